What follows belongs to an exercise in optimizing a design on an open flow for small area, a short achievable clock period and few clock cycles; a production flow would make more cautious choices. RTL that was checked went through simulation tests only; none was proved equivalent to the original. Runs are listed by start time; runs that overlapped did not see each other's results, and the first one shown may already differ from the original design. Not every run is shown, and edits may drop behaviour that the tests do not exercise. The RTL of runs 3 to 7, 9 to 11 and 15 was laid out without a check of its function. Power figures rest on the tool's default switching activity, not on a simulated workload.

[design/flow/run.sh]
#!/bin/bash
# synth_recipe.tcl (not shown) runs the flow's synth.tcl, then flattens the netlist and writes it again
# the make line also repeats each setting of config.mk as NAME=value (left out here)
make -C /OpenROAD-flow-scripts/flow DESIGN_CONFIG=/design/flow/config.mk WORK_HOME=/design/flow/orfs CLKGATE_MAP_FILE= SYNTH_SCRIPT=/design/flow/synth_recipe.tcl finish
[design/flow/config.mk]
export PLATFORM = sky130hd
export DESIGN_NAME = cpu_core
export DESIGN_NICKNAME = cpu_core
export VERILOG_FILES = /design/flow/design.v
export SDC_FILE = /design/flow/constraint.sdc
export NUM_CORES = 4
export LEC_CHECK = 0
export CAP_MARGIN = 20
export CELL_PAD_IN_SITES_DETAIL_PLACEMENT = 1
export CELL_PAD_IN_SITES_GLOBAL_PLACEMENT = 2
export CORE_MARGIN = 2
export CORE_UTILIZATION = 30
export PLACE_DENSITY = 0.45
export SLEW_MARGIN = 20
[design/flow/design.v]
package cpu6502_pkg;
  typedef logic [7:0] byte_t;
  typedef logic [7:0] addr_t;
  localparam int MEM_BYTES = 256;
  localparam int SB_SLOTS = 12;
  localparam int FLAG_N = 7;
  localparam int FLAG_V = 6;
  localparam int FLAG_B = 4;
  localparam int FLAG_Z = 1;
  localparam int FLAG_C = 0;
  localparam logic [4:0] K_ORA = 5'd0;
  localparam logic [4:0] K_AND = 5'd1;
  localparam logic [4:0] K_EOR = 5'd2;
  localparam logic [4:0] K_ADC = 5'd3;
  localparam logic [4:0] K_STA = 5'd4;
  localparam logic [4:0] K_LDA = 5'd5;
  localparam logic [4:0] K_CMP = 5'd6;
  localparam logic [4:0] K_SBC = 5'd7;
  localparam logic [4:0] K_LDX = 5'd8;
  localparam logic [4:0] K_LDY = 5'd9;
  localparam logic [4:0] K_TAX = 5'd10;
  localparam logic [4:0] K_TAY = 5'd11;
  localparam logic [4:0] K_TXA = 5'd12;
  localparam logic [4:0] K_TYA = 5'd13;
  localparam logic [4:0] K_INX = 5'd14;
  localparam logic [4:0] K_INY = 5'd15;
  localparam logic [4:0] K_DEX = 5'd16;
  localparam logic [4:0] K_DEY = 5'd17;
  localparam logic [4:0] K_CLC = 5'd18;
  localparam logic [4:0] K_SEC = 5'd19;
  localparam logic [4:0] K_NOP = 5'd20;
endpackage
`timescale 1ns/10ps
module program_rom (
  input  logic               raw_clk,
  input  logic               we,
  input  cpu6502_pkg::addr_t wa,
  input  cpu6502_pkg::byte_t wd,
  input  cpu6502_pkg::addr_t ra,
  output cpu6502_pkg::byte_t rd
);
  cpu6502_pkg::byte_t mem [0:cpu6502_pkg::MEM_BYTES-1];
  always_ff @(posedge raw_clk)
  begin
    if (we)
      mem[wa] <= wd;
  end
  assign rd = mem[ra];
endmodule
`timescale 1ns/10ps
module fetch_decode (
  input  cpu6502_pkg::byte_t op,
  output logic [4:0]         kind,
  output logic               two_byte,
  output logic               zp,
  output logic               brk,
  output logic               illegal
);
  logic g1;
  assign g1 = (op[1:0] == 2'b01) &&
              ((op[4:2] == 3'b001) || ((op[4:2] == 3'b010) && (op[7:5] != 3'b100)));
  always_comb
  begin
    kind     = cpu6502_pkg::K_NOP;
    two_byte = 1'b0;
    zp       = 1'b0;
    brk      = 1'b0;
    illegal  = 1'b0;
    if (g1)
    begin
      kind     = {2'b00, op[7:5]};
      two_byte = 1'b1;
      zp       = (op[4:2] == 3'b001) && (op[7:5] != 3'b100);
    end
    else
    begin
      case (op)
        8'hA2: begin kind = cpu6502_pkg::K_LDX; two_byte = 1'b1; end
        8'hA0: begin kind = cpu6502_pkg::K_LDY; two_byte = 1'b1; end
        8'hAA: kind = cpu6502_pkg::K_TAX;
        8'hA8: kind = cpu6502_pkg::K_TAY;
        8'h8A: kind = cpu6502_pkg::K_TXA;
        8'h98: kind = cpu6502_pkg::K_TYA;
        8'hE8: kind = cpu6502_pkg::K_INX;
        8'hC8: kind = cpu6502_pkg::K_INY;
        8'hCA: kind = cpu6502_pkg::K_DEX;
        8'h88: kind = cpu6502_pkg::K_DEY;
        8'h18: kind = cpu6502_pkg::K_CLC;
        8'h38: kind = cpu6502_pkg::K_SEC;
        8'hEA: kind = cpu6502_pkg::K_NOP;
        8'h00: brk  = 1'b1;
        default: illegal = 1'b1;
      endcase
    end
  end
endmodule
`timescale 1ns/10ps
module op_queue #(
  parameter int K = cpu6502_pkg::SB_SLOTS
) (
  input  logic               raw_clk,
  input  logic               drop,
  input  logic               commit,
  input  cpu6502_pkg::addr_t la,
  output logic [K-1:0]       m_spec,
  output logic [K-1:0]       m_comm,
  output logic               hit,
  output cpu6502_pkg::byte_t hit_data,
  output logic [K-1:0]       alloc_oh,
  output logic               free_any,
  input  logic               alloc_en,
  input  logic [K-1:0]       dw_oh,
  input  cpu6502_pkg::byte_t dw_data,
  input  logic [K-1:0]       inv,
  input  logic               drain_ok,
  output logic               drain_v,
  output cpu6502_pkg::addr_t drain_addr,
  output cpu6502_pkg::byte_t drain_data
);
  logic               sv [0:K-1];
  logic               ss [0:K-1];
  logic               sh [0:K-1];
  cpu6502_pkg::addr_t sa [0:K-1];
  cpu6502_pkg::byte_t sd [0:K-1];
  logic [K-1:0]       comm;
  logic [K-1:0]       drain_oh;
  logic               hit_s;
  cpu6502_pkg::byte_t data_s;
  cpu6502_pkg::byte_t data_c;
  always_comb
  begin
    for (int i = 0; i < K; i++)
    begin
      m_spec[i] = sv[i] && ss[i] && (sa[i] == la);
      m_comm[i] = sv[i] && !ss[i] && (sa[i] == la);
      comm[i]   = sv[i] && !ss[i];
    end
  end
  always_comb
  begin
    hit_s  = |m_spec;
    hit    = |m_spec || |m_comm;
    data_s = '0;
    data_c = '0;
    for (int i = 0; i < K; i++)
    begin
      data_s = data_s | (sd[i] & {8{m_spec[i]}});
      data_c = data_c | (sd[i] & {8{m_comm[i]}});
    end
    hit_data = hit_s ? data_s : data_c;
  end
  always_comb
  begin
    alloc_oh = '0;
    free_any = 1'b0;
    for (int i = 0; i < K; i++)
    begin
      if (!sv[i] && !free_any)
      begin
        alloc_oh[i] = 1'b1;
        free_any    = 1'b1;
      end
    end
  end
  always_comb
  begin
    drain_oh = '0;
    drain_v  = 1'b0;
    for (int i = 0; i < K; i++)
    begin
      if (comm[i] && !drain_v)
      begin
        drain_oh[i] = 1'b1;
        drain_v     = 1'b1;
      end
    end
    drain_addr = '0;
    drain_data = '0;
    for (int i = 0; i < K; i++)
    begin
      drain_addr = drain_addr | (sa[i] & {8{drain_oh[i]}});
      drain_data = drain_data | (sd[i] & {8{drain_oh[i]}});
    end
  end
  always_ff @(posedge raw_clk)
  begin
    for (int i = 0; i < K; i++)
    begin
      if (alloc_en && alloc_oh[i])
      begin
        sv[i] <= 1'b1;
        ss[i] <= 1'b1;
        sh[i] <= 1'b0;
        sa[i] <= la;
      end
      else
      begin
        if ((drain_ok && drain_oh[i]) || inv[i] || (drop && ss[i]) || (commit && sh[i]))
          sv[i] <= 1'b0;
        if (commit || drop)
        begin
          ss[i] <= 1'b0;
          sh[i] <= 1'b0;
        end
        else if (alloc_en && m_comm[i])
        begin
          sh[i] <= 1'b1;
        end
      end
      if (dw_oh[i])
        sd[i] <= dw_data;
    end
  end
endmodule
`timescale 1ns/10ps
module execute_unit (
  input  logic               raw_clk,
  input  logic               w_en,
  input  logic               w_rst,
  input  logic               w_rst_p,
  input  cpu6502_pkg::addr_t w_addr,
  input  cpu6502_pkg::byte_t w_data,
  output cpu6502_pkg::addr_t fpc,
  input  cpu6502_pkg::byte_t prd,
  output cpu6502_pkg::byte_t reg_a,
  output cpu6502_pkg::byte_t reg_x,
  output cpu6502_pkg::byte_t reg_y,
  output cpu6502_pkg::byte_t status,
  output logic               halted_i,
  output logic               fault_i
);
  localparam int K = cpu6502_pkg::SB_SLOTS;
  logic [8:0]         hw;
  logic               spec_live;
  logic               restart;
  logic               inorder;
  logic               bad;
  logic               flush;
  logic               w_zero;
  cpu6502_pkg::byte_t bq;
  logic               bv;
  logic               avail;
  cpu6502_pkg::byte_t byte_f;
  logic [4:0]         dk_kind;
  logic               dk_two;
  logic               dk_zp;
  logic               dk_brk;
  logic               dk_ill;
  logic               d_arg;
  logic [4:0]         d_kind;
  logic               d_zp;
  logic               d_sta;
  logic               d_stop;
  logic               d_stall;
  logic               consume;
  logic               e_valid;
  logic [4:0]         e_kind;
  cpu6502_pkg::addr_t e_addr;
  cpu6502_pkg::byte_t m_q;
  logic               e_spec;
  logic [K-1:0]       e_tgt;
  logic [K-1:0]       e_inv;
  logic               e_sta;
  logic               e_direct;
  cpu6502_pkg::byte_t ra, rx, ry;
  logic               fn, fv, fb, fz, fc;
  logic               zp_we;
  cpu6502_pkg::addr_t zp_wa;
  cpu6502_pkg::byte_t zp_wd;
  cpu6502_pkg::byte_t zp_rd;
  cpu6502_pkg::byte_t zp_val;
  logic [K-1:0]       m_spec;
  logic [K-1:0]       m_comm;
  logic               sb_hit;
  cpu6502_pkg::byte_t sb_data;
  logic [K-1:0]       alloc_oh;
  logic               free_any;
  logic               alloc_en;
  logic               drain_ok;
  logic               drain_v;
  cpu6502_pkg::addr_t drain_addr;
  cpu6502_pkg::byte_t drain_data;
  assign reg_a  = ra;
  assign reg_x  = rx;
  assign reg_y  = ry;
  assign status = {fn, fv, 1'b0, fb, 2'b00, fz, fc};
  assign w_zero  = w_en && (w_addr == 8'h00);
  assign restart = w_rst && (!w_rst_p || w_zero);
  assign inorder = w_en && !hw[8] && (w_addr == hw[7:0]);
  assign bad     = w_rst && w_en && !restart && !inorder;
  assign flush   = restart || bad;
  always_ff @(posedge raw_clk)
  begin
    if (restart)
    begin
      hw        <= {8'h00, w_zero};
      spec_live <= !w_en || w_zero;
    end
    else if (bad)
    begin
      spec_live <= 1'b0;
    end
    else if (w_rst && inorder)
    begin
      hw <= hw + 9'd1;
    end
  end
  assign avail  = !w_rst ||
                  (spec_live && (({1'b0, fpc} < hw) || (inorder && (w_addr == fpc))));
  assign byte_f = (w_en && (w_addr == fpc)) ? w_data : prd;
  always_ff @(posedge raw_clk)
  begin
    if (flush)
    begin
      bq  <= w_data;
      bv  <= restart && w_zero;
      fpc <= {7'd0, restart && w_zero};
    end
    else if (!bv || consume)
    begin
      bv <= avail;
      if (avail)
      begin
        bq  <= byte_f;
        fpc <= fpc + 8'd1;
      end
    end
  end
  fetch_decode dec (
    .op       (bq),
    .kind     (dk_kind),
    .two_byte (dk_two),
    .zp       (dk_zp),
    .brk      (dk_brk),
    .illegal  (dk_ill)
  );
  assign d_stall  = d_arg && d_sta && w_rst && !(|m_spec) && !free_any;
  assign consume  = bv && !d_stop && !d_stall;
  assign alloc_en = consume && d_arg && d_sta && w_rst && !(|m_spec) && !flush;
  assign e_sta    = e_valid && (e_kind == cpu6502_pkg::K_STA);
  assign e_direct = e_sta && !e_spec;
  assign zp_val   = sb_hit ? sb_data : zp_rd;
  always_ff @(posedge raw_clk)
  begin
    if (flush)
    begin
      d_arg   <= 1'b0;
      d_stop  <= 1'b0;
      e_valid <= 1'b0;
    end
    else
    begin
      e_valid <= 1'b0;
      if (consume)
      begin
        if (!d_arg)
        begin
          if (dk_brk || dk_ill)
          begin
            d_stop <= 1'b1;
          end
          else if (dk_two)
          begin
            d_arg  <= 1'b1;
            d_kind <= dk_kind;
            d_zp   <= dk_zp;
            d_sta  <= (dk_kind == cpu6502_pkg::K_STA);
          end
          else
          begin
            e_valid <= 1'b1;
            e_kind  <= dk_kind;
          end
        end
        else
        begin
          d_arg   <= 1'b0;
          e_valid <= 1'b1;
          e_kind  <= d_kind;
          e_addr  <= bq;
          m_q     <= d_zp ? zp_val : bq;
          e_spec  <= w_rst;
          e_tgt   <= (|m_spec) ? m_spec : alloc_oh;
          e_inv   <= m_spec | m_comm;
        end
      end
    end
  end
  assign drain_ok = !e_direct;
  assign zp_we    = e_direct ? !flush : drain_v;
  assign zp_wa    = e_direct ? e_addr : drain_addr;
  assign zp_wd    = e_direct ? ra : drain_data;
  program_rom zp (
    .raw_clk (raw_clk),
    .we      (zp_we),
    .wa      (zp_wa),
    .wd      (zp_wd),
    .ra      (bq),
    .rd      (zp_rd)
  );
  op_queue #(.K(K)) sb (
    .raw_clk    (raw_clk),
    .drop       (flush),
    .commit     (!w_rst),
    .la         (bq),
    .m_spec     (m_spec),
    .m_comm     (m_comm),
    .hit        (sb_hit),
    .hit_data   (sb_data),
    .alloc_oh   (alloc_oh),
    .free_any   (free_any),
    .alloc_en   (alloc_en),
    .dw_oh      ((e_sta && e_spec && !flush) ? e_tgt : {K{1'b0}}),
    .dw_data    (ra),
    .inv        ((e_direct && !flush) ? e_inv : {K{1'b0}}),
    .drain_ok   (drain_ok),
    .drain_v    (drain_v),
    .drain_addr (drain_addr),
    .drain_data (drain_data)
  );
  cpu6502_pkg::byte_t m_alu;
  logic               cin;
  logic [8:0]         sum;
  cpu6502_pkg::byte_t a_nxt, x_nxt, y_nxt, nz_src;
  logic               c_nxt, v_nxt, nz_upd;
  always_comb
  begin
    m_alu = ((e_kind == cpu6502_pkg::K_SBC) || (e_kind == cpu6502_pkg::K_CMP)) ? ~m_q : m_q;
    cin   = (e_kind == cpu6502_pkg::K_CMP) ? 1'b1 : fc;
    sum   = {1'b0, ra} + {1'b0, m_alu} + {8'd0, cin};
    a_nxt  = ra;
    x_nxt  = rx;
    y_nxt  = ry;
    c_nxt  = fc;
    v_nxt  = fv;
    nz_upd = 1'b1;
    case (e_kind)
      cpu6502_pkg::K_ORA: a_nxt = ra | m_q;
      cpu6502_pkg::K_AND: a_nxt = ra & m_q;
      cpu6502_pkg::K_EOR: a_nxt = ra ^ m_q;
      cpu6502_pkg::K_LDA: a_nxt = m_q;
      cpu6502_pkg::K_ADC, cpu6502_pkg::K_SBC:
      begin
        a_nxt = sum[7:0];
        c_nxt = sum[8];
        v_nxt = (ra[7] == m_alu[7]) && (sum[7] != ra[7]);
      end
      cpu6502_pkg::K_CMP: c_nxt = sum[8];
      cpu6502_pkg::K_LDX: x_nxt = m_q;
      cpu6502_pkg::K_LDY: y_nxt = m_q;
      cpu6502_pkg::K_TAX: x_nxt = ra;
      cpu6502_pkg::K_TAY: y_nxt = ra;
      cpu6502_pkg::K_TXA: a_nxt = rx;
      cpu6502_pkg::K_TYA: a_nxt = ry;
      cpu6502_pkg::K_INX: x_nxt = rx + 8'd1;
      cpu6502_pkg::K_INY: y_nxt = ry + 8'd1;
      cpu6502_pkg::K_DEX: x_nxt = rx - 8'd1;
      cpu6502_pkg::K_DEY: y_nxt = ry - 8'd1;
      cpu6502_pkg::K_CLC: begin c_nxt = 1'b0; nz_upd = 1'b0; end
      cpu6502_pkg::K_SEC: begin c_nxt = 1'b1; nz_upd = 1'b0; end
      default: nz_upd = 1'b0;    
    endcase
    case (e_kind)
      cpu6502_pkg::K_LDX, cpu6502_pkg::K_TAX,
      cpu6502_pkg::K_INX, cpu6502_pkg::K_DEX: nz_src = x_nxt;
      cpu6502_pkg::K_LDY, cpu6502_pkg::K_TAY,
      cpu6502_pkg::K_INY, cpu6502_pkg::K_DEY: nz_src = y_nxt;
      cpu6502_pkg::K_CMP: nz_src = sum[7:0];
      default: nz_src = a_nxt;
    endcase
  end
  always_ff @(posedge raw_clk)
  begin
    if (flush)
    begin
      ra       <= '0;
      rx       <= '0;
      ry       <= '0;
      fn       <= 1'b0;
      fv       <= 1'b0;
      fb       <= 1'b0;
      fz       <= 1'b0;
      fc       <= 1'b0;
      halted_i <= 1'b0;
      fault_i  <= 1'b0;
    end
    else
    begin
      if (e_valid)
      begin
        ra <= a_nxt;
        rx <= x_nxt;
        ry <= y_nxt;
        fc <= c_nxt;
        fv <= v_nxt;
        if (nz_upd)
        begin
          fn <= nz_src[7];
          fz <= (nz_src == 8'd0);
        end
      end
      if (consume && !d_arg && dk_brk)
      begin
        fb       <= 1'b1;
        halted_i <= 1'b1;
      end
      if (consume && !d_arg && dk_ill)
        fault_i <= 1'b1;
    end
  end
endmodule
`timescale 1ns/10ps
module cpu_core (
  input  logic               raw_clk,
  input  logic               button_reset,
  input  logic               prog_we,
  input  cpu6502_pkg::addr_t prog_addr,
  input  cpu6502_pkg::byte_t prog_data,
  output cpu6502_pkg::byte_t reg_a,
  output cpu6502_pkg::byte_t reg_x,
  output cpu6502_pkg::byte_t reg_y,
  output cpu6502_pkg::byte_t status,
  output logic               halted,
  output logic               fault
);
  logic               w_en;
  logic               w_rst;
  logic               w_rst_p;
  cpu6502_pkg::addr_t w_addr;
  cpu6502_pkg::byte_t w_data;
  logic               out_en;
  cpu6502_pkg::addr_t fpc;
  cpu6502_pkg::byte_t prd;
  cpu6502_pkg::byte_t a_i, x_i, y_i, st_i;
  logic               halted_i, fault_i;
  always_ff @(posedge raw_clk)
  begin
    w_en    <= prog_we;
    w_addr  <= prog_addr;
    w_data  <= prog_data;
    w_rst   <= !button_reset;
    w_rst_p <= w_rst;
    out_en  <= button_reset;
  end
  program_rom rom (
    .raw_clk (raw_clk),
    .we      (w_en),
    .wa      (w_addr),
    .wd      (w_data),
    .ra      (fpc),
    .rd      (prd)
  );
  execute_unit core (
    .raw_clk  (raw_clk),
    .w_en     (w_en),
    .w_rst    (w_rst),
    .w_rst_p  (w_rst_p),
    .w_addr   (w_addr),
    .w_data   (w_data),
    .fpc      (fpc),
    .prd      (prd),
    .reg_a    (a_i),
    .reg_x    (x_i),
    .reg_y    (y_i),
    .status   (st_i),
    .halted_i (halted_i),
    .fault_i  (fault_i)
  );
  assign reg_a  = a_i  & {8{out_en}};
  assign reg_x  = x_i  & {8{out_en}};
  assign reg_y  = y_i  & {8{out_en}};
  assign status = st_i & {8{out_en}};
  assign halted = halted_i & out_en;
  assign fault  = fault_i & out_en;
endmodule
[design/flow/constraint.sdc]
create_clock -name core_clock -period 8.0 [get_ports {raw_clk}]
set_input_delay 1.6000 -clock core_clock [delete_from_list [all_inputs] [get_ports {raw_clk}]]
set_output_delay 1.6000 -clock core_clock [all_outputs]
set_load 0.01 [all_outputs]
==> results.py, run 1 <==
metrics = {
    "setup_path": {
        "crit_end": "core.zp.mem[177][3]",
        "crit_fanout": 18,
        "r2r_slack_ns": 2.37,
        "reg2reg_depth": 10,
        "endpoint_kind": "register",
        "r2r_end": "core.zp.mem[177][3]",
        "critPathRequiredTime_ns": 8.65,
        "cp-startpoint": "core.sb.ss[4]",
        "crit_type": "reg2reg",
        "regToRegStartpoint": "core.sb.ss[4]",
        "worst_setup_path_start_kind": "register",
        "crit_arrival_ns": 6.27,
    },
    "cells_and_area": {
        "drive_above_1_share_pct": 22.9,
        "layout_common_cells": "edfxtp_1, mux4_2, nor2_1, clkbuf_16, buf_4",
        "final_common_cell": "edfxtp_1",
        "layout.nets": 9675,
        "utilization_pct": 34.9,
        "final_area_um2": 207000,
        "areaGrowthSynthToFinish_pct": 15.6,
    },
    "sta": {
        "clock.fmax_ghz": 0.178,
        "maxSlewViolCount": 0,
        "slew_headroom_pct": 24.3,
        "period_share_pct": 70.3,
        "finalClockSkew_ns": 0.0641,
        "rsz0062_at_grt": "no",
        "hold_viol_final": 0,
        "period_minus_slack_ns": 5.63,
        "finalSetupViolCount": 0,
        "worst_pin_slew_ns": 1.13,
    },
    "synthesis": {
        "syn_area_per_cell_um2": 19.4,
        "yosys_warnings": 10,
        "synth.cell_area_um2": 179000,
        "synth_ff_type": "edfxtp_1",
        "synthesis.instances": 9230,
        "synth_seq_cells": 4465,
        "yosys.area.top_type": "edfxtp_1",
        "synth_area_leaders": "edfxtp_1, mux4_2, nor2_1",
        "synth_edf_count": 4353,
        "ys_seq_area_share_pct": 74.2,
        "async_flop_share_pct": 0,
        "yosysUniqueCellTypes": 102,
        "synth.top_cell.area_share_pct": 72.9,
    },
    "clock_tree": {
        "clock-sinks": 4465,
        "ctsHoldBuffers": 0,
        "htreeDepth": 6,
        "root_buffer": "clkbuf_16",
        "cts_tree": "built",
        "postCtsSetupBuffers": 0,
        "cts_resized": 0,
        "clkLatencyLatePin_ns": 1.05,
        "clk_pin_slew_worst_paths_ns": 0.06,
        "cts_buffer_depth": 4,
        "cts_buffers": 537,
    },
    "global_routing": {
        "grt_usage_pct": 20.7,
        "grt_max_degree": 152,
        "grt_pass1_wl_um": 875000,
        "gr-total-overflow": 0,
        "grt_pass1_vias": 100418,
        "antenna_found_initial": 46,
    },
    "die": {
        "fp-row-count": 283,
        "io_pins": 53,
        "initial_core_util_pct": 30.1,
        "dieArea_um2": 604000,
        "die_h_um": 777,
        "die_w_um": 777,
        "core_um2": 595000,
    },
    "route": {
        "wirelength_um": 634000,
        "drc": 0,
        "drt_first_pass_iters": 7,
        "drt_iter0_markers": 7927,
        "wl_per_cell_um": 35.5,
        "detail-route-antenna-nets": 0,
        "via_per_inst": 5.27,
        "num_vias": 94104,
    },
    "placement": {
        "placed_cell_area_um2": 190000,
        "port_buffers": 49,
        "gp_congestion": 0.800,
        "dp_hpwl_um": 409000,
    },
    "power": {
        "power_leakage_nw": 68.0,
        "ir_worst_vdd_v": 0.000248,
        "p_per_area_nw_per_um2": 294,
    },
    "hold_path": {
        "holdCritPathClass": "reg2reg",
    },
    "run": {
        "maxCapViolCount": 0,
    },
    "run_status": {
        "status": "no timing/DRC/antenna violations",
    },
}
power breakdown:
part	switching (mW)	total, mW	internal, mW
registers	0.522	26.2	25.7
logic	6.88	11.1	4.23
clock network	10.1	23.7	13.6
cells in the mapped netlist, types with 29 or more instances:
cell type,n
nor2b_1,57
buf_4,81
nor4_1,49
nand2b_1,58
a221oi_1,88
buf_6,41
nand4_1,69
mux2i_1,231
o22ai_1,78
buf_2,148
inv_1,77
and3_1,45
nand2_1,276
nand3_1,152
a22oi_1,166
ha_1,42
a31oi_1,50
mux4_2,1029
a21oi_1,128
a211oi_1,58
nor2_1,658
dfxtp_1,112
nor3_1,97
edfxtp_1,4353
buf_1,44
xor2_1,38
xnor2_1,108
a22o_1,52
clkbuf_1,233
mux2_2,53
a222oi_1,29
and2_1,64
o21ai_0,88
cell families after synthesis:
family                   count (synthesis)  synth area share [%]
AO/OA/AOI/OAI                          960                  3.89
AND/OR/NAND/NOR                       1672                  4.57
flip-flops                            4465                  74.2
other                                    1               0.00209
adder cells (fa/ha/maj)                 45                 0.327
XOR/XNOR                               146                 0.713
buffers and inverters                  628                  1.77
multiplexers                          1313                  14.6
critical path: stages (launching register included):
cell and delay [ns]:
dfxtp_1 0.50, nand2b_1 0.55, nand3_2 0.54, a2111oi_0 0.77, a2111oi_1 0.10, buf_4 0.19
and3_1 0.24, nor4_4 0.47, nand3_2 0.61, buf_4 0.49, nor2_1 0.69
how the worst min path moves through the flow:
stage,startpoint,endpoint,slack [ns],cells past startpoint
2_1_floorplan,w_rst,w_rst_p,0.38,0
4_1_cts,core.halted_i,core.halted_i,0.47,2
3_5_place_dp,core.fault_i,core.fault_i,0.46,2
3_3_place_gp,core.fault_i,core.fault_i,0.45,2
5_1_grt,core.halted_i,core.halted_i,0.49,2
6_report,core.halted_i,core.halted_i,0.47,2
layout make-up:
cell class | count | area [µm²]
fillers | 58065 | 387000
flip-flops and latches | 4465 | 133000
multi-input cells | 4139 | 43700
clock buffers | 672 | 14200
well taps | 7837 | 9810
repair buffers | 388 | 3590
clock inverters | 282 | 2640
inverters | 80 | 303
diodes | 8 | 20.0
layer usage:
metal | up-vias | global-route usage (%) | routed length [µm]
met5 | - | 0 | 0
met1 | 52002 | 28.5 | 281000
met4 | 0 | 4.70 | 15400
li1 | 39059 | - | -
met3 | 709 | 2.30 | 23900
met2 | 2334 | 35.2 | 314000
stage by stage:
step | worst slack [ns] | power, mW | hold WS, ns | instances | setup TNS [ns]
after floorplan | -2.69 | 33.5 | 0.382 | 9232 | -1375.23
final | 2.37 | 61.0 | 0.467 | 17871 | 0
after global routing | 1.96 | 63.1 | 0.494 | 17864 | 0
after CTS | 2.35 | 62.1 | 0.475 | 17863 | 0
after detailed placement | 2.40 | 38.2 | 0.461 | 16909 | 0
after global placement | 2.32 | 38.2 | 0.447 | 16905 | 0
registers in the layout, indices dropped and copies added, names as in the netlist, 12 cells and up, named ones only:
register / flops
rom.mem: 2048
core.zp.mem: 2048
core.e_tgt: 12
core.e_inv: 12
core.sb.sv: 12
core.sb.sa: 96
core.sb.sd: 96
core.sb.ss: 12
core.sb.sh: 12
Testbench counts, summed over its fixed seeds: cycles 27,512.
==> inputs of run 2 (changes only) <==
--- a/design/flow/config.mk
+++ b/design/flow/config.mk
@@ -5,10 +5,12 @@
 export SDC_FILE = /design/flow/constraint.sdc
 export NUM_CORES = 4
 export LEC_CHECK = 0
+export ABC_CLOCK_PERIOD_IN_PS = 3500
 export CAP_MARGIN = 20
 export CELL_PAD_IN_SITES_DETAIL_PLACEMENT = 1
 export CELL_PAD_IN_SITES_GLOBAL_PLACEMENT = 2
 export CORE_MARGIN = 2
 export CORE_UTILIZATION = 30
 export PLACE_DENSITY = 0.45
+export SETUP_SLACK_MARGIN = 4.5
 export SLEW_MARGIN = 20
==> results.py, run 2 <==
metrics = {
    "global_routing": {
        "grt_usage_pct": 22.0,
        "antenna_found_initial": 33,
        "grt_pass1_wl_um": 922000,
        "gr-total-overflow": 0,
        "grt_pass1_vias": 103896,
        "grt_max_degree": 168,
    },
    "synthesis": {
        "synthMuxAreaShare_pct": 14.6,
        "synth_seq_cells": 4465,
        "syn_area_per_cell_um2": 19.4,
        "synthesis.instances": 9230,
        "synth_fa_ha_area_share_pct": 0.327,
        "synth_ff_type": "edfxtp_1",
        "yosysUniqueCellTypes": 102,
        "async_flop_share_pct": 0,
        "synth_xor_area_share_pct": 0.713,
        "synth_comb_area_leader": "multiplexers",
        "synth_simple_gate_area_share_pct": 4.57,
        "synth.top_cell.area_share_pct": 72.9,
        "ys_seq_area_share_pct": 74.2,
        "yosys.area.top_type": "edfxtp_1",
        "synthMostInstantiatedCell": "edfxtp_1",
        "synth_edf_count": 4353,
        "synth.cell_area_um2": 179000,
        "yosys-top-cells-count": "edfxtp_1, mux4_2, nor2_1, nand2_1, clkbuf_1",
        "yosys_warnings": 10,
        "synth_area_leaders": "edfxtp_1, mux4_2, nor2_1",
        "synth_compound_area_share_pct": 3.89,
    },
    "clock_tree": {
        "htreeDepth": 6,
        "clock-sinks": 4465,
        "root_buffer": "clkbuf_16",
        "cts_buffers": 534,
        "clkLatencyLatePin_ns": 1.06,
        "ctsHoldBuffers": 0,
        "clk_pin_slew_worst_paths_ns": 0.06,
        "cts_buffer_depth": 4,
        "cts_tree": "built",
    },
    "hold_path": {
        "holdCritPathClass": "reg2reg",
    },
    "placement": {
        "port_buffers": 49,
        "dp_hpwl_um": 410000,
        "gp_congestion": 0.804,
    },
    "sta": {
        "finalSetupViolCount": 0,
        "hold_viol_final": 0,
        "clock.fmax_ghz": 0.263,
        "period_share_pct": 47.5,
        "maxSlewViolCount": 0,
        "rsz0062_at_grt": "yes",
        "fin_setup_tns_ns": 0,
        "finalClockSkew_ns": 0.0597,
        "period_minus_slack_ns": 3.80,
        "worst_pin_slew_ns": 1.17,
        "slew_headroom_pct": 21.9,
    },
    "power": {
        "power_leakage_nw": 74.9,
        "total_power_mw": 66.2,
        "p_per_area_nw_per_um2": 294,
        "ir_worst_vdd_v": 0.000216,
    },
    "cells_and_area": {
        "layout.nets": 10429,
        "layout_common_cells": "edfxtp_1, mux4_2, buf_4, clkbuf_16, nor2_1",
        "drive_above_1_share_pct": 35.8,
        "largestRegisters": "core.zp.mem x2048, rom.mem x2048",
        "final_common_cell": "edfxtp_1",
        "utilization_pct": 37.8,
        "areaGrowthSynthToFinish_pct": 25.5,
    },
    "die": {
        "core_um2": 595000,
        "initial_core_util_pct": 30.1,
        "io_pins": 53,
        "dieArea_um2": 604000,
        "die_w_um": 777,
        "fp-row-count": 283,
        "die_h_um": 777,
    },
    "route": {
        "via_per_inst": 5.30,
        "drt_iter0_markers": 8026,
        "num_vias": 98786,
        "drc": 0,
        "drt_first_pass_iters": 8,
        "wirelength_um": 685000,
        "wl_per_cell_um": 36.8,
        "detail-route-antenna-nets": 0,
    },
    "setup_path": {
        "crit_fanout": 64,
        "crit_type": "reg2reg",
        "critPathRequiredTime_ns": 8.91,
        "worst_setup_path_start_kind": "register",
        "endpoint_kind": "register",
        "crit_arrival_ns": 4.71,
    },
    "run": {
        "maxCapViolCount": 0,
    },
    "run_status": {
        "status": "no timing/DRC/antenna violations",
    },
}
run 2: area by class of cell:
type | count | area, µm²
Multi-Input combinational cell | 4143 | 49300
Sequential cell | 4465 | 133000
Antenna cell | 14 | 35.0
Clock buffer | 657 | 14000
Tap cell | 7837 | 9810
Clock inverter | 285 | 3070
Fill cell | 56881 | 370000
Timing Repair Buffer | 1141 | 15300
Inverter | 80 | 329
run 2: path summary, 6_finish.rpt:
path | slack, ns | cells past startpoint | startpoint | to
worst max-delay path | 4.20 | 11 | core.fpc[1] | register
worst min-delay path | 0.48 | 2 | core.halted_i | core.halted_i
worst max register to register | 4.20 | 11 | core.fpc[1] | register
worst min register to register | 0.48 | 2 | core.halted_i | core.halted_i
run 2: worst max-delay path, stage by stage, from the launching register on:
cell	delay [ns]
dfxtp_4	0.39
buf_12	0.15
buf_4	0.14
buf_12	0.33
mux4_2	0.41
a32oi_2	0.29
o211ai_1	0.28
a221o_1	0.43
o311a_1	0.19
a221o_2	0.38
mux2_4	0.29
mux2_2	0.26
run 2: routing by layer:
metal,GRT usage (%),vias up,routed length [µm]
met3,2.40,741,28200
met1,30.1,54637,297000
met5,0,-,0
met4,4.39,0,16400
li1,-,40725,-
met2,37.9,2683,343000
run 2: stage by stage:
stage / std cells / instance area (µm²) / hold slack (ns) / setup slack, ns
after floorplan: 9232 / 179000 / 0.382 / 2.93
after global placement: 16894 / 190000 / 0.477 / 1.74
after detailed placement: 16896 / 190000 / 0.466 / 1.77
after CTS: 18359 / 220000 / 0.483 / 4.18
after global routing: 18610 / 225000 / 0.524 / 4.17
final: 18622 / 225000 / 0.480 / 4.20
run 2: what timing repair did:
| action | CTS | global route |
|---|---|---|
| cloned | 70 | 30 |
| resized for setup | 1483 | 372 |
| setup buffers | 451 | 217 |
| setup endpoints to repair | 4999 | 3676 |
| pin swaps | 256 | 189 |
run 2: logic make-up after synthesis:
logic type | after synthesis
DFF | 4465
and+or+nand+nor | 1672
muxes | 1313
AOI/OAI and AO/OA | 960
buffers and inverters | 628
xor gates and xnor gates | 146
adders and majority gates | 45
other | 1
run 2: power by group:
group | internal [mW] | total (mW) | switching, mW | leakage [nW]
clock network | 13.9 | 24.0 | 10.1 | 8.27
registers | 25.7 | 25.9 | 0.199 | 44.9
logic | 7.20 | 16.3 | 9.09 | 21.7
total | 46.7 | 66.2 | 19.4 | 74.9
==> inputs of run 3 (changes only) <==
--- a/design/flow/design.v
+++ b/design/flow/design.v
@@ -36,16 +36,31 @@
   input  logic               we,
   input  cpu6502_pkg::addr_t wa,
   input  cpu6502_pkg::byte_t wd,
-  input  cpu6502_pkg::addr_t ra,
+  input  logic [15:0]        rhi,
+  input  logic [15:0]        rlo,
   output cpu6502_pkg::byte_t rd
 );
-  cpu6502_pkg::byte_t mem [0:cpu6502_pkg::MEM_BYTES-1];
-  always_ff @(posedge raw_clk)
+  logic [8*cpu6502_pkg::MEM_BYTES-1:0] mem;
+  for (genvar i = 0; i < cpu6502_pkg::MEM_BYTES; i++)
+  begin : g_byte
+    always_ff @(posedge raw_clk)
+    begin
+      if (we && (wa == i))
+        mem[8*i +: 8] <= wd;
+    end
+  end
+  always_comb
   begin
-    if (we)
-      mem[wa] <= wd;
+    cpu6502_pkg::byte_t row;
+    rd = '0;
+    for (int h = 0; h < 16; h++)
+    begin
+      row = '0;
+      for (int l = 0; l < 16; l++)
+        row = row | (mem[8*(16*h+l) +: 8] & {8{rlo[l]}});
+      rd = rd | (row & {8{rhi[h]}});
+    end
   end
-  assign rd = mem[ra];
 endmodule
 `timescale 1ns/10ps
 module fetch_decode (
@@ -220,7 +235,8 @@
   input  logic               w_rst_p,
   input  cpu6502_pkg::addr_t w_addr,
   input  cpu6502_pkg::byte_t w_data,
-  output cpu6502_pkg::addr_t fpc,
+  output logic [15:0]        fpc_hi_o,
+  output logic [15:0]        fpc_lo_o,
   input  cpu6502_pkg::byte_t prd,
   output cpu6502_pkg::byte_t reg_a,
   output cpu6502_pkg::byte_t reg_x,
@@ -230,6 +246,7 @@
   output logic               fault_i
 );
   localparam int K = cpu6502_pkg::SB_SLOTS;
+  cpu6502_pkg::addr_t fpc;
   logic [8:0]         hw;
   logic               spec_live;
   logic               restart;
@@ -241,6 +258,8 @@
   logic               bv;
   logic               avail;
   cpu6502_pkg::byte_t byte_f;
+  logic [15:0]        fpc_hi;
+  logic [15:0]        fpc_lo;
   logic [4:0]         dk_kind;
   logic               dk_two;
   logic               dk_zp;
@@ -264,9 +283,11 @@
   logic               e_direct;
   cpu6502_pkg::byte_t ra, rx, ry;
   logic               fn, fv, fb, fz, fc;
-  logic               zp_we;
-  cpu6502_pkg::addr_t zp_wa;
-  cpu6502_pkg::byte_t zp_wd;
+  logic               pw_v;
+  cpu6502_pkg::addr_t pw_a;
+  cpu6502_pkg::byte_t pw_d;
+  logic [15:0]        bq_hi;
+  logic [15:0]        bq_lo;
   cpu6502_pkg::byte_t zp_rd;
   cpu6502_pkg::byte_t zp_val;
   logic [K-1:0]       m_spec;
@@ -314,18 +335,25 @@
     begin
       bq  <= w_data;
       bv  <= restart && w_zero;
-      fpc <= {7'd0, restart && w_zero};
+      fpc    <= {7'd0, restart && w_zero};
+      fpc_hi <= 16'd1;
+      fpc_lo <= {14'd0, restart && w_zero, !(restart && w_zero)};
     end
     else if (!bv || consume)
     begin
       bv <= avail;
       if (avail)
       begin
-        bq  <= byte_f;
-        fpc <= fpc + 8'd1;
+        bq     <= byte_f;
+        fpc    <= fpc + 8'd1;
+        fpc_lo <= {fpc_lo[14:0], fpc_lo[15]};
+        if (fpc_lo[15])
+          fpc_hi <= {fpc_hi[14:0], fpc_hi[15]};
       end
     end
   end
+  assign fpc_hi_o = fpc_hi;
+  assign fpc_lo_o = fpc_lo;
   fetch_decode dec (
     .op       (bq),
     .kind     (dk_kind),
@@ -334,12 +362,12 @@
     .brk      (dk_brk),
     .illegal  (dk_ill)
   );
-  assign d_stall  = d_arg && d_sta && w_rst && !(|m_spec) && !free_any;
+  assign d_stall  = d_arg && d_sta && w_rst && !free_any;
   assign consume  = bv && !d_stop && !d_stall;
   assign alloc_en = consume && d_arg && d_sta && w_rst && !(|m_spec) && !flush;
   assign e_sta    = e_valid && (e_kind == cpu6502_pkg::K_STA);
   assign e_direct = e_sta && !e_spec;
-  assign zp_val   = sb_hit ? sb_data : zp_rd;
+  assign zp_val   = sb_hit ? sb_data : ((pw_v && (pw_a == bq)) ? pw_d : zp_rd);
   always_ff @(posedge raw_clk)
   begin
     if (flush)
@@ -387,15 +415,27 @@
     end
   end
   assign drain_ok = !e_direct;
-  assign zp_we    = e_direct ? !flush : drain_v;
-  assign zp_wa    = e_direct ? e_addr : drain_addr;
-  assign zp_wd    = e_direct ? ra : drain_data;
+  always_ff @(posedge raw_clk)
+  begin
+    pw_v <= e_direct ? !flush : drain_v;
+    pw_a <= e_direct ? e_addr : drain_addr;
+    pw_d <= e_direct ? ra : drain_data;
+  end
+  always_comb
+  begin
+    for (int i = 0; i < 16; i++)
+    begin
+      bq_hi[i] = (bq[7:4] == i);
+      bq_lo[i] = (bq[3:0] == i);
+    end
+  end
   program_rom zp (
     .raw_clk (raw_clk),
-    .we      (zp_we),
-    .wa      (zp_wa),
-    .wd      (zp_wd),
-    .ra      (bq),
+    .we      (pw_v),
+    .wa      (pw_a),
+    .wd      (pw_d),
+    .rhi     (bq_hi),
+    .rlo     (bq_lo),
     .rd      (zp_rd)
   );
   op_queue #(.K(K)) sb (
@@ -423,11 +463,14 @@
   logic [8:0]         sum;
   cpu6502_pkg::byte_t a_nxt, x_nxt, y_nxt, nz_src;
   logic               c_nxt, v_nxt, nz_upd;
+  logic               sum_zero;
+  logic               z_nxt;
   always_comb
   begin
     m_alu = ((e_kind == cpu6502_pkg::K_SBC) || (e_kind == cpu6502_pkg::K_CMP)) ? ~m_q : m_q;
     cin   = (e_kind == cpu6502_pkg::K_CMP) ? 1'b1 : fc;
     sum   = {1'b0, ra} + {1'b0, m_alu} + {8'd0, cin};
+    sum_zero = ((ra ^ m_alu) == {ra[6:0] | m_alu[6:0], cin});
     a_nxt  = ra;
     x_nxt  = rx;
     y_nxt  = ry;
@@ -468,6 +511,10 @@
       cpu6502_pkg::K_CMP: nz_src = sum[7:0];
       default: nz_src = a_nxt;
     endcase
+    case (e_kind)
+      cpu6502_pkg::K_ADC, cpu6502_pkg::K_SBC, cpu6502_pkg::K_CMP: z_nxt = sum_zero;
+      default: z_nxt = (nz_src == 8'd0);
+    endcase
   end
   always_ff @(posedge raw_clk)
   begin
@@ -496,7 +543,7 @@
         if (nz_upd)
         begin
           fn <= nz_src[7];
-          fz <= (nz_src == 8'd0);
+          fz <= z_nxt;
         end
       end
       if (consume && !d_arg && dk_brk)
@@ -529,7 +576,10 @@
   cpu6502_pkg::addr_t w_addr;
   cpu6502_pkg::byte_t w_data;
   logic               out_en;
-  cpu6502_pkg::addr_t fpc;
+  cpu6502_pkg::byte_t o_a, o_x, o_y, o_st;
+  logic               o_halt, o_fault;
+  logic [15:0]        fpc_hi;
+  logic [15:0]        fpc_lo;
   cpu6502_pkg::byte_t prd;
   cpu6502_pkg::byte_t a_i, x_i, y_i, st_i;
   logic               halted_i, fault_i;
@@ -547,7 +597,8 @@
     .we      (w_en),
     .wa      (w_addr),
     .wd      (w_data),
-    .ra      (fpc),
+    .rhi     (fpc_hi),
+    .rlo     (fpc_lo),
     .rd      (prd)
   );
   execute_unit core (
@@ -557,7 +608,8 @@
     .w_rst_p  (w_rst_p),
     .w_addr   (w_addr),
     .w_data   (w_data),
-    .fpc      (fpc),
+    .fpc_hi_o (fpc_hi),
+    .fpc_lo_o (fpc_lo),
     .prd      (prd),
     .reg_a    (a_i),
     .reg_x    (x_i),
@@ -566,10 +618,31 @@
     .halted_i (halted_i),
     .fault_i  (fault_i)
   );
-  assign reg_a  = a_i  & {8{out_en}};
-  assign reg_x  = x_i  & {8{out_en}};
-  assign reg_y  = y_i  & {8{out_en}};
-  assign status = st_i & {8{out_en}};
-  assign halted = halted_i & out_en;
-  assign fault  = fault_i & out_en;
+  always_ff @(posedge raw_clk)
+  begin
+    if (!button_reset || !out_en)
+    begin
+      o_a     <= '0;
+      o_x     <= '0;
+      o_y     <= '0;
+      o_st    <= '0;
+      o_halt  <= 1'b0;
+      o_fault <= 1'b0;
+    end
+    else
+    begin
+      o_a     <= a_i;
+      o_x     <= x_i;
+      o_y     <= y_i;
+      o_st    <= st_i;
+      o_halt  <= halted_i;
+      o_fault <= fault_i;
+    end
+  end
+  assign reg_a  = o_a;
+  assign reg_x  = o_x;
+  assign reg_y  = o_y;
+  assign status = o_st;
+  assign halted = o_halt;
+  assign fault  = o_fault;
 endmodule
==> results.py, run 3 <==
metrics = {
    "run_status": {
        "status": "no timing/DRC/antenna violations",
    },
    "cells_and_area": {
        "n_fill_cell": 56121,
        "utilization_pct": 37.0,
        "layout.nets": 11170,
        "largestRegisters": "core.zp.mem x2048, rom.mem x2048",
        "areaGrowthSynthToFinish_pct": 23.1,
        "drive_above_1_share_pct": 23.2,
        "seqCellArea_um2": 135000,
        "multi_input_area_um2": 39000,
        "layout_common_cells": "edfxtp_1, a22oi_1, buf_4, a22o_1, clkbuf_16",
        "final_area_um2": 212000,
        "final_common_cell": "edfxtp_1",
    },
    "clock_tree": {
        "cts_tree": "built",
        "root_buffer": "clkbuf_16",
        "clock-sinks": 4536,
        "htreeDepth": 6,
        "cts_buffers": 539,
        "cts_buffer_depth": 4,
        "clkLatencyLatePin_ns": 1.08,
        "clk_pin_slew_worst_paths_ns": 0.06,
    },
    "sta": {
        "finalSetupViolCount": 0,
        "clock.fmax_ghz": 0.234,
        "slew_headroom_pct": 5.91,
        "maxSlewViolCount": 0,
        "period_minus_slack_ns": 4.27,
        "rsz0062_at_grt": "yes",
        "worst_pin_slew_ns": 1.41,
        "fin_setup_tns_ns": 0,
        "period_share_pct": 53.4,
        "finalClockSkew_ns": 0.0673,
        "hold_viol_final": 0,
    },
    "placement": {
        "placed_cell_area_um2": 186000,
        "port_buffers": 49,
        "dp_hpwl_um": 511000,
        "gp_congestion": 0.866,
    },
    "route": {
        "wirelength_um": 854000,
        "num_vias": 113157,
        "drc": 0,
        "drt_iter0_markers": 14021,
        "drt_first_pass_iters": 6,
        "detail-route-antenna-nets": 0,
        "via_per_inst": 5.92,
        "wl_per_cell_um": 44.7,
    },
    "global_routing": {
        "grt_pass1_vias": 112781,
        "gr-total-overflow": 0,
        "grt_pass1_wl_um": 1120000,
        "grt_max_degree": 160,
        "antenna_found_initial": 65,
        "grt_usage_pct": 28.5,
    },
    "power": {
        "power_leakage_nw": 67.6,
        "total_power_mw": 58.1,
        "p_per_area_nw_per_um2": 274,
        "ir_worst_vdd_v": 0.000238,
    },
    "setup_path": {
        "crit_arrival_ns": 5.06,
        "endpoint_kind": "register",
        "crit_fanout": 21,
        "reg2reg_depth": 15,
        "worst_setup_path_start_kind": "register",
        "crit_type": "reg2reg",
        "critPathRequiredTime_ns": 8.79,
    },
    "synthesis": {
        "synthMostInstantiatedCell": "edfxtp_1",
        "ys_seq_area_share_pct": 78.1,
        "synth.cell_area_um2": 172000,
        "async_flop_share_pct": 0,
        "synth.top_cell.area_share_pct": 76.0,
        "yosys-top-cells-count": "edfxtp_1, a22oi_1, nor2_1, a221oi_1, a22o_1",
        "synth_ff_type": "edfxtp_1",
        "yosysUniqueCellTypes": 86,
        "synth_seq_cells": 4536,
        "synth_area_leaders": "edfxtp_1, a22oi_1, a221oi_1",
        "yosys_warnings": 10,
        "syn_area_per_cell_um2": 16.9,
        "synth_edf_count": 4355,
        "synthesis.instances": 10206,
        "yosys.area.top_type": "edfxtp_1",
    },
    "die": {
        "initial_core_util_pct": 30.1,
        "die_h_um": 761,
        "dieArea_um2": 580000,
        "core_um2": 572000,
        "fp-row-count": 278,
        "die_w_um": 761,
        "io_pins": 53,
    },
    "hold_path": {
        "min_path_cells": 2,
        "holdCritPathClass": "reg2reg",
    },
    "run": {
        "maxCapViolCount": 0,
    },
}
## run 3: cell count changes in the layout (fill, tap and decap cells not counted), moves of 119 or more
cell	before	now
nor2_2	36	249
mux2i_1	186	67
nor2_4	283	27
mux4_2	1029	6
buf_12	244	86
a22oi_1	138	726
nand4_1	69	223
a22o_1	51	617
a221oi_1	67	544
## run 3: report_power, final
part / switching (mW) / internal, mW / total, mW
Clock: 10.5 / 14.0 / 24.5
Sequential: 0.129 / 26.1 / 26.2
Combinational: 5.26 / 2.14 / 7.40
Total: 15.9 / 42.2 / 58.1
## run 3: routing by layer
metal | track usage, % | vias up | part of all wire [%]
met4 | 10.5 | 16 | 4.5
met1 | 39.1 | 62210 | 43
met5 | 0 | - | 0.012
met3 | 4.36 | 1336 | 6.6
met2 | 45.7 | 5233 | 46
li1 | - | 44362 | -
## run 3: worst max-delay path: stages (launching register included)
cell	delay, ns
edfxtp_1	0.43
buf_12	0.17
buf_12	0.15
buf_16	0.14
nor4bb_4	0.17
buf_12	0.16
buf_6	0.30
a22oi_1	0.27
nand4_1	0.33
o21ai_2	0.37
buf_4	0.21
o2111ai_4	0.19
nor4_2	0.33
o2111a_2	0.30
a211o_4	0.20
a21oi_1	0.07
## run 3: per-stage QoR
step / setup slack, ns / hold slack, ns / std cells
2_1_floorplan: 4.52 / 0.391 / 10208
3_3_place_gp: 1.78 / 0.494 / 17741
5_1_grt: 3.84 / 0.536 / 19081
6_report: 3.73 / 0.493 / 19104
3_5_place_dp: 1.86 / 0.491 / 17758
4_1_cts: 3.86 / 0.505 / 19012
## run 3: area by class of cell
cell class | instances | share of cell area (%)
sequential | 4536 | 63.5
multi-input combinational | 4931 | 18.4
clock buffer | 682 | 6.80
timing repair buffer | 1020 | 5.31
tap | 7560 | 4.47
clock inverter | 279 | 1.33
inverter | 67 | 0.128
antenna | 28 | 0.0331
timing repair inverter | 1 | 0.00236
## run 3: worst paths after layout
path / startpoint / to / slack, ns
max: core.bq[2] / core.m_q[6] / 3.73
min: core.fb / core.fb / 0.49
max reg2reg: core.bq[2] / core.m_q[6] / 3.73
min reg2reg: core.fb / core.fb / 0.49
## run 3: logic make-up (layout without fill, tap and decap cells)
kind of cell	after synthesis	count (layout)	share of synthesized area, %
simple gates	1782	1783	4.95
xor+xnor	160	160	0.814
buf+inv	742	2049	1.84
mux	148	148	0.966
flops	4536	4536	78.1
compound gates	2782	2782	12.9
fa+ha+maj	55	55	0.417
other cells	1	31	0.00218
## run 3: what timing repair did
| action | in CTS | in global routing |
|---|---|---|
| setup endpoints to repair | 1150 | 667 |
| hold endpoints to repair | 0 | 0 |
| pin swaps | 205 | 147 |
| resized for setup | 821 | 267 |
| hold buffers | 0 | 0 |
| gates cloned | 48 | 8 |
| setup buffers | 245 | 54 |
==> inputs of run 4 (changes only) <==
--- a/design/flow/config.mk
+++ b/design/flow/config.mk
@@ -11,6 +11,8 @@
 export CELL_PAD_IN_SITES_GLOBAL_PLACEMENT = 2
 export CORE_MARGIN = 2
 export CORE_UTILIZATION = 30
+export CTS_BUF_LIST = sky130_fd_sc_hd__clkbuf_4 sky130_fd_sc_hd__clkbuf_8
+export CTS_CLUSTER_SIZE = 20
 export PLACE_DENSITY = 0.45
 export SETUP_SLACK_MARGIN = 4.5
 export SLEW_MARGIN = 20
==> results.py, run 4 <==
metrics = {
    "run_status": {
        "status": "no timing/DRC/antenna violations",
    },
    "synthesis": {
        "synth_area_leaders": "edfxtp_1, a22oi_1, a221oi_1",
        "yosys.area.top_type": "edfxtp_1",
        "synthesis.instances": 10206,
        "yosysUniqueCellTypes": 86,
        "synth.cell_area_um2": 172000,
        "ys_seq_area_share_pct": 78.1,
        "synth.top_cell.area_share_pct": 76.0,
        "synth_ff_type": "edfxtp_1",
        "synth_seq_cells": 4536,
        "yosys-top-cells-count": "edfxtp_1, a22oi_1, nor2_1, a221oi_1, a22o_1",
        "async_flop_share_pct": 0,
        "synthMostInstantiatedCell": "edfxtp_1",
        "syn_area_per_cell_um2": 16.9,
        "synth_edf_count": 4355,
        "yosys_warnings": 10,
    },
    "cells_and_area": {
        "drive_above_1_share_pct": 26.4,
        "final_area_um2": 209000,
        "largestRegisters": "core.zp.mem x2048, rom.mem x2048",
        "layout_common_cells": "edfxtp_1, clkbuf_8, a22oi_1, buf_4, a22o_1",
        "n_fill_cell": 56742,
        "areaGrowthSynthToFinish_pct": 21.8,
        "final_common_cell": "edfxtp_1",
        "layout.nets": 11379,
    },
    "sta": {
        "slew_headroom_pct": 12.3,
        "fin_setup_tns_ns": 0,
        "period_share_pct": 53.1,
        "worst_pin_slew_ns": 1.32,
        "maxSlewViolCount": 0,
        "period_minus_slack_ns": 4.25,
        "clock.fmax_ghz": 0.235,
        "hold_viol_final": 0,
        "finalSetupViolCount": 0,
        "rsz0062_at_grt": "yes",
        "finalClockSkew_ns": 0.112,
    },
    "setup_path": {
        "r2r_end": "core.m_q[0]",
        "crit_type": "reg2reg",
        "reg2reg_depth": 13,
        "critPathRequiredTime_ns": 9.03,
        "endpoint_kind": "register",
        "crit_fanout": 18,
        "crit_arrival_ns": 5.27,
        "r2r_slack_ns": 3.75,
        "regToRegStartpoint": "core.bq[1]",
        "worst_setup_path_start_kind": "register",
    },
    "clock_tree": {
        "clkLatencyLatePin_ns": 1.35,
        "clk_pin_slew_worst_paths_ns": 0.07,
        "cts_buffer_depth": 4,
        "clock-sinks": 4536,
        "cts_tree": "built",
        "htreeDepth": 6,
        "ctsHoldBuffers": 0,
        "root_buffer": "clkbuf_8",
        "cts_buffers": 805,
    },
    "global_routing": {
        "gr-total-overflow": 0,
        "grt_pass1_vias": 114373,
        "grt_pass1_wl_um": 1110000,
        "grt_max_degree": 160,
        "grt_usage_pct": 28.4,
        "antenna_found_initial": 77,
    },
    "hold_path": {
        "hold_path_end": "core.pw_a[1]",
        "hold_start": "core.e_addr[1]",
        "holdCritPathClass": "reg2reg",
        "min_path_cells": 2,
    },
    "power": {
        "clkPwrFrac_pct": 39.8,
        "ir_worst_vdd_v": 0.000211,
        "p_sw_mw": 15.8,
        "seqPwrFrac_pct": 47.1,
        "power_leakage_nw": 67.0,
        "internal-power_mw": 39.8,
        "p_per_area_nw_per_um2": 266,
        "p_sw_share_pct": 28.4,
        "pwr-share-comb_pct": 13.1,
    },
    "die": {
        "die_h_um": 761,
        "fp-row-count": 278,
        "io_pins": 53,
        "dieArea_um2": 580000,
        "die_w_um": 761,
        "core_um2": 572000,
        "initial_core_util_pct": 30.1,
    },
    "placement": {
        "port_buffers": 49,
        "dp_hpwl_um": 511000,
        "placed_cell_area_um2": 186000,
        "gp_congestion": 0.866,
    },
    "route": {
        "drt_first_pass_iters": 9,
        "detail-route-antenna-nets": 0,
        "wirelength_um": 853000,
        "num_vias": 114081,
        "wl_per_cell_um": 43.7,
        "drc": 0,
        "drt_iter0_markers": 14425,
        "via_per_inst": 5.84,
    },
    "run": {
        "maxCapViolCount": 0,
    },
}
## run 4: cell counts after synthesis
No cell type changed its count.
## run 4: timing repair
item / CTS / global route
gates cloned: 37 / 10
endpoints found under the setup margin: 1114 / 672
pin swaps: 192 / 144
endpoints found under the hold margin: 0 / 0
setup buffers: 189 / 59
resized for setup: 918 / 223
## run 4: power by group through the flow
stage	sequential, mW	combinational [mW]	clock [mW]
2_1_floorplan	26.8	2.33	0
3_3_place_gp	26.7	5.91	0
3_5_place_dp	26.7	5.94	0
4_1_cts	26.2	6.97	22.6
5_1_grt	26.2	7.29	23.5
6_report	26.2	7.29	22.2
## run 4: worst max path at each step
stage	slack, ns	to	cells after the start	from
floorplan	4.52	core.fz	14	core.e_kind[4]
global placement	1.78	core.m_q[6]	11	core.bq[3]
detailed placement	1.86	core.m_q[6]	11	core.bq[2]
CTS	3.88	core.m_q[7]	12	core.bq[0]
global route	3.84	core.m_q[7]	15	core.bq[1]
finish	3.75	core.m_q[0]	13	core.bq[1]
## run 4: critical path, stage by stage, from the launching register on
cell and delay, ns:
edfxtp_1 0.39, buf_6 0.17, buf_4 0.20, buf_6 0.22, nor3b_2 0.21, buf_4 0.32, a22o_1 0.31, o21ai_2 0.25
nand4b_1 0.59, a221oi_4 0.60, buf_4 0.19, nand4_1 0.12, o211ai_1 0.17, a21oi_1 0.11
## run 4: routing by layer
| metal | GRT usage, % | vias up | routed length [µm] |
|---|---|---|---|
| li1 | - | 44834 | - |
| met1 | 38.9 | 62489 | 363000 |
| met2 | 45.7 | 5377 | 396000 |
| met3 | 4.45 | 1367 | 58900 |
| met4 | 10.2 | 14 | 35800 |
| met5 | 0 | - | 82 |
## run 4: cell families (layout without fill, tap and decap cells)
logic type | Yosys count | in the layout | share of synthesized area (%)
multiplexers | 148 | 148 | 0.966
adder cells (fa/ha/maj) | 55 | 55 | 0.417
AO/OA/AOI/OAI | 2782 | 2782 | 12.9
other | 1 | 26 | 0.00218
XOR/XNOR | 160 | 160 | 0.814
flip-flops | 4536 | 4536 | 78.1
AND/OR/NAND/NOR | 1782 | 1784 | 4.95
buffers and inverters | 742 | 2477 | 1.84
## run 4: final cells by class
type	instances	area, µm²	area share (%)
Sequential cell	4536	135000	64.2
Multi-Input combinational cell	4932	38700	18.5
Clock buffer	1121	13500	6.47
Timing Repair Buffer	962	10400	4.98
Tap cell	7560	9460	4.52
Clock inverter	326	2450	1.17
Inverter	67	268	0.128
Antenna cell	23	57.6	0.0275
Timing Repair inverter	1	7.51	0.00358
## run 4: per-stage QoR
| step | utilization (%) | power [mW] | worst slack (ns) | std cells | hold WS, ns |
|---|---|---|---|---|---|
| 6_report | 36.6 | 55.6 | 3.75 | 19528 | 0.496 |
| 3_3_place_gp | 32.3 | 32.6 | 1.78 | 17741 | 0.494 |
| 5_1_grt | 36.6 | 57.0 | 3.84 | 19509 | 0.536 |
| 3_5_place_dp | 32.4 | 32.7 | 1.86 | 17758 | 0.491 |
| 2_1_floorplan | - | 29.1 | 4.52 | 10208 | 0.391 |
| 4_1_cts | 36.3 | 55.7 | 3.88 | 19431 | 0.503 |
==> inputs of run 5 (changes only) <==
--- a/design/flow/design.v
+++ b/design/flow/design.v
@@ -33,8 +33,8 @@
 `timescale 1ns/10ps
 module program_rom (
   input  logic               raw_clk,
-  input  logic               we,
-  input  cpu6502_pkg::addr_t wa,
+  input  logic [15:0]        whi,
+  input  logic [15:0]        wlo,
   input  cpu6502_pkg::byte_t wd,
   input  logic [15:0]        rhi,
   input  logic [15:0]        rlo,
@@ -45,7 +45,7 @@
   begin : g_byte
     always_ff @(posedge raw_clk)
     begin
-      if (we && (wa == i))
+      if (whi[i / 16] && wlo[i % 16])
         mem[8*i +: 8] <= wd;
     end
   end
@@ -123,6 +123,7 @@
   output cpu6502_pkg::byte_t hit_data,
   output logic [K-1:0]       alloc_oh,
   output logic               free_any,
+  output logic               free_two,
   input  logic               alloc_en,
   input  logic [K-1:0]       dw_oh,
   input  cpu6502_pkg::byte_t dw_data,
@@ -168,8 +169,11 @@
   begin
     alloc_oh = '0;
     free_any = 1'b0;
+    free_two = 1'b0;
     for (int i = 0; i < K; i++)
     begin
+      if (!sv[i] && free_any)
+        free_two = 1'b1;
       if (!sv[i] && !free_any)
       begin
         alloc_oh[i] = 1'b1;
@@ -246,7 +250,6 @@
   output logic               fault_i
 );
   localparam int K = cpu6502_pkg::SB_SLOTS;
-  cpu6502_pkg::addr_t fpc;
   logic [8:0]         hw;
   logic               spec_live;
   logic               restart;
@@ -254,12 +257,13 @@
   logic               bad;
   logic               flush;
   logic               w_zero;
+  cpu6502_pkg::addr_t fpc;
+  logic [15:0]        fpc_hi;
+  logic [15:0]        fpc_lo;
   cpu6502_pkg::byte_t bq;
   logic               bv;
   logic               avail;
   cpu6502_pkg::byte_t byte_f;
-  logic [15:0]        fpc_hi;
-  logic [15:0]        fpc_lo;
   logic [4:0]         dk_kind;
   logic               dk_two;
   logic               dk_zp;
@@ -272,13 +276,22 @@
   logic               d_stop;
   logic               d_stall;
   logic               consume;
+  logic               r_valid;
+  logic [4:0]         r_kind;
+  logic               r_zp;
+  logic               r_sta;
+  logic               r_brk;
+  logic               r_ill;
+  cpu6502_pkg::addr_t r_addr;
+  logic [15:0]        r_hi;
+  logic [15:0]        r_lo;
+  logic               r_alloc;
   logic               e_valid;
-  logic [4:0]         e_kind;
   cpu6502_pkg::addr_t e_addr;
   cpu6502_pkg::byte_t m_q;
   logic               e_spec;
   logic [K-1:0]       e_tgt;
-  logic [K-1:0]       e_inv;
+  logic [K-1:0]       e_inv_m;
   logic               e_sta;
   logic               e_direct;
   cpu6502_pkg::byte_t ra, rx, ry;
@@ -286,8 +299,6 @@
   logic               pw_v;
   cpu6502_pkg::addr_t pw_a;
   cpu6502_pkg::byte_t pw_d;
-  logic [15:0]        bq_hi;
-  logic [15:0]        bq_lo;
   cpu6502_pkg::byte_t zp_rd;
   cpu6502_pkg::byte_t zp_val;
   logic [K-1:0]       m_spec;
@@ -296,6 +307,7 @@
   cpu6502_pkg::byte_t sb_data;
   logic [K-1:0]       alloc_oh;
   logic               free_any;
+  logic               free_two;
   logic               alloc_en;
   logic               drain_ok;
   logic               drain_v;
@@ -333,8 +345,8 @@
   begin
     if (flush)
     begin
-      bq  <= w_data;
-      bv  <= restart && w_zero;
+      bq     <= w_data;
+      bv     <= restart && w_zero;
       fpc    <= {7'd0, restart && w_zero};
       fpc_hi <= 16'd1;
       fpc_lo <= {14'd0, restart && w_zero, !(restart && w_zero)};
@@ -362,97 +374,162 @@
     .brk      (dk_brk),
     .illegal  (dk_ill)
   );
-  assign d_stall  = d_arg && d_sta && w_rst && !free_any;
-  assign consume  = bv && !d_stop && !d_stall;
-  assign alloc_en = consume && d_arg && d_sta && w_rst && !(|m_spec) && !flush;
-  assign e_sta    = e_valid && (e_kind == cpu6502_pkg::K_STA);
-  assign e_direct = e_sta && !e_spec;
-  assign zp_val   = sb_hit ? sb_data : ((pw_v && (pw_a == bq)) ? pw_d : zp_rd);
+  assign d_stall = d_arg && d_sta && w_rst && !(r_alloc ? free_two : free_any);
+  assign consume = bv && !d_stop && !d_stall;
   always_ff @(posedge raw_clk)
   begin
     if (flush)
     begin
       d_arg   <= 1'b0;
       d_stop  <= 1'b0;
-      e_valid <= 1'b0;
+      r_valid <= 1'b0;
+      r_brk   <= 1'b0;
+      r_ill   <= 1'b0;
+      r_alloc <= 1'b0;
     end
     else
     begin
-      e_valid <= 1'b0;
+      r_valid <= consume && (d_arg || (!dk_two && !dk_brk && !dk_ill));
+      r_brk   <= consume && !d_arg && dk_brk;
+      r_ill   <= consume && !d_arg && dk_ill;
+      r_alloc <= consume && d_arg && d_sta && w_rst;
       if (consume)
       begin
         if (!d_arg)
         begin
           if (dk_brk || dk_ill)
-          begin
             d_stop <= 1'b1;
-          end
           else if (dk_two)
-          begin
-            d_arg  <= 1'b1;
-            d_kind <= dk_kind;
-            d_zp   <= dk_zp;
-            d_sta  <= (dk_kind == cpu6502_pkg::K_STA);
-          end
-          else
-          begin
-            e_valid <= 1'b1;
-            e_kind  <= dk_kind;
-          end
+            d_arg <= 1'b1;
         end
         else
         begin
-          d_arg   <= 1'b0;
-          e_valid <= 1'b1;
-          e_kind  <= d_kind;
-          e_addr  <= bq;
-          m_q     <= d_zp ? zp_val : bq;
-          e_spec  <= w_rst;
-          e_tgt   <= (|m_spec) ? m_spec : alloc_oh;
-          e_inv   <= m_spec | m_comm;
+          d_arg <= 1'b0;
         end
       end
     end
   end
-  assign drain_ok = !e_direct;
   always_ff @(posedge raw_clk)
   begin
-    pw_v <= e_direct ? !flush : drain_v;
-    pw_a <= e_direct ? e_addr : drain_addr;
-    pw_d <= e_direct ? ra : drain_data;
+    if (consume && !d_arg)
+    begin
+      d_kind <= dk_kind;
+      d_zp   <= dk_zp;
+      d_sta  <= (dk_kind == cpu6502_pkg::K_STA);
+    end
   end
-  always_comb
+  always_ff @(posedge raw_clk)
   begin
+    r_kind <= d_arg ? d_kind : dk_kind;
+    r_zp   <= d_arg && d_zp;
+    r_sta  <= d_arg && d_sta;
+    r_addr <= bq;
     for (int i = 0; i < 16; i++)
     begin
-      bq_hi[i] = (bq[7:4] == i);
-      bq_lo[i] = (bq[3:0] == i);
+      r_hi[i] <= (bq[7:4] == i);
+      r_lo[i] <= (bq[3:0] == i);
+    end
+  end
+  logic               pw_hit;
+  logic               sel_sb, sel_pw, sel_zp, sel_imm;
+  assign pw_hit   = pw_v && (pw_a == r_addr);
+  assign sel_sb   = r_zp && sb_hit;
+  assign sel_pw   = r_zp && !sb_hit && pw_hit;
+  assign sel_zp   = r_zp && !sb_hit && !pw_hit;
+  assign sel_imm  = !r_zp;
+  assign zp_val   = (zp_rd & {8{sel_zp}}) | (sb_data & {8{sel_sb}}) |
+                    (pw_d & {8{sel_pw}}) | (r_addr & {8{sel_imm}});
+  assign alloc_en = r_valid && r_sta && w_rst && !(|m_spec) && !flush;
+  logic e_ora, e_and, e_eor, e_lda, e_add, e_cmp, e_inv, e_ldx, e_ldy;
+  logic e_tax, e_tay, e_txa, e_tya, e_inx, e_iny, e_dex, e_dey, e_clc, e_sec;
+  logic e_wa, e_wx, e_wy, e_wc, e_wnz;
+  always_ff @(posedge raw_clk)
+  begin
+    logic v;
+    v = r_valid && !flush;
+    e_valid <= v;
+    e_sta   <= v && (r_kind == cpu6502_pkg::K_STA);
+    e_ora   <= v && (r_kind == cpu6502_pkg::K_ORA);
+    e_and   <= v && (r_kind == cpu6502_pkg::K_AND);
+    e_eor   <= v && (r_kind == cpu6502_pkg::K_EOR);
+    e_lda   <= v && (r_kind == cpu6502_pkg::K_LDA);
+    e_add   <= v && ((r_kind == cpu6502_pkg::K_ADC) || (r_kind == cpu6502_pkg::K_SBC));
+    e_cmp   <= v && (r_kind == cpu6502_pkg::K_CMP);
+    e_inv   <= (r_kind == cpu6502_pkg::K_SBC) || (r_kind == cpu6502_pkg::K_CMP);
+    e_ldx   <= v && (r_kind == cpu6502_pkg::K_LDX);
+    e_ldy   <= v && (r_kind == cpu6502_pkg::K_LDY);
+    e_tax   <= v && (r_kind == cpu6502_pkg::K_TAX);
+    e_tay   <= v && (r_kind == cpu6502_pkg::K_TAY);
+    e_txa   <= v && (r_kind == cpu6502_pkg::K_TXA);
+    e_tya   <= v && (r_kind == cpu6502_pkg::K_TYA);
+    e_inx   <= v && (r_kind == cpu6502_pkg::K_INX);
+    e_iny   <= v && (r_kind == cpu6502_pkg::K_INY);
+    e_dex   <= v && (r_kind == cpu6502_pkg::K_DEX);
+    e_dey   <= v && (r_kind == cpu6502_pkg::K_DEY);
+    e_clc   <= v && (r_kind == cpu6502_pkg::K_CLC);
+    e_sec   <= v && (r_kind == cpu6502_pkg::K_SEC);
+    e_wa    <= v && ((r_kind <= cpu6502_pkg::K_LDA) && (r_kind != cpu6502_pkg::K_STA) ||
+                     (r_kind == cpu6502_pkg::K_SBC) || (r_kind == cpu6502_pkg::K_TXA) ||
+                     (r_kind == cpu6502_pkg::K_TYA));
+    e_wx    <= v && ((r_kind == cpu6502_pkg::K_LDX) || (r_kind == cpu6502_pkg::K_TAX) ||
+                     (r_kind == cpu6502_pkg::K_INX) || (r_kind == cpu6502_pkg::K_DEX));
+    e_wy    <= v && ((r_kind == cpu6502_pkg::K_LDY) || (r_kind == cpu6502_pkg::K_TAY) ||
+                     (r_kind == cpu6502_pkg::K_INY) || (r_kind == cpu6502_pkg::K_DEY));
+    e_wc    <= v && ((r_kind == cpu6502_pkg::K_ADC) || (r_kind == cpu6502_pkg::K_SBC) ||
+                     (r_kind == cpu6502_pkg::K_CMP) || (r_kind == cpu6502_pkg::K_CLC) ||
+                     (r_kind == cpu6502_pkg::K_SEC));
+    e_wnz   <= v && (r_kind != cpu6502_pkg::K_STA) && (r_kind != cpu6502_pkg::K_CLC) &&
+                    (r_kind != cpu6502_pkg::K_SEC) && (r_kind != cpu6502_pkg::K_NOP);
+    e_addr  <= r_addr;
+    m_q     <= zp_val;
+    e_spec  <= w_rst;
+    e_tgt   <= (|m_spec) ? m_spec : alloc_oh;
+    e_inv_m <= m_spec | m_comm;
+  end
+  logic               pw_n;
+  cpu6502_pkg::addr_t pw_an;
+  logic [15:0]        pw_hi;
+  logic [15:0]        pw_lo;
+  assign e_direct = e_sta && !e_spec;
+  assign drain_ok = !e_direct;
+  assign pw_n     = e_direct ? !flush : drain_v;
+  assign pw_an    = e_direct ? e_addr : drain_addr;
+  always_ff @(posedge raw_clk)
+  begin
+    pw_v <= pw_n;
+    pw_a <= pw_an;
+    pw_d <= e_direct ? ra : drain_data;
+    for (int i = 0; i < 16; i++)
+    begin
+      pw_hi[i] <= pw_n && (pw_an[7:4] == i);
+      pw_lo[i] <= (pw_an[3:0] == i);
     end
   end
   program_rom zp (
     .raw_clk (raw_clk),
-    .we      (pw_v),
-    .wa      (pw_a),
+    .whi     (pw_hi),
+    .wlo     (pw_lo),
     .wd      (pw_d),
-    .rhi     (bq_hi),
-    .rlo     (bq_lo),
+    .rhi     (r_hi),
+    .rlo     (r_lo),
     .rd      (zp_rd)
   );
   op_queue #(.K(K)) sb (
     .raw_clk    (raw_clk),
     .drop       (flush),
     .commit     (!w_rst),
-    .la         (bq),
+    .la         (r_addr),
     .m_spec     (m_spec),
     .m_comm     (m_comm),
     .hit        (sb_hit),
     .hit_data   (sb_data),
     .alloc_oh   (alloc_oh),
     .free_any   (free_any),
+    .free_two   (free_two),
     .alloc_en   (alloc_en),
     .dw_oh      ((e_sta && e_spec && !flush) ? e_tgt : {K{1'b0}}),
     .dw_data    (ra),
-    .inv        ((e_direct && !flush) ? e_inv : {K{1'b0}}),
+    .inv        ((e_direct && !flush) ? e_inv_m : {K{1'b0}}),
     .drain_ok   (drain_ok),
     .drain_v    (drain_v),
     .drain_addr (drain_addr),
@@ -461,60 +538,41 @@
   cpu6502_pkg::byte_t m_alu;
   logic               cin;
   logic [8:0]         sum;
-  cpu6502_pkg::byte_t a_nxt, x_nxt, y_nxt, nz_src;
-  logic               c_nxt, v_nxt, nz_upd;
+  cpu6502_pkg::byte_t x_inc, x_dec, y_inc, y_dec;
+  cpu6502_pkg::byte_t a_res, x_res, y_res;
   logic               sum_zero;
-  logic               z_nxt;
+  logic               c_res, v_res, n_res, z_res;
   always_comb
   begin
-    m_alu = ((e_kind == cpu6502_pkg::K_SBC) || (e_kind == cpu6502_pkg::K_CMP)) ? ~m_q : m_q;
-    cin   = (e_kind == cpu6502_pkg::K_CMP) ? 1'b1 : fc;
+    m_alu = e_inv ? ~m_q : m_q;
+    cin   = e_cmp || fc;
     sum   = {1'b0, ra} + {1'b0, m_alu} + {8'd0, cin};
     sum_zero = ((ra ^ m_alu) == {ra[6:0] | m_alu[6:0], cin});
-    a_nxt  = ra;
-    x_nxt  = rx;
-    y_nxt  = ry;
-    c_nxt  = fc;
-    v_nxt  = fv;
-    nz_upd = 1'b1;
-    case (e_kind)
-      cpu6502_pkg::K_ORA: a_nxt = ra | m_q;
-      cpu6502_pkg::K_AND: a_nxt = ra & m_q;
-      cpu6502_pkg::K_EOR: a_nxt = ra ^ m_q;
-      cpu6502_pkg::K_LDA: a_nxt = m_q;
-      cpu6502_pkg::K_ADC, cpu6502_pkg::K_SBC:
-      begin
-        a_nxt = sum[7:0];
-        c_nxt = sum[8];
-        v_nxt = (ra[7] == m_alu[7]) && (sum[7] != ra[7]);
-      end
-      cpu6502_pkg::K_CMP: c_nxt = sum[8];
-      cpu6502_pkg::K_LDX: x_nxt = m_q;
-      cpu6502_pkg::K_LDY: y_nxt = m_q;
-      cpu6502_pkg::K_TAX: x_nxt = ra;
-      cpu6502_pkg::K_TAY: y_nxt = ra;
-      cpu6502_pkg::K_TXA: a_nxt = rx;
-      cpu6502_pkg::K_TYA: a_nxt = ry;
-      cpu6502_pkg::K_INX: x_nxt = rx + 8'd1;
-      cpu6502_pkg::K_INY: y_nxt = ry + 8'd1;
-      cpu6502_pkg::K_DEX: x_nxt = rx - 8'd1;
-      cpu6502_pkg::K_DEY: y_nxt = ry - 8'd1;
-      cpu6502_pkg::K_CLC: begin c_nxt = 1'b0; nz_upd = 1'b0; end
-      cpu6502_pkg::K_SEC: begin c_nxt = 1'b1; nz_upd = 1'b0; end
-      default: nz_upd = 1'b0;    
-    endcase
-    case (e_kind)
-      cpu6502_pkg::K_LDX, cpu6502_pkg::K_TAX,
-      cpu6502_pkg::K_INX, cpu6502_pkg::K_DEX: nz_src = x_nxt;
-      cpu6502_pkg::K_LDY, cpu6502_pkg::K_TAY,
-      cpu6502_pkg::K_INY, cpu6502_pkg::K_DEY: nz_src = y_nxt;
-      cpu6502_pkg::K_CMP: nz_src = sum[7:0];
-      default: nz_src = a_nxt;
-    endcase
-    case (e_kind)
-      cpu6502_pkg::K_ADC, cpu6502_pkg::K_SBC, cpu6502_pkg::K_CMP: z_nxt = sum_zero;
-      default: z_nxt = (nz_src == 8'd0);
-    endcase
+    x_inc = rx + 8'd1;
+    x_dec = rx - 8'd1;
+    y_inc = ry + 8'd1;
+    y_dec = ry - 8'd1;
+    a_res = ((ra | m_q) & {8{e_ora}}) | ((ra & m_q) & {8{e_and}}) |
+            ((ra ^ m_q) & {8{e_eor}}) | (m_q & {8{e_lda}}) |
+            (sum[7:0] & {8{e_add}}) | (rx & {8{e_txa}}) | (ry & {8{e_tya}});
+    x_res = (m_q & {8{e_ldx}}) | (ra & {8{e_tax}}) |
+            (x_inc & {8{e_inx}}) | (x_dec & {8{e_dex}});
+    y_res = (m_q & {8{e_ldy}}) | (ra & {8{e_tay}}) |
+            (y_inc & {8{e_iny}}) | (y_dec & {8{e_dey}});
+    c_res = ((e_add || e_cmp) && sum[8]) || e_sec;
+    v_res = (ra[7] == m_alu[7]) && (sum[7] != ra[7]);
+    n_res = ((ra[7] | m_q[7]) && e_ora) || ((ra[7] & m_q[7]) && e_and) ||
+            ((ra[7] ^ m_q[7]) && e_eor) || (m_q[7] && (e_lda || e_ldx || e_ldy)) ||
+            (sum[7] && (e_add || e_cmp)) || (ra[7] && (e_tax || e_tay)) ||
+            (rx[7] && e_txa) || (ry[7] && e_tya) ||
+            (x_inc[7] && e_inx) || (x_dec[7] && e_dex) ||
+            (y_inc[7] && e_iny) || (y_dec[7] && e_dey);
+    z_res = (((ra | m_q) == 8'd0) && e_ora) || (((ra & m_q) == 8'd0) && e_and) ||
+            ((ra == m_q) && e_eor) || ((m_q == 8'd0) && (e_lda || e_ldx || e_ldy)) ||
+            (sum_zero && (e_add || e_cmp)) || ((ra == 8'd0) && (e_tax || e_tay)) ||
+            ((rx == 8'd0) && e_txa) || ((ry == 8'd0) && e_tya) ||
+            ((rx == 8'hFF) && e_inx) || ((rx == 8'h01) && e_dex) ||
+            ((ry == 8'hFF) && e_iny) || ((ry == 8'h01) && e_dey);
   end
   always_ff @(posedge raw_clk)
   begin
@@ -533,25 +591,27 @@
     end
     else
     begin
-      if (e_valid)
+      if (e_wa)
+        ra <= a_res;
+      if (e_wx)
+        rx <= x_res;
+      if (e_wy)
+        ry <= y_res;
+      if (e_wc)
+        fc <= c_res;
+      if (e_add)
+        fv <= v_res;
+      if (e_wnz)
       begin
-        ra <= a_nxt;
-        rx <= x_nxt;
-        ry <= y_nxt;
-        fc <= c_nxt;
-        fv <= v_nxt;
-        if (nz_upd)
-        begin
-          fn <= nz_src[7];
-          fz <= z_nxt;
-        end
+        fn <= n_res;
+        fz <= z_res;
       end
-      if (consume && !d_arg && dk_brk)
+      if (r_brk)
       begin
         fb       <= 1'b1;
         halted_i <= 1'b1;
       end
-      if (consume && !d_arg && dk_ill)
+      if (r_ill)
         fault_i <= 1'b1;
     end
   end
@@ -576,6 +636,8 @@
   cpu6502_pkg::addr_t w_addr;
   cpu6502_pkg::byte_t w_data;
   logic               out_en;
+  logic [15:0]        w_hi;
+  logic [15:0]        w_lo;
   cpu6502_pkg::byte_t o_a, o_x, o_y, o_st;
   logic               o_halt, o_fault;
   logic [15:0]        fpc_hi;
@@ -591,11 +653,16 @@
     w_rst   <= !button_reset;
     w_rst_p <= w_rst;
     out_en  <= button_reset;
+    for (int i = 0; i < 16; i++)
+    begin
+      w_hi[i] <= prog_we && (prog_addr[7:4] == i);
+      w_lo[i] <= (prog_addr[3:0] == i);
+    end
   end
   program_rom rom (
     .raw_clk (raw_clk),
-    .we      (w_en),
-    .wa      (w_addr),
+    .whi     (w_hi),
+    .wlo     (w_lo),
     .wd      (w_data),
     .rhi     (fpc_hi),
     .rlo     (fpc_lo),
--- a/design/flow/config.mk
+++ b/design/flow/config.mk
@@ -11,8 +11,6 @@
 export CELL_PAD_IN_SITES_GLOBAL_PLACEMENT = 2
 export CORE_MARGIN = 2
 export CORE_UTILIZATION = 30
-export CTS_BUF_LIST = sky130_fd_sc_hd__clkbuf_4 sky130_fd_sc_hd__clkbuf_8
-export CTS_CLUSTER_SIZE = 20
 export PLACE_DENSITY = 0.45
 export SETUP_SLACK_MARGIN = 4.5
 export SLEW_MARGIN = 20
==> results.py, run 5 <==
metrics = {
    "run_status": {
        "status": "no timing/DRC/antenna violations",
    },
    "die": {
        "io_pins": 53,
        "fp-row-count": 279,
        "dieArea_um2": 586000,
        "die_w_um": 766,
        "die_h_um": 766,
        "core_um2": 577000,
        "initial_core_util_pct": 30.1,
    },
    "synthesis": {
        "synth_ff_type": "edfxtp_1",
        "synth_comb_area_leader": "compound AO/OA/AOI/OAI gates",
        "yosys-top-cells-count": "edfxtp_1, a221oi_1, a22o_1, a22oi_1, and2_1",
        "synthesis.instances": 10115,
        "async_flop_share_pct": 0,
        "synth_seq_cells": 4668,
        "synthMuxAreaShare_pct": 0.165,
        "synth_xor_area_share_pct": 0.810,
        "synthMostInstantiatedCell": "edfxtp_1",
        "syn_area_per_cell_um2": 17.2,
        "yosysUniqueCellTypes": 93,
        "synth_fa_ha_area_share_pct": 0.373,
        "yosys_warnings": 10,
        "synth_compound_area_share_pct": 12.6,
        "synth_edf_count": 4309,
        "yosys.area.top_type": "edfxtp_1",
        "ys_seq_area_share_pct": 78.5,
        "synth.top_cell.area_share_pct": 74.4,
        "synth.cell_area_um2": 174000,
        "synth_area_leaders": "edfxtp_1, a221oi_1, dfxtp_1",
        "synth_simple_gate_area_share_pct": 5.79,
    },
    "clock_tree": {
        "root_buffer": "clkbuf_16",
        "clkLatencyLatePin_ns": 1.06,
        "clock-sinks": 4668,
        "cts_tree": "built",
        "cts_buffers": 549,
        "htreeDepth": 6,
        "cts_buffer_depth": 4,
        "clk_pin_slew_worst_paths_ns": 0.06,
    },
    "global_routing": {
        "grt_max_degree": 194,
        "grt_usage_pct": 24.3,
        "grt_pass1_wl_um": 984000,
        "grt_pass1_vias": 107067,
        "gr-total-overflow": 0,
        "antenna_found_initial": 52,
    },
    "setup_path": {
        "endpoint_kind": "register",
        "crit_arrival_ns": 4.60,
        "cpMaxStageDelayCell": "nor3b_4",
        "regToRegStartpoint": "core.r_lo[2]",
        "crit_fanout": 12,
        "r2r_end": "core.m_q[4]",
        "r2r_slack_ns": 4.32,
        "critPathRequiredTime_ns": 8.92,
        "cp_cell_sequence": "buf_4 -> bufbuf_16 -> a22o_1 -> a221oi_1 -> nand4_1 -> a22oi_2 -> nand4_1 -> nor3b_4 -> o311ai_1",
        "cpMostUsedCell": "nand4_1",
        "crit_type": "reg2reg",
        "worst_setup_path_start_kind": "register",
        "max_stage_delay_ns": 0.67,
        "reg2reg_depth": 9,
    },
    "cells_and_area": {
        "drive_above_1_share_pct": 13.2,
        "n_fill_cell": 57213,
        "seqCellArea_um2": 137000,
        "final_common_cell": "edfxtp_1",
        "multi_input_area_um2": 35300,
        "areaGrowthSynthToFinish_pct": 17.8,
        "final_area_um2": 205000,
        "largestRegisters": "core.zp.mem x2048, rom.mem x2048",
        "layout.nets": 10532,
        "utilization_pct": 35.5,
        "layout_common_cells": "edfxtp_1, a22o_1, a221oi_1, a22oi_1, clkbuf_16",
    },
    "placement": {
        "gp_congestion": 0.822,
        "port_buffers": 49,
        "dp_hpwl_um": 418000,
        "pre_cts_slack_ns": 3.54,
        "placed_cell_area_um2": 185000,
    },
    "sta": {
        "finalSetupViolCount": 0,
        "hold_slack_ns": 0.451,
        "maxSlewViolCount": 0,
        "period_minus_slack_ns": 3.68,
        "rsz0062_at_grt": "yes",
        "worst_pin_slew_ns": 1.43,
        "hold_viol_final": 0,
        "clock.fmax_ghz": 0.272,
        "slew_headroom_pct": 4.89,
        "finalClockSkew_ns": 0.0374,
        "fin_setup_tns_ns": 0,
        "period_share_pct": 46.0,
        "setup_slack_ns": 4.32,
    },
    "power": {
        "clkPwrFrac_pct": 42.2,
        "ir_worst_vdd_v": 0.000226,
        "p_sw_share_pct": 26.4,
        "seqPwrFrac_pct": 46.8,
        "p_sw_mw": 15.5,
        "p_per_area_nw_per_um2": 285,
        "power_leakage_nw": 64.7,
        "pwr-share-comb_pct": 11.0,
        "internal-power_mw": 43.1,
    },
    "route": {
        "drc": 0,
        "wirelength_um": 730000,
        "drt_first_pass_iters": 8,
        "num_vias": 104054,
        "wl_per_cell_um": 39.0,
        "via_per_inst": 5.57,
        "detail-route-antenna-nets": 0,
        "drt_iter0_markers": 9730,
    },
    "run": {
        "maxCapViolCount": 0,
    },
    "hold_path": {
        "hold_path_end": "core.fb",
        "min_path_cells": 2,
        "hold_start": "core.r_brk",
        "holdCritPathClass": "reg2reg",
    },
}
-- run 5: through the flow --
stage	cells	power, mW
after floorplan	10117	30.4
after global placement	17511	33.7
after detailed placement	17516	33.8
after CTS	18618	59.1
after global routing	18645	60.1
final	18697	58.5
-- run 5: area by class of cell --
| class | instances | area share, % |
|---|---|---|
| clock buffers | 722 | 7.24 |
| flip-flops and latches | 4668 | 66.7 |
| inverters | 76 | 0.140 |
| well taps | 7727 | 4.72 |
| diodes | 69 | 0.0842 |
| clock inverters | 266 | 1.21 |
| multi-input cells | 4696 | 17.2 |
| repair buffers | 473 | 2.69 |
-- run 5: logic make-up (layout without fill, tap and decap cells) --
group                      after synthesis  after routing
AOI/OAI and AO/OA                     2689           2689
xor gates and xnor gates               160            160
muxes                                   28             28
buffers and inverters                  753           1537
and+or+nand+nor                       1765           1765
other                                    1             72
DFF                                   4668           4668
adders and majority gates               51             51
-- run 5: worst max-delay path: cells and delay by family, from the launching register on --
family,cells,cell delay (ns)
AO/OA/AOI/OAI,4,1.14
buffers and inverters,2,0.54
flip-flops,1,0.45
AND/OR/NAND/NOR,3,1.38
-- run 5: power groups by stage --
stage / clock network [mW] / registers [mW] / logic, mW
floorplan: 0 / 27.8 / 2.53
global placement: 0 / 28.0 / 5.76
detailed placement: 0 / 28.0 / 5.82
CTS: 25.2 / 27.4 / 6.51
global route: 26.0 / 27.4 / 6.67
finish: 24.7 / 27.4 / 6.45
-- run 5: repair_timing --
item                       CTS  global route
setup endpoints to repair  285           133
gates cloned                22             0
pin swaps                   66            14
setup buffers               92            10
gates resized for setup    237            40
hold buffers                 0             0
hold endpoints to repair     0             0
-- run 5: metal layers --
| layer | global-route usage (%) | part of all wire [%] | up-vias |
|---|---|---|---|
| met1 | 33.3 | 44 | 57299 |
| met2 | 41.7 | 49 | 3066 |
| li1 | - | - | 42864 |
| met5 | 0 | 0 | - |
| met3 | 2.48 | 4.2 | 825 |
| met4 | 5.55 | 2.4 | 0 |
-- run 5: worst max-delay path by stage --
stage                     cells past startpoint            start  slack (ns)          endpoint
after floorplan                              10   core.r_addr[4]        5.05  core.sb.sa[6][0]
after global placement                        8    core.r_lo[10]        2.81       core.m_q[2]
after detailed placement                     10   core.fpc_lo[0]        3.54        core.bq[5]
after CTS                                     9  core.fpc_lo[14]        4.49        core.bq[5]
after global routing                         11     core.r_lo[6]        4.43       core.m_q[3]
final                                         9     core.r_lo[2]        4.32       core.m_q[4]
==> inputs of run 6 (changes only) <==
--- a/design/flow/design.v
+++ b/design/flow/design.v
@@ -123,7 +123,6 @@
   output cpu6502_pkg::byte_t hit_data,
   output logic [K-1:0]       alloc_oh,
   output logic               free_any,
-  output logic               free_two,
   input  logic               alloc_en,
   input  logic [K-1:0]       dw_oh,
   input  cpu6502_pkg::byte_t dw_data,
@@ -169,11 +168,8 @@
   begin
     alloc_oh = '0;
     free_any = 1'b0;
-    free_two = 1'b0;
     for (int i = 0; i < K; i++)
     begin
-      if (!sv[i] && free_any)
-        free_two = 1'b1;
       if (!sv[i] && !free_any)
       begin
         alloc_oh[i] = 1'b1;
@@ -236,18 +232,20 @@
   input  logic               raw_clk,
   input  logic               w_en,
   input  logic               w_rst,
-  input  logic               w_rst_p,
+  input  logic               rs_q,
+  input  logic               wz_q,
   input  cpu6502_pkg::addr_t w_addr,
   input  cpu6502_pkg::byte_t w_data,
   output logic [15:0]        fpc_hi_o,
   output logic [15:0]        fpc_lo_o,
   input  cpu6502_pkg::byte_t prd,
+  input  logic               out_ok,
   output cpu6502_pkg::byte_t reg_a,
   output cpu6502_pkg::byte_t reg_x,
   output cpu6502_pkg::byte_t reg_y,
   output cpu6502_pkg::byte_t status,
-  output logic               halted_i,
-  output logic               fault_i
+  output logic               halted,
+  output logic               fault
 );
   localparam int K = cpu6502_pkg::SB_SLOTS;
   logic [8:0]         hw;
@@ -285,7 +283,6 @@
   cpu6502_pkg::addr_t r_addr;
   logic [15:0]        r_hi;
   logic [15:0]        r_lo;
-  logic               r_alloc;
   logic               e_valid;
   cpu6502_pkg::addr_t e_addr;
   cpu6502_pkg::byte_t m_q;
@@ -296,6 +293,7 @@
   logic               e_direct;
   cpu6502_pkg::byte_t ra, rx, ry;
   logic               fn, fv, fb, fz, fc;
+  logic               halted_i, fault_i;
   logic               pw_v;
   cpu6502_pkg::addr_t pw_a;
   cpu6502_pkg::byte_t pw_d;
@@ -307,18 +305,13 @@
   cpu6502_pkg::byte_t sb_data;
   logic [K-1:0]       alloc_oh;
   logic               free_any;
-  logic               free_two;
   logic               alloc_en;
   logic               drain_ok;
   logic               drain_v;
   cpu6502_pkg::addr_t drain_addr;
   cpu6502_pkg::byte_t drain_data;
-  assign reg_a  = ra;
-  assign reg_x  = rx;
-  assign reg_y  = ry;
-  assign status = {fn, fv, 1'b0, fb, 2'b00, fz, fc};
-  assign w_zero  = w_en && (w_addr == 8'h00);
-  assign restart = w_rst && (!w_rst_p || w_zero);
+  assign w_zero  = wz_q;
+  assign restart = rs_q;
   assign inorder = w_en && !hw[8] && (w_addr == hw[7:0]);
   assign bad     = w_rst && w_en && !restart && !inorder;
   assign flush   = restart || bad;
@@ -338,23 +331,33 @@
       hw <= hw + 9'd1;
     end
   end
-  assign avail  = !w_rst ||
-                  (spec_live && (({1'b0, fpc} < hw) || (inorder && (w_addr == fpc))));
-  assign byte_f = (w_en && (w_addr == fpc)) ? w_data : prd;
+  logic               direct;
+  logic               d_use_b;
+  cpu6502_pkg::byte_t d_byte;
+  logic               d_valid;
+  logic               d_arg_e;
+  logic               d_stop_e;
+  assign direct  = restart ? w_zero :
+                   (!bv && w_rst && spec_live && inorder && (w_addr == fpc));
+  assign avail   = !w_rst ||
+                   (spec_live && (({1'b0, fpc} < hw) || (inorder && (w_addr == fpc))));
+  assign byte_f  = (w_en && (w_addr == fpc)) ? w_data : prd;
   always_ff @(posedge raw_clk)
   begin
     if (flush)
     begin
-      bq     <= w_data;
-      bv     <= restart && w_zero;
+      bv     <= 1'b0;
       fpc    <= {7'd0, restart && w_zero};
       fpc_hi <= 16'd1;
       fpc_lo <= {14'd0, restart && w_zero, !(restart && w_zero)};
     end
-    else if (!bv || consume)
+    else if (bv ? consume : (direct || avail))
     begin
-      bv <= avail;
-      if (avail)
+      if (bv)
+        bv <= avail;
+      else
+        bv <= !direct || !consume;
+      if (bv ? avail : 1'b1)
       begin
         bq     <= byte_f;
         fpc    <= fpc + 8'd1;
@@ -366,52 +369,58 @@
   end
   assign fpc_hi_o = fpc_hi;
   assign fpc_lo_o = fpc_lo;
+  assign d_use_b  = bv && !restart;
+  assign d_byte   = d_use_b ? bq : w_data;
+  assign d_valid  = d_use_b || direct;
+  assign d_arg_e  = d_arg && !restart;
+  assign d_stop_e = d_stop && !restart;
   fetch_decode dec (
-    .op       (bq),
+    .op       (d_byte),
     .kind     (dk_kind),
     .two_byte (dk_two),
     .zp       (dk_zp),
     .brk      (dk_brk),
     .illegal  (dk_ill)
   );
-  assign d_stall = d_arg && d_sta && w_rst && !(r_alloc ? free_two : free_any);
-  assign consume = bv && !d_stop && !d_stall;
+  assign d_stall = d_arg_e && d_sta && w_rst && !free_any;
+  assign consume = d_valid && !d_stop_e && !d_stall;
   always_ff @(posedge raw_clk)
   begin
-    if (flush)
+    if (bad)
     begin
       d_arg   <= 1'b0;
       d_stop  <= 1'b0;
       r_valid <= 1'b0;
       r_brk   <= 1'b0;
       r_ill   <= 1'b0;
-      r_alloc <= 1'b0;
     end
     else
     begin
-      r_valid <= consume && (d_arg || (!dk_two && !dk_brk && !dk_ill));
-      r_brk   <= consume && !d_arg && dk_brk;
-      r_ill   <= consume && !d_arg && dk_ill;
-      r_alloc <= consume && d_arg && d_sta && w_rst;
+      r_valid <= consume && (d_arg_e || (!dk_two && !dk_brk && !dk_ill));
+      r_brk   <= consume && !d_arg_e && dk_brk;
+      r_ill   <= consume && !d_arg_e && dk_ill;
       if (consume)
       begin
-        if (!d_arg)
+        if (!d_arg_e)
         begin
-          if (dk_brk || dk_ill)
-            d_stop <= 1'b1;
-          else if (dk_two)
-            d_arg <= 1'b1;
+          d_stop <= dk_brk || dk_ill;
+          d_arg  <= dk_two;
         end
         else
         begin
           d_arg <= 1'b0;
         end
       end
+      else if (restart)
+      begin
+        d_arg  <= 1'b0;
+        d_stop <= 1'b0;
+      end
     end
   end
   always_ff @(posedge raw_clk)
   begin
-    if (consume && !d_arg)
+    if (consume && !d_arg_e)
     begin
       d_kind <= dk_kind;
       d_zp   <= dk_zp;
@@ -420,14 +429,14 @@
   end
   always_ff @(posedge raw_clk)
   begin
-    r_kind <= d_arg ? d_kind : dk_kind;
-    r_zp   <= d_arg && d_zp;
-    r_sta  <= d_arg && d_sta;
-    r_addr <= bq;
+    r_kind <= d_arg_e ? d_kind : dk_kind;
+    r_zp   <= d_arg_e && d_zp;
+    r_sta  <= d_arg_e && d_sta;
+    r_addr <= d_byte;
     for (int i = 0; i < 16; i++)
     begin
-      r_hi[i] <= (bq[7:4] == i);
-      r_lo[i] <= (bq[3:0] == i);
+      r_hi[i] <= (d_byte[7:4] == i);
+      r_lo[i] <= (d_byte[3:0] == i);
     end
   end
   logic               pw_hit;
@@ -525,7 +534,6 @@
     .hit_data   (sb_data),
     .alloc_oh   (alloc_oh),
     .free_any   (free_any),
-    .free_two   (free_two),
     .alloc_en   (alloc_en),
     .dw_oh      ((e_sta && e_spec && !flush) ? e_tgt : {K{1'b0}}),
     .dw_data    (ra),
@@ -574,45 +582,63 @@
             ((rx == 8'hFF) && e_inx) || ((rx == 8'h01) && e_dex) ||
             ((ry == 8'hFF) && e_iny) || ((ry == 8'h01) && e_dey);
   end
-  always_ff @(posedge raw_clk)
+  cpu6502_pkg::byte_t ra_n, rx_n, ry_n;
+  logic               fn_n, fv_n, fb_n, fz_n, fc_n, halted_n, fault_n;
+  always_comb
   begin
+    ra_n     = e_wa ? a_res : ra;
+    rx_n     = e_wx ? x_res : rx;
+    ry_n     = e_wy ? y_res : ry;
+    fc_n     = e_wc ? c_res : fc;
+    fv_n     = e_add ? v_res : fv;
+    fn_n     = e_wnz ? n_res : fn;
+    fz_n     = e_wnz ? z_res : fz;
+    fb_n     = fb || r_brk;
+    halted_n = halted_i || r_brk;
+    fault_n  = fault_i || r_ill;
     if (flush)
     begin
-      ra       <= '0;
-      rx       <= '0;
-      ry       <= '0;
-      fn       <= 1'b0;
-      fv       <= 1'b0;
-      fb       <= 1'b0;
-      fz       <= 1'b0;
-      fc       <= 1'b0;
-      halted_i <= 1'b0;
-      fault_i  <= 1'b0;
+      ra_n     = '0;
+      rx_n     = '0;
+      ry_n     = '0;
+      fc_n     = 1'b0;
+      fv_n     = 1'b0;
+      fn_n     = 1'b0;
+      fz_n     = 1'b0;
+      fb_n     = 1'b0;
+      halted_n = 1'b0;
+      fault_n  = 1'b0;
+    end
+  end
+  always_ff @(posedge raw_clk)
+  begin
+    ra       <= ra_n;
+    rx       <= rx_n;
+    ry       <= ry_n;
+    fc       <= fc_n;
+    fv       <= fv_n;
+    fn       <= fn_n;
+    fz       <= fz_n;
+    fb       <= fb_n;
+    halted_i <= halted_n;
+    fault_i  <= fault_n;
+    if (!out_ok)
+    begin
+      reg_a  <= '0;
+      reg_x  <= '0;
+      reg_y  <= '0;
+      status <= '0;
+      halted <= 1'b0;
+      fault  <= 1'b0;
     end
     else
     begin
-      if (e_wa)
-        ra <= a_res;
-      if (e_wx)
-        rx <= x_res;
-      if (e_wy)
-        ry <= y_res;
-      if (e_wc)
-        fc <= c_res;
-      if (e_add)
-        fv <= v_res;
-      if (e_wnz)
-      begin
-        fn <= n_res;
-        fz <= z_res;
-      end
-      if (r_brk)
-      begin
-        fb       <= 1'b1;
-        halted_i <= 1'b1;
-      end
-      if (r_ill)
-        fault_i <= 1'b1;
+      reg_a  <= ra_n;
+      reg_x  <= rx_n;
+      reg_y  <= ry_n;
+      status <= {fn_n, fv_n, 1'b0, fb_n, 2'b00, fz_n, fc_n};
+      halted <= halted_n;
+      fault  <= fault_n;
     end
   end
 endmodule
@@ -632,27 +658,23 @@
 );
   logic               w_en;
   logic               w_rst;
-  logic               w_rst_p;
+  logic               rs_q;
+  logic               wz_q;
   cpu6502_pkg::addr_t w_addr;
   cpu6502_pkg::byte_t w_data;
-  logic               out_en;
   logic [15:0]        w_hi;
   logic [15:0]        w_lo;
-  cpu6502_pkg::byte_t o_a, o_x, o_y, o_st;
-  logic               o_halt, o_fault;
   logic [15:0]        fpc_hi;
   logic [15:0]        fpc_lo;
   cpu6502_pkg::byte_t prd;
-  cpu6502_pkg::byte_t a_i, x_i, y_i, st_i;
-  logic               halted_i, fault_i;
   always_ff @(posedge raw_clk)
   begin
     w_en    <= prog_we;
     w_addr  <= prog_addr;
     w_data  <= prog_data;
     w_rst   <= !button_reset;
-    w_rst_p <= w_rst;
-    out_en  <= button_reset;
+    rs_q    <= !button_reset && (!w_rst || (prog_we && (prog_addr == 8'h00)));
+    wz_q    <= prog_we && (prog_addr == 8'h00);
     for (int i = 0; i < 16; i++)
     begin
       w_hi[i] <= prog_we && (prog_addr[7:4] == i);
@@ -672,44 +694,19 @@
     .raw_clk  (raw_clk),
     .w_en     (w_en),
     .w_rst    (w_rst),
-    .w_rst_p  (w_rst_p),
+    .rs_q     (rs_q),
+    .wz_q     (wz_q),
     .w_addr   (w_addr),
     .w_data   (w_data),
     .fpc_hi_o (fpc_hi),
     .fpc_lo_o (fpc_lo),
     .prd      (prd),
-    .reg_a    (a_i),
-    .reg_x    (x_i),
-    .reg_y    (y_i),
-    .status   (st_i),
-    .halted_i (halted_i),
-    .fault_i  (fault_i)
+    .out_ok   (button_reset),
+    .reg_a    (reg_a),
+    .reg_x    (reg_x),
+    .reg_y    (reg_y),
+    .status   (status),
+    .halted   (halted),
+    .fault    (fault)
   );
-  always_ff @(posedge raw_clk)
-  begin
-    if (!button_reset || !out_en)
-    begin
-      o_a     <= '0;
-      o_x     <= '0;
-      o_y     <= '0;
-      o_st    <= '0;
-      o_halt  <= 1'b0;
-      o_fault <= 1'b0;
-    end
-    else
-    begin
-      o_a     <= a_i;
-      o_x     <= x_i;
-      o_y     <= y_i;
-      o_st    <= st_i;
-      o_halt  <= halted_i;
-      o_fault <= fault_i;
-    end
-  end
-  assign reg_a  = o_a;
-  assign reg_x  = o_x;
-  assign reg_y  = o_y;
-  assign status = o_st;
-  assign halted = o_halt;
-  assign fault  = o_fault;
 endmodule
--- a/design/flow/config.mk
+++ b/design/flow/config.mk
@@ -10,7 +10,9 @@
 export CELL_PAD_IN_SITES_DETAIL_PLACEMENT = 1
 export CELL_PAD_IN_SITES_GLOBAL_PLACEMENT = 2
 export CORE_MARGIN = 2
-export CORE_UTILIZATION = 30
-export PLACE_DENSITY = 0.45
+export CORE_UTILIZATION = 55
+export CTS_CLUSTER_DIAMETER = 60
+export CTS_CLUSTER_SIZE = 40
+export PLACE_DENSITY = 0.65
 export SETUP_SLACK_MARGIN = 4.5
 export SLEW_MARGIN = 20
==> results.py, run 6 <==
metrics = {
    "sta": {
        "maxSlewViolCount": 0,
        "worst_pin_slew_ns": 1.31,
        "hold_viol_final": 0,
        "period_minus_slack_ns": 3.68,
        "fin_setup_tns_ns": 0,
        "period_share_pct": 46.0,
        "finalSetupViolCount": 0,
        "rsz0062_at_grt": "yes",
        "clock.fmax_ghz": 0.272,
        "finalClockSkew_ns": 0.0782,
        "slew_headroom_pct": 11.9,
    },
    "placement": {
        "dp_hpwl_um": 346000,
        "placed_cell_area_um2": 179000,
        "gp_congestion": 0.902,
        "port_buffers": 49,
    },
    "power": {
        "internal-power_mw": 36.8,
        "p_sw_mw": 12.9,
        "clkPwrFrac_pct": 36.2,
        "ir_worst_vdd_v": 0.000231,
        "seqPwrFrac_pct": 55.5,
        "power_leakage_nw": 60.8,
        "p_sw_share_pct": 26.0,
        "p_per_area_nw_per_um2": 258,
        "pwr-share-comb_pct": 8.3,
    },
    "route": {
        "detail-route-antenna-nets": 0,
        "wirelength_um": 595000,
        "via_per_inst": 7.15,
        "drt_iter0_markers": 13782,
        "drc": 0,
        "num_vias": 104382,
        "drt_first_pass_iters": 6,
        "wl_per_cell_um": 40.7,
    },
    "synthesis": {
        "synth_edf_count": 4308,
        "yosys-top-cells-count": "edfxtp_1, a221oi_1, a22o_1, a22oi_1, and2_1",
        "ys_seq_area_share_pct": 78.8,
        "yosysUniqueCellTypes": 78,
        "synthesis.instances": 10078,
        "yosys.area.top_type": "edfxtp_1",
        "synth_ff_type": "edfxtp_1",
        "synth_area_leaders": "edfxtp_1, a221oi_1, dfxtp_1",
        "synth_seq_cells": 4670,
        "synth.cell_area_um2": 173000,
        "synth.top_cell.area_share_pct": 74.6,
        "syn_area_per_cell_um2": 17.2,
        "async_flop_share_pct": 0,
        "yosys_warnings": 10,
        "synthMostInstantiatedCell": "edfxtp_1",
    },
    "global_routing": {
        "grt_usage_pct": 36.7,
        "antenna_found_initial": 38,
        "grt_pass1_wl_um": 824000,
        "gr-total-overflow": 0,
        "grt_max_degree": 205,
        "grt_pass1_vias": 104117,
    },
    "run": {
        "maxCapViolCount": 0,
    },
    "cells_and_area": {
        "layout_common_cells": "edfxtp_1, a221oi_1, a22o_1, a22oi_1, and2_1",
        "layout.nets": 10182,
        "drive_above_1_share_pct": 11.0,
        "final_common_cell": "edfxtp_1",
        "areaGrowthSynthToFinish_pct": 11.1,
        "multi_input_area_um2": 34700,
        "seqCellArea_um2": 137000,
        "largestRegisters": "core.zp.mem x2048, rom.mem x2048",
        "final_area_um2": 193000,
        "n_fill_cell": 26881,
    },
    "clock_tree": {
        "root_buffer": "clkbuf_16",
        "cts_buffers": 314,
        "clock-sinks": 4670,
        "cts_buffer_depth": 4,
        "ctsHoldBuffers": 0,
        "clkLatencyLatePin_ns": 0.97,
        "clk_pin_slew_worst_paths_ns": 0.09,
        "cts_tree": "built",
        "htreeDepth": 5,
    },
    "run_status": {
        "status": "no timing/DRC/antenna violations",
    },
    "setup_path": {
        "worst_setup_path_start_kind": "register",
        "crit_type": "reg2reg",
        "endpoint_kind": "register",
        "critPathRequiredTime_ns": 8.75,
        "crit_arrival_ns": 4.43,
        "crit_fanout": 67,
    },
    "hold_path": {
        "holdCritPathClass": "reg2reg",
    },
    "die": {
        "io_pins": 53,
        "core_um2": 314000,
        "dieArea_um2": 320000,
        "die_w_um": 566,
        "die_h_um": 566,
        "initial_core_util_pct": 55.1,
        "fp-row-count": 206,
    },
}
-- run 6: what timing repair did --
| item | in CTS | in global routing |
|---|---|---|
| setup buffers | 53 | 43 |
| endpoints found under the setup margin | 322 | 248 |
| cloned | 14 | 6 |
| gates resized for setup | 192 | 60 |
| pin swaps | 33 | 25 |
-- run 6: power groups by stage --
stage / clock network, mW / registers, mW / logic, mW
finish: 18.0 / 27.6 / 4.15
global route: 18.8 / 27.6 / 4.27
CTS: 18.0 / 27.6 / 3.98
detailed placement: 0 / 28.1 / 3.71
global placement: 0 / 28.1 / 3.62
floorplan: 0 / 28.0 / 1.79
-- run 6: final cells by class --
| type | instances | area share [%] |
|---|---|---|
| diodes | 54 | 0.0701 |
| clock buffers | 340 | 4.24 |
| clock inverters | 245 | 1.59 |
| inverters | 94 | 0.193 |
| multi-input cells | 4655 | 18.0 |
| flip-flops and latches | 4670 | 71.0 |
| well taps | 4160 | 2.70 |
| repair buffers | 376 | 2.18 |
| repair inverters | 3 | 0.0117 |
-- run 6: path summary, 6_finish.rpt --
kind / startpoint / slack (ns) / endpoint / cells past startpoint
hold / removal: core.fb / 0.47 / core.fb / 2
hold reg to reg: core.fb / 0.47 / core.fb / 2
setup / recovery: core.r_lo[4] / 4.32 / core.m_q[7] / 8
setup reg to reg: core.r_lo[4] / 4.32 / core.m_q[7] / 8
-- run 6: metal layers --
| metal | GRT usage (%) | share of wire (%) |
|---|---|---|
| met5 | 0 | 0.022 |
| met4 | 16.9 | 5.0 |
| met3 | 5.32 | 8.7 |
| met2 | 59.7 | 48 |
| met1 | 49.4 | 38 |
-- run 6: kinds of logic after synthesis --
group | share of synthesized area, %
XOR/XNOR | 0.788
AND/OR/NAND/NOR | 5.57
AO/OA/AOI/OAI | 12.6
multiplexers | 0.180
other | 0.00216
flip-flops | 78.8
adder cells (fa/ha/maj) | 0.362
buffers and inverters | 1.68
-- run 6: stage by stage --
| stage | util (%) | hold slack (ns) | setup WS (ns) | total power, mW | instances |
|---|---|---|---|---|---|
| after floorplan | - | 0.329 | 4.69 | 29.8 | 10080 |
| after global placement | 56.9 | 0.439 | 2.66 | 31.7 | 13840 |
| after detailed placement | 56.9 | 0.449 | 2.52 | 31.9 | 13840 |
| after CTS | 61.0 | 0.472 | 4.37 | 49.6 | 14492 |
| after global routing | 61.2 | 0.504 | 4.42 | 50.7 | 14553 |
| final | 61.3 | 0.468 | 4.32 | 49.7 | 14597 |
-- run 6: critical path, stage by stage, from the launching register on --
cell       delay [ns]
dfxtp_4          0.46
buf_12           0.26
a22o_1           0.33
a221oi_1         0.32
nand4_1          0.33
a22oi_2          0.60
nand4_1          0.46
o21bai_4         0.37
o2111ai_1        0.16
==> inputs of run 7 (changes only) <==
--- a/design/flow/config.mk
+++ b/design/flow/config.mk
@@ -11,8 +11,8 @@
 export CELL_PAD_IN_SITES_GLOBAL_PLACEMENT = 2
 export CORE_MARGIN = 2
 export CORE_UTILIZATION = 55
-export CTS_CLUSTER_DIAMETER = 60
-export CTS_CLUSTER_SIZE = 40
+export CTS_CLUSTER_DIAMETER = 100
+export CTS_CLUSTER_SIZE = 30
 export PLACE_DENSITY = 0.65
 export SETUP_SLACK_MARGIN = 4.5
 export SLEW_MARGIN = 20
==> results.py, run 7 <==
metrics = {
    "clock_tree": {
        "root_buffer": "clkbuf_16",
        "clkLatencyLatePin_ns": 0.94,
        "cts_buffers": 182,
        "clock-sinks": 4670,
        "htreeDepth": 4,
        "cts_buffer_depth": 4,
        "cts_tree": "built",
        "ctsHoldBuffers": 0,
        "clk_pin_slew_worst_paths_ns": 0.11,
    },
    "sta": {
        "fin_setup_tns_ns": 0,
        "rsz0062_at_grt": "yes",
        "period_share_pct": 46.1,
        "worst_pin_slew_ns": 1.18,
        "clock.fmax_ghz": 0.271,
        "finalClockSkew_ns": 0.0576,
        "setup_slack_ns": 4.31,
        "hold_viol_final": 0,
        "hold_slack_ns": 0.473,
        "slew_headroom_pct": 21.2,
        "finalSetupViolCount": 0,
        "maxSlewViolCount": 0,
        "period_minus_slack_ns": 3.69,
    },
    "cells_and_area": {
        "drive_above_1_share_pct": 7.90,
        "fin_cells": 14317,
        "utilization_pct": 59.4,
        "layout.nets": 10056,
        "final_area_um2": 187000,
        "final_common_cell": "edfxtp_1",
        "layout_common_cells": "edfxtp_1, a221oi_1, a22o_1, a22oi_1, and2_1",
        "largestRegisters": "core.zp.mem x2048, rom.mem x2048",
        "areaGrowthSynthToFinish_pct": 7.79,
    },
    "run_status": {
        "status": "no timing/DRC/antenna violations",
    },
    "route": {
        "num_vias": 103144,
        "drc": 0,
        "via_per_inst": 7.20,
        "drt_iter0_markers": 14064,
        "drt_first_pass_iters": 7,
        "wl_per_cell_um": 41.3,
        "detail-route-antenna-nets": 0,
        "wirelength_um": 591000,
    },
    "synthesis": {
        "synth.cell_area_um2": 173000,
        "yosys_warnings": 10,
        "async_flop_share_pct": 0,
        "synth_ff_type": "edfxtp_1",
        "synth.top_cell.area_share_pct": 74.6,
        "synth_seq_cells": 4670,
        "synthesis.instances": 10078,
        "ys_seq_area_share_pct": 78.8,
        "yosys-top-cells-count": "edfxtp_1, a221oi_1, a22o_1, a22oi_1, and2_1",
        "yosys.area.top_type": "edfxtp_1",
        "synth_area_leaders": "edfxtp_1, a221oi_1, dfxtp_1",
        "syn_area_per_cell_um2": 17.2,
        "synth_edf_count": 4308,
        "synthMostInstantiatedCell": "edfxtp_1",
        "yosysUniqueCellTypes": 78,
    },
    "power": {
        "p_per_area_nw_per_um2": 234,
        "power_leakage_nw": 58.0,
        "total_power_mw": 43.7,
        "ir_worst_vdd_v": 0.000287,
    },
    "setup_path": {
        "critPathRequiredTime_ns": 8.79,
        "crit_arrival_ns": 4.48,
        "cpLargestDelayFamily": "compound AO/OA/AOI/OAI gates",
        "endpoint_kind": "register",
        "worst-path-buf-inv": 1,
        "r2r_slack_ns": 4.31,
        "reg2reg_depth": 7,
        "crit_type": "reg2reg",
        "cpMostUsedCell": "nand4_1",
        "crit_fanout": 91,
        "max_stage_delay_ns": 0.62,
        "worst_setup_path_start_kind": "register",
        "crit_cells": 7,
        "cp_cell_sequence": "buf_12 -> a221oi_2 -> nand4_1 -> a22oi_2 -> nand4_1 -> o21bai_4 -> o2111ai_1",
        "r2r_end": "core.m_q[7]",
        "cpMaxStageDelayCell": "a22oi_2",
        "regToRegStartpoint": "core.r_lo[6]",
    },
    "hold_path": {
        "hold_path_end": "core.fb",
        "min_path_cells": 2,
        "hold_start": "core.fb",
        "holdCritPathClass": "reg2reg",
    },
    "die": {
        "die_w_um": 566,
        "fp-row-count": 206,
        "core_um2": 314000,
        "dieArea_um2": 320000,
        "initial_core_util_pct": 55.1,
        "io_pins": 53,
        "die_h_um": 566,
    },
    "placement": {
        "port_buffers": 49,
        "pre_cts_slack_ns": 2.52,
        "gp_congestion": 0.902,
        "placed_cell_area_um2": 179000,
        "dp_cells": 13840,
        "dp_hpwl_um": 346000,
    },
    "run": {
        "maxCapViolCount": 0,
    },
    "global_routing": {
        "antenna_found_initial": 33,
        "grt_usage_pct": 36.2,
        "grt_max_degree": 205,
        "grt_pass1_wl_um": 813000,
        "gr-total-overflow": 0,
        "grt_pass1_vias": 102390,
    },
}
run 7: worst max-delay path by stage:
stage / startpoint / endpoint / slack, ns
after floorplan: core.r_addr[1] / core.sb.sa[1][0] / 4.69
after global routing: core.r_addr[1] / core.sb.sa[3][4] / 4.33
after global placement: core.r_addr[3] / core.sb.sa[7][3] / 2.66
final: core.r_lo[6] / core.m_q[7] / 4.31
after CTS: core.r_addr[4] / core.sb.sa[3][1] / 4.39
after detailed placement: core.r_addr[3] / core.sb.sa[7][1] / 2.52
run 7: worst min-delay path, cell delays in order, from the launching register on:
cell and delay, ns:
dfxtp_1 0.33, nor2_1 0.05, nor2_1 0.07
run 7: repair_timing:
item	CTS	global route
pin swaps	35	29
endpoints found under the setup margin	322	353
cloned	11	8
resized for setup	182	76
setup buffers	36	66
run 7: cells by family after synthesis:
logic type      count (synthesis)  share of synthesized area [%]
flops                        4670                           78.8
compound gates               2698                           12.6
simple gates                 1718                           5.57
buf+inv                       756                           1.68
xor+xnor                      156                          0.788
fa+ha+maj                      49                          0.362
mux                            30                          0.180
other cells                     1                        0.00216
run 7: area by class of cell:
type                    instances  area (µm²)
clock buffers                 274        5000
diodes                         56         140
repair buffers                383        4350
repair inverters                2        15.0
inverters                      94         370
clock inverters                23         302
multi-input cells            4655       34700
well taps                    4160        5200
flip-flops and latches       4670      137000
fillers                     27127      128000
run 7: where the power goes:
group | switching [mW] | internal, mW
Sequential | 0.514 | 27.0
Combinational | 2.96 | 1.21
Clock | 7.41 | 4.53
run 7: layer usage:
layer	wire [µm]	GRT usage, %	share of wire [%]	up-vias
met3	50200	4.52	8.5	1100
met1	226000	49.3	38	54735
met4	29200	15.6	4.9	4
met2	286000	59.3	48	5936
met5	25	0	0.0042	-
li1	-	-	-	41369
==> inputs of run 8 (changes only) <==
--- a/design/flow/design.v
+++ b/design/flow/design.v
@@ -116,6 +116,7 @@
   input  logic               raw_clk,
   input  logic               drop,
   input  logic               commit,
+  input  cpu6502_pkg::addr_t ld,
   input  cpu6502_pkg::addr_t la,
   output logic [K-1:0]       m_spec,
   output logic [K-1:0]       m_comm,
@@ -124,6 +125,7 @@
   output logic [K-1:0]       alloc_oh,
   output logic               free_any,
   input  logic               alloc_en,
+  input  logic               sa_en,
   input  logic [K-1:0]       dw_oh,
   input  cpu6502_pkg::byte_t dw_data,
   input  logic [K-1:0]       inv,
@@ -138,6 +140,7 @@
   cpu6502_pkg::addr_t sa [0:K-1];
   cpu6502_pkg::byte_t sd [0:K-1];
   logic [K-1:0]       comm;
+  logic [K-1:0]       mq;
   logic [K-1:0]       drain_oh;
   logic               hit_s;
   cpu6502_pkg::byte_t data_s;
@@ -146,8 +149,8 @@
   begin
     for (int i = 0; i < K; i++)
     begin
-      m_spec[i] = sv[i] && ss[i] && (sa[i] == la);
-      m_comm[i] = sv[i] && !ss[i] && (sa[i] == la);
+      m_spec[i] = mq[i] && sv[i] && ss[i];
+      m_comm[i] = mq[i] && sv[i] && !ss[i];
       comm[i]   = sv[i] && !ss[i];
     end
   end
@@ -200,13 +203,19 @@
   always_ff @(posedge raw_clk)
   begin
     for (int i = 0; i < K; i++)
+      mq[i] <= (sa[i] == ld) || (alloc_en && alloc_oh[i] && (la == ld));
+  end
+  always_ff @(posedge raw_clk)
+  begin
+    for (int i = 0; i < K; i++)
     begin
+      if (sa_en && alloc_oh[i])
+        sa[i] <= la;
       if (alloc_en && alloc_oh[i])
       begin
         sv[i] <= 1'b1;
         ss[i] <= 1'b1;
         sh[i] <= 1'b0;
-        sa[i] <= la;
       end
       else
       begin
@@ -232,8 +241,8 @@
   input  logic               raw_clk,
   input  logic               w_en,
   input  logic               w_rst,
-  input  logic               rs_q,
-  input  logic               wz_q,
+  input  logic               rs_n,
+  input  logic               wz_n,
   input  cpu6502_pkg::addr_t w_addr,
   input  cpu6502_pkg::byte_t w_data,
   output logic [15:0]        fpc_hi_o,
@@ -248,6 +257,8 @@
   output logic               fault
 );
   localparam int K = cpu6502_pkg::SB_SLOTS;
+  logic               rs_q;
+  logic               wz_q;
   logic [8:0]         hw;
   logic               spec_live;
   logic               restart;
@@ -342,34 +353,47 @@
   assign avail   = !w_rst ||
                    (spec_live && (({1'b0, fpc} < hw) || (inorder && (w_addr == fpc))));
   assign byte_f  = (w_en && (w_addr == fpc)) ? w_data : prd;
+  logic               bv_n;
+  logic               dub_q;
+  always_comb
+  begin
+    bv_n = bv;
+    if (flush)
+      bv_n = 1'b0;
+    else if (bv)
+    begin
+      if (consume)
+        bv_n = avail;
+    end
+    else if (direct)
+      bv_n = !consume;
+    else
+      bv_n = avail;
+  end
   always_ff @(posedge raw_clk)
   begin
+    bv <= bv_n;
+    dub_q <= bv_n && !rs_n;
+    rs_q  <= rs_n;
+    wz_q  <= wz_n;
     if (flush)
     begin
-      bv     <= 1'b0;
       fpc    <= {7'd0, restart && w_zero};
       fpc_hi <= 16'd1;
       fpc_lo <= {14'd0, restart && w_zero, !(restart && w_zero)};
     end
-    else if (bv ? consume : (direct || avail))
+    else if (bv ? (consume && avail) : (direct || avail))
     begin
-      if (bv)
-        bv <= avail;
-      else
-        bv <= !direct || !consume;
-      if (bv ? avail : 1'b1)
-      begin
-        bq     <= byte_f;
-        fpc    <= fpc + 8'd1;
-        fpc_lo <= {fpc_lo[14:0], fpc_lo[15]};
-        if (fpc_lo[15])
-          fpc_hi <= {fpc_hi[14:0], fpc_hi[15]};
-      end
+      bq     <= byte_f;
+      fpc    <= fpc + 8'd1;
+      fpc_lo <= {fpc_lo[14:0], fpc_lo[15]};
+      if (fpc_lo[15])
+        fpc_hi <= {fpc_hi[14:0], fpc_hi[15]};
     end
   end
   assign fpc_hi_o = fpc_hi;
   assign fpc_lo_o = fpc_lo;
-  assign d_use_b  = bv && !restart;
+  assign d_use_b  = dub_q;
   assign d_byte   = d_use_b ? bq : w_data;
   assign d_valid  = d_use_b || direct;
   assign d_arg_e  = d_arg && !restart;
@@ -501,7 +525,7 @@
   logic [15:0]        pw_lo;
   assign e_direct = e_sta && !e_spec;
   assign drain_ok = !e_direct;
-  assign pw_n     = e_direct ? !flush : drain_v;
+  assign pw_n     = e_direct || drain_v;
   assign pw_an    = e_direct ? e_addr : drain_addr;
   always_ff @(posedge raw_clk)
   begin
@@ -527,6 +551,7 @@
     .raw_clk    (raw_clk),
     .drop       (flush),
     .commit     (!w_rst),
+    .ld         (d_byte),
     .la         (r_addr),
     .m_spec     (m_spec),
     .m_comm     (m_comm),
@@ -535,9 +560,10 @@
     .alloc_oh   (alloc_oh),
     .free_any   (free_any),
     .alloc_en   (alloc_en),
-    .dw_oh      ((e_sta && e_spec && !flush) ? e_tgt : {K{1'b0}}),
+    .sa_en      (r_valid && r_sta && w_rst),
+    .dw_oh      ((e_sta && e_spec) ? e_tgt : {K{1'b0}}),
     .dw_data    (ra),
-    .inv        ((e_direct && !flush) ? e_inv_m : {K{1'b0}}),
+    .inv        (e_direct ? e_inv_m : {K{1'b0}}),
     .drain_ok   (drain_ok),
     .drain_v    (drain_v),
     .drain_addr (drain_addr),
@@ -658,8 +684,8 @@
 );
   logic               w_en;
   logic               w_rst;
-  logic               rs_q;
-  logic               wz_q;
+  logic               rs_n;
+  logic               wz_n;
   cpu6502_pkg::addr_t w_addr;
   cpu6502_pkg::byte_t w_data;
   logic [15:0]        w_hi;
@@ -673,14 +699,14 @@
     w_addr  <= prog_addr;
     w_data  <= prog_data;
     w_rst   <= !button_reset;
-    rs_q    <= !button_reset && (!w_rst || (prog_we && (prog_addr == 8'h00)));
-    wz_q    <= prog_we && (prog_addr == 8'h00);
     for (int i = 0; i < 16; i++)
     begin
       w_hi[i] <= prog_we && (prog_addr[7:4] == i);
       w_lo[i] <= (prog_addr[3:0] == i);
     end
   end
+  assign wz_n = prog_we && (prog_addr == 8'h00);
+  assign rs_n = !button_reset && (!w_rst || wz_n);
   program_rom rom (
     .raw_clk (raw_clk),
     .whi     (w_hi),
@@ -694,8 +720,8 @@
     .raw_clk  (raw_clk),
     .w_en     (w_en),
     .w_rst    (w_rst),
-    .rs_q     (rs_q),
-    .wz_q     (wz_q),
+    .rs_n     (rs_n),
+    .wz_n     (wz_n),
     .w_addr   (w_addr),
     .w_data   (w_data),
     .fpc_hi_o (fpc_hi),
--- a/design/flow/config.mk
+++ b/design/flow/config.mk
@@ -11,8 +11,8 @@
 export CELL_PAD_IN_SITES_GLOBAL_PLACEMENT = 2
 export CORE_MARGIN = 2
 export CORE_UTILIZATION = 55
-export CTS_CLUSTER_DIAMETER = 100
-export CTS_CLUSTER_SIZE = 30
+export CTS_CLUSTER_DIAMETER = 60
+export CTS_CLUSTER_SIZE = 40
 export PLACE_DENSITY = 0.65
 export SETUP_SLACK_MARGIN = 4.5
 export SLEW_MARGIN = 20
==> results.py, run 8 <==
metrics = {
    "synthesis": {
        "synthMostInstantiatedCell": "edfxtp_1",
        "synth_ff_type": "edfxtp_1",
        "synth_seq_cells": 4683,
        "yosys.area.top_type": "edfxtp_1",
        "synth_comb_area_leader": "compound AO/OA/AOI/OAI gates",
        "synthesis.instances": 10180,
        "synth_compound_area_share_pct": 12.7,
        "yosysUniqueCellTypes": 90,
        "synthMuxAreaShare_pct": 0.285,
        "synth_xor_area_share_pct": 0.839,
        "synth_fa_ha_area_share_pct": 0.360,
        "synth.cell_area_um2": 174000,
        "yosys_warnings": 10,
        "synth_simple_gate_area_share_pct": 5.69,
        "synth.top_cell.area_share_pct": 74.2,
        "yosys-top-cells-count": "edfxtp_1, a221oi_1, a22o_1, a22oi_1, and2_1",
        "ys_seq_area_share_pct": 78.5,
        "synth_area_leaders": "edfxtp_1, dfxtp_1, a221oi_1",
        "syn_area_per_cell_um2": 17.1,
        "synth_edf_count": 4308,
        "async_flop_share_pct": 0,
    },
    "cells_and_area": {
        "layout.nets": 10200,
        "drive_above_1_share_pct": 9.41,
        "final_common_cell": "edfxtp_1",
        "areaGrowthSynthToFinish_pct": 10.1,
        "fin_cells": 14629,
        "largestRegisters": "core.zp.mem x2048, rom.mem x2048",
        "n_fill_cell": 27028,
        "final_area_um2": 192000,
        "utilization_pct": 60.9,
        "layout_common_cells": "edfxtp_1, a221oi_1, a22o_1, a22oi_1, and2_1",
    },
    "setup_path": {
        "worst_setup_path_start_kind": "register",
        "crit_arrival_ns": 4.55,
        "max_stage_delay_ns": 0.52,
        "critPathRequiredTime_ns": 8.85,
        "endpoint_kind": "register",
        "cp_cell_sequence": "buf_12 -> a22o_1 -> a221oi_1 -> nand4_1 -> a22oi_1 -> nand4_1 -> o31a_1 -> a211o_1",
        "cpMaxStageDelayCell": "nand4_1",
        "cpMostUsedCell": "nand4_1",
        "crit_type": "reg2reg",
        "crit_fanout": 49,
    },
    "global_routing": {
        "gr-total-overflow": 0,
        "antenna_found_initial": 30,
        "grt_pass1_vias": 104954,
        "grt_max_degree": 239,
        "grt_pass1_wl_um": 824000,
        "grt_usage_pct": 36.2,
    },
    "clock_tree": {
        "cts_tree": "built",
        "clkLatencyLatePin_ns": 0.99,
        "cts_buffers": 317,
        "cts_buffer_depth": 4,
        "htreeDepth": 5,
        "root_buffer": "clkbuf_16",
        "clock-sinks": 4683,
        "clk_pin_slew_worst_paths_ns": 0.09,
        "ctsHoldBuffers": 0,
    },
    "die": {
        "fp-row-count": 206,
        "die_h_um": 567,
        "initial_core_util_pct": 55.3,
        "core_um2": 315000,
        "io_pins": 53,
        "die_w_um": 567,
        "dieArea_um2": 322000,
    },
    "placement": {
        "gp_congestion": 0.905,
        "port_buffers": 49,
        "placed_cell_area_um2": 180000,
        "dp_cells": 13951,
        "pre_cts_slack_ns": 3.92,
        "dp_hpwl_um": 350000,
    },
    "sta": {
        "period_share_pct": 46.3,
        "worst_pin_slew_ns": 1.22,
        "setup_slack_ns": 4.30,
        "rsz0062_at_grt": "yes",
        "slew_headroom_pct": 18.5,
        "finalClockSkew_ns": 0.0698,
        "clock.fmax_ghz": 0.270,
        "hold_viol_final": 0,
        "maxSlewViolCount": 0,
        "period_minus_slack_ns": 3.70,
        "hold_slack_ns": 0.458,
        "finalSetupViolCount": 0,
        "fin_setup_tns_ns": 0,
    },
    "run": {
        "maxCapViolCount": 0,
    },
    "power": {
        "p_per_area_nw_per_um2": 251,
        "ir_worst_vdd_v": 0.000272,
        "power_leakage_nw": 60.8,
        "total_power_mw": 48.2,
    },
    "route": {
        "detail-route-antenna-nets": 0,
        "drt_iter0_markers": 15349,
        "wirelength_um": 591000,
        "wl_per_cell_um": 40.4,
        "drc": 0,
        "drt_first_pass_iters": 7,
        "via_per_inst": 7.20,
        "num_vias": 105310,
    },
    "hold_path": {
        "holdCritPathClass": "reg2reg",
    },
    "run_status": {
        "status": "no timing/DRC/antenna violations",
    },
}
[run 8: layout make-up]
| type | instances | area [µm²] | area share, % |
|---|---|---|---|
| diodes | 75 | 188 | 0.0978 |
| clock buffers | 333 | 8120 | 4.23 |
| clock inverters | 248 | 3220 | 1.68 |
| inverters | 85 | 324 | 0.169 |
| multi-input cells | 4754 | 34900 | 18.2 |
| flip-flops and latches | 4683 | 137000 | 71.4 |
| well taps | 4160 | 5200 | 2.71 |
| repair buffers | 291 | 2850 | 1.49 |
[run 8: metal layers]
metal  GRT usage (%)  routed length (µm)  up-vias  share of wire, %
met1            48.9              226000    55663                38
li1                -                   -    42120                 -
met4            17.9               32100       10               5.4
met5               0                  66        -             0.011
met3            5.58               52200     1293               8.8
met2            57.8              281000     6224                48
[run 8: path summary, 6_finish.rpt]
path	from	end	slack, ns	depth (start not counted)
worst max-delay path	core.r_lo[14]	core.m_q[1]	4.30	8
worst min-delay path	core.d_zp	core.r_zp	0.46	1
worst max register to register	core.r_lo[14]	core.m_q[1]	4.30	8
worst min register to register	core.d_zp	core.r_zp	0.46	1
[run 8: critical path: cells and delay by family (launching register included)]
family                 cells  cell delay [ns]
AO/OA/AOI/OAI              5             1.82
buffers and inverters      1             0.26
flip-flops                 1             0.50
AND/OR/NAND/NOR            2             0.82
[run 8: power by group]
group | internal, mW | switching [mW] | total (mW)
clock | 8.45 | 9.62 | 18.1
sequential | 26.9 | 0.438 | 27.4
combinational | 0.758 | 2.01 | 2.76
[run 8: what timing repair did]
item                                    4_1_cts  5_1_grt
cloned                                        0        1
endpoints found under the setup margin      133      125
pin swaps                                     7       16
resized for setup                            68       39
setup buffers                                 0       20
[run 8: logic make-up (layout without fill, tap and decap cells)]
logic type      count (synthesis)  count (layout)
xor+xnor                      167             167
buf+inv                       745             957
fa+ha+maj                      49              49
mux                            47              47
flops                        4683            4683
simple gates                 1750            1750
compound gates               2738            2738
other cells                     1              78
Testbench counts for the RTL of run 8, summed over its fixed seeds: cycles 27,525.
==> inputs of run 9 (changes only) <==
--- a/design/flow/design.v
+++ b/design/flow/design.v
@@ -33,11 +33,11 @@
 `timescale 1ns/10ps
 module program_rom (
   input  logic               raw_clk,
-  input  logic [15:0]        whi,
-  input  logic [15:0]        wlo,
+  input  logic [15:0]        whi_n,
+  input  logic [15:0]        wlo_n,
   input  cpu6502_pkg::byte_t wd,
   input  logic [15:0]        rhi,
-  input  logic [15:0]        rlo,
+  input  logic [63:0]        rlo,
   output cpu6502_pkg::byte_t rd
 );
   logic [8*cpu6502_pkg::MEM_BYTES-1:0] mem;
@@ -45,7 +45,7 @@
   begin : g_byte
     always_ff @(posedge raw_clk)
     begin
-      if (whi[i / 16] && wlo[i % 16])
+      if (!(whi_n[i / 16] || wlo_n[i % 16]))
         mem[8*i +: 8] <= wd;
     end
   end
@@ -57,7 +57,7 @@
     begin
       row = '0;
       for (int l = 0; l < 16; l++)
-        row = row | (mem[8*(16*h+l) +: 8] & {8{rlo[l]}});
+        row = row | (mem[8*(16*h+l) +: 8] & {8{rlo[16*(h/4)+l]}});
       rd = rd | (row & {8{rhi[h]}});
     end
   end
@@ -246,7 +246,7 @@
   input  cpu6502_pkg::addr_t w_addr,
   input  cpu6502_pkg::byte_t w_data,
   output logic [15:0]        fpc_hi_o,
-  output logic [15:0]        fpc_lo_o,
+  output logic [63:0]        fpc_lo_o,
   input  cpu6502_pkg::byte_t prd,
   input  logic               out_ok,
   output cpu6502_pkg::byte_t reg_a,
@@ -268,7 +268,9 @@
   logic               w_zero;
   cpu6502_pkg::addr_t fpc;
   logic [15:0]        fpc_hi;
-  logic [15:0]        fpc_lo;
+  logic [63:0]        fpc_lo;
+  logic               lo_end;
+  logic               q_end;
   cpu6502_pkg::byte_t bq;
   logic               bv;
   logic               avail;
@@ -293,7 +295,7 @@
   logic               r_ill;
   cpu6502_pkg::addr_t r_addr;
   logic [15:0]        r_hi;
-  logic [15:0]        r_lo;
+  logic [63:0]        r_lo;
   logic               e_valid;
   cpu6502_pkg::addr_t e_addr;
   cpu6502_pkg::byte_t m_q;
@@ -380,17 +382,23 @@
     begin
       fpc    <= {7'd0, restart && w_zero};
       fpc_hi <= 16'd1;
-      fpc_lo <= {14'd0, restart && w_zero, !(restart && w_zero)};
+      fpc_lo <= {62'd0, restart && w_zero, !(restart && w_zero)};
     end
     else if (bv ? (consume && avail) : (direct || avail))
     begin
       bq     <= byte_f;
       fpc    <= fpc + 8'd1;
-      fpc_lo <= {fpc_lo[14:0], fpc_lo[15]};
-      if (fpc_lo[15])
+      if (lo_end && q_end)
+        fpc_lo <= {fpc_lo[62:0], fpc_lo[63]};
+      else
+        for (int q = 0; q < 4; q++)
+          fpc_lo[16*q +: 16] <= {fpc_lo[16*q +: 15], fpc_lo[16*q+15]};
+      if (lo_end)
         fpc_hi <= {fpc_hi[14:0], fpc_hi[15]};
     end
   end
+  assign lo_end   = fpc_lo[15] || fpc_lo[31] || fpc_lo[47] || fpc_lo[63];
+  assign q_end    = fpc_hi[3] || fpc_hi[7] || fpc_hi[11] || fpc_hi[15];
   assign fpc_hi_o = fpc_hi;
   assign fpc_lo_o = fpc_lo;
   assign d_use_b  = dub_q;
@@ -460,7 +468,8 @@
     for (int i = 0; i < 16; i++)
     begin
       r_hi[i] <= (d_byte[7:4] == i);
-      r_lo[i] <= (d_byte[3:0] == i);
+      for (int q = 0; q < 4; q++)
+        r_lo[16*q+i] <= (d_byte[3:0] == i) && (d_byte[7:6] == q);
     end
   end
   logic               pw_hit;
@@ -521,8 +530,8 @@
   end
   logic               pw_n;
   cpu6502_pkg::addr_t pw_an;
-  logic [15:0]        pw_hi;
-  logic [15:0]        pw_lo;
+  logic [15:0]        pw_hi_n;
+  logic [15:0]        pw_lo_n;
   assign e_direct = e_sta && !e_spec;
   assign drain_ok = !e_direct;
   assign pw_n     = e_direct || drain_v;
@@ -534,14 +543,14 @@
     pw_d <= e_direct ? ra : drain_data;
     for (int i = 0; i < 16; i++)
     begin
-      pw_hi[i] <= pw_n && (pw_an[7:4] == i);
-      pw_lo[i] <= (pw_an[3:0] == i);
+      pw_hi_n[i] <= !(pw_n && (pw_an[7:4] == i));
+      pw_lo_n[i] <= !(pw_an[3:0] == i);
     end
   end
   program_rom zp (
     .raw_clk (raw_clk),
-    .whi     (pw_hi),
-    .wlo     (pw_lo),
+    .whi_n   (pw_hi_n),
+    .wlo_n   (pw_lo_n),
     .wd      (pw_d),
     .rhi     (r_hi),
     .rlo     (r_lo),
@@ -688,10 +697,10 @@
   logic               wz_n;
   cpu6502_pkg::addr_t w_addr;
   cpu6502_pkg::byte_t w_data;
-  logic [15:0]        w_hi;
-  logic [15:0]        w_lo;
+  logic [15:0]        w_hi_n;
+  logic [15:0]        w_lo_n;
   logic [15:0]        fpc_hi;
-  logic [15:0]        fpc_lo;
+  logic [63:0]        fpc_lo;
   cpu6502_pkg::byte_t prd;
   always_ff @(posedge raw_clk)
   begin
@@ -701,16 +710,16 @@
     w_rst   <= !button_reset;
     for (int i = 0; i < 16; i++)
     begin
-      w_hi[i] <= prog_we && (prog_addr[7:4] == i);
-      w_lo[i] <= (prog_addr[3:0] == i);
+      w_hi_n[i] <= !(prog_we && (prog_addr[7:4] == i));
+      w_lo_n[i] <= !(prog_addr[3:0] == i);
     end
   end
   assign wz_n = prog_we && (prog_addr == 8'h00);
   assign rs_n = !button_reset && (!w_rst || wz_n);
   program_rom rom (
     .raw_clk (raw_clk),
-    .whi     (w_hi),
-    .wlo     (w_lo),
+    .whi_n   (w_hi_n),
+    .wlo_n   (w_lo_n),
     .wd      (w_data),
     .rhi     (fpc_hi),
     .rlo     (fpc_lo),
==> results.py, run 9 <==
metrics = {
    "synthesis": {
        "synth.cell_area_um2": 176000,
        "synth_xor_area_share_pct": 0.831,
        "synth_area_leaders": "edfxtp_1, dfxtp_1, a221oi_1",
        "synth.top_cell.area_share_pct": 73.5,
        "synth_comb_area_leader": "compound AO/OA/AOI/OAI gates",
        "syn_area_per_cell_um2": 16.7,
        "synth_edf_count": 4308,
        "yosys_warnings": 10,
        "synthMuxAreaShare_pct": 0.581,
        "yosysUniqueCellTypes": 89,
        "synth_simple_gate_area_share_pct": 5.25,
        "yosys.area.top_type": "edfxtp_1",
        "ys_seq_area_share_pct": 78.8,
        "synthMostInstantiatedCell": "edfxtp_1",
        "synth_compound_area_share_pct": 12.4,
        "synthesis.instances": 10521,
        "synth_seq_cells": 4779,
        "yosys-top-cells-count": "edfxtp_1, a22oi_1, a221oi_1, nor2_1, a22o_1",
        "synth_ff_type": "edfxtp_1",
        "synth_fa_ha_area_share_pct": 0.357,
        "async_flop_share_pct": 0,
    },
    "die": {
        "die_w_um": 570,
        "core_um2": 318000,
        "fp-row-count": 207,
        "io_pins": 53,
        "die_h_um": 570,
        "initial_core_util_pct": 55.3,
        "dieArea_um2": 325000,
    },
    "global_routing": {
        "grt_pass1_vias": 106561,
        "grt_pass1_wl_um": 843000,
        "grt_usage_pct": 37.0,
        "gr-total-overflow": 0,
        "grt_max_degree": 193,
        "antenna_found_initial": 49,
    },
    "sta": {
        "clock.fmax_ghz": 0.279,
        "worst_pin_slew_ns": 1.29,
        "finalClockSkew_ns": 0.0788,
        "fin_setup_tns_ns": 0,
        "rsz0062_at_grt": "yes",
        "slew_headroom_pct": 14.2,
        "period_share_pct": 44.8,
        "finalSetupViolCount": 0,
        "hold_viol_final": 0,
        "maxSlewViolCount": 0,
        "period_minus_slack_ns": 3.59,
    },
    "power": {
        "p_sw_mw": 12.2,
        "internal-power_mw": 37.2,
        "ir_worst_vdd_v": 0.000259,
        "total_power_mw": 49.4,
        "seqPwrFrac_pct": 56.6,
        "p_sw_share_pct": 24.7,
        "pwr-share-comb_pct": 5.1,
        "p_per_area_nw_per_um2": 254,
        "power_leakage_nw": 60.9,
        "clkPwrFrac_pct": 38.3,
    },
    "route": {
        "num_vias": 108197,
        "wl_per_cell_um": 40.7,
        "drt_iter0_markers": 16389,
        "wirelength_um": 609000,
        "via_per_inst": 7.23,
        "detail-route-antenna-nets": 0,
        "drc": 0,
        "drt_first_pass_iters": 6,
    },
    "clock_tree": {
        "cts_buffers": 326,
        "cts_tree": "built",
        "cts_buffer_depth": 4,
        "root_buffer": "clkbuf_16",
        "clk_pin_slew_worst_paths_ns": 0.09,
        "clkLatencyLatePin_ns": 0.98,
        "htreeDepth": 5,
        "clock-sinks": 4779,
        "ctsHoldBuffers": 0,
    },
    "setup_path": {
        "critPathRequiredTime_ns": 8.75,
        "regToRegStartpoint": "core.r_lo[49]",
        "endpoint_kind": "register",
        "crit_cells": 8,
        "reg2reg_depth": 8,
        "worst_setup_path_start_kind": "register",
        "cpMostUsedCell": "nand4_1",
        "cpMaxStageDelayCell": "nand4_1",
        "crit_arrival_ns": 4.33,
        "cp-startpoint": "core.r_lo[49]",
        "crit_type": "reg2reg",
        "cpLargestDelayFamily": "compound AO/OA/AOI/OAI gates",
        "crit_fanout": 32,
        "cp_cell_sequence": "buf_4 -> a22o_1 -> a221oi_1 -> nand4_1 -> a22oi_1 -> nand4_1 -> nor3_4 -> o221ai_1",
        "worst-path-buf-inv": 1,
        "max_stage_delay_ns": 0.64,
    },
    "run": {
        "maxCapViolCount": 0,
    },
    "cells_and_area": {
        "largestRegisters": "core.zp.mem x2048, rom.mem x2048",
        "layout.nets": 10545,
        "drive_above_1_share_pct": 10.6,
        "final_common_cell": "edfxtp_1",
        "areaGrowthSynthToFinish_pct": 10.3,
        "layout_common_cells": "edfxtp_1, a22oi_1, a221oi_1, a22o_1, nor2_1",
    },
    "hold_path": {
        "min_path_cells": 2,
        "hold_start": "core.halted_i",
        "holdCritPathClass": "reg2reg",
    },
    "placement": {
        "gp_congestion": 0.917,
        "dp_hpwl_um": 373000,
        "port_buffers": 49,
    },
    "run_status": {
        "status": "no timing/DRC/antenna violations",
    },
}
-- run 9: changes by cell type after synthesis, sizes merged, moves of 39 or more --
| cell | previous run | this run |
|---|---|---|
| mux2i | 42 | 92 |
| dfxtp | 375 | 471 |
| a221oi | 785 | 725 |
| buf | 190 | 114 |
| clkbuf | 470 | 600 |
| a22oi | 729 | 843 |
| and2 | 545 | 43 |
| a22o | 761 | 707 |
| nor2 | 226 | 721 |
| nand3 | 194 | 233 |
| nand2 | 162 | 290 |
-- run 9: path summary, 6_finish.rpt --
kind / endpoint / slack (ns)
setup / recovery: core.m_q[3] / 4.41
hold / removal: core.halted_i / 0.47
setup reg to reg: core.m_q[3] / 4.41
hold reg to reg: core.halted_i / 0.47
-- run 9: timing repair --
item / 4_1_cts / 5_1_grt
gates resized for setup: 100 / 47
setup buffers: 3 / 5
pin swaps: 6 / 14
endpoints found under the setup margin: 144 / 139
cloned: 1 / 0
-- run 9: through the flow --
stage | util [%] | instances | setup WS [ns] | area, µm² | hold slack [ns]
global placement | 57.0 | 14302 | 3.66 | 181000 | 0.440
global route | 61.0 | 14938 | 4.50 | 194000 | 0.492
CTS | 60.8 | 14918 | 4.47 | 194000 | 0.477
finish | 61.0 | 14965 | 4.41 | 194000 | 0.474
detailed placement | 57.0 | 14308 | 3.68 | 181000 | 0.458
floorplan | - | 10523 | 4.89 | 176000 | 0.383
-- run 9: area by class of cell --
class                      count  area, µm²
antenna                       30       75.1
sequential                  4779     139000
fill                       27487     124000
inverter                      81        305
multi-input combinational   4950      34700
clock buffer                 356       8590
clock inverter               250       3390
tap                         4180       5230
timing repair buffer         339       2850
-- run 9: layer usage --
| layer | routed length [µm] | GRT usage, % |
|---|---|---|
| met5 | 79 | 0 |
| met1 | 244000 | 53.9 |
| met3 | 71600 | 8.82 |
| met4 | 20800 | 12.0 |
| met2 | 273000 | 55.4 |
-- run 9: logic make-up (layout without fill, tap and decap cells) --
| family | after synthesis | in the layout |
|---|---|---|
| flip-flops | 4779 | 4779 |
| multiplexers | 97 | 97 |
| XOR/XNOR | 167 | 167 |
| AO/OA/AOI/OAI | 2721 | 2721 |
| adder cells (fa/ha/maj) | 49 | 49 |
| AND/OR/NAND/NOR | 1912 | 1913 |
| buffers and inverters | 795 | 1026 |
| other | 1 | 33 |
-- run 9: power by group through the flow --
stage | clock (mW) | combinational, mW | sequential, mW
finish | 18.9 | 2.52 | 27.9
global route | 19.7 | 2.61 | 27.9
CTS | 19.0 | 2.40 | 27.9
detailed placement | 0 | 2.39 | 28.5
global placement | 0 | 2.32 | 28.5
floorplan | 0 | 1.04 | 28.5
-- run 9: worst reg2reg max path, delay by kind of cell (launching register included) --
family	cells	cell delay, ns
simple gates	3	1.19
buf+inv	1	0.29
compound gates	4	1.58
flops	1	0.33
==> inputs of run 10 (changes only) <==
--- a/design/flow/config.mk
+++ b/design/flow/config.mk
@@ -14,5 +14,5 @@
 export CTS_CLUSTER_DIAMETER = 60
 export CTS_CLUSTER_SIZE = 40
 export PLACE_DENSITY = 0.65
-export SETUP_SLACK_MARGIN = 4.5
+export SETUP_SLACK_MARGIN = 5.0
 export SLEW_MARGIN = 20
==> results.py, run 10 <==
metrics = {
    "hold_path": {
        "hold_start": "core.fb",
        "hold_path_end": "core.fb",
        "holdCritPathClass": "reg2reg",
        "min_path_cells": 2,
    },
    "sta": {
        "fin_setup_tns_ns": 0,
        "period_minus_slack_ns": 3.37,
        "setup_slack_ns": 4.63,
        "finalClockSkew_ns": 0.0649,
        "hold_viol_final": 0,
        "slew_headroom_pct": 12.1,
        "worst_pin_slew_ns": 1.32,
        "rsz0062_at_grt": "yes",
        "finalSetupViolCount": 0,
        "maxSlewViolCount": 0,
        "period_share_pct": 42.2,
        "clock.fmax_ghz": 0.296,
    },
    "die": {
        "core_um2": 318000,
        "dieArea_um2": 325000,
        "die_h_um": 570,
        "die_w_um": 570,
        "io_pins": 53,
        "fp-row-count": 207,
        "initial_core_util_pct": 55.3,
    },
    "power": {
        "ir_worst_vdd_v": 0.000287,
        "total_power_mw": 49.3,
        "power_leakage_nw": 62.0,
        "p_per_area_nw_per_um2": 250,
    },
    "route": {
        "drt_first_pass_iters": 8,
        "wirelength_um": 624000,
        "drc": 0,
        "detail-route-antenna-nets": 0,
        "drt_iter0_markers": 16319,
        "num_vias": 108580,
        "via_per_inst": 7.22,
        "wl_per_cell_um": 41.5,
    },
    "synthesis": {
        "synth_seq_cells": 4779,
        "synth.cell_area_um2": 176000,
        "synth_ff_type": "edfxtp_1",
        "async_flop_share_pct": 0,
        "synth_area_leaders": "edfxtp_1, dfxtp_1, a221oi_1",
        "yosys_warnings": 10,
        "yosys.area.top_type": "edfxtp_1",
        "synth.top_cell.area_share_pct": 73.5,
        "synthMostInstantiatedCell": "edfxtp_1",
        "ys_seq_area_share_pct": 78.8,
        "synth_edf_count": 4308,
        "yosysUniqueCellTypes": 89,
        "yosys-top-cells-count": "edfxtp_1, a22oi_1, a221oi_1, nor2_1, a22o_1",
        "synthesis.instances": 10521,
        "syn_area_per_cell_um2": 16.7,
    },
    "global_routing": {
        "grt_usage_pct": 37.7,
        "gr-total-overflow": 0,
        "grt_pass1_wl_um": 858000,
        "grt_pass1_vias": 107706,
        "grt_max_degree": 177,
        "antenna_found_initial": 41,
    },
    "clock_tree": {
        "clk_pin_slew_worst_paths_ns": 0.09,
        "cts_buffers": 322,
        "clock-sinks": 4779,
        "clkLatencyLatePin_ns": 0.98,
        "ctsHoldBuffers": 0,
        "cts_tree": "built",
        "root_buffer": "clkbuf_16",
        "htreeDepth": 5,
        "cts_buffer_depth": 4,
    },
    "cells_and_area": {
        "final_area_um2": 197000,
        "drive_above_1_share_pct": 13.6,
        "areaGrowthSynthToFinish_pct": 12.0,
        "layout.nets": 10650,
        "n_fill_cell": 27281,
        "largestRegisters": "core.zp.mem x2048, rom.mem x2048",
        "layout_common_cells": "edfxtp_1, a22oi_1, a22o_1, nor2_1, a221oi_1",
        "seqCellArea_um2": 139000,
        "final_common_cell": "edfxtp_1",
        "multi_input_area_um2": 35900,
    },
    "setup_path": {
        "critPathRequiredTime_ns": 8.81,
        "cpMaxStageDelayCell": "a22oi_2",
        "max_stage_delay_ns": 0.63,
        "worst_setup_path_start_kind": "register",
        "cpLargestDelayFamily": "simple AND/OR/NAND/NOR gates",
        "crit_fanout": 16,
        "crit_arrival_ns": 4.18,
        "endpoint_kind": "register",
        "cpMostUsedCell": "nand4_1",
        "r2r_slack_ns": 4.63,
        "reg2reg_depth": 8,
        "worst-path-buf-inv": 2,
        "regToRegStartpoint": "core.r_lo[49]",
        "crit_type": "reg2reg",
        "r2r_end": "core.m_q[5]",
        "cp_cell_sequence": "buf_12 -> bufbuf_16 -> a221oi_1 -> nand4_1 -> a22oi_2 -> nand4_1 -> nor3_4 -> o221ai_1",
    },
    "run": {
        "maxCapViolCount": 0,
    },
    "run_status": {
        "status": "no timing/DRC/antenna violations",
    },
    "placement": {
        "placed_cell_area_um2": 181000,
        "dp_hpwl_um": 376000,
        "pre_cts_slack_ns": 3.17,
        "port_buffers": 49,
        "gp_congestion": 0.912,
    },
}
run 10: cell families (layout without fill, tap and decap cells):
group           Yosys count  count (layout)  synth area share, %
simple gates           1912            1913                 5.25
compound gates         2721            2721                 12.4
other cells               1              17              0.00213
mux                      97              97                0.581
flops                  4779            4779                 78.8
xor+xnor                167             167                0.831
fa+ha+maj                49              49                0.357
buf+inv                 795            1123                 1.74
run 10: area by class of cell:
| type | instances | share of cell area, % |
|---|---|---|
| flip-flops and latches | 4779 | 70.5 |
| multi-input cells | 4950 | 18.2 |
| clock buffers | 346 | 4.27 |
| well taps | 4180 | 2.65 |
| repair buffers | 448 | 2.51 |
| clock inverters | 248 | 1.66 |
| inverters | 81 | 0.167 |
| diodes | 14 | 0.0178 |
run 10: per-stage QoR:
step                instances  util, %  hold slack [ns]
global placement        14315     57.0            0.434
global route            15033     62.0            0.496
finish                  15046     62.0            0.475
floorplan               10523        -            0.383
detailed placement      14319     57.0            0.447
CTS                     14965     61.4            0.469
run 10: where the power goes:
group / total (mW) / internal, mW / switching [mW]
registers: 27.9 / 27.5 / 0.342
logic: 2.74 / 0.707 / 2.04
clock network: 18.6 / 8.80 / 9.84
total: 49.3 / 37.1 / 12.2
run 10: what timing repair did:
action                     4_1_cts  5_1_grt
resized for setup              659      182
pin swaps                       98       76
setup buffers                   43       46
cloned                           9       10
setup endpoints to repair      431      303
run 10: worst reg2reg max path, stage by stage (launching register included):
cell	delay, ns
dfxtp_4	0.38
buf_12	0.14
bufbuf_16	0.31
a221oi_1	0.33
nand4_1	0.25
a22oi_2	0.63
nand4_1	0.46
nor3_4	0.52
o221ai_1	0.19
run 10: worst max path at each step:
stage	start	endpoint	slack, ns	cells past startpoint
5_1_grt	core.r_lo[48]	core.m_q[4]	4.70	10
6_report	core.r_lo[49]	core.m_q[5]	4.63	8
4_1_cts	core.reg_a[6]	reg_a[6]	4.74	1
2_1_floorplan	w_data[0]	core.d_stop	4.90	8
3_3_place_gp	core.fpc_lo[33]	core.bq[6]	3.27	8
3_5_place_dp	core.sb.sv[0]	core.pw_hi_n[4]	3.17	7
run 10: routing by layer:
layer | vias to the layer above | track usage (%) | share of wire, %
met5 | - | 0 | 0.020
met4 | 20 | 18.2 | 5.5
met1 | 57219 | 52.1 | 38
met2 | 6896 | 57.6 | 46
met3 | 1232 | 7.75 | 11
li1 | 43213 | - | -
==> inputs of run 11 (changes only) <==
--- a/design/flow/config.mk
+++ b/design/flow/config.mk
@@ -14,5 +14,5 @@
 export CTS_CLUSTER_DIAMETER = 60
 export CTS_CLUSTER_SIZE = 40
 export PLACE_DENSITY = 0.65
-export SETUP_SLACK_MARGIN = 5.0
+export SETUP_SLACK_MARGIN = 4.0
 export SLEW_MARGIN = 20
==> results.py, run 11 <==
metrics = {
    "run_status": {
        "status": "no timing/DRC/antenna violations",
    },
    "clock_tree": {
        "clock-sinks": 4779,
        "cts_tree": "built",
        "htreeDepth": 5,
        "clk_pin_slew_worst_paths_ns": 0.10,
        "cts_buffers": 319,
        "ctsHoldBuffers": 0,
        "root_buffer": "clkbuf_16",
        "cts_buffer_depth": 4,
        "clkLatencyLatePin_ns": 1.00,
    },
    "cells_and_area": {
        "largestRegisters": "core.zp.mem x2048, rom.mem x2048",
        "final_common_cell": "edfxtp_1",
        "utilization_pct": 60.8,
        "areaGrowthSynthToFinish_pct": 9.88,
        "n_fill_cell": 27486,
        "drive_above_1_share_pct": 10.0,
        "final_area_um2": 193000,
        "layout.nets": 10551,
        "layout_common_cells": "edfxtp_1, a22oi_1, a221oi_1, a22o_1, nor2_1",
    },
    "synthesis": {
        "synth_fa_ha_area_share_pct": 0.357,
        "synth_comb_area_leader": "compound AO/OA/AOI/OAI gates",
        "yosys-top-cells-count": "edfxtp_1, a22oi_1, a221oi_1, nor2_1, a22o_1",
        "synthMostInstantiatedCell": "edfxtp_1",
        "yosys.area.top_type": "edfxtp_1",
        "synth_edf_count": 4308,
        "synth_simple_gate_area_share_pct": 5.25,
        "async_flop_share_pct": 0,
        "synthMuxAreaShare_pct": 0.581,
        "synth_xor_area_share_pct": 0.831,
        "synth_area_leaders": "edfxtp_1, dfxtp_1, a221oi_1",
        "ys_seq_area_share_pct": 78.8,
        "synthesis.instances": 10521,
        "synth_compound_area_share_pct": 12.4,
        "synth.top_cell.area_share_pct": 73.5,
        "yosysUniqueCellTypes": 89,
        "yosys_warnings": 10,
        "synth_seq_cells": 4779,
        "synth_ff_type": "edfxtp_1",
        "syn_area_per_cell_um2": 16.7,
        "synth.cell_area_um2": 176000,
    },
    "route": {
        "drt_first_pass_iters": 8,
        "via_per_inst": 7.16,
        "drc": 0,
        "drt_iter0_markers": 14558,
        "wl_per_cell_um": 40.9,
        "detail-route-antenna-nets": 0,
        "wirelength_um": 612000,
        "num_vias": 107136,
    },
    "power": {
        "internal-power_mw": 36.8,
        "p_sw_share_pct": 24.6,
        "power_leakage_nw": 60.5,
        "seqPwrFrac_pct": 57.3,
        "p_sw_mw": 12.0,
        "clkPwrFrac_pct": 37.7,
        "p_per_area_nw_per_um2": 252,
        "total_power_mw": 48.8,
        "pwr-share-comb_pct": 5.1,
        "ir_worst_vdd_v": 0.000308,
    },
    "global_routing": {
        "grt_pass1_vias": 106444,
        "grt_pass1_wl_um": 848000,
        "grt_max_degree": 198,
        "grt_usage_pct": 37.2,
        "gr-total-overflow": 0,
        "antenna_found_initial": 39,
    },
    "setup_path": {
        "critPathRequiredTime_ns": 8.74,
        "cp_cell_sequence": "buf_4 -> a22o_1 -> a221oi_1 -> nand4_1 -> a22oi_1 -> nand4_1 -> nor3_1 -> o22ai_1",
        "endpoint_kind": "register",
        "worst_setup_path_start_kind": "register",
        "crit_type": "reg2reg",
        "cpMaxStageDelayCell": "nor3_1",
        "max_stage_delay_ns": 0.87,
        "cp-startpoint": "core.r_lo[15]",
        "cpMostUsedCell": "nand4_1",
        "regToRegStartpoint": "core.r_lo[15]",
        "crit_arrival_ns": 4.86,
        "crit_fanout": 32,
    },
    "die": {
        "initial_core_util_pct": 55.3,
        "fp-row-count": 207,
        "die_h_um": 570,
        "io_pins": 53,
        "core_um2": 318000,
        "die_w_um": 570,
        "dieArea_um2": 325000,
    },
    "placement": {
        "dp_hpwl_um": 375000,
        "port_buffers": 49,
        "pre_cts_slack_ns": 3.39,
        "placed_cell_area_um2": 181000,
        "gp_congestion": 0.895,
    },
    "sta": {
        "worst_pin_slew_ns": 1.36,
        "hold_viol_final": 0,
        "rsz0062_at_grt": "no",
        "fin_setup_tns_ns": 0,
        "period_minus_slack_ns": 4.12,
        "clock.fmax_ghz": 0.243,
        "period_share_pct": 51.4,
        "slew_headroom_pct": 9.12,
        "maxSlewViolCount": 0,
        "finalSetupViolCount": 0,
        "setup_slack_ns": 3.88,
        "finalClockSkew_ns": 0.0858,
    },
    "run": {
        "maxCapViolCount": 0,
    },
    "hold_path": {
        "holdCritPathClass": "reg2reg",
        "hold_start": "core.pw_d[4]",
    },
}
run 11: logic make-up after synthesis:
logic type | count (synthesis)
flip-flops | 4779
AO/OA/AOI/OAI | 2721
AND/OR/NAND/NOR | 1912
buffers and inverters | 795
XOR/XNOR | 167
multiplexers | 97
adder cells (fa/ha/maj) | 49
other | 1
run 11: worst paths after layout:
path,end,slack (ns),cells past startpoint
max,core.m_q[1],3.88,8
min,core.zp.mem[572],0.46,0
max reg2reg,core.m_q[1],3.88,8
min reg2reg,core.zp.mem[572],0.46,0
run 11: critical path: cells and delay by family, from the launching register on:
family / cells / cell delay [ns]
flip-flops: 1 / 0.31
buffers and inverters: 1 / 0.31
AO/OA/AOI/OAI: 4 / 1.60
AND/OR/NAND/NOR: 3 / 1.60
run 11: power by group through the flow:
stage | clock network (mW) | logic [mW] | registers [mW]
detailed placement | 0 | 2.40 | 28.5
global placement | 0 | 2.31 | 28.5
CTS | 18.5 | 2.41 | 27.9
global route | 19.2 | 2.55 | 27.9
finish | 18.4 | 2.47 | 27.9
floorplan | 0 | 1.04 | 28.5
run 11: timing repair:
item                                    4_1_cts  5_1_grt
gates cloned                                  1        1
pin swaps                                     1        1
gates resized for setup                      33        4
setup buffers                                 0        3
endpoints found under the setup margin      110       29
run 11: cell type report:
type	count	area (µm²)	share of cell area, %
diodes	39	97.6	0.0504
clock buffers	350	8330	4.31
clock inverters	241	3170	1.64
inverters	81	307	0.158
multi-input cells	4951	34500	17.8
flip-flops and latches	4779	139000	71.8
well taps	4180	5230	2.70
repair buffers	351	2870	1.48
run 11: layer usage:
| layer | GRT usage [%] | vias up | wire length (µm) |
|---|---|---|---|
| li1 | - | 43039 | - |
| met5 | 0 | - | 92 |
| met4 | 22.0 | 14 | 40400 |
| met1 | 49.4 | 56530 | 231000 |
| met2 | 58.4 | 6268 | 286000 |
| met3 | 6.17 | 1285 | 54300 |
run 11: metrics by stage:
stage	hold WS, ns	instances
floorplan	0.383	10523
global placement	0.431	14314
detailed placement	0.446	14321
CTS	0.471	14913
global route	0.459	14954
finish	0.458	14972
==> inputs of run 12 (changes only) <==
--- a/design/flow/design.v
+++ b/design/flow/design.v
@@ -38,7 +38,8 @@
   input  cpu6502_pkg::byte_t wd,
   input  logic [15:0]        rhi,
   input  logic [63:0]        rlo,
-  output cpu6502_pkg::byte_t rd
+  output cpu6502_pkg::byte_t rd0,
+  output cpu6502_pkg::byte_t rd1
 );
   logic [8*cpu6502_pkg::MEM_BYTES-1:0] mem;
   for (genvar i = 0; i < cpu6502_pkg::MEM_BYTES; i++)
@@ -52,13 +53,17 @@
   always_comb
   begin
     cpu6502_pkg::byte_t row;
-    rd = '0;
+    rd0 = '0;
+    rd1 = '0;
     for (int h = 0; h < 16; h++)
     begin
       row = '0;
       for (int l = 0; l < 16; l++)
         row = row | (mem[8*(16*h+l) +: 8] & {8{rlo[16*(h/4)+l]}});
-      rd = rd | (row & {8{rhi[h]}});
+      if (h < 8)
+        rd0 = rd0 | (row & {8{rhi[h]}});
+      else
+        rd1 = rd1 | (row & {8{rhi[h]}});
     end
   end
 endmodule
@@ -203,7 +208,7 @@
   always_ff @(posedge raw_clk)
   begin
     for (int i = 0; i < K; i++)
-      mq[i] <= (sa[i] == ld) || (alloc_en && alloc_oh[i] && (la == ld));
+      mq[i] <= (sa[i] == ld) || (sa_en && alloc_oh[i] && (la == ld));
   end
   always_ff @(posedge raw_clk)
   begin
@@ -260,6 +265,7 @@
   logic               rs_q;
   logic               wz_q;
   logic [8:0]         hw;
+  logic               f_inc;
   logic               spec_live;
   logic               restart;
   logic               inorder;
@@ -299,6 +305,9 @@
   logic               e_valid;
   cpu6502_pkg::addr_t e_addr;
   cpu6502_pkg::byte_t m_q;
+  cpu6502_pkg::byte_t m_alt;
+  logic               m_selz;
+  cpu6502_pkg::byte_t zh0, zh1;
   logic               e_spec;
   logic [K-1:0]       e_tgt;
   logic [K-1:0]       e_inv_m;
@@ -310,7 +319,7 @@
   logic               pw_v;
   cpu6502_pkg::addr_t pw_a;
   cpu6502_pkg::byte_t pw_d;
-  cpu6502_pkg::byte_t zp_rd;
+  cpu6502_pkg::byte_t zp_rd0, zp_rd1;
   cpu6502_pkg::byte_t zp_val;
   logic [K-1:0]       m_spec;
   logic [K-1:0]       m_comm;
@@ -357,6 +366,7 @@
   assign byte_f  = (w_en && (w_addr == fpc)) ? w_data : prd;
   logic               bv_n;
   logic               dub_q;
+  assign f_inc = bv ? (consume && avail) : (direct || avail);
   always_comb
   begin
     bv_n = bv;
@@ -384,7 +394,7 @@
       fpc_hi <= 16'd1;
       fpc_lo <= {62'd0, restart && w_zero, !(restart && w_zero)};
     end
-    else if (bv ? (consume && avail) : (direct || avail))
+    else if (f_inc)
     begin
       bq     <= byte_f;
       fpc    <= fpc + 8'd1;
@@ -414,7 +424,7 @@
     .brk      (dk_brk),
     .illegal  (dk_ill)
   );
-  assign d_stall = d_arg_e && d_sta && w_rst && !free_any;
+  assign d_stall = d_arg_e && d_sta && w_rst && !free_any && !(drain_ok && drain_v);
   assign consume = d_valid && !d_stop_e && !d_stall;
   always_ff @(posedge raw_clk)
   begin
@@ -479,8 +489,8 @@
   assign sel_pw   = r_zp && !sb_hit && pw_hit;
   assign sel_zp   = r_zp && !sb_hit && !pw_hit;
   assign sel_imm  = !r_zp;
-  assign zp_val   = (zp_rd & {8{sel_zp}}) | (sb_data & {8{sel_sb}}) |
-                    (pw_d & {8{sel_pw}}) | (r_addr & {8{sel_imm}});
+  assign zp_val   = (sb_data & {8{sel_sb}}) | (pw_d & {8{sel_pw}}) |
+                    (r_addr & {8{sel_imm}});
   assign alloc_en = r_valid && r_sta && w_rst && !(|m_spec) && !flush;
   logic e_ora, e_and, e_eor, e_lda, e_add, e_cmp, e_inv, e_ldx, e_ldy;
   logic e_tax, e_tay, e_txa, e_tya, e_inx, e_iny, e_dex, e_dey, e_clc, e_sec;
@@ -523,7 +533,10 @@
     e_wnz   <= v && (r_kind != cpu6502_pkg::K_STA) && (r_kind != cpu6502_pkg::K_CLC) &&
                     (r_kind != cpu6502_pkg::K_SEC) && (r_kind != cpu6502_pkg::K_NOP);
     e_addr  <= r_addr;
-    m_q     <= zp_val;
+    m_alt   <= zp_val;
+    m_selz  <= sel_zp;
+    zh0     <= zp_rd0;
+    zh1     <= zp_rd1;
     e_spec  <= w_rst;
     e_tgt   <= (|m_spec) ? m_spec : alloc_oh;
     e_inv_m <= m_spec | m_comm;
@@ -554,7 +567,8 @@
     .wd      (pw_d),
     .rhi     (r_hi),
     .rlo     (r_lo),
-    .rd      (zp_rd)
+    .rd0     (zp_rd0),
+    .rd1     (zp_rd1)
   );
   op_queue #(.K(K)) sb (
     .raw_clk    (raw_clk),
@@ -585,6 +599,7 @@
   cpu6502_pkg::byte_t a_res, x_res, y_res;
   logic               sum_zero;
   logic               c_res, v_res, n_res, z_res;
+  assign m_q = ((zh0 | zh1) & {8{m_selz}}) | (m_alt & {8{!m_selz}});
   always_comb
   begin
     m_alu = e_inv ? ~m_q : m_q;
@@ -697,16 +712,20 @@
   logic               wz_n;
   cpu6502_pkg::addr_t w_addr;
   cpu6502_pkg::byte_t w_data;
+  cpu6502_pkg::byte_t w_wd;
   logic [15:0]        w_hi_n;
   logic [15:0]        w_lo_n;
   logic [15:0]        fpc_hi;
   logic [63:0]        fpc_lo;
   cpu6502_pkg::byte_t prd;
+  cpu6502_pkg::byte_t prd0, prd1;
   always_ff @(posedge raw_clk)
   begin
     w_en    <= prog_we;
     w_addr  <= prog_addr;
     w_data  <= prog_data;
+    if (prog_we)
+      w_wd <= prog_data;
     w_rst   <= !button_reset;
     for (int i = 0; i < 16; i++)
     begin
@@ -716,14 +735,16 @@
   end
   assign wz_n = prog_we && (prog_addr == 8'h00);
   assign rs_n = !button_reset && (!w_rst || wz_n);
+  assign prd = prd0 | prd1;
   program_rom rom (
     .raw_clk (raw_clk),
     .whi_n   (w_hi_n),
     .wlo_n   (w_lo_n),
-    .wd      (w_data),
+    .wd      (w_wd),
     .rhi     (fpc_hi),
     .rlo     (fpc_lo),
-    .rd      (prd)
+    .rd0     (prd0),
+    .rd1     (prd1)
   );
   execute_unit core (
     .raw_clk  (raw_clk),
--- a/design/flow/config.mk
+++ b/design/flow/config.mk
@@ -14,5 +14,5 @@
 export CTS_CLUSTER_DIAMETER = 60
 export CTS_CLUSTER_SIZE = 40
 export PLACE_DENSITY = 0.65
-export SETUP_SLACK_MARGIN = 4.0
+export SETUP_SLACK_MARGIN = 5.0
 export SLEW_MARGIN = 20
==> results.py, run 12 <==
metrics = {
    "route": {
        "via_per_inst": 7.10,
        "num_vias": 107333,
        "wirelength_um": 599000,
        "drt_iter0_markers": 14515,
        "detail-route-antenna-nets": 0,
        "drc": 0,
        "wl_per_cell_um": 39.6,
        "drt_first_pass_iters": 8,
    },
    "die": {
        "fp-row-count": 207,
        "die_h_um": 570,
        "dieArea_um2": 325000,
        "core_um2": 319000,
        "die_w_um": 570,
        "initial_core_util_pct": 55.4,
        "io_pins": 53,
    },
    "synthesis": {
        "syn_area_per_cell_um2": 16.7,
        "ys_seq_area_share_pct": 79.0,
        "yosys.area.top_type": "edfxtp_1",
        "synth_ff_type": "edfxtp_1",
        "synth.cell_area_um2": 176000,
        "synthMostInstantiatedCell": "edfxtp_1",
        "synth.top_cell.area_share_pct": 73.5,
        "synth_area_leaders": "edfxtp_1, dfxtp_1, a221oi_1",
        "yosysUniqueCellTypes": 79,
        "yosys-top-cells-count": "edfxtp_1, nor2_1, a221oi_1, a22oi_1, a22o_1",
        "synth_seq_cells": 4804,
        "async_flop_share_pct": 0,
        "synthesis.instances": 10551,
        "yosys_warnings": 10,
        "synth_edf_count": 4316,
    },
    "setup_path": {
        "max_stage_delay_ns": 0.42,
        "crit_type": "reg2out",
        "cp_cell_sequence": "buf_6",
        "cpMaxStageDelayCell": "dfxtp_4",
        "crit_arrival_ns": 1.52,
        "cpLargestDelayFamily": "flip-flops",
        "worst_setup_path_start_kind": "register",
        "endpoint_kind": "primary output",
        "crit_fanout": 1,
        "worst-path-buf-inv": 1,
        "critPathRequiredTime_ns": 6.40,
    },
    "sta": {
        "clock.fmax_ghz": 0.321,
        "period_share_pct": 39.0,
        "finalClockSkew_ns": 0.0762,
        "rsz0062_at_grt": "yes",
        "fin_setup_tns_ns": 0,
        "finalSetupViolCount": 0,
        "worst_pin_slew_ns": 1.31,
        "period_minus_slack_ns": 3.12,
        "hold_slack_ns": 0.461,
        "maxSlewViolCount": 0,
        "hold_viol_final": 0,
        "slew_headroom_pct": 12.6,
    },
    "clock_tree": {
        "clk_pin_slew_worst_paths_ns": 0.09,
        "cts_buffer_depth": 4,
        "clock-sinks": 4804,
        "ctsHoldBuffers": 0,
        "cts_buffers": 323,
        "clkLatencyLatePin_ns": 1.01,
        "htreeDepth": 5,
        "cts_tree": "built",
        "root_buffer": "clkbuf_16",
    },
    "power": {
        "power_leakage_nw": 57.8,
        "ir_worst_vdd_v": 0.000283,
        "p_per_area_nw_per_um2": 251,
    },
    "cells_and_area": {
        "layout_common_cells": "edfxtp_1, nor2_1, a22oi_1, a22o_1, a221oi_1",
        "largestRegisters": "core.zp.mem x2048, rom.mem x2048",
        "drive_above_1_share_pct": 13.3,
        "layout.nets": 10712,
        "final_common_cell": "edfxtp_1",
        "areaGrowthSynthToFinish_pct": 11.7,
    },
    "hold_path": {
        "holdCritPathClass": "reg2reg",
    },
    "global_routing": {
        "gr-total-overflow": 0,
        "grt_max_degree": 203,
        "grt_usage_pct": 36.4,
        "grt_pass1_wl_um": 836000,
        "antenna_found_initial": 23,
        "grt_pass1_vias": 106832,
    },
    "placement": {
        "dp_hpwl_um": 358000,
        "gp_congestion": 0.918,
        "port_buffers": 49,
    },
    "run": {
        "maxCapViolCount": 0,
    },
    "run_status": {
        "status": "no timing/DRC/antenna violations",
    },
}
-- run 12: final timing paths --
kind,endpoint,cells past startpoint,startpoint,slack [ns]
setup / recovery,fault,1,core.fault,4.88
setup reg to reg,core.bq[2],8,core.fpc_lo[30],4.89
hold / removal,core.d_stop,2,core.d_stop,0.46
hold reg to reg,core.d_stop,2,core.d_stop,0.46
-- run 12: layer usage --
layer  part of all wire, %  vias to the layer above  track usage (%)
met3                   8.8                     1211             5.79
met2                    47                     6023             57.8
li1                      -                    43290                -
met4                   5.2                       16             16.4
met5                 0.016                        -                0
met1                    39                    56793             49.9
-- run 12: kinds of logic after synthesis --
group                    synth area share, %
XOR/XNOR                               0.819
AND/OR/NAND/NOR                         5.01
AO/OA/AOI/OAI                           12.5
other                                0.00213
buffers and inverters                   1.81
multiplexers                           0.470
adder cells (fa/ha/maj)                0.356
flip-flops                              79.0
-- run 12: what timing repair did --
action / CTS / global route
setup endpoints to repair: 433 / 282
gates resized for setup: 508 / 148
endpoints found under the hold margin: 0 / 0
pin swaps: 73 / 69
cloned: 14 / 0
setup buffers: 107 / 31
-- run 12: cell type report --
cell class / count / area (µm²)
Antenna cell: 17 / 42.5
Clock buffer: 352 / 8510
Clock inverter: 251 / 3060
Fill cell: 27470 / 122000
Inverter: 76 / 307
Multi-Input combinational cell: 4928 / 35500
Sequential cell: 4804 / 140000
Tap cell: 4180 / 5230
Timing Repair Buffer: 511 / 4820
-- run 12: power breakdown --
group	total, mW	internal [mW]	leakage, nW	switching [mW]
logic	3.40	1.09	13.7	2.32
clock network	18.5	8.69	5.59	9.78
registers	27.6	27.4	38.5	0.228
total	49.5	37.1	57.8	12.3
-- run 12: metrics by stage --
| stage | setup slack (ns) | utilization [%] | power, mW | cells | area (µm²) |
|---|---|---|---|---|---|
| after CTS | 4.85 | 61.5 | 49.4 | 15064 | 196000 |
| after global placement | 2.96 | 57.1 | 31.0 | 14336 | 182000 |
| after floorplan | 3.95 | - | 29.6 | 10553 | 176000 |
| final | 4.88 | 61.8 | 49.5 | 15119 | 197000 |
| after global routing | 4.88 | 61.8 | 50.4 | 15114 | 197000 |
| after detailed placement | 3.17 | 57.1 | 31.1 | 14340 | 182000 |
Testbench counts for the RTL of run 12, summed over its fixed seeds: cycles 27,525.
==> inputs of run 13 (changes only) <==
--- a/design/flow/config.mk
+++ b/design/flow/config.mk
@@ -14,5 +14,5 @@
 export CTS_CLUSTER_DIAMETER = 60
 export CTS_CLUSTER_SIZE = 40
 export PLACE_DENSITY = 0.65
-export SETUP_SLACK_MARGIN = 5.0
+export SETUP_SLACK_MARGIN = 4.85
 export SLEW_MARGIN = 20
==> results.py, run 13 <==
metrics = {
    "run_status": {
        "status": "no timing/DRC/antenna violations",
    },
    "sta": {
        "clock.fmax_ghz": 0.303,
        "rsz0062_at_grt": "yes",
        "finalClockSkew_ns": 0.0644,
        "worst_pin_slew_ns": 1.43,
        "hold_viol_final": 0,
        "maxSlewViolCount": 0,
        "slew_headroom_pct": 4.90,
        "fin_setup_tns_ns": 0,
        "period_share_pct": 41.3,
        "period_minus_slack_ns": 3.30,
        "hold_slack_ns": 0.445,
        "finalSetupViolCount": 0,
    },
    "route": {
        "detail-route-antenna-nets": 0,
        "drt_first_pass_iters": 6,
        "num_vias": 106332,
        "top_layer_used": "met5",
        "drt_iter0_markers": 14610,
        "wirelength_um": 586000,
        "via_per_inst": 7.08,
        "wl_met2_um": 277000,
        "drc": 0,
        "wl_met1_um": 227000,
        "wl_met3_um": 49800,
        "wl_per_cell_um": 39.0,
    },
    "setup_path": {
        "regToRegStartpoint": "core.fpc_lo[31]",
        "worst-path-buf-inv": 1,
        "endpoint_kind": "register",
        "cpLargestDelayFamily": "simple AND/OR/NAND/NOR gates",
        "crit_cells": 7,
        "crit_arrival_ns": 3.95,
        "cp_cell_sequence": "buf_6 -> a22oi_1 -> nand4_1 -> o21ai_2 -> nand4_1 -> nor4_4 -> a21oi_1",
        "critPathRequiredTime_ns": 8.65,
        "crit_fanout": 22,
        "reg2reg_depth": 7,
        "r2r_slack_ns": 4.70,
        "crit_end": "core.bq[7]",
        "cp-startpoint": "core.fpc_lo[31]",
        "cpMaxStageDelayCell": "nor4_4",
        "crit_type": "reg2reg",
        "cpMostUsedCell": "nand4_1",
        "r2r_end": "core.bq[7]",
        "max_stage_delay_ns": 0.65,
        "worst_setup_path_start_kind": "register",
    },
    "placement": {
        "dp_hpwl_um": 350000,
        "gp_congestion": 0.900,
        "port_buffers": 49,
    },
    "synthesis": {
        "synth_edf_count": 4316,
        "yosys.area.top_type": "edfxtp_1",
        "synth.cell_area_um2": 176000,
        "synthMostInstantiatedCell": "edfxtp_1",
        "yosys-top-cells-count": "edfxtp_1, nor2_1, a221oi_1, a22oi_1, a22o_1",
        "synth_ff_type": "edfxtp_1",
        "ys_seq_area_share_pct": 79.0,
        "synth.top_cell.area_share_pct": 73.5,
        "syn_area_per_cell_um2": 16.7,
        "yosys_warnings": 10,
        "async_flop_share_pct": 0,
        "synth_seq_cells": 4804,
        "yosysUniqueCellTypes": 79,
        "synth_area_leaders": "edfxtp_1, dfxtp_1, a221oi_1",
        "synthesis.instances": 10551,
    },
    "cells_and_area": {
        "layout.nets": 10608,
        "areaGrowthSynthToFinish_pct": 10.8,
        "drive_above_1_share_pct": 11.8,
        "layout_common_cells": "edfxtp_1, nor2_1, a22oi_1, a221oi_1, a22o_1",
        "largestRegisters": "core.zp.mem x2048, rom.mem x2048",
        "final_common_cell": "edfxtp_1",
    },
    "global_routing": {
        "grt_usage_pct": 35.6,
        "grt_pass1_vias": 106346,
        "antenna_found_initial": 15,
        "gr-total-overflow": 0,
        "grt_pass1_wl_um": 822000,
        "grt_max_degree": 189,
    },
    "die": {
        "core_um2": 319000,
        "dieArea_um2": 325000,
        "initial_core_util_pct": 55.4,
        "die_w_um": 570,
        "fp-row-count": 207,
        "die_h_um": 570,
        "io_pins": 53,
    },
    "clock_tree": {
        "clk_pin_slew_worst_paths_ns": 0.09,
        "clkLatencyLatePin_ns": 0.97,
        "cts_tree": "built",
        "root_buffer": "clkbuf_16",
        "htreeDepth": 5,
        "cts_buffer_depth": 4,
        "clock-sinks": 4804,
        "cts_buffers": 319,
    },
    "power": {
        "ir_worst_vdd_v": 0.000351,
        "power_leakage_nw": 57.0,
        "p_per_area_nw_per_um2": 251,
    },
    "hold_path": {
        "holdCritPathClass": "reg2reg",
    },
    "run": {
        "maxCapViolCount": 0,
    },
}
run 13: cell types whose count changed in the layout (fill, tap and decap cells not counted), sizes merged, moves of 2 or more:
cell,before,now
bufbuf,4,0
a21o,19,17
bufinv,11,13
buf,488,368
clkdlybuf4s15,0,25
clkinv,101,92
clkbuf,353,350
diode,17,35
run 13: kinds of logic (layout without fill, tap and decap cells):
group                    Yosys count  in the layout  share of synthesized area, %
AO/OA/AOI/OAI                   2750           2754                          12.5
buffers and inverters            828           1082                          1.81
XOR/XNOR                         165            165                         0.819
other                              1             38                       0.00213
flip-flops                      4804           4804                          79.0
multiplexers                      82             82                         0.470
adder cells (fa/ha/maj)           49             49                         0.356
AND/OR/NAND/NOR                 1872           1872                          5.01
run 13: area by class of cell:
class / instances / area (µm²)
Multi-Input combinational cell: 4925 / 35100
Clock inverter: 244 / 3020
Antenna cell: 35 / 87.6
Timing Repair Buffer: 414 / 3640
Fill cell: 27446 / 123000
Tap cell: 4180 / 5230
Clock buffer: 348 / 8430
Sequential cell: 4804 / 140000
Inverter: 76 / 305
run 13: how the worst min path moves through the flow:
stage / to / cells past startpoint / startpoint
6_report: core.r_kind[4] / 2 / core.d_kind[4]
5_1_grt: core.r_kind[4] / 2 / core.d_kind[4]
4_1_cts: core.r_kind[4] / 2 / core.d_kind[4]
3_5_place_dp: core.r_kind[4] / 2 / core.d_kind[4]
3_3_place_gp: core.r_kind[4] / 2 / core.d_kind[4]
2_1_floorplan: core.e_spec / 0 / w_rst
run 13: through the flow:
stage                     instances  setup slack (ns)  area (µm²)  utilization, %  power (mW)
final                         15026              4.70      195000            61.3        49.1
after global routing          15021              4.78      195000            61.3        50.1
after CTS                     14943              4.77      194000            61.0        49.1
after detailed placement      14317              3.26      182000            57.0        31.1
after global placement        14314              3.28      182000            57.0        31.0
after floorplan               10553              3.95      176000               -        29.6
run 13: per-layer routing:
layer | global-route usage (%) | vias to the layer above
li1 | - | 43077
met1 | 48.8 | 56333
met2 | 56.4 | 5771
met3 | 5.29 | 1141
met4 | 17.4 | 10
met5 | 0 | -
run 13: timing repair:
| action | in CTS | in global routing |
|---|---|---|
| pin swaps | 50 | 54 |
| cloned | 4 | 3 |
| hold buffers | 0 | 0 |
| setup endpoints to repair | 348 | 190 |
| setup buffers | 30 | 37 |
| gates resized for setup | 333 | 127 |
run 13: worst min-delay path: stages (launching register included):
cell	delay (ns)
edfxtp_1	0.32
nand2_1	0.05
o31ai_1	0.05
run 13: power breakdown:
| group | total [mW] | internal (mW) | switching (mW) |
|---|---|---|---|
| combinational | 3.24 | 0.987 | 2.26 |
| clock | 18.3 | 8.67 | 9.66 |
| sequential | 27.6 | 27.4 | 0.192 |
==> inputs of run 14 (changes only) <==
==> design/flow/config.mk (replaced) <==
export PLATFORM = sky130hd
export DESIGN_NAME = cpu_core
export DESIGN_NICKNAME = cpu_core
export VERILOG_FILES = /design/flow/design.v
export SDC_FILE = /design/flow/constraint.sdc
export NUM_CORES = 4
export LEC_CHECK = 0
export ABC_CLOCK_PERIOD_IN_PS = 3500
export CAP_MARGIN = 20
export CELL_PAD_IN_SITES_DETAIL_PLACEMENT = 0
export CELL_PAD_IN_SITES_GLOBAL_PLACEMENT = 0
export CORE_MARGIN = 2
export CORE_UTILIZATION = 55
export CTS_CLUSTER_DIAMETER = 60
export CTS_CLUSTER_SIZE = 40
export PLACE_DENSITY = 0.65
export SETUP_SLACK_MARGIN = 5.0
export SLEW_MARGIN = 20
==> results.py, run 14 <==
metrics = {
    "die": {
        "dieArea_um2": 325000,
        "die_w_um": 570,
        "core_um2": 319000,
        "fp-row-count": 207,
        "initial_core_util_pct": 55.4,
        "io_pins": 53,
        "die_h_um": 570,
    },
    "synthesis": {
        "yosysUniqueCellTypes": 79,
        "synth_fa_ha_area_share_pct": 0.356,
        "synth_compound_area_share_pct": 12.5,
        "async_flop_share_pct": 0,
        "yosys.area.top_type": "edfxtp_1",
        "synth_area_leaders": "edfxtp_1, dfxtp_1, a221oi_1",
        "synth_simple_gate_area_share_pct": 5.01,
        "yosys_warnings": 10,
        "synth_edf_count": 4316,
        "synth_ff_type": "edfxtp_1",
        "synthMostInstantiatedCell": "edfxtp_1",
        "yosys-top-cells-count": "edfxtp_1, nor2_1, a221oi_1, a22oi_1, a22o_1",
        "ys_seq_area_share_pct": 79.0,
        "synthMuxAreaShare_pct": 0.470,
        "synth_xor_area_share_pct": 0.819,
        "synthesis.instances": 10551,
        "synth.top_cell.area_share_pct": 73.5,
        "synth_comb_area_leader": "compound AO/OA/AOI/OAI gates",
        "syn_area_per_cell_um2": 16.7,
        "synth.cell_area_um2": 176000,
        "synth_seq_cells": 4804,
    },
    "placement": {
        "dp_hpwl_um": 316000,
        "pre_cts_slack_ns": 3.59,
        "port_buffers": 49,
        "gp_congestion": 0.936,
    },
    "route": {
        "drt_iter0_markers": 16884,
        "drt_first_pass_iters": 6,
        "drc": 0,
        "detail-route-antenna-nets": 0,
        "wl_per_cell_um": 35.7,
        "via_per_inst": 7.06,
        "num_vias": 105569,
        "wirelength_um": 534000,
    },
    "setup_path": {
        "critPathRequiredTime_ns": 8.64,
        "crit_arrival_ns": 3.70,
        "endpoint_kind": "register",
        "crit_fanout": 32,
        "worst_setup_path_start_kind": "register",
        "crit_type": "reg2reg",
    },
    "power": {
        "p_per_area_nw_per_um2": 247,
        "power_leakage_nw": 56.6,
        "ir_worst_vdd_v": 0.000226,
    },
    "sta": {
        "rsz0062_at_grt": "yes",
        "period_minus_slack_ns": 3.06,
        "hold_slack_ns": 0.459,
        "slew_headroom_pct": 17.9,
        "finalClockSkew_ns": 0.0865,
        "setup_slack_ns": 4.94,
        "finalSetupViolCount": 0,
        "period_share_pct": 38.2,
        "worst_pin_slew_ns": 1.23,
        "maxSlewViolCount": 0,
        "clock.fmax_ghz": 0.327,
        "hold_viol_final": 0,
        "fin_setup_tns_ns": 0,
    },
    "global_routing": {
        "grt_pass1_wl_um": 747000,
        "antenna_found_initial": 22,
        "grt_pass1_vias": 99529,
        "grt_max_degree": 225,
        "gr-total-overflow": 0,
        "grt_usage_pct": 32.1,
    },
    "hold_path": {
        "holdCritPathClass": "reg2reg",
    },
    "clock_tree": {
        "root_buffer": "clkbuf_16",
        "clk_pin_slew_worst_paths_ns": 0.10,
        "cts_buffer_depth": 4,
        "ctsHoldBuffers": 0,
        "cts_buffers": 295,
        "clkLatencyLatePin_ns": 0.98,
        "clock-sinks": 4804,
        "cts_tree": "built",
        "htreeDepth": 5,
    },
    "cells_and_area": {
        "areaGrowthSynthToFinish_pct": 10.4,
        "layout_common_cells": "edfxtp_1, nor2_1, a22oi_1, a22o_1, a221oi_1",
        "layout.nets": 10572,
        "drive_above_1_share_pct": 11.7,
        "largestRegisters": "core.zp.mem x2048, rom.mem x2048",
        "final_common_cell": "edfxtp_1",
    },
    "run": {
        "maxCapViolCount": 0,
    },
    "run_status": {
        "status": "no timing/DRC/antenna violations",
    },
}
[run 14: cell counts after synthesis]
No cell type changed its count.
[run 14: layer usage]
metal  wire length (µm)  GRT usage, %  vias up  part of all wire, %
li1                   -             -    42918                    -
met1             200000          44.7    53999                   37
met2             248000          50.0     7436                   46
met3              60700          5.80     1202                   11
met4              26000          13.9       14                  4.9
met5                 80             0        -                0.015
[run 14: final timing paths]
path                                    start           to  slack, ns  cells past startpoint
worst min-delay path                core.d_zp    core.r_zp       0.46                      1
worst min register to register      core.d_zp    core.r_zp       0.46                      1
worst max register to register  core.r_lo[35]  core.zh1[2]       4.94                      6
worst max-delay path            core.r_lo[35]  core.zh1[2]       4.94                      6
[run 14: worst max-delay path, stage by stage (launching register included)]
cell	delay (ns)
dfxtp_1	0.31
buf_4	0.30
a22o_1	0.28
a221oi_1	0.50
nand4_1	0.31
a22oi_1	0.49
nand4_1	0.54
[run 14: repair_timing]
| action | CTS | global route |
|---|---|---|
| pin swaps | 44 | 53 |
| setup buffers | 36 | 40 |
| resized for setup | 453 | 187 |
| endpoints found under the setup margin | 338 | 277 |
| gates cloned | 4 | 4 |
[run 14: layout make-up]
cell class / instances / area [µm²]
repair buffers: 405 / 3700
fillers: 22780 / 124000
inverters: 76 / 304
diodes: 23 / 57.6
well taps: 4180 / 5230
multi-input cells: 4922 / 35200
clock inverters: 228 / 3050
flip-flops and latches: 4804 / 140000
clock buffers: 317 / 7670
[run 14: cells by family after synthesis]
logic type               count (synthesis)
flip-flops                            4804
XOR/XNOR                               165
buffers and inverters                  828
multiplexers                            82
other                                    1
adder cells (fa/ha/maj)                 49
AND/OR/NAND/NOR                       1872
AO/OA/AOI/OAI                         2750
[run 14: per-stage QoR]
step / std cells / area [µm²] / utilization (%) / power [mW]
after floorplan: 10553 / 176000 / - / 29.6
after global placement: 14294 / 181000 / 56.9 / 30.9
after detailed placement: 14296 / 181000 / 56.9 / 30.9
after CTS: 14881 / 193000 / 60.7 / 48.0
after global routing: 14938 / 195000 / 61.1 / 49.1
final: 14955 / 195000 / 61.1 / 48.1
[run 14: power breakdown]
part / internal (mW) / switching, mW / leakage (nW)
combinational: 1.03 / 2.13 / 13.0
sequential: 27.4 / 0.217 / 38.5
clock: 7.98 / 9.39 / 5.16
==> inputs of run 15 (changes only) <==
--- a/design/flow/design.v
+++ b/design/flow/design.v
@@ -2,7 +2,7 @@
   typedef logic [7:0] byte_t;
   typedef logic [7:0] addr_t;
   localparam int MEM_BYTES = 256;
-  localparam int SB_SLOTS = 12;
+  localparam int SB_SLOTS = 14;
   localparam int FLAG_N = 7;
   localparam int FLAG_V = 6;
   localparam int FLAG_B = 4;
==> results.py, run 15 <==
metrics = {
    "synthesis": {
        "synth_seq_cells": 4848,
        "synth_ff_type": "edfxtp_1",
        "synth.cell_area_um2": 179000,
        "yosys.area.top_type": "edfxtp_1",
        "yosys-top-cells-count": "edfxtp_1, nor2_1, a22oi_1, a221oi_1, a22o_1",
        "synth_area_leaders": "edfxtp_1, dfxtp_1, a221oi_1",
        "synth_edf_count": 4348,
        "synth.top_cell.area_share_pct": 73.1,
        "yosysUniqueCellTypes": 87,
        "synthesis.instances": 10727,
        "syn_area_per_cell_um2": 16.6,
        "ys_seq_area_share_pct": 78.7,
        "synthMostInstantiatedCell": "edfxtp_1",
        "yosys_warnings": 10,
        "async_flop_share_pct": 0,
    },
    "sta": {
        "slew_headroom_pct": 16.3,
        "setup_slack_ns": 4.87,
        "hold_viol_final": 0,
        "clock.fmax_ghz": 0.320,
        "period_minus_slack_ns": 3.13,
        "finalClockSkew_ns": 0.0633,
        "hold_slack_ns": 0.466,
        "maxSlewViolCount": 0,
        "finalSetupViolCount": 0,
        "period_share_pct": 39.1,
        "worst_pin_slew_ns": 1.26,
        "fin_setup_tns_ns": 0,
        "rsz0062_at_grt": "yes",
    },
    "placement": {
        "pre_cts_slack_ns": 3.88,
        "gp_congestion": 0.917,
        "dp_cells": 14634,
        "dp_hpwl_um": 324000,
        "port_buffers": 49,
    },
    "route": {
        "drt_first_pass_iters": 8,
        "wl_per_cell_um": 36.0,
        "drt_iter0_markers": 17135,
        "detail-route-antenna-nets": 0,
        "via_per_inst": 7.04,
        "num_vias": 107854,
        "wirelength_um": 552000,
        "drc": 0,
    },
    "cells_and_area": {
        "drive_above_1_share_pct": 12.2,
        "fin_cells": 15313,
        "areaGrowthSynthToFinish_pct": 11.0,
        "final_common_cell": "edfxtp_1",
        "layout.nets": 10797,
        "largestRegisters": "core.zp.mem x2048, rom.mem x2048",
        "layout_common_cells": "edfxtp_1, nor2_1, a22oi_1, a22o_1, a221oi_1",
    },
    "clock_tree": {
        "root_buffer": "clkbuf_16",
        "cts_tree": "built",
        "htreeDepth": 5,
        "clk_pin_slew_worst_paths_ns": 0.08,
        "clkLatencyLatePin_ns": 0.97,
        "cts_buffer_depth": 4,
        "cts_buffers": 302,
        "clock-sinks": 4848,
    },
    "setup_path": {
        "crit_type": "reg2out",
        "crit_arrival_ns": 1.53,
        "cpMaxStageDelayCell": "dfxtp_4",
        "crit_fanout": 1,
        "endpoint_kind": "primary output",
        "cpLargestDelayFamily": "flip-flops",
        "worst-path-buf-inv": 1,
        "max_stage_delay_ns": 0.45,
        "worst_setup_path_start_kind": "register",
        "cp_cell_sequence": "buf_6",
        "critPathRequiredTime_ns": 6.40,
    },
    "die": {
        "io_pins": 53,
        "core_um2": 323000,
        "dieArea_um2": 329000,
        "die_h_um": 574,
        "die_w_um": 574,
        "fp-row-count": 209,
        "initial_core_util_pct": 55.2,
    },
    "power": {
        "power_leakage_nw": 61.4,
        "total_power_mw": 47.7,
        "p_per_area_nw_per_um2": 241,
        "ir_worst_vdd_v": 0.000245,
    },
    "global_routing": {
        "grt_max_degree": 220,
        "grt_usage_pct": 32.5,
        "antenna_found_initial": 22,
        "grt_pass1_wl_um": 767000,
        "grt_pass1_vias": 101603,
        "gr-total-overflow": 0,
    },
    "run": {
        "maxCapViolCount": 0,
    },
    "run_status": {
        "status": "no timing/DRC/antenna violations",
    },
    "hold_path": {
        "holdCritPathClass": "reg2reg",
    },
}
-- run 15: area by class of cell --
| class | instances | area (µm²) |
|---|---|---|
| diodes | 10 | 25.0 |
| clock buffers | 325 | 7830 |
| clock inverters | 228 | 3210 |
| fillers | 23133 | 125000 |
| inverters | 84 | 332 |
| multi-input cells | 5054 | 36200 |
| flip-flops and latches | 4848 | 141000 |
| well taps | 4325 | 5410 |
| repair buffers | 439 | 4280 |
-- run 15: path summary, 6_finish.rpt --
path / startpoint / to / cells past startpoint / slack (ns)
hold / removal: core.fault_i / core.fault_i / 2 / 0.47
hold reg to reg: core.fault_i / core.fault_i / 2 / 0.47
setup reg to reg: core.fpc_lo[39] / core.bq[1] / 9 / 4.92
setup / recovery: core.reg_a[6] / reg_a[6] / 1 / 4.87
-- run 15: kinds of logic (layout without fill, tap and decap cells) --
| kind of cell | count (synthesis) | after routing | share of synthesized area [%] |
|---|---|---|---|
| adders and majority gates | 49 | 49 | 0.352 |
| AOI/OAI and AO/OA | 2775 | 2776 | 12.5 |
| buffers and inverters | 831 | 1076 | 1.79 |
| and+or+nand+nor | 1946 | 1949 | 5.19 |
| xor gates and xnor gates | 181 | 181 | 0.888 |
| DFF | 4848 | 4848 | 78.7 |
| muxes | 96 | 96 | 0.550 |
| other | 1 | 13 | 0.00210 |
-- run 15: repair_timing --
item | in CTS | in global routing
hold buffers | 0 | 0
setup buffers | 42 | 57
cloned | 8 | 8
pin swaps | 49 | 79
resized for setup | 533 | 207
setup endpoints to repair | 362 | 226
-- run 15: power breakdown --
group / total (mW) / internal (mW) / switching [mW]
registers: 27.7 / 27.5 / 0.179
logic: 2.11 / 0.623 / 1.49
clock network: 17.9 / 8.36 / 9.52
-- run 15: routing by layer --
metal / vias up / global-route usage, % / share of wire (%)
met4: 22 / 13.3 / 4.7
li1: 43738 / - / -
met1: 55145 / 46.1 / 37
met2: 7722 / 49.8 / 46
met3: 1227 / 6.38 / 12
met5: - / 0 / 0.026
-- run 15: worst min-delay path, stage by stage (launching register included) --
cell	delay [ns]
dfxtp_1	0.31
nor2_1	0.04
nor2_1	0.08
-- run 15: through the flow --
stage               util (%)  area [µm²]
finish                  61.2      198000
floorplan                  -      179000
global placement        56.8      184000
detailed placement      56.9      184000
global route            61.2      198000
CTS                     60.8      197000
==> inputs of run 16 (changes only) <==
--- a/design/flow/design.v
+++ b/design/flow/design.v
@@ -2,7 +2,7 @@
   typedef logic [7:0] byte_t;
   typedef logic [7:0] addr_t;
   localparam int MEM_BYTES = 256;
-  localparam int SB_SLOTS = 14;
+  localparam int SB_SLOTS = 12;
   localparam int FLAG_N = 7;
   localparam int FLAG_V = 6;
   localparam int FLAG_B = 4;
--- a/design/flow/config.mk
+++ b/design/flow/config.mk
@@ -13,6 +13,7 @@
 export CORE_UTILIZATION = 55
 export CTS_CLUSTER_DIAMETER = 60
 export CTS_CLUSTER_SIZE = 40
+export GPL_ROUTABILITY_DRIVEN = 0
 export PLACE_DENSITY = 0.65
 export SETUP_SLACK_MARGIN = 5.0
 export SLEW_MARGIN = 20
==> results.py, run 16 <==
metrics = {
    "route": {
        "wirelength_um": 533000,
        "wl_met3_um": 64100,
        "top_layer_used": "met5",
        "detail-route-antenna-nets": 0,
        "via_per_inst": 7.06,
        "drc": 0,
        "num_vias": 105688,
        "drt_iter0_markers": 17708,
        "wl_per_cell_um": 35.6,
        "drt_first_pass_iters": 15,
        "wl_met2_um": 244000,
        "wl_met1_um": 198000,
    },
    "die": {
        "core_um2": 319000,
        "fp-row-count": 207,
        "initial_core_util_pct": 55.4,
        "dieArea_um2": 325000,
        "die_h_um": 570,
        "io_pins": 53,
        "die_w_um": 570,
    },
    "cells_and_area": {
        "drive_above_1_share_pct": 12.3,
        "final_common_cell": "edfxtp_1",
        "largestRegisters": "core.zp.mem x2048, rom.mem x2048",
        "layout.nets": 10590,
        "layout_common_cells": "edfxtp_1, nor2_1, a22oi_1, a22o_1, a221oi_1",
        "utilization_pct": 61.4,
        "areaGrowthSynthToFinish_pct": 10.9,
    },
    "power": {
        "internal-power_mw": 36.6,
        "clkPwrFrac_pct": 36.6,
        "pwr-share-comb_pct": 6.6,
        "p_per_area_nw_per_um2": 248,
        "ir_worst_vdd_v": 0.000211,
        "power_leakage_nw": 57.0,
        "seqPwrFrac_pct": 56.8,
        "p_sw_share_pct": 24.5,
        "p_sw_mw": 11.9,
    },
    "global_routing": {
        "grt_usage_pct": 32.0,
        "grt_pass1_wl_um": 748000,
        "grt_pass1_vias": 99773,
        "antenna_found_initial": 17,
        "gr-total-overflow": 0,
        "grt_max_degree": 222,
    },
    "clock_tree": {
        "clk_pin_slew_worst_paths_ns": 0.09,
        "htreeDepth": 5,
        "clkLatencyLatePin_ns": 1.01,
        "cts_buffer_depth": 4,
        "root_buffer": "clkbuf_16",
        "clock-sinks": 4804,
        "cts_buffers": 299,
        "cts_tree": "built",
    },
    "setup_path": {
        "regToRegStartpoint": "core.fpc_lo[55]",
        "endpoint_kind": "register",
        "crit_fanout": 17,
        "crit_type": "reg2reg",
        "cp-startpoint": "core.fpc_lo[55]",
        "critPathRequiredTime_ns": 8.59,
        "crit_arrival_ns": 3.68,
        "worst_setup_path_start_kind": "register",
    },
    "sta": {
        "finalClockSkew_ns": 0.125,
        "slew_headroom_pct": 12.6,
        "rsz0062_at_grt": "yes",
        "worst_pin_slew_ns": 1.31,
        "fin_setup_tns_ns": 0,
        "hold_viol_final": 0,
        "hold_slack_ns": 0.437,
        "clock.fmax_ghz": 0.324,
        "finalSetupViolCount": 0,
        "period_minus_slack_ns": 3.08,
        "maxSlewViolCount": 0,
        "period_share_pct": 38.6,
    },
    "synthesis": {
        "syn_area_per_cell_um2": 16.7,
        "synth_seq_cells": 4804,
        "synth_edf_count": 4316,
        "synthesis.instances": 10551,
        "synthMostInstantiatedCell": "edfxtp_1",
        "synth_area_leaders": "edfxtp_1, dfxtp_1, a221oi_1",
        "ys_seq_area_share_pct": 79.0,
        "yosysUniqueCellTypes": 79,
        "yosys.area.top_type": "edfxtp_1",
        "async_flop_share_pct": 0,
        "synth_ff_type": "edfxtp_1",
        "synth.top_cell.area_share_pct": 73.5,
        "yosys_warnings": 10,
        "synth.cell_area_um2": 176000,
        "yosys-top-cells-count": "edfxtp_1, nor2_1, a221oi_1, a22oi_1, a22o_1",
    },
    "run_status": {
        "status": "no timing/DRC/antenna violations",
    },
    "run": {
        "maxCapViolCount": 0,
    },
    "hold_path": {
        "holdCritPathClass": "reg2reg",
        "hold_start": "core.d_zp",
    },
    "placement": {
        "port_buffers": 49,
        "dp_hpwl_um": 312000,
    },
}
==> run 16: final timing paths <==
check | slack, ns | cells past startpoint | end
setup / recovery | 4.92 | 6 | core.bq[5]
hold / removal | 0.44 | 1 | core.r_zp
setup reg to reg | 4.92 | 6 | core.bq[5]
hold reg to reg | 0.44 | 1 | core.r_zp
==> run 16: cells by family (layout without fill, tap and decap cells) <==
logic type / Yosys count / in the layout / share of synthesized area (%)
adders and majority gates: 49 / 49 / 0.356
xor gates and xnor gates: 165 / 165 / 0.819
buffers and inverters: 828 / 1048 / 1.81
muxes: 82 / 83 / 0.470
AOI/OAI and AO/OA: 2750 / 2750 / 12.5
other: 1 / 26 / 0.00213
and+or+nand+nor: 1872 / 1872 / 5.01
DFF: 4804 / 4804 / 79.0
==> run 16: area by class of cell <==
cell class | count | area, µm²
flip-flops and latches | 4804 | 140000
inverters | 76 | 314
clock buffers | 325 | 7890
well taps | 4180 | 5230
multi-input cells | 4922 | 35300
fillers | 22413 | 123000
repair buffers | 419 | 4020
diodes | 23 | 57.6
clock inverters | 228 | 3200
==> run 16: power groups by stage <==
stage / clock (mW) / sequential, mW / combinational [mW]
final: 17.7 / 27.6 / 3.20
after global routing: 18.6 / 27.6 / 3.31
after CTS: 17.8 / 27.6 / 3.04
after detailed placement: 0 / 28.1 / 2.77
after global placement: 0 / 28.1 / 2.74
after floorplan: 0 / 28.2 / 1.46
==> run 16: routing by layer <==
metal,vias to the layer above,global-route usage [%]
met1,53814,44.7
met2,7613,49.1
met3,1256,6.47
met4,16,14.4
met5,-,0
li1,42989,-
==> run 16: repair_timing <==
item / 4_1_cts / 5_1_grt
setup endpoints to repair: 378 / 271
resized for setup: 488 / 219
pin swaps: 44 / 50
setup buffers: 55 / 45
hold buffers: 0 / 0
gates cloned: 6 / 5
==> run 16: worst max-delay path: stages, from the launching register on <==
cell and delay [ns]:
dfxtp_2 0.44, buf_4 0.28, a22o_1 0.24, a221oi_1 0.39, nand4_1 0.52, a221oi_4 0.58
a41oi_4 0.27
==> run 16: per-stage QoR <==
step / power [mW] / cells / worst slack (ns) / cell area [µm²]
finish: 48.5 / 14977 / 4.92 / 196000
global route: 49.5 / 14960 / 4.90 / 196000
CTS: 48.4 / 14899 / 4.93 / 194000
detailed placement: 30.9 / 14285 / 3.51 / 181000
global placement: 30.9 / 14283 / 3.61 / 181000
floorplan: 29.6 / 10553 / 3.95 / 176000
Testbench counts for the RTL of run 16, summed over its fixed seeds: cycles 27,525.
==> inputs of run 17 (changes only) <==
--- a/design/flow/config.mk
+++ b/design/flow/config.mk
@@ -13,7 +13,6 @@
 export CORE_UTILIZATION = 55
 export CTS_CLUSTER_DIAMETER = 60
 export CTS_CLUSTER_SIZE = 40
-export GPL_ROUTABILITY_DRIVEN = 0
-export PLACE_DENSITY = 0.65
+export PLACE_DENSITY = 0.6
 export SETUP_SLACK_MARGIN = 5.0
 export SLEW_MARGIN = 20
==> results.py, run 17 <==
metrics = {
    "run_status": {
        "status": "no timing/DRC/antenna violations",
    },
    "sta": {
        "finalSetupViolCount": 0,
        "period_minus_slack_ns": 3.11,
        "slew_headroom_pct": 12.6,
        "setup_slack_ns": 4.89,
        "rsz0062_at_grt": "yes",
        "clock.fmax_ghz": 0.321,
        "maxSlewViolCount": 0,
        "hold_slack_ns": 0.453,
        "hold_viol_final": 0,
        "period_share_pct": 38.9,
        "finalClockSkew_ns": 0.0758,
        "worst_pin_slew_ns": 1.31,
        "fin_setup_tns_ns": 0,
    },
    "die": {
        "fp-row-count": 207,
        "die_h_um": 570,
        "die_w_um": 570,
        "core_um2": 319000,
        "dieArea_um2": 325000,
        "initial_core_util_pct": 55.4,
        "io_pins": 53,
    },
    "synthesis": {
        "synth.top_cell.area_share_pct": 73.5,
        "synth_area_leaders": "edfxtp_1, dfxtp_1, a221oi_1",
        "synth_edf_count": 4316,
        "synth_ff_type": "edfxtp_1",
        "yosysUniqueCellTypes": 79,
        "syn_area_per_cell_um2": 16.7,
        "synthMostInstantiatedCell": "edfxtp_1",
        "yosys_warnings": 10,
        "async_flop_share_pct": 0,
        "synth_seq_cells": 4804,
        "ys_seq_area_share_pct": 79.0,
        "synth.cell_area_um2": 176000,
        "synthesis.instances": 10551,
        "yosys.area.top_type": "edfxtp_1",
        "yosys-top-cells-count": "edfxtp_1, nor2_1, a221oi_1, a22oi_1, a22o_1",
    },
    "route": {
        "wirelength_um": 547000,
        "drt_first_pass_iters": 7,
        "num_vias": 104463,
        "drt_iter0_markers": 15316,
        "drc": 0,
        "wl_per_cell_um": 36.6,
        "detail-route-antenna-nets": 0,
        "via_per_inst": 6.99,
    },
    "clock_tree": {
        "root_buffer": "clkbuf_16",
        "htreeDepth": 5,
        "clock-sinks": 4804,
        "cts_buffers": 304,
        "cts_tree": "built",
        "clkLatencyLatePin_ns": 1.01,
        "cts_buffer_depth": 4,
        "clk_pin_slew_worst_paths_ns": 0.10,
        "ctsHoldBuffers": 0,
    },
    "power": {
        "internal-power_mw": 36.6,
        "ir_worst_vdd_v": 0.000232,
        "p_sw_share_pct": 24.6,
        "p_per_area_nw_per_um2": 249,
        "pwr-share-comb_pct": 6.6,
        "p_sw_mw": 12.0,
        "clkPwrFrac_pct": 36.6,
        "power_leakage_nw": 56.7,
        "seqPwrFrac_pct": 56.8,
    },
    "setup_path": {
        "crit_type": "reg2reg",
        "crit_arrival_ns": 3.74,
        "crit_fanout": 25,
        "endpoint_kind": "register",
        "critPathRequiredTime_ns": 8.63,
        "worst_setup_path_start_kind": "register",
    },
    "cells_and_area": {
        "areaGrowthSynthToFinish_pct": 10.6,
        "drive_above_1_share_pct": 11.7,
        "largestRegisters": "core.zp.mem x2048, rom.mem x2048",
        "seqCellArea_um2": 140000,
        "n_fill_cell": 23221,
        "layout_common_cells": "edfxtp_1, nor2_1, a221oi_1, a22o_1, a22oi_1",
        "multi_input_area_um2": 35100,
        "layout.nets": 10561,
        "fin_cells": 14942,
        "final_common_cell": "edfxtp_1",
    },
    "hold_path": {
        "holdCritPathClass": "reg2reg",
    },
    "placement": {
        "port_buffers": 49,
        "pre_cts_slack_ns": 3.38,
        "gp_congestion": 0.900,
        "dp_cells": 14269,
        "dp_hpwl_um": 322000,
    },
    "global_routing": {
        "grt_usage_pct": 33.0,
        "grt_pass1_wl_um": 765000,
        "grt_max_degree": 201,
        "gr-total-overflow": 0,
        "antenna_found_initial": 24,
        "grt_pass1_vias": 99098,
    },
    "run": {
        "maxCapViolCount": 0,
    },
}
==> run 17: kinds of logic after synthesis <==
logic type | after synthesis | synth area share, %
AO/OA/AOI/OAI | 2750 | 12.5
XOR/XNOR | 165 | 0.819
adder cells (fa/ha/maj) | 49 | 0.356
buffers and inverters | 828 | 1.81
flip-flops | 4804 | 79.0
multiplexers | 82 | 0.470
other | 1 | 0.00213
AND/OR/NAND/NOR | 1872 | 5.01
==> run 17: metal layers <==
layer	GRT usage [%]	wire length (µm)	part of all wire, %	vias to the layer above
li1	-	-	-	42951
met1	44.8	207000	38	54195
met2	53.4	261000	48	6100
met3	5.05	49600	9.1	1195
met4	14.5	28300	5.2	22
met5	0	166	0.030	-
==> run 17: per-stage QoR <==
stage          utilization (%)  cell area (µm²)  power (mW)
6_report                  61.2           195000        48.6
5_1_grt                   61.2           195000        49.7
4_1_cts                   60.9           194000        48.5
3_5_place_dp              56.9           181000        31.0
3_3_place_gp              56.9           181000        31.0
2_1_floorplan                -           176000        29.6
==> run 17: layout make-up <==
class	count	share of cell area, %
sequential	4804	71.6
antenna	16	0.0205
clock buffer	319	3.98
clock inverter	240	1.67
multi-input combinational	4923	18.0
tap	4180	2.68
timing repair buffer	384	1.90
inverter	76	0.165
==> run 17: what timing repair did <==
item,4_1_cts,5_1_grt
pin swaps,51,48
resized for setup,430,149
setup buffers,60,22
cloned,6,4
endpoints found under the setup margin,351,220
==> run 17: critical path, stage by stage (launching register included) <==
cell and delay [ns]:
dfxtp_2 0.44, buf_6 0.25, a221oi_2 0.35, nand4_1 0.63, a22o_1 0.46, a221oi_4 0.33, a41oi_2 0.26
==> run 17: worst paths after layout <==
check	startpoint	end	slack, ns	cells past startpoint
setup / recovery	core.fpc_lo[33]	core.bq[5]	4.89	6
hold / removal	core.d_kind[4]	core.r_kind[4]	0.45	2
setup reg to reg	core.fpc_lo[33]	core.bq[5]	4.89	6
hold reg to reg	core.d_kind[4]	core.r_kind[4]	0.45	2
==> run 17: power by group through the flow <==
stage	clock (mW)	combinational (mW)	sequential [mW]
finish	17.8	3.23	27.6
global route	18.7	3.34	27.6
CTS	17.9	3.09	27.6
detailed placement	0	2.84	28.1
global placement	0	2.82	28.1
floorplan	0	1.46	28.2

-- separate check: timing with driven ports --
The results above use ideal ports. As a check the final layouts listed here were re-extracted and re-timed, cells and wires unchanged. Step 1 (the two cells are an assumption about what drives the block):
set clk [get_ports {raw_clk}]
set_driving_cell -lib_cell sky130_fd_sc_hd__clkbuf_16 $clk
set_driving_cell -lib_cell sky130_fd_sc_hd__buf_2 [delete_from_list [all_inputs] $clk]
Step 2 moves the port delays by t, midway between the first and last clock arrival at a register: inputs arrive t later, outputs are due t later. That takes back most of the time a late clock gives input paths. Three values: ideal, step 1, step 2; two values: the first two.
run | shift t [ns] | slack for setup (ns) | worst data-port slew with drivers (ns)
run 1 | 1.147 | 2.373 / 2.373 / 2.373 | 0.09
run 2 | 1.151 | 4.199 / 4.199 / 4.199 | 0.10
run 3 | 1.175 | 3.726 / 3.726 / 3.726 | 0.12
run 4 | 1.421 | 3.753 / 3.753 / 3.753 | 0.11
run 5 | 1.163 | 4.320 / 4.320 / 4.312 | 0.14
run 6 | 1.036 | 4.319 / 4.319 / 4.215 | 0.12
run 7 | 1.028 | 4.312 / 4.312 / 4.224 | 0.12
run 8 | 1.062 | 4.299 / 4.299 / 4.178 | 0.05
run 9 | 1.046 | 4.415 / 4.415 / 3.609 | 0.21
run 10 | 1.063 | 4.627 / 4.627 / 4.240 | 0.27
run 11 | 1.063 | 3.884 / 3.884 / 3.237 | 0.25
run 12 | 1.105 | 4.882 / 4.758 / 4.230 | 0.10
run 13 | 1.060 | 4.698 / 4.698 / 4.258 | 0.05
run 14 | 1.037 | 4.940 / 4.851 / 4.062 | 0.19
run 15 | 1.048 | 4.874 / 4.770 / 4.151 | 0.10
run 16 | 1.051 | 4.916 / 4.860 / 4.113 | 0.19
run 17 | 1.071 | 4.888 / 4.846 / 4.113 | 0.16
After both steps setup and hold are still met in every run listed. For run 14, which loses most, drivers alone change the setup slack by -0.089 ns; drivers and shift together by -0.878 ns.
